This is an optimization exercise on Yosys and OpenROAD, whose aim is small area, a short achievable clock period and few clock cycles, not a production implementation. At most, simulation tests tie the RTL to the original design; equivalence was not proved. Order is by start time. A run may have started before the one above it ended, and the first run may already hold edits. Some runs may be left out. An edit can pass the tests and still lose a function that they never use. No functional check of the RTL was part of run 5. No activity file was given, so power comes from the tool's default toggle rates.

==> design.v <==
`timescale 1ns / 1ps
package pire_pkg;
    localparam int SAMPLE_W  = 10;
    localparam int SPAN_W    = 14;
    localparam int RATE_W    = 6;
    localparam int SPACING_W = 8;
    localparam int DEPTH_DEFAULT = 64;
    localparam int DEPTH_MAX     = 64;
    localparam int GAP_W         = $clog2(DEPTH_MAX);
    localparam logic [SPACING_W-1:0] SPACING_RESET = 8'd20;
    localparam logic [RATE_W-1:0]    RATE_SAT      = 6'd63;
    localparam logic CMD_PUSH = 1'b0;
    localparam logic CMD_EVAL = 1'b1;
    typedef struct packed {
        logic                command;
        logic [SAMPLE_W-1:0] sample;
    } cmd_t;
    typedef struct packed {
        logic [SPAN_W-1:0] span;
        logic [RATE_W-1:0] rate;
        logic              last_result;
    } result_t;
    typedef struct packed {
        logic             vld;
        logic [GAP_W-1:0] gap;
        logic             last;
    } rate_req_t;
    function automatic logic [RATE_W-1:0] rate_of(input logic [SPAN_W-1:0] s);
        logic [RATE_W-1:0] r;
        if (s == 14'd0)
            r = RATE_SAT;
        else if (s == 14'd1)
            r = 6'd60;
        else if (s == 14'd2)
            r = 6'd30;
        else if (s == 14'd3)
            r = 6'd20;
        else if (s == 14'd4)
            r = 6'd15;
        else if (s == 14'd5)
            r = 6'd12;
        else if (s == 14'd6)
            r = 6'd10;
        else if (s == 14'd7)
            r = 6'd8;
        else if (s == 14'd8)
            r = 6'd7;
        else if (s <= 14'd10)
            r = 6'd6;
        else if (s <= 14'd12)
            r = 6'd5;
        else if (s <= 14'd15)
            r = 6'd4;
        else if (s <= 14'd20)
            r = 6'd3;
        else if (s <= 14'd30)
            r = 6'd2;
        else if (s <= 14'd60)
            r = 6'd1;
        else
            r = 6'd0;
        rate_of = r;
    endfunction
endpackage
`timescale 1ns / 1ps
module pire_ram #(
    parameter int WIDTH = 8,
    parameter int DEPTH = 64
) (
    input  logic                     clk,
    input  logic                     we,
    input  logic [$clog2(DEPTH)-1:0] waddr,
    input  logic [WIDTH-1:0]         wdata,
    input  logic                     re,
    input  logic [$clog2(DEPTH)-1:0] raddr,
    output logic [WIDTH-1:0]         rdata
);
    logic [WIDTH-1:0] mem [DEPTH];
    always_ff @(posedge clk)
    begin
        if (we)
        begin
            mem[waddr] <= wdata;
        end
        if (re)
        begin
            rdata <= mem[raddr];
        end
    end
endmodule
`timescale 1ns / 1ps
module pire_rate_unit (
    input  logic                          clk,
    input  logic                          rst_n,
    input  pire_pkg::rate_req_t           req,
    input  logic [pire_pkg::SPACING_W-1:0] spacing,
    output pire_pkg::result_t             result,
    output logic                          result_valid
);
    logic                        s1_vld_reg;
    logic                        s1_last_reg;
    logic [pire_pkg::SPAN_W-1:0] s1_span_reg;
    logic                        out_vld_reg;
    pire_pkg::result_t           out_reg;
    always_ff @(posedge clk or negedge rst_n)
    begin
        if (!rst_n)
        begin
            s1_vld_reg  <= 1'b0;
            out_vld_reg <= 1'b0;
        end
        else
        begin
            s1_vld_reg  <= req.vld;
            out_vld_reg <= s1_vld_reg;
        end
    end
    always_ff @(posedge clk)
    begin
        s1_last_reg <= req.last;
        s1_span_reg <= pire_pkg::SPAN_W'(req.gap) * pire_pkg::SPAN_W'(spacing);
        out_reg.span        <= s1_span_reg;
        out_reg.rate        <= pire_pkg::rate_of(s1_span_reg);
        out_reg.last_result <= s1_last_reg;
    end
    assign result       = out_reg;
    assign result_valid = out_vld_reg;
endmodule
`timescale 1ns / 1ps
module peak_interval_rate_estimator #(
    parameter int DEPTH = pire_pkg::DEPTH_DEFAULT
) (
    input  logic                           clk,
    input  logic                           rst_n,
    input  logic                           start,
    output logic                           busy,
    input  logic [10:0]                    cmd,
    output logic [20:0]                    result,
    output logic                           result_valid,
    input  logic                           cfg_valid,
    output logic                           cfg_ready,
    input  logic [pire_pkg::SPACING_W-1:0] cfg_data
);
    localparam int AW = $clog2(DEPTH);
    localparam int CW = $clog2(DEPTH + 1);
    localparam logic [AW-1:0] LAST_SLOT = AW'(DEPTH - 1);
    localparam logic [1:0] ST_IDLE = 2'd0;
    localparam logic [1:0] ST_SCAN = 2'd1;
    localparam logic [1:0] ST_EMIT = 2'd2;
    logic [1:0]    state_reg, state_next;
    logic [AW-1:0] iss_reg, iss_next;        
    logic          iss_on_reg, iss_on_next;  
    logic          pend_reg, pend_next;      
    logic [AW-1:0] rd_idx_reg, rd_idx_next;  
    logic [AW-1:0] wpos_reg, wpos_next;
    logic [DEPTH-1:0] vbits_reg, vbits_next;  
    logic          vbit_rd_reg, vbit_rd_next;
    logic [pire_pkg::SPACING_W-1:0] spacing_reg;
    logic [pire_pkg::SAMPLE_W-1:0] peak_reg, peak_next;
    logic [AW-1:0] first_reg, first_next;
    logic [CW-1:0] total_reg, total_next;
    logic [CW-1:0] emitted_reg, emitted_next;
    logic                          ram_we;
    logic                          ram_re;
    logic [pire_pkg::SAMPLE_W-1:0] ram_rdata;
    logic [pire_pkg::SAMPLE_W-1:0] rd_val;
    pire_pkg::rate_req_t req;
    pire_pkg::cmd_t      cmd_w;
    pire_pkg::result_t   result_w;
    assign cmd_w  = cmd;
    assign result = result_w;
    logic                accept;
    logic                is_last;
    assign accept    = start && !busy;
    assign busy      = (state_reg != ST_IDLE);
    assign cfg_ready = 1'b1;
    assign ram_we    = accept && (cmd_w.command == pire_pkg::CMD_PUSH);
    assign ram_re    = iss_on_reg;
    assign rd_val    = vbit_rd_reg ? ram_rdata : '0;
    assign is_last   = (emitted_reg + CW'(2)) == total_reg;
    pire_ram #(
        .WIDTH (pire_pkg::SAMPLE_W),
        .DEPTH (DEPTH)
    ) u_store (
        .clk   (clk),
        .we    (ram_we),
        .waddr (wpos_reg),
        .wdata (cmd_w.sample),
        .re    (ram_re),
        .raddr (iss_reg),
        .rdata (ram_rdata)
    );
    always_comb
    begin
        state_next   = state_reg;
        iss_next     = iss_reg;
        iss_on_next  = iss_on_reg;
        pend_next    = 1'b0;
        rd_idx_next  = rd_idx_reg;
        wpos_next    = wpos_reg;
        vbits_next   = vbits_reg;
        vbit_rd_next = vbit_rd_reg;
        peak_next    = peak_reg;
        first_next   = first_reg;
        total_next   = total_reg;
        emitted_next = emitted_reg;
        req.vld      = 1'b0;
        req.gap      = pire_pkg::GAP_W'(rd_idx_reg - first_reg);
        req.last     = is_last;
        if (iss_on_reg)
        begin
            pend_next    = 1'b1;
            rd_idx_next  = iss_reg;
            vbit_rd_next = vbits_reg[iss_reg];
            if (iss_reg == LAST_SLOT)
            begin
                iss_on_next = 1'b0;
            end
            else
            begin
                iss_next = iss_reg + AW'(1);
            end
        end
        case (state_reg)
            ST_IDLE:
            begin
                if (accept)
                begin
                    if (cmd_w.command == pire_pkg::CMD_PUSH)
                    begin
                        vbits_next[wpos_reg] = 1'b1;
                        wpos_next = (wpos_reg == LAST_SLOT) ? '0 : wpos_reg + AW'(1);
                    end
                    else
                    begin
                        state_next  = ST_SCAN;
                        iss_next    = '0;
                        iss_on_next = 1'b1;
                        peak_next   = '0;
                        first_next  = '0;
                        total_next  = '0;
                    end
                end
            end
            ST_SCAN:
            begin
                if (pend_reg)
                begin
                    if (rd_val > peak_reg)
                    begin
                        peak_next  = rd_val;
                        first_next = rd_idx_reg;
                        total_next = CW'(1);
                    end
                    else if (rd_val == peak_reg)
                    begin
                        if (total_reg == '0)
                        begin
                            first_next = rd_idx_reg;
                        end
                        total_next = total_reg + CW'(1);
                    end
                    if (rd_idx_reg == LAST_SLOT)
                    begin
                        if (total_next < CW'(2))
                        begin
                            state_next = ST_IDLE;
                        end
                        else
                        begin
                            state_next   = ST_EMIT;
                            iss_next     = first_next + AW'(1);
                            iss_on_next  = 1'b1;
                            emitted_next = '0;
                        end
                    end
                end
            end
            ST_EMIT:
            begin
                if (pend_reg && (rd_val == peak_reg))
                begin
                    req.vld      = 1'b1;
                    emitted_next = emitted_reg + CW'(1);
                    if (is_last)
                    begin
                        state_next  = ST_IDLE;
                        iss_on_next = 1'b0;
                        pend_next   = 1'b0;
                    end
                end
            end
            default:
            begin
                state_next  = ST_IDLE;
                iss_on_next = 1'b0;
                pend_next   = 1'b0;
            end
        endcase
    end
    always_ff @(posedge clk or negedge rst_n)
    begin
        if (!rst_n)
        begin
            state_reg   <= ST_IDLE;
            iss_reg     <= '0;
            iss_on_reg  <= 1'b0;
            pend_reg    <= 1'b0;
            rd_idx_reg  <= '0;
            wpos_reg    <= '0;
            vbits_reg   <= '0;
            vbit_rd_reg <= 1'b0;
            spacing_reg <= pire_pkg::SPACING_RESET;
            total_reg   <= '0;
            emitted_reg <= '0;
        end
        else
        begin
            state_reg   <= state_next;
            iss_reg     <= iss_next;
            iss_on_reg  <= iss_on_next;
            pend_reg    <= pend_next;
            rd_idx_reg  <= rd_idx_next;
            wpos_reg    <= wpos_next;
            vbits_reg   <= vbits_next;
            vbit_rd_reg <= vbit_rd_next;
            total_reg   <= total_next;
            emitted_reg <= emitted_next;
            if (cfg_valid && cfg_ready)
            begin
                spacing_reg <= cfg_data;
            end
        end
    end
    always_ff @(posedge clk)
    begin
        peak_reg  <= peak_next;
        first_reg <= first_next;
    end
    pire_rate_unit u_rate (
        .clk          (clk),
        .rst_n        (rst_n),
        .req          (req),
        .spacing      (spacing_reg),
        .result       (result_w),
        .result_valid (result_valid)
    );
endmodule
==> run.sh <==
#!/bin/bash
# synth_recipe.tcl (not shown) runs the flow's synth.tcl, then flattens the netlist and writes it again
# the make line also repeats each setting of config.mk as NAME=value (left out here)
make -C /OpenROAD-flow-scripts/flow DESIGN_CONFIG=/design/flow/config.mk WORK_HOME=/design/flow/orfs CLKGATE_MAP_FILE= SYNTH_SCRIPT=/design/flow/synth_recipe.tcl finish
==> config.mk <==
export PLATFORM = sky130hd
export DESIGN_NAME = peak_interval_rate_estimator
export DESIGN_NICKNAME = peak_interval_rate_estimator
export VERILOG_FILES = /design/flow/design.v
export SDC_FILE = /design/flow/constraint.sdc
export NUM_CORES = 4
export LEC_CHECK = 0
export CAP_MARGIN = 20
export CORE_MARGIN = 2
export CORE_UTILIZATION = 40
export SLEW_MARGIN = 20
==> constraint.sdc <==
create_clock -name core_clock -period 5.5 [get_ports {clk}]
set_input_delay 1.1000 -clock core_clock [delete_from_list [all_inputs] [get_ports {clk}]]
set_output_delay 1.1000 -clock core_clock [all_outputs]
set_load 0.01 [all_outputs]
==> results of run 1 <==
## final cells by class
cell class / count / area [um2] / share of cell area
clock inverter: 41 / 394.1 / 0.01010
clock buffer: 119 / 2425 / 0.06213
tap: 1144 / 1431 / 0.03667
sequential: 813 / 23510 / 0.6023
timing repair buffer: 123 / 1025 / 0.02625
inverter: 69 / 259.0 / 0.006636
multi-input combinational: 1125 / 9985 / 0.2558
antenna: 1 / 2.502 / 0.00006411
## what timing repair did
item | CTS | global route
setup buffers | 0 | 4
hold buffers | 0 | 0
cloned | 0 | 0
pin swaps | 0 | 5
endpoints found under the setup margin | 1 | 2
gates resized for setup | 1 | 7
## kinds of logic after synthesis
group	after synthesis	synth area share
compound gates	333	0.06961
xor+xnor	44	0.01128
mux	295	0.1245
other cells	1	0.0001098
simple gates	378	0.05243
buf+inv	175	0.02110
flops	813	0.6881
fa+ha+maj	74	0.03283
## layer usage
metal	track usage	up-vias
li1	-	8409
met1	0.2569	9656
met2	0.2857	546
met3	0.03522	125
met4	0.05457	4
met5	0	-
## per-stage QoR
| step | setup TNS [ns] | util |
|---|---|---|
| 6_report | 0 | 0.4598 |
| 5_1_grt | -0.01485 | 0.4598 |
| 4_1_cts | 0 | 0.4588 |
| 3_5_place_dp | 0 | 0.4255 |
| 3_3_place_gp | 0 | 0.4255 |
| 2_1_floorplan | 0 | - |
## how the worst max path moves through the flow
stage	from	to	slack, ns	cells after the start
final	first_reg[1]	u_rate.s1_span_reg[13]	0.22	20
after global routing	first_reg[1]	u_rate.s1_span_reg[13]	-0.01	21
after CTS	first_reg[1]	u_rate.s1_span_reg[13]	0.05	21
after detailed placement	first_reg[1]	u_rate.s1_span_reg[13]	0.02	21
after global placement	first_reg[1]	u_rate.s1_span_reg[13]	0.15	21
after floorplan	rd_idx_reg[1]	u_rate.s1_span_reg[13]	0.27	19
## synthesized netlist by cell type (7+ instances only)
cell / count
nand2_1: 119
buf_1: 13
edfxtp_1: 666
nor3_1: 12
xor2_1: 15
o21bai_1: 66
mux4_2: 101
ha_1: 48
xnor2_1: 29
nor2b_1: 7
inv_1: 68
nand3_1: 26
nand2b_1: 8
mux2_2: 15
o22ai_1: 45
nor2_1: 118
fa_1: 26
o221ai_1: 85
nand4_1: 7
a21oi_1: 63
a31oi_1: 7
buf_2: 32
clkbuf_1: 54
o21ai_0: 27
dfxtp_1: 36
mux2i_1: 177
dfrtp_1: 109
and2_1: 49
## power by group through the flow
stage	Sequential (mW)	Clock, mW	Combinational [mW]
floorplan	7.46	0	7.89
global placement	7.66	0	10.4
detailed placement	7.67	0	10.5
CTS	7.55	5.82	10.7
global route	7.59	6.07	12.1
finish	7.54	5.72	10.9
==> summary.md, run 1 <==
| Metric | Value |
|---|---|
| Via count | `18740` |
| Worst Hold Endpoint | `u_rate.out_reg[0]` |
| Top post-synthesis cells by area | `edfxtp_1, dfrtp_1, mux4_2` |
| Fin. Hold Viols | `0` |
| Num ports | `47` |
| CTS root buf | `clkbuf_16` |
| Max-cap violations | `0` |
| Ys flop type | `edfxtp_1` |
| Final Cell Area | `39030 um2` |
| Post-synth EDFFs | `666` |
| Die X | `296.2 um` |
| Sequential Power Share | `0.312` |
| Final Skew | `0.04606 ns` |
| Yosys Warn Count | `3` |
| Nets | `2316` |
| Drt pass-1 iters | `5` |
| Gate Count Post-Synth | `roughly 2100` |
| Site Rows | `107` |
| Max Root-Sink Buffers | `3` |
| Delay-heaviest family, CP | `adder cells` |
| DR WL/cell | `23.11 um` |
| Total die area | `about 88000 um2` |
| Worst Hold Class | `register to register` |
| R2r setup slk | `0.22 ns` |
| All-layer global routing usage | `0.1818` |
| Fillers | `between 7000 and 8000` |
| Most frequent cells in the layout | `edfxtp_1, mux2i_1, nor2_1, nand2_1, dfrtp_1` |
| CTS HTree Levels | `3` |
| Total chip power | `24.19 mW` |
| Crit. End Element | `register` |
| RD Place Congestion | `0.8110` |
| DRC violations left | `0` |
| Switching share of total power | `0.3679` |
| Commonest non-fill, non-tap cell in the layout | `edfxtp_1` |
| Ratio of cells with drive above 1 in the final layout | `0.1624` |
| Critical path class | `register to register` |
| Dpl cell area | `about 36000 um2` |
| Minimum clock period after layout | `between 5 and 6 ns` |
| Min-delay src | `u_rate.s1_last_reg` |
| Highest Signal Layer | `met5` |
| Area of the core | `84880 um2` |
| GRT overflow | `0` |
| Vias in the first global route | `between 15000 and 20000` |
| Worst Path Arrival | `5.84 ns` |
| RR Endpoint | `u_rate.s1_span_reg[13]` |
| Crit-path cells | `inv_2, ha_1, a21o_1, a21oi_2, o21bai_1, a21oi_1, xnor2_1, nand2_1, fa_1, fa_1, fa_1, inv_1, ha_1, a21o_1, a21oi_2, nor2b_1, o21a_1, o41ai_2, or4b_2, o211ai_1` |
| Fmax | `approximately 0.19 GHz` |
| Maximum fanout along the worst path | `3` |
| Pins Over Slew Limit | `0` |
| Maximum VDD drop | `approximately 1200 uV` |
| Die Y | `slightly below 300 um` |
| Met2 wire length | `37050 um` |
| Syn-to-layout area delta | `14.29%` |
| CTS clk-pin slew, worst paths | `around 0.06 ns` |
| Worst R2R Start | `first_reg[1]` |
| Met3 routed WL | `4775 um` |
| Worst stage delay on the critical path | `0.62 ns` |
| Post-synthesis async set-or-reset flop share | `0.1365` |
| Clock Power Share | `0.237` |
| Inst Count DP | `3269` |
| Largest register FFs | `640` |
| Internal | `15.29 mW` |
| Sinks on Clock Net | `813` |
| Clk Latency, worst-skew pair | `0.64 ns` |
| Sequential fraction of the synthesis area | `0.6881` |
| Port Buffers | `45` |
| Hold Crit Depth | `0` |
| Initial antenna violation count | `7` |
| Total Wirelength | `just under 80000 um` |
| Largest net degree at the start of global routing | `80` |
| Status | `no timing/DRC/antenna violations` |
| Synth cell types | `between 70 and 80` |
| Post-Layout Cell Count | `3435` |
| Syn_nets | `about 2200` |
| First-pass GRT wire length | `between 100000 and 150000 um` |
| Slew @ Worst Pin | `1.057 ns` |
| Post-DP HPWL | `roughly 48000 um` |
| Crit path buf inv count | `2` |
| Top cell type's share of synthesized area | `0.5856` |
| Vias/cell | `approximately 5.5` |
| Routed met1 length | `35640 um` |
| Critical Path RT | `around 6 ns` |
| Worst Reg2Reg Path Length in Cells | `20` |
| DR iter-0 viols | `1903` |
| Crit path setup slack, layout | `0.2235 ns` |
| Post-place setup slack | `0.01507 ns` |
| Final setup viols | `0` |
| Slowest CP cell | `or4b_2` |
| Antenna Nets Post-Route | `0` |
| Leakage power total | `13.76 nW` |
| CTS tree | `built` |
| CP Launch Type | `register` |
| Hold_ws | `approximately 0.32 ns` |
| Synth area leader | `edfxtp_1` |
| Power density cells | `roughly 620 nW/um2` |
| Num CTS Buffers | `87` |
| Starting Density | `0.4024` |
| Rel. slew slack | `0.2930` |
| Switching power | `8.898 mW` |
| Tcrit/Tclk final | `0.9594` |
| Comb pwr share | `0.451` |
| Post-synthesis register bit count | `813` |
| Post-Syn Area | `34150 um2` |
| CP dominant cell by count | `fa_1` |
| Mean post-synth cell area | `16.16 um2` |
Testbench counts, summed over its fixed seeds: cycles 62,896.
==> run 2, diff against run 1 <==
==> design.v (replaced) <==
`timescale 1ns / 1ps
package pire_pkg;
    localparam int SAMPLE_W  = 10;
    localparam int SPAN_W    = 14;
    localparam int RATE_W    = 6;
    localparam int SPACING_W = 8;
    localparam int DEPTH_DEFAULT = 64;
    localparam int AW            = 6;
    localparam int GRP_B = 2;
    localparam int NGRP  = SAMPLE_W / GRP_B;
    localparam logic [SPACING_W-1:0] SPACING_RESET = 8'd20;
    localparam logic [RATE_W-1:0]    RATE_SAT      = 6'd63;
    function automatic logic [RATE_W-1:0] rate_of(input logic [SPAN_W-1:0] s);
        logic [RATE_W-1:0] r;
        if (s == 14'd0)
            r = RATE_SAT;
        else if (s > 14'd60)
            r = 6'd0;
        else
            r = RATE_W'(6'd60 / s[5:0]);
        rate_of = r;
    endfunction
    function automatic logic [AW-1:0] low_idx(input logic [63:0] m);
        logic [AW-1:0] r;
        r = '0;
        for (int i = 63; i >= 0; i--)
            if (m[i])
                r = AW'(i);
        low_idx = r;
    endfunction
endpackage
`timescale 1ns / 1ps
module pire_ram #(
    parameter int WIDTH = 10,
    parameter int DEPTH = 64,
    parameter int GB    = 2
) (
    input  logic                                    clk,
    input  logic                                    clr,
    input  logic [WIDTH/GB-1:0]                     we,
    input  logic [WIDTH/GB-1:0][$clog2(DEPTH)-1:0]  waddr,
    input  logic [WIDTH-1:0]                        wdata,
    output logic [DEPTH-1:0][WIDTH-1:0]             q
);
    localparam int NG = WIDTH / GB;
    logic [DEPTH-1:0][WIDTH-1:0] mem;
    always_ff @(posedge clk)
    begin
        for (int s = 0; s < DEPTH; s++)
        begin
            for (int g = 0; g < NG; g++)
            begin
                if (clr || (we[g] && waddr[g] == $clog2(DEPTH)'(s)))
                begin
                    mem[s][g*GB +: GB] <= clr ? '0 : wdata[g*GB +: GB];
                end
            end
        end
    end
    assign q = mem;
endmodule
`timescale 1ns / 1ps
module pire_rate_unit (
    input  logic                           clk,
    input  logic                           rst_n,
    input  logic                           vld,
    input  logic [pire_pkg::AW-1:0]        idx,
    input  logic [pire_pkg::AW-1:0]        head,
    input  logic                           last,
    input  logic [pire_pkg::SPACING_W-1:0] spacing,
    output logic [20:0]                    result,
    output logic                           result_valid
);
    logic                        s1_vld_reg, s2_vld_reg, out_vld_reg;
    logic                        s1_last_reg, s2_last_reg;
    logic [pire_pkg::AW-1:0]     s1_gap_reg;
    logic [pire_pkg::SPAN_W-1:0] s2_span_reg;
    logic [20:0]                 out_reg;
    always_ff @(posedge clk or negedge rst_n)
    begin
        if (!rst_n)
        begin
            s1_vld_reg  <= 1'b0;
            s2_vld_reg  <= 1'b0;
            out_vld_reg <= 1'b0;
        end
        else
        begin
            s1_vld_reg  <= vld;
            s2_vld_reg  <= s1_vld_reg;
            out_vld_reg <= s2_vld_reg;
        end
    end
    always_ff @(posedge clk)
    begin
        s1_gap_reg  <= idx - head;
        s1_last_reg <= last;
        s2_span_reg <= pire_pkg::SPAN_W'(s1_gap_reg) * pire_pkg::SPAN_W'(spacing);
        s2_last_reg <= s1_last_reg;
        out_reg     <= {s2_span_reg, pire_pkg::rate_of(s2_span_reg), s2_last_reg};
    end
    assign result       = out_reg;
    assign result_valid = out_vld_reg;
endmodule
`timescale 1ns / 1ps
module peak_interval_rate_estimator #(
    parameter int DEPTH = pire_pkg::DEPTH_DEFAULT
) (
    input  logic                           clk,
    input  logic                           rst_n,
    input  logic                           start,
    output logic                           busy,
    input  logic [10:0]                    cmd,
    output logic [20:0]                    result,
    output logic                           result_valid,
    input  logic                           cfg_valid,
    output logic                           cfg_ready,
    input  logic [pire_pkg::SPACING_W-1:0] cfg_data
);
    localparam int AW   = pire_pkg::AW;
    localparam int W    = pire_pkg::SAMPLE_W;
    localparam int GB   = pire_pkg::GRP_B;
    localparam int NG   = pire_pkg::NGRP;
    localparam int CAP  = 2;
    localparam int CNTW = 3;
    logic        cr_v;
    logic [10:0] cr_cmd;
    logic        cr_push, cr_eval, eval_go;
    logic [CNTW-1:0] cnt;            
    logic                        clr;
    logic [AW-1:0]               wpos;
    logic [NG-1:0]               wq_v;
    logic [NG-1:0][AW-1:0]       wq_a;
    logic [NG-1:0][W-1:0]        wq_d;
    logic [NG-1:0]               r_we;
    logic [NG-1:0][AW-1:0]       r_wa;
    logic [W-1:0]                r_wd;
    logic [DEPTH-1:0][W-1:0]     ring;
    logic [NG:0]                 sv;
    logic [NG:0][DEPTH-1:0]      sm;
    logic             p_v;
    logic [DEPTH-1:0] p_m;
    logic             w_act;
    logic [DEPTH-1:0] w_m;
    logic [AW-1:0]    w_head;
    logic             w_done, w_load;
    logic             e_v;
    logic [AW-1:0]    e_i;
    logic [pire_pkg::SPACING_W-1:0] spacing_reg;
    assign cfg_ready = 1'b1;
    assign cr_push   = cr_v && !cr_cmd[10];
    assign cr_eval   = cr_v && cr_cmd[10];
    assign eval_go   = cr_eval && (cnt < CNTW'(CAP));
    assign busy      = cr_eval && !(cnt < CNTW'(CAP));
    always_ff @(posedge clk or negedge rst_n)
    begin
        if (!rst_n)
            cr_v <= 1'b0;
        else if (!busy)
            cr_v <= start;
    end
    always_ff @(posedge clk)
    begin
        if (!busy)
            cr_cmd <= cmd;
    end
    always_comb
    begin
        r_we = '0;
        r_wa = '0;
        r_wd = '0;
        for (int g = 0; g < NG; g++)
        begin
            r_we[NG-1-g]                = (g == 0) ? cr_push : wq_v[g];
            r_wa[NG-1-g]                = (g == 0) ? wpos : wq_a[g];
            r_wd[(NG-1-g)*GB +: GB]     = (g == 0) ? cr_cmd[(NG-1-g)*GB +: GB]
                                                   : wq_d[g][(NG-1-g)*GB +: GB];
        end
    end
    always_ff @(posedge clk or negedge rst_n)
    begin
        if (!rst_n)
        begin
            clr  <= 1'b1;
            wpos <= '0;
            wq_v <= '0;
        end
        else
        begin
            clr     <= 1'b0;
            wq_v[0] <= 1'b0;
            wq_v[1] <= cr_push;
            for (int g = 2; g < NG; g++)
                wq_v[g] <= wq_v[g-1];
            if (cr_push)
                wpos <= wpos + AW'(1);
        end
    end
    always_ff @(posedge clk)
    begin
        wq_a[0] <= '0;
        wq_d[0] <= '0;
        wq_a[1] <= wpos;
        wq_d[1] <= cr_cmd[W-1:0];
        for (int g = 2; g < NG; g++)
        begin
            wq_a[g] <= wq_a[g-1];
            wq_d[g] <= wq_d[g-1];
        end
    end
    pire_ram #(
        .WIDTH (W),
        .DEPTH (DEPTH),
        .GB    (GB)
    ) u_store (
        .clk   (clk),
        .clr   (clr),
        .we    (r_we),
        .waddr (r_wa),
        .wdata (r_wd),
        .q     (ring)
    );
    logic [NG-1:0][DEPTH-1:0] s_in, s_out;
    always_comb
    begin
        for (int g = 0; g < NG; g++)
        begin
            logic [DEPTH-1:0] c, hi, lo;
            logic a, b, d, pl;
            int   hb;
            hb = W - 1 - g * GB;
            c  = (g == 0) ? '1 : sm[g];
            for (int s = 0; s < DEPTH; s++)
            begin
                hi[s] = ring[s][hb];
                lo[s] = ring[s][hb-1];
            end
            a  = |(c & hi);
            b  = |(c & hi & lo);
            d  = |(c & lo);
            pl = a ? b : d;
            s_in[g]  = c;
            s_out[g] = c & (hi | {DEPTH{!a}}) & (lo | {DEPTH{!pl}});
        end
    end
    always_ff @(posedge clk or negedge rst_n)
    begin
        if (!rst_n)
            sv <= '0;
        else
        begin
            sv[0] <= 1'b0;
            sv[1] <= eval_go;
            for (int g = 2; g <= NG; g++)
                sv[g] <= sv[g-1];
        end
    end
    always_ff @(posedge clk)
    begin
        sm[0] <= '0;
        for (int g = 1; g <= NG; g++)
            sm[g] <= s_out[g-1];
    end
    assign w_done = w_act && (w_m == '0);
    assign w_load = p_v && (!w_act || w_done);
    always_ff @(posedge clk or negedge rst_n)
    begin
        if (!rst_n)
        begin
            cnt   <= '0;
            p_v   <= 1'b0;
            w_act <= 1'b0;
            e_v   <= 1'b0;
        end
        else
        begin
            cnt   <= cnt + CNTW'(eval_go) - CNTW'(w_done);
            p_v   <= sv[NG] || (p_v && !w_load);
            if (w_load)
                w_act <= 1'b1;
            else if (w_done)
                w_act <= 1'b0;
            e_v   <= w_act && (w_m != '0);
        end
    end
    always_ff @(posedge clk)
    begin
        if (sv[NG])
            p_m <= sm[NG];
        if (w_load)
        begin
            w_head <= pire_pkg::low_idx(p_m);
            w_m    <= p_m & (p_m - DEPTH'(1));
        end
        else if (w_act)
        begin
            w_m    <= w_m & (w_m - DEPTH'(1));
        end
        e_i <= pire_pkg::low_idx(w_m);
    end
    always_ff @(posedge clk or negedge rst_n)
    begin
        if (!rst_n)
            spacing_reg <= pire_pkg::SPACING_RESET;
        else if (cfg_valid)
            spacing_reg <= cfg_data;
    end
    pire_rate_unit u_rate (
        .clk          (clk),
        .rst_n        (rst_n),
        .vld          (e_v),
        .idx          (e_i),
        .head         (w_head),
        .last         (w_m == '0),
        .spacing      (spacing_reg),
        .result       (result),
        .result_valid (result_valid)
    );
endmodule
==> run 2 against run 1 <==
Against the previous run: the layout now fails its checks (setup timing); via count up 98%; sequential cell count grew 418; worst setup slack got worse by 0.33 ns; sequential share of layout area down 3.9 points; synthesized area rose by 48%; critical path depth is 10 higher; clock skew fell by 0.021 ns; first-iteration DRC count rose to 3.1 times the previous value; largest cell class unchanged; largest power group is now sequential cells; highest routed layer unchanged.
==> summary.md, run 2 <==
| Metric | Value |
|---|---|
| Status | `complete, but fails checks` |
| SO Faults | `setup timing` |
| Vias in the first global route | `35210` |
| Critical Path RT | `6.15 ns` |
| Total Wirelength | `175500 um` |
| Vias/cell | `6.537` |
| R2r setup slk | `-0.11 ns` |
| Slew @ Worst Pin | `~1.1 ns` |
| Total chip power | `31.53 mW` |
| Worst setup path end | `u_rate.out_reg[1]` |
| Synth area leader | `edfxtp_1` |
| CP dominant cell by count | `ha_4` |
| Fmax | `0.1783 GHz` |
| Nets | `4012` |
| Dpl cell area | `53290 um2` |
| Num ports | `47` |
| Worst Hold Class | `register to register` |
| Num CTS Buffers | `134` |
| Rel. slew slack | `0.2490` |
| Site Rows | `130` |
| CTS root buf | `clkbuf_16` |
| Top post-synthesis cells by area | `edfxtp_1, dfxtp_1, o221a_2` |
| Most flops, register | `u_store.mem` |
| Crit path buf inv count | `2` |
| Starting Density | `0.4021` |
| Ys flop type | `edfxtp_1` |
| Delay-heaviest family, CP | `compound AO/OA/AOI/OAI gates` |
| Minimum clock period after layout | `5.607 ns` |
| CTS HTree Levels | `4` |
| Tcrit/Tclk final | `1.019` |
| CP Launch Point | `u_rate.s2_span_reg[5]` |
| All-layer global routing usage | `0.2643` |
| Maximum fanout along the worst path | `4` |
| Sequential fraction of the synthesis area | `0.6477` |
| DRC violations left | `0` |
| CTS tree | `built` |
| Total die area | `128900 um2` |
| Worst Reg2Reg Path Length in Cells | `30` |
| Crit. path cell count | `30` |
| Gate Count Post-Synth | `around 3800` |
| Ratio of cells with drive above 1 in the final layout | `0.1706` |
| Die X | `359.1 um` |
| Crit path setup slack, layout | `-0.1071 ns` |
| Syn_nets | `3884` |
| Largest net degree at the start of global routing | `82` |
| Most frequent cells in the layout | `edfxtp_1, dfxtp_1, nand3_1, o221a_2, a21o_1` |
| Fin. Hold Viols | `0` |
| Top cell type's share of synthesized area | `0.4668` |
| GRT overflow | `0` |
| Commonest non-fill, non-tap cell in the layout | `edfxtp_1` |
| CTS clk-pin slew, worst paths | `0.05 ns` |
| Worst Path Arrival | `between 6 and 7 ns` |
| Critical path class | `register to register` |
| Maximum VDD drop | `407.5 uV` |
| Final Cell Area | `between 50000 and 60000 um2` |
| Max Root-Sink Buffers | `3` |
| Max-cap violations | `0` |
| Final setup viols | `1` |
| Post-DP HPWL | `127900 um` |
| Clk Latency, worst-skew pair | `~0.75 ns` |
| CTS Hold Bufs | `0` |
| Post-synth EDFFs | `784` |
| Top post-synthesis cells by count | `edfxtp_1, dfxtp_1, nand3_1, o221a_2, a21o_1` |
| Slowest CP cell | `mux2_4` |
| Antenna Nets Post-Route | `0` |
| Syn-to-layout area delta | `15.04%` |
| Port Buffers | `45` |
| RSZ-0062 raised after global routing | `true` |
| Largest register FFs | `640` |
| Yosys Warn Count | `3` |
| Leakage power total | `21.83 nW` |
| CP Launch Type | `register` |
| Post-Syn Area | `50430 um2` |
| Worst R2R Start | `u_rate.s2_span_reg[5]` |
| Drt pass-1 iters | `7` |
| Count leader, synth | `edfxtp_1` |
| Crit. End Element | `register` |
| Power density cells | `543.4 nW/um2` |
| RR Endpoint | `u_rate.out_reg[1]` |
| DR WL/cell | `30.90 um` |
| Post-synthesis register bit count | `1231` |
| Die Y | `359.1 um` |
| Pins Over Slew Limit | `0` |
| DR iter-0 viols | `a little under 6000` |
| Via count | `37120` |
| Sinks on Clock Net | `1231` |
| Worst stage delay on the critical path | `~0.34 ns` |
| Synth cell types | `79` |
| Area of the core | `~130000 um2` |
| Initial antenna violation count | `9` |
| First-pass GRT wire length | `249100 um` |
| Post-synthesis async set-or-reset flop share | `0.02762` |
| RD Place Congestion | `1.014` |
| Mean post-synth cell area | `13.32 um2` |
| Final Skew | `0.02511 ns` |
[run 2: cell types whose count changed after synthesis, moves of 109 or more]
| cell | before | now |
|---|---|---|
| dfxtp_1 | 36 | 413 |
| o221a_2 | 0 | 257 |
| nand3_1 | 26 | 346 |
| nand4_1 | 7 | 123 |
| a21o_1 | 4 | 186 |
| edfxtp_1 | 666 | 784 |
| a221oi_1 | 0 | 112 |
| mux2i_1 | 177 | 1 |
| a22o_1 | 1 | 110 |
[run 2: worst reg2reg max path, delay by kind of cell (launching register included)]
family,cells,cell delay (ns)
AOI/OAI and AO/OA,13,1.97
adders and majority gates,5,1.22
muxes,2,0.66
buffers and inverters,2,0.23
and+or+nand+nor,8,1.08
DFF,1,0.33
[run 2: cells by family after synthesis]
logic type / share of synthesized area
buf+inv: 0.01776
flops: 0.6477
simple gates: 0.1057
mux: 0.003771
other cells: 0.0001489
compound gates: 0.1977
fa+ha+maj: 0.02263
xor+xnor: 0.004515
[run 2: repair_timing]
item / in CTS / in global routing
cloned: 0 / 0
setup endpoints to repair: 1 / 1
setup buffers: 15 / 0
endpoints found under the hold margin: 0 / 0
pin swaps: 20 / 0
gates resized for setup: 16 / 3
[run 2: final cells by class]
type	count	area (um2)
fill	11080	67390
sequential	1231	32670
multi-input combinational	2322	17280
clock buffer	189	3892
tap	1650	2064
timing repair buffer	140	1199
clock inverter	60	583.1
inverter	85	324.1
antenna	1	2.502
[run 2: metal layers]
| metal | vias up | share of wire | track usage |
|---|---|---|---|
| met5 | - | 0.00028 | 0 |
| met4 | 8 | 0.058 | 0.1385 |
| met3 | 502 | 0.098 | 0.05354 |
| met2 | 2382 | 0.44 | 0.4007 |
| met1 | 18530 | 0.40 | 0.3583 |
| li1 | 15700 | - | - |
[run 2: worst min path at each step]
stage | cells after the start | endpoint | startpoint
floorplan | 0 | r_wd[0] | wq_d[30]
global placement | 0 | r_wd[2] | wq_d[22]
detailed placement | 0 | r_wd[4] | wq_d[14]
CTS | 0 | r_wd[4] | wq_d[14]
global route | 0 | r_wd[3] | wq_d[23]
finish | 0 | r_wd[4] | wq_d[14]
[run 2: power breakdown]
group          internal [mW]  switching, mW
Combinational           3.35           6.03
Clock                   5.20           3.82
Sequential              11.5           1.63
[run 2: through the flow]
stage | instances | TNS, ns | setup WS, ns | hold WS (ns) | util
after floorplan | 3786 | -0.2501 | -0.2501 | 0.3096 | -
after global placement | 5411 | -0.5387 | -0.5387 | 0.3119 | 0.4247
after detailed placement | 5412 | -0.5357 | -0.5357 | 0.3121 | 0.4250
after CTS | 5676 | -0.2025 | -0.2025 | 0.3256 | 0.4621
after global routing | 5677 | -0.4911 | -0.4911 | 0.3356 | 0.4626
final | 5678 | -0.1071 | -0.1071 | 0.3253 | 0.4626
Testbench counts for the RTL of run 2, summed over its fixed seeds: cycles 8,109.
==> run 3, diff against run 2 <==
--- a/design.v
+++ b/design.v
@@ -13,19 +13,48 @@
     function automatic logic [RATE_W-1:0] rate_of(input logic [SPAN_W-1:0] s);
         logic [RATE_W-1:0] r;
-        if (s == 14'd0)
-            r = RATE_SAT;
-        else if (s > 14'd60)
+        if (s[SPAN_W-1:6] != '0)
             r = 6'd0;
         else
-            r = RATE_W'(6'd60 / s[5:0]);
+            case (s[5:0])
+                6'd0:  r = RATE_SAT;
+                6'd1:  r = 6'd60;
+                6'd2:  r = 6'd30;
+                6'd3:  r = 6'd20;
+                6'd4:  r = 6'd15;
+                6'd5:  r = 6'd12;
+                6'd6:  r = 6'd10;
+                6'd7:  r = 6'd8;
+                6'd8:  r = 6'd7;
+                6'd9, 6'd10: r = 6'd6;
+                6'd11, 6'd12: r = 6'd5;
+                6'd13, 6'd14, 6'd15: r = 6'd4;
+                6'd16, 6'd17, 6'd18, 6'd19, 6'd20: r = 6'd3;
+                default:
+                    if (s[5:0] <= 6'd30)
+                        r = 6'd2;
+                    else if (s[5:0] <= 6'd60)
+                        r = 6'd1;
+                    else
+                        r = 6'd0;
+            endcase
         rate_of = r;
     endfunction
-    function automatic logic [AW-1:0] low_idx(input logic [63:0] m);
+    function automatic logic [63:0] below_or(input logic [63:0] m);
+        logic [63:0] p;
+        p = {m[62:0], 1'b0};
+        for (int k = 1; k < 64; k = k * 2)
+            p = p | (p << k);
+        below_or = p;
+    endfunction
+    function automatic logic [AW-1:0] onehot_idx(input logic [63:0] h);
         logic [AW-1:0] r;
-        r = '0;
-        for (int i = 63; i >= 0; i--)
-            if (m[i])
-                r = AW'(i);
-        low_idx = r;
+        for (int b = 0; b < AW; b++)
+        begin
+            r[b] = 1'b0;
+            for (int i = 0; i < 64; i++)
+                if (((i >> b) & 1) == 1)
+                    r[b] = r[b] | h[i];
+        end
+        onehot_idx = r;
     endfunction
 endpackage
@@ -72,9 +101,14 @@
     output logic                           result_valid
 );
+    localparam int SW = pire_pkg::SPAN_W;
     logic                        s1_vld_reg, s2_vld_reg, out_vld_reg;
     logic                        s1_last_reg, s2_last_reg;
-    logic [pire_pkg::AW-1:0]     s1_gap_reg;
-    logic [pire_pkg::SPAN_W-1:0] s2_span_reg;
+    logic [2:0][9:0]             s1_pp_reg;
+    logic [SW-1:0]               s2_span_reg;
+    logic [pire_pkg::AW-1:0]     gap;
+    logic [2:0][9:0]             pp;
+    logic [9:0]                  sp3_reg;
     logic [20:0]                 out_reg;
+    logic [SW-1:0]               span;
     always_ff @(posedge clk or negedge rst_n)
     begin
@@ -92,9 +126,24 @@
         end
     end
+    assign gap = idx - head;
+    always_comb
+    begin
+        for (int d = 0; d < 3; d++)
+        begin
+            case (gap[2*d +: 2])
+                2'd0:    pp[d] = '0;
+                2'd1:    pp[d] = 10'(spacing);
+                2'd2:    pp[d] = {1'b0, spacing, 1'b0};
+                default: pp[d] = sp3_reg;
+            endcase
+        end
+        span = SW'(s1_pp_reg[0]) + (SW'(s1_pp_reg[1]) << 2) + (SW'(s1_pp_reg[2]) << 4);
+    end
     always_ff @(posedge clk)
     begin
-        s1_gap_reg  <= idx - head;
+        sp3_reg     <= 10'(spacing) + {1'b0, spacing, 1'b0};
+        s1_pp_reg   <= pp;
         s1_last_reg <= last;
-        s2_span_reg <= pire_pkg::SPAN_W'(s1_gap_reg) * pire_pkg::SPAN_W'(spacing);
+        s2_span_reg <= span;
         s2_last_reg <= s1_last_reg;
         out_reg     <= {s2_span_reg, pire_pkg::rate_of(s2_span_reg), s2_last_reg};
@@ -123,57 +172,79 @@
     localparam int NG   = pire_pkg::NGRP;
     localparam int CAP  = 2;
-    localparam int CNTW = 3;
-    logic        cr_v;
-    logic [10:0] cr_cmd;
-    logic        cr_push, cr_eval, eval_go;
-    logic [CNTW-1:0] cnt;            
+    localparam int CNTW = 2;
+    logic            cr_v;
+    logic [10:0]     cr_cmd;
+    logic            busy_reg;
+    logic            cr_push, cr_eval, eval_go;
+    logic            done_reg;
+    logic [CNTW-1:0] cnt, cnt_next;   
     logic                        clr;
     logic [AW-1:0]               wpos;
-    logic [NG-1:0]               wq_v;
-    logic [NG-1:0][AW-1:0]       wq_a;
-    logic [NG-1:0][W-1:0]        wq_d;
+    logic [NG-1:1]               wq_v;
+    logic [NG-1:1][AW-1:0]       wq_a;
+    logic [NG-1:1][W-1:0]        wq_d;
     logic [NG-1:0]               r_we;
     logic [NG-1:0][AW-1:0]       r_wa;
     logic [W-1:0]                r_wd;
     logic [DEPTH-1:0][W-1:0]     ring;
-    logic [NG:0]                 sv;
-    logic [NG:0][DEPTH-1:0]      sm;
+    logic [NG-1:1]               sv;
+    logic [NG:1][DEPTH-1:0]      sm;
+    logic [NG-1:0][DEPTH-1:0]    s_out;
     logic             p_v;
-    logic [DEPTH-1:0] p_m;
     logic             w_act;
     logic [DEPTH-1:0] w_m;
     logic [AW-1:0]    w_head;
     logic             w_done, w_load;
+    logic [DEPTH-1:0] p_below, w_below;
     logic             e_v;
-    logic [AW-1:0]    e_i;
+    logic [AW-1:0]    e_idx;
     logic [pire_pkg::SPACING_W-1:0] spacing_reg;
     assign cfg_ready = 1'b1;
+    assign busy      = busy_reg;
     assign cr_push   = cr_v && !cr_cmd[10];
     assign cr_eval   = cr_v && cr_cmd[10];
-    assign eval_go   = cr_eval && (cnt < CNTW'(CAP));
-    assign busy      = cr_eval && !(cnt < CNTW'(CAP));
+    assign eval_go   = cr_eval && !busy_reg;
+    assign w_done    = w_act && (w_m == '0);
+    assign w_load    = p_v && (!w_act || w_done);
+    assign cnt_next  = cnt + CNTW'(eval_go) - CNTW'(done_reg);
     always_ff @(posedge clk or negedge rst_n)
     begin
         if (!rst_n)
-            cr_v <= 1'b0;
-        else if (!busy)
-            cr_v <= start;
+        begin
+            cr_v     <= 1'b0;
+            busy_reg <= 1'b0;
+            cnt      <= '0;
+            done_reg <= 1'b0;
+        end
+        else
+        begin
+            cnt      <= cnt_next;
+            done_reg <= w_done;
+            if (!busy_reg)
+            begin
+                cr_v     <= start;
+                busy_reg <= start && cmd[10] && (cnt_next >= CNTW'(CAP));
+            end
+            else
+            begin
+                busy_reg <= cnt_next >= CNTW'(CAP);
+            end
+        end
     end
     always_ff @(posedge clk)
     begin
-        if (!busy)
+        if (!busy_reg)
             cr_cmd <= cmd;
     end
     always_comb
     begin
-        r_we = '0;
-        r_wa = '0;
-        r_wd = '0;
-        for (int g = 0; g < NG; g++)
-        begin
-            r_we[NG-1-g]                = (g == 0) ? cr_push : wq_v[g];
-            r_wa[NG-1-g]                = (g == 0) ? wpos : wq_a[g];
-            r_wd[(NG-1-g)*GB +: GB]     = (g == 0) ? cr_cmd[(NG-1-g)*GB +: GB]
-                                                   : wq_d[g][(NG-1-g)*GB +: GB];
+        r_we[NG-1]              = cr_push;
+        r_wa[NG-1]              = wpos;
+        r_wd[(NG-1)*GB +: GB]   = cr_cmd[(NG-1)*GB +: GB];
+        for (int g = 1; g < NG; g++)
+        begin
+            r_we[NG-1-g]            = wq_v[g];
+            r_wa[NG-1-g]            = wq_a[g];
+            r_wd[(NG-1-g)*GB +: GB] = wq_d[g][(NG-1-g)*GB +: GB];
         end
     end
@@ -189,5 +260,4 @@
         begin
             clr     <= 1'b0;
-            wq_v[0] <= 1'b0;
             wq_v[1] <= cr_push;
             for (int g = 2; g < NG; g++)
@@ -199,6 +269,4 @@
     always_ff @(posedge clk)
     begin
-        wq_a[0] <= '0;
-        wq_d[0] <= '0;
         wq_a[1] <= wpos;
         wq_d[1] <= cr_cmd[W-1:0];
@@ -221,5 +289,4 @@
         .q     (ring)
     );
-    logic [NG-1:0][DEPTH-1:0] s_in, s_out;
     always_comb
     begin
@@ -228,11 +295,9 @@
             logic [DEPTH-1:0] c, hi, lo;
             logic a, b, d, pl;
-            int   hb;
-            hb = W - 1 - g * GB;
-            c  = (g == 0) ? '1 : sm[g];
+            c = (g == 0) ? '1 : sm[g];
             for (int s = 0; s < DEPTH; s++)
             begin
-                hi[s] = ring[s][hb];
-                lo[s] = ring[s][hb-1];
+                hi[s] = ring[s][W-1-g*GB];
+                lo[s] = ring[s][W-2-g*GB];
             end
             a  = |(c & hi);
@@ -240,5 +305,4 @@
             d  = |(c & lo);
             pl = a ? b : d;
-            s_in[g]  = c;
             s_out[g] = c & (hi | {DEPTH{!a}}) & (lo | {DEPTH{!pl}});
         end
@@ -250,7 +314,6 @@
         else
         begin
-            sv[0] <= 1'b0;
             sv[1] <= eval_go;
-            for (int g = 2; g <= NG; g++)
+            for (int g = 2; g < NG; g++)
                 sv[g] <= sv[g-1];
         end
@@ -258,15 +321,15 @@
     always_ff @(posedge clk)
     begin
-        sm[0] <= '0;
-        for (int g = 1; g <= NG; g++)
+        for (int g = 1; g < NG; g++)
             sm[g] <= s_out[g-1];
+        if (sv[NG-1])
+            sm[NG] <= s_out[NG-1];
     end
-    assign w_done = w_act && (w_m == '0);
-    assign w_load = p_v && (!w_act || w_done);
+    assign p_below = pire_pkg::below_or(sm[NG]);
+    assign w_below = pire_pkg::below_or(w_m);
     always_ff @(posedge clk or negedge rst_n)
     begin
         if (!rst_n)
         begin
-            cnt   <= '0;
             p_v   <= 1'b0;
             w_act <= 1'b0;
@@ -275,27 +338,24 @@
         else
         begin
-            cnt   <= cnt + CNTW'(eval_go) - CNTW'(w_done);
-            p_v   <= sv[NG] || (p_v && !w_load);
+            p_v <= sv[NG-1] || (p_v && !w_load);
             if (w_load)
                 w_act <= 1'b1;
             else if (w_done)
                 w_act <= 1'b0;
-            e_v   <= w_act && (w_m != '0);
+            e_v <= w_act && (w_m != '0);
         end
     end
     always_ff @(posedge clk)
     begin
-        if (sv[NG])
-            p_m <= sm[NG];
         if (w_load)
         begin
-            w_head <= pire_pkg::low_idx(p_m);
-            w_m    <= p_m & (p_m - DEPTH'(1));
+            w_head <= pire_pkg::onehot_idx(sm[NG] & ~p_below);
+            w_m    <= sm[NG] & p_below;
         end
         else if (w_act)
         begin
-            w_m    <= w_m & (w_m - DEPTH'(1));
+            w_m    <= w_m & w_below;
         end
-        e_i <= pire_pkg::low_idx(w_m);
+        e_idx <= pire_pkg::onehot_idx(w_m & ~w_below);
     end
     always_ff @(posedge clk or negedge rst_n)
@@ -310,5 +370,5 @@
         .rst_n        (rst_n),
         .vld          (e_v),
-        .idx          (e_i),
+        .idx          (e_idx),
         .head         (w_head),
         .last         (w_m == '0),
--- a/config.mk
+++ b/config.mk
@@ -6,6 +6,8 @@
 export NUM_CORES = 4
 export LEC_CHECK = 0
+export ABC_CLOCK_PERIOD_IN_PS = 2500
 export CAP_MARGIN = 20
 export CORE_MARGIN = 2
 export CORE_UTILIZATION = 40
+export SETUP_SLACK_MARGIN = 3.0
 export SLEW_MARGIN = 20
==> run 3 against run 2 <==
Against the previous run: hold slack worse by 0.014 ns; register-to-register slack better by 2.6 ns; critical path type unchanged; synthesized cell count is 3.2% higher; worst setup slack gained 2.6 ns; the run now finishes clean.
==> summary.md, run 3 <==
| Metric | Value |
|---|---|
| Status | `no timing/DRC/antenna violations` |
| Worst Path Arrival | `3.66 ns` |
| Tcrit/Tclk final | `0.5480` |
| Sinks on Clock Net | `1201` |
| Maximum fanout along the worst path | `4` |
| CTS root buf | `clkbuf_16` |
| Worst Hold Endpoint | `u_rate.s2_last_reg` |
| Synth cell types | `a little under 80` |
| R2r setup slk | `2.49 ns` |
| Post-synth EDFFs | `just under 800` |
| Rel. slew slack | `0.1167` |
| CTS HTree Levels | `4` |
| Gate Count Post-Synth | `3908` |
| Fin. Hold Viols | `0` |
| Top post-synthesis cells by count | `edfxtp_1, dfxtp_1, nand3_1, o221a_2, a21o_1` |
| Footprint of the multi-input gates | `~22000 um2` |
| Post-synthesis async set-or-reset flop share | `0.02831` |
| Crit-path cells | `or4_4, or4_4, or4_4, or4b_4, o2111ai_2, nor3_2, nand3_1` |
| Port Buffers | `45` |
| First-pass GRT wire length | `275900 um` |
| Site Rows | `130` |
| Worst stage delay on the critical path | `about 0.57 ns` |
| Starting Density | `0.4024` |
| Slew @ Worst Pin | `1.315 ns` |
| Hold Crit Depth | `0` |
| Die Y | `359.0 um` |
| Pins Over Slew Limit | `0` |
| Mean post-synth cell area | `12.90 um2` |
| Power density cells | `approximately 570 nW/um2` |
| Post-Layout Cell Count | `6001` |
| Inst Count DP | `around 5500` |
| Worst Reg2Reg Path Length in Cells | `7` |
| GRT overflow | `0` |
| Commonest non-fill, non-tap cell in the layout | `edfxtp_1` |
| Total die area | `between 100000 and 150000 um2` |
| Hold_ws | `0.3113 ns` |
| Final Cell Area | `about 65000 um2` |
| Vias/cell | `6.816` |
| Leakage power total | `between 20 and 25 nW` |
| Count leader, synth | `edfxtp_1` |
| Most frequent cells in the layout | `edfxtp_1, dfxtp_1, nand3_1, o221a_4, a21o_1` |
| Largest register FFs | `640` |
| Area of the core | `about 130000 um2` |
| RSZ-0062 raised after global routing | `true` |
| Top post-synthesis cells by area | `edfxtp_1, dfxtp_1, o221a_2` |
| RR Endpoint | `w_head[3]` |
| DR WL/cell | `33.46 um` |
| Maximum VDD drop | `~430 uV` |
| Via count | `around 41000` |
| Clk Latency, worst-skew pair | `0.78 ns` |
| All-layer global routing usage | `0.2942` |
| Num ports | `47` |
| Worst Hold Class | `register to register` |
| CP Launch Type | `register` |
| Num CTS Buffers | `roughly 130` |
| Ratio of cells with drive above 1 in the final layout | `0.2655` |
| CP dominant cell by count | `or4_4` |
| Slowest CP cell | `or4_4` |
| Die X | `around 360 um` |
| N_diodes | `0` |
| Fillers | `10530` |
| Drt pass-1 iters | `9` |
| Critical Path RT | `6.14 ns` |
| Total Neg Setup Slack | `0 ns` |
| Yosys Warn Count | `3` |
| Syn_nets | `3972` |
| Post-DP HPWL | `137000 um` |
| Max Root-Sink Buffers | `3` |
| Largest net degree at the start of global routing | `71` |
| Nets | `approximately 4300` |
| Antenna Nets Post-Route | `0` |
| Final setup viols | `0` |
| FF+latch area | `32100 um2` |
| Synth area leader | `edfxtp_1` |
| Vias in the first global route | `38000` |
| Initial antenna violation count | `8` |
| Post-synthesis register bit count | `1201` |
| Dpl cell area | `about 53000 um2` |
| Sequential fraction of the synthesis area | `0.6362` |
| Syn-to-layout area delta | `28.65%` |
| Final Skew | `0.02866 ns` |
| Most flops, register | `u_store.mem` |
| Ys flop type | `edfxtp_1` |
| Max-cap violations | `0` |
| DRC violations left | `0` |
| RD Place Congestion | `1.009` |
| Critical path class | `register to register` |
| Total chip power | `37.02 mW` |
| DR iter-0 viols | `around 5800` |
| Total Wirelength | `200800 um` |
| Fmax | `0.3318 GHz` |
| Top cell type's share of synthesized area | `0.4671` |
| Crit. End Element | `register` |
| Post-Syn Area | `50400 um2` |
| CTS tree | `built` |
| Worst R2R Start | `sm[277]` |
| Min-delay src | `u_rate.s1_last_reg` |
| Minimum clock period after layout | `~3.0 ns` |
| CTS clk-pin slew, worst paths | `about 0.060 ns` |
==> run 3: cell types whose count changed in the layout (fill, tap and decap cells not counted), moves of 34 or more <==
cell,change
a221oi_1,-53
a221oi_2,+47
buf_4,+76
buf_6,+57
dfxtp_1,-48
nand3_1,-34
o21ai_0,-61
o21ai_1,+45
o221a_2,-228
o221a_4,+227
==> run 3: metrics by stage <==
| step | util | setup slack [ns] |
|---|---|---|
| after detailed placement | 0.4238 | 1.833 |
| after global placement | 0.4237 | 1.868 |
| after floorplan | - | 2.559 |
| after global routing | 0.5177 | 2.450 |
| after CTS | 0.4890 | 2.499 |
| final | 0.5177 | 2.486 |
==> run 3: cell type report <==
class / count / share of cell area
inverter: 60 / 0.003879
sequential: 1201 / 0.4950
timing repair inverter: 1 / 0.0002509
clock buffer: 189 / 0.05938
multi-input combinational: 2498 / 0.3381
timing repair buffer: 343 / 0.06086
clock inverter: 59 / 0.01071
tap: 1650 / 0.03184
==> run 3: worst max-delay path, delay by kind of cell (launching register included) <==
family | cells | cell delay (ns)
AOI/OAI and AO/OA | 1 | 0.09
DFF | 1 | 0.43
and+or+nand+nor | 6 | 2.37
==> run 3: worst max path at each step <==
stage             from         to  slack (ns)
3_5_place_dp   w_m[24]    w_m[62]        1.83
3_3_place_gp   w_m[26]    w_m[62]        1.87
6_report       sm[277]  w_head[3]        2.49
4_1_cts        sm[258]  w_head[3]        2.50
5_1_grt        sm[277]  w_head[3]        2.45
2_1_floorplan  sm[258]  w_head[3]        2.56
==> run 3: per-layer routing <==
layer  wire [um]  global-route usage  vias to the layer above  share of wire
li1            -                   -                    16830              -
met2       88220              0.4516                     3001           0.44
met3       21920             0.06284                      762           0.11
met5          63                   0                        -        0.00031
met1       76480              0.3900                    20300           0.38
met4       14100              0.1584                       10          0.070
==> run 3: logic make-up after synthesis <==
logic type	Yosys count	synth area share
AO/OA/AOI/OAI	1221	0.2010
flip-flops	1201	0.6362
AND/OR/NAND/NOR	1144	0.1215
buffers and inverters	232	0.01743
adder cells (fa/ha/maj)	41	0.01077
multiplexers	35	0.007274
XOR/XNOR	32	0.005561
other	2	0.0001490
==> run 3: what timing repair did <==
action,CTS,global route
setup buffers,125,78
hold endpoints to repair,0,0
hold buffers,0,0
gates cloned,40,32
pin swaps,144,311
endpoints found under the setup margin,731,504
resized for setup,398,354
==> run 3: where the power goes <==
part	internal [mW]	switching (mW)
clock	5.37	3.80
combinational	5.95	8.66
sequential	11.3	1.89
total	22.7	14.4
Testbench counts for the RTL of run 3, summed over its fixed seeds: cycles 8,034.
==> run 4, diff against run 3 <==
--- a/config.mk
+++ b/config.mk
@@ -10,4 +10,3 @@
 export CORE_MARGIN = 2
 export CORE_UTILIZATION = 40
-export SETUP_SLACK_MARGIN = 3.0
 export SLEW_MARGIN = 20
==> run 4 against run 3 <==
Against the previous run: still clean on timing, DRC and antenna; die area did not move; power shrank 17%; global-route usage shrank 1.5 points; sequential share of layout area up 6.4 points; largest power group is now sequential cells.
==> summary.md, run 4 <==
| Metric | Value |
|---|---|
| Status | `no timing/DRC/antenna violations` |
| Post-synth EDFFs | `784` |
| Dpl cell area | `52850 um2` |
| Fillers | `between 10000 and 15000` |
| Maximum fanout along the worst path | `112` |
| DRC violations left | `0` |
| Commonest non-fill, non-tap cell in the layout | `edfxtp_1` |
| Rel. slew slack | `0.1264` |
| Syn_nets | `3972` |
| Crit-path cells | `nor4_1, nand4_1, nor3_2, a41oi_1, nand2b_4, buf_4, inv_1, or3_1, o21ai_0` |
| Fin. Hold Viols | `0` |
| Antenna Nets Post-Route | `0` |
| Post-cts resize count | `0` |
| Post-CTS Setup Inserts | `0` |
| Post-synthesis register bit count | `between 1000 and 1500` |
| DR iter-0 viols | `between 5000 and 6000` |
| Post-synthesis async set-or-reset flop share | `0.02831` |
| Max-cap violations | `0` |
| Critical path class | `register to register` |
| Total Neg Setup Slack | `0 ns` |
| Area of the core | `125200 um2` |
| Slowest CP cell | `inv_1` |
| RSZ-0062 raised after global routing | `false` |
| Crit path buf inv count | `2` |
| Drt pass-1 iters | `6` |
| DR WL/cell | `between 30 and 40 um` |
| Maximum VDD drop | `380.5 uV` |
| Sequential fraction of the synthesis area | `0.6362` |
| Vias/cell | `6.650` |
| Total die area | `~130000 um2` |
| Nets | `4023` |
| Critical Path RT | `5.97 ns` |
| CTS Hold Bufs | `0` |
| Synth area leader | `edfxtp_1` |
| Post-DP HPWL | `around 140000 um` |
| Largest net degree at the start of global routing | `163` |
| Most flops, register | `u_store.mem` |
| Yosys Warn Count | `3` |
| Top cell type's share of synthesized area | `0.4671` |
| Pins Over Slew Limit | `0` |
| Total Wirelength | `185400 um` |
| GRT overflow | `0` |
| Syn-to-layout area delta | `13.86%` |
| Worst Hold Class | `register to register` |
| Site Rows | `130` |
| CTS root buf | `clkbuf_16` |
| Num ports | `47` |
| CTS clk-pin slew, worst paths | `approximately 0.06 ns` |
| Gate Count Post-Synth | `3908` |
| Most frequent cells in the layout | `edfxtp_1, dfxtp_1, nand3_1, o221a_2, a21o_1` |
| Final Cell Area | `57380 um2` |
| Power density cells | `roughly 530 nW/um2` |
| Post-Syn Area | `50400 um2` |
| Clk Latency, worst-skew pair | `0.78 ns` |
| CTS tree | `built` |
| Total chip power | `approximately 31 mW` |
| Initial antenna violation count | `6` |
| CP Launch Type | `register` |
| Sinks on Clock Net | `1201` |
| Slew @ Worst Pin | `about 1.3 ns` |
| Starting Density | `0.4024` |
| Top post-synthesis cells by count | `edfxtp_1, dfxtp_1, nand3_1, o221a_2, a21o_1` |
| Count leader, synth | `edfxtp_1` |
| Vias in the first global route | `36230` |
| CTS HTree Levels | `4` |
| Mean post-synth cell area | `12.90 um2` |
| Via count | `38040` |
| Largest register FFs | `640` |
| Synth cell types | `77` |
| Delay-heaviest family, CP | `simple AND/OR/NAND/NOR gates` |
| Worst stage delay on the critical path | `0.74 ns` |
| Die Y | `359.0 um` |
| Minimum clock period after layout | `4.048 ns` |
| Crit. End Element | `register` |
| Final setup viols | `0` |
| Top post-synthesis cells by area | `edfxtp_1, dfxtp_1, o221a_2` |
| Die X | `359.0 um` |
| Port Buffers | `between 40 and 50` |
| Fmax | `0.2471 GHz` |
| Leakage power total | `approximately 22 nW` |
| Max Root-Sink Buffers | `3` |
| Tcrit/Tclk final | `0.7359` |
| Ys flop type | `edfxtp_1` |
| Core Util, Final | `0.4582` |
| RD Place Congestion | `1.010` |
| First-pass GRT wire length | `262300 um` |
| Final Skew | `~0.042 ns` |
| Num CTS Buffers | `131` |
| All-layer global routing usage | `0.2796` |
| Worst Path Arrival | `4.52 ns` |
| Ratio of cells with drive above 1 in the final layout | `0.1514` |
run 4: worst paths after layout:
| path | startpoint | to | slack [ns] | cells past startpoint |
|---|---|---|---|---|
| setup / recovery | w_m[19] | w_m[18] | 1.45 | 9 |
| hold reg to reg | wq_d[20] | wq_d[30] | 0.31 | 0 |
| hold / removal | wq_d[20] | wq_d[30] | 0.31 | 0 |
| setup reg to reg | w_m[19] | w_m[18] | 1.45 | 9 |
| max in group asynchronous | rst_n | sv[4] | 4.61 | 2 |
| min in group asynchronous | rst_n | spacing_reg[6] | 0.42 | 2 |
run 4: per-layer routing:
metal | up-vias | track usage | routed length [um]
li1 | 16100 | - | -
met1 | 18950 | 0.3704 | 73550
met2 | 2465 | 0.4357 | 83530
met3 | 514 | 0.05478 | 17480
met4 | 10 | 0.1458 | 10830
met5 | - | 0 | 52
run 4: area by class of cell:
class,instances,area [um2],share of cell area
tap,1650,2064,0.03598
antenna,1,2.502,0.00004361
inverter,60,225.2,0.003925
multi-input combinational,2475,17690,0.3083
clock buffer,186,3905,0.06805
sequential,1201,32070,0.5589
timing repair buffer,90,808.3,0.01409
clock inverter,58,615.6,0.01073
run 4: where the power goes:
group,internal (mW),switching [mW]
Clock,5.26,3.83
Combinational,2.54,5.94
Sequential,11.3,1.66
Total,19.1,11.4
run 4: kinds of logic (layout without fill, tap and decap cells):
family / after synthesis / in the layout / synth area share
AOI/OAI and AO/OA: 1221 / 1221 / 0.2010
xor gates and xnor gates: 32 / 32 / 0.005561
DFF: 1201 / 1201 / 0.6362
other: 2 / 3 / 0.0001490
buffers and inverters: 232 / 394 / 0.01743
muxes: 35 / 35 / 0.007274
and+or+nand+nor: 1144 / 1144 / 0.1215
adders and majority gates: 41 / 41 / 0.01077
run 4: worst reg2reg max path: cells and delay by family, from the launching register on:
family | cells | cell delay (ns)
AND/OR/NAND/NOR | 5 | 1.77
buffers and inverters | 2 | 1.13
AO/OA/AOI/OAI | 2 | 0.34
flip-flops | 1 | 0.50
run 4: through the flow:
stage / hold WS [ns] / setup slack [ns] / std cells
CTS: 0.3258 / 1.451 / 5720
global route: 0.3211 / 1.076 / 5720
finish: 0.3149 / 1.452 / 5721
floorplan: 0.3096 / 2.489 / 3908
global placement: 0.3105 / 1.506 / 5476
detailed placement: 0.3121 / 1.473 / 5476
==> run 5, diff against run 4 <==
--- a/design.v
+++ b/design.v
@@ -104,5 +104,6 @@
     logic                        s1_vld_reg, s2_vld_reg, out_vld_reg;
     logic                        s1_last_reg, s2_last_reg;
-    logic [2:0][9:0]             s1_pp_reg;
+    logic [SW-1:0]               s1_sum_reg, s1_cry_reg;
+    logic [SW-1:0]               sum, cry;
     logic [SW-1:0]               s2_span_reg;
     logic [pire_pkg::AW-1:0]     gap;
@@ -138,10 +139,19 @@
             endcase
         end
-        span = SW'(s1_pp_reg[0]) + (SW'(s1_pp_reg[1]) << 2) + (SW'(s1_pp_reg[2]) << 4);
+        begin
+            logic [SW-1:0] x, y, z;
+            x   = SW'(pp[0]);
+            y   = SW'(pp[1]) << 2;
+            z   = SW'(pp[2]) << 4;
+            sum = x ^ y ^ z;
+            cry = ((x & y) | (x & z) | (y & z)) << 1;
+        end
+        span = s1_sum_reg + s1_cry_reg;
     end
     always_ff @(posedge clk)
     begin
         sp3_reg     <= 10'(spacing) + {1'b0, spacing, 1'b0};
-        s1_pp_reg   <= pp;
+        s1_sum_reg  <= sum;
+        s1_cry_reg  <= cry;
         s1_last_reg <= last;
         s2_span_reg <= span;
@@ -188,13 +198,16 @@
     logic [W-1:0]                r_wd;
     logic [DEPTH-1:0][W-1:0]     ring;
-    logic [NG-1:1]               sv;
-    logic [NG:1][DEPTH-1:0]      sm;
-    logic [NG-1:0][DEPTH-1:0]    s_out;
+    logic [NG:1]                 sv;
+    logic [NG:2][DEPTH-1:0]      sm;
+    logic [NG:1]                 sa, sp;
+    logic [NG:0][DEPTH-1:0]      s_eff;
+    logic [NG-1:0]               s_a, s_p;
     logic             p_v;
-    logic             w_act;
+    logic [DEPTH-1:0] hm;
+    logic             w_act, w_first;
     logic [DEPTH-1:0] w_m;
-    logic [AW-1:0]    w_head;
-    logic             w_done, w_load;
-    logic [DEPTH-1:0] p_below, w_below;
+    logic [AW-1:0]    w_head, w_pick;
+    logic             w_empty, w_done, w_load;
+    logic [DEPTH-1:0] w_below;
     logic             e_v;
     logic [AW-1:0]    e_idx;
@@ -205,6 +218,4 @@
     assign cr_eval   = cr_v && cr_cmd[10];
     assign eval_go   = cr_eval && !busy_reg;
-    assign w_done    = w_act && (w_m == '0);
-    assign w_load    = p_v && (!w_act || w_done);
     assign cnt_next  = cnt + CNTW'(eval_go) - CNTW'(done_reg);
     always_ff @(posedge clk or negedge rst_n)
@@ -291,19 +302,33 @@
     always_comb
     begin
-        for (int g = 0; g < NG; g++)
+        for (int g = 0; g <= NG; g++)
         begin
             logic [DEPTH-1:0] c, hi, lo;
-            logic a, b, d, pl;
-            c = (g == 0) ? '1 : sm[g];
-            for (int s = 0; s < DEPTH; s++)
+            logic a, b, d;
+            c = '1;
+            if (g > 0)
+            begin
+                for (int s = 0; s < DEPTH; s++)
+                begin
+                    hi[s] = ring[s][W-1-(g-1)*GB];
+                    lo[s] = ring[s][W-2-(g-1)*GB];
+                end
+                c = (g == 1) ? '1 : sm[g];
+                c = c & (hi | {DEPTH{!sa[g]}}) & (lo | {DEPTH{!sp[g]}});
+            end
+            s_eff[g] = c;
+            if (g < NG)
             begin
-                hi[s] = ring[s][W-1-g*GB];
-                lo[s] = ring[s][W-2-g*GB];
+                for (int s = 0; s < DEPTH; s++)
+                begin
+                    hi[s] = ring[s][W-1-g*GB];
+                    lo[s] = ring[s][W-2-g*GB];
+                end
+                a = |(c & hi);
+                b = |(c & hi & lo);
+                d = |(c & lo);
+                s_a[g] = a;
+                s_p[g] = a ? b : d;
             end
-            a  = |(c & hi);
-            b  = |(c & hi & lo);
-            d  = |(c & lo);
-            pl = a ? b : d;
-            s_out[g] = c & (hi | {DEPTH{!a}}) & (lo | {DEPTH{!pl}});
         end
     end
@@ -315,5 +340,5 @@
         begin
             sv[1] <= eval_go;
-            for (int g = 2; g < NG; g++)
+            for (int g = 2; g <= NG; g++)
                 sv[g] <= sv[g-1];
         end
@@ -321,41 +346,46 @@
     always_ff @(posedge clk)
     begin
-        for (int g = 1; g < NG; g++)
-            sm[g] <= s_out[g-1];
-        if (sv[NG-1])
-            sm[NG] <= s_out[NG-1];
-    end
-    assign p_below = pire_pkg::below_or(sm[NG]);
+        for (int g = 1; g <= NG; g++)
+        begin
+            sa[g] <= s_a[g-1];
+            sp[g] <= s_p[g-1];
+        end
+        for (int g = 2; g <= NG; g++)
+            sm[g] <= s_eff[g-1];
+        if (sv[NG])
+            hm <= s_eff[NG];
+    end
+    assign w_empty = (w_m == '0);
+    assign w_load  = p_v && w_empty;
+    assign w_done  = w_act && w_empty;
     assign w_below = pire_pkg::below_or(w_m);
+    assign w_pick  = pire_pkg::onehot_idx(w_m & ~w_below);
     always_ff @(posedge clk or negedge rst_n)
     begin
         if (!rst_n)
         begin
-            p_v   <= 1'b0;
-            w_act <= 1'b0;
-            e_v   <= 1'b0;
+            p_v     <= 1'b0;
+            w_m     <= '0;
+            w_act   <= 1'b0;
+            w_first <= 1'b0;
+            e_v     <= 1'b0;
         end
         else
         begin
-            p_v <= sv[NG-1] || (p_v && !w_load);
+            p_v <= sv[NG] || (p_v && !w_load);
             if (w_load)
                 w_act <= 1'b1;
             else if (w_done)
                 w_act <= 1'b0;
-            e_v <= w_act && (w_m != '0);
+            w_m     <= (hm & {DEPTH{w_load}}) | (w_m & w_below);
+            w_first <= w_load;
+            e_v     <= !w_empty && !w_first;
         end
     end
     always_ff @(posedge clk)
     begin
-        if (w_load)
-        begin
-            w_head <= pire_pkg::onehot_idx(sm[NG] & ~p_below);
-            w_m    <= sm[NG] & p_below;
-        end
-        else if (w_act)
-        begin
-            w_m    <= w_m & w_below;
-        end
-        e_idx <= pire_pkg::onehot_idx(w_m & ~w_below);
+        if (w_first)
+            w_head <= w_pick;
+        e_idx <= w_pick;
     end
     always_ff @(posedge clk or negedge rst_n)
@@ -372,5 +402,5 @@
         .idx          (e_idx),
         .head         (w_head),
-        .last         (w_m == '0),
+        .last         (w_empty),
         .spacing      (spacing_reg),
         .result       (result),
--- a/config.mk
+++ b/config.mk
@@ -6,7 +6,7 @@
 export NUM_CORES = 4
 export LEC_CHECK = 0
-export ABC_CLOCK_PERIOD_IN_PS = 2500
 export CAP_MARGIN = 20
 export CORE_MARGIN = 2
 export CORE_UTILIZATION = 40
+export SETUP_SLACK_MARGIN = 2.6
 export SLEW_MARGIN = 20
==> run 5 against run 4 <==
Against the previous run: die area is 2.3% lower; count of clock-buffer cells in the layout stayed put; via count is 3.2% lower; design area is 1.6% lower; clock power is 3.5% lower; worst setup slack better by 1.1 ns; combinational power is 17% higher.
==> summary.md, run 5 <==
| Metric | Value |
|---|---|
| Via count | `36810` |
| DRC violations left | `0` |
| Slowest CP cell | `or4b_4` |
| Dpl cell area | `51550 um2` |
| Ys flop type | `edfxtp_1` |
| Commonest non-fill, non-tap cell in the layout | `edfxtp_1` |
| Sinks on Clock Net | `~1200` |
| Largest register FFs | `640` |
| Port Buffers | `45` |
| RD Place Congestion | `1.041` |
| Most frequent cells in the layout | `edfxtp_1, dfxtp_1, a22oi_1, a21o_1, o221a_2` |
| Met3 routed WL | `between 15000 and 20000 um` |
| Top post-synthesis cells by count | `edfxtp_1, dfxtp_1, a22oi_1, a21o_1, o221a_2` |
| Die Y | `354.8 um` |
| Total Neg Setup Slack | `0 ns` |
| Maximum fanout along the worst path | `5` |
| Post-synthesis async set-or-reset flop share | `0.08278` |
| Synth cell types | `a little under 90` |
| Worst Hold Class | `input port to asynchronous set/reset pin` |
| Drt pass-1 iters | `9` |
| Antenna Nets Post-Route | `0` |
| CP Launch Type | `register` |
| Post-synth EDFFs | `721` |
| Vias in the first global route | `35270` |
| DR WL/cell | `34.08 um` |
| Max Root-Sink Buffers | `3` |
| Pins Over Slew Limit | `0` |
| Syn_nets | `between 3000 and 4000` |
| Yosys Warn Count | `3` |
| R2r setup slk | `2.60 ns` |
| Minimum clock period after layout | `2.901 ns` |
| Power density cells | `558.8 nW/um2` |
| Starting Density | `0.4039` |
| GRT overflow | `0` |
| Syn-to-layout area delta | `14.67%` |
| Count leader, synth | `edfxtp_1` |
| Slew @ Worst Pin | `about 1.2 ns` |
| All-layer global routing usage | `0.2982` |
| Nets | `3954` |
| Fin. Hold Viols | `0` |
| FF+latch area | `31930 um2` |
| CTS root buf | `clkbuf_16` |
| CTS HTree Levels | `4` |
| Fmax | `0.3447 GHz` |
| DR iter-0 viols | `approximately 5600` |
| Largest net degree at the start of global routing | `120` |
| First-pass GRT wire length | `266500 um` |
| Worst Path Arrival | `3.51 ns` |
| Synth area leader | `edfxtp_1` |
| Site Rows | `128` |
| Vias/cell | `between 6 and 7` |
| Ratio of cells with drive above 1 in the final layout | `0.1498` |
| Sequential fraction of the synthesis area | `0.6482` |
| Delay-heaviest family, CP | `simple AND/OR/NAND/NOR gates` |
| CTS tree | `built` |
| Clk Latency, worst-skew pair | `0.78 ns` |
| RSZ-0062 raised after global routing | `true` |
| Total die area | `125900 um2` |
| Area of the core | `roughly 120000 um2` |
| Num ports | `47` |
| Status | `no timing/DRC/antenna violations` |
| Most flops, register | `u_store.mem` |
| Max-cap violations | `0` |
| Leakage power total | `21.78 nW` |
| Crit. End Element | `register` |
| Final setup viols | `0` |
| Top cell type's share of synthesized area | `0.4399` |
| Post-place setup slack | `1.746 ns` |
| Critical Path RT | `6.11 ns` |
| Post-Syn Area | `a little under 50000 um2` |
| Crit path buf inv count | `0` |
| Mean post-synth cell area | `12.97 um2` |
| Top post-synthesis cells by area | `edfxtp_1, dfxtp_1, dfrtp_1` |
| Maximum VDD drop | `between 500 and 600 uV` |
| Die X | `between 300 and 400 um` |
| Tcrit/Tclk final | `0.5274` |
| Post-synthesis register bit count | `between 1000 and 1500` |
| Post-DP HPWL | `about 140000 um` |
| Critical path class | `register to register` |
| Routed met1 length | `approximately 73000 um` |
| Rel. slew slack | `0.1667` |
| Fillers | `10860` |
| Footprint of the multi-input gates | `between 15000 and 20000 um2` |
| Crit path setup slack, layout | `2.599 ns` |
| Total Wirelength | `191500 um` |
| Worst stage delay on the critical path | `around 0.56 ns` |
| Initial antenna violation count | `8` |
| Final Cell Area | `roughly 56000 um2` |
| Gate Count Post-Synth | `3795` |
| Crit-path cells | `nor3_1, nand4_1, nor3_4, nand3_2, or4b_4, o2111ai_2, or4_4` |
| Met2 wire length | `between 80000 and 90000 um` |
| Final Skew | `0.03030 ns` |
| Num CTS Buffers | `131` |
| Highest Signal Layer | `met5` |
| CTS clk-pin slew, worst paths | `roughly 0.06 ns` |
-- run 5: cell families (layout without fill, tap and decap cells) --
logic type | count (synthesis) | after routing | share of synthesized area
AOI/OAI and AO/OA | 1234 | 1234 | 0.1957
xor gates and xnor gates | 24 | 24 | 0.004270
adders and majority gates | 43 | 43 | 0.01230
buffers and inverters | 307 | 501 | 0.02433
DFF | 1208 | 1208 | 0.6482
muxes | 34 | 34 | 0.007321
other | 2 | 4 | 0.0001526
and+or+nand+nor | 943 | 946 | 0.1078
-- run 5: worst paths after layout --
kind / start / endpoint / depth (start not counted)
worst min register to register: wq_d[5] / wq_d[15] / 0
min in group core_clock: wq_d[5] / wq_d[15] / 0
max in group asynchronous: rst_n / sv[5] / 2
worst max register to register: w_m[21] / w_head[3] / 7
worst max-delay path: w_m[21] / w_head[3] / 7
worst min-delay path: rst_n / w_m[43] / 1
-- run 5: layer usage --
layer / up-vias / GRT usage
met1: 18420 / 0.3855
met2: 2468 / 0.4630
li1: 15340 / -
met4: 2 / 0.1764
met5: - / 0
met3: 583 / 0.06333
-- run 5: per-stage QoR --
| stage | hold WS (ns) | instances | power (mW) | util |
|---|---|---|---|---|
| final | 0.3211 | 5619 | 31.54 | 0.4631 |
| after global routing | 0.3316 | 5617 | 32.77 | 0.4631 |
| after CTS | 0.3213 | 5603 | 30.84 | 0.4604 |
| after detailed placement | 0.3121 | 5353 | 21.50 | 0.4230 |
| after global placement | 0.3115 | 5353 | 21.53 | 0.4229 |
| after floorplan | 0.3096 | 3795 | 17.81 | - |
-- run 5: layout make-up --
| class | count | share of cell area |
|---|---|---|
| Tap cell | 1625 | 0.03602 |
| Antenna cell | 2 | 0.00008867 |
| Sequential cell | 1208 | 0.5657 |
| Clock inverter | 51 | 0.008047 |
| Clock buffer | 186 | 0.06721 |
| Inverter | 149 | 0.01017 |
| Timing Repair Buffer | 115 | 0.01844 |
| Multi-Input combinational cell | 2283 | 0.2943 |
-- run 5: repair_timing --
action | 4_1_cts | 5_1_grt
endpoints found under the setup margin | 103 | 92
setup buffers | 10 | 14
cloned | 3 | 0
hold buffers | 0 | 0
gates resized for setup | 58 | 43
pin swaps | 10 | 15
-- run 5: power by group --
group | leakage, nW | internal (mW) | switching, mW
Clock | 2.10 | 5.14 | 3.63
Sequential | 11.8 | 11.3 | 1.54
Combinational | 7.90 | 3.50 | 6.44
==> run 6, diff against run 5 <==
--- a/design.v
+++ b/design.v
@@ -205,9 +205,9 @@
     logic             p_v;
     logic [DEPTH-1:0] hm;
-    logic             w_act, w_first;
+    logic             w_act;
     logic [DEPTH-1:0] w_m;
     logic [AW-1:0]    w_head, w_pick;
     logic             w_empty, w_done, w_load;
-    logic [DEPTH-1:0] w_below;
+    logic [DEPTH-1:0] w_below, h_below;
     logic             e_v;
     logic [AW-1:0]    e_idx;
@@ -361,4 +361,5 @@
     assign w_below = pire_pkg::below_or(w_m);
     assign w_pick  = pire_pkg::onehot_idx(w_m & ~w_below);
+    assign h_below = pire_pkg::below_or(hm);
     always_ff @(posedge clk or negedge rst_n)
     begin
@@ -368,5 +369,4 @@
             w_m     <= '0;
             w_act   <= 1'b0;
-            w_first <= 1'b0;
             e_v     <= 1'b0;
         end
@@ -378,13 +378,12 @@
             else if (w_done)
                 w_act <= 1'b0;
-            w_m     <= (hm & {DEPTH{w_load}}) | (w_m & w_below);
-            w_first <= w_load;
-            e_v     <= !w_empty && !w_first;
+            w_m     <= (hm & h_below & {DEPTH{w_load}}) | (w_m & w_below);
+            e_v     <= !w_empty;
         end
     end
     always_ff @(posedge clk)
     begin
-        if (w_first)
-            w_head <= w_pick;
+        if (w_load)
+            w_head <= pire_pkg::onehot_idx(hm & ~h_below);
         e_idx <= w_pick;
     end
==> run 6 against run 5 <==
Against the previous run: sequential cell count fell by 2; hold slack improved by 0.0041 ns; combinational power fell by 5.5%; clock skew fell by 0.0042 ns; count of clock-buffer cells in the layout fell by 8; synthesized area rose by 3.0%; clock power rose by 5.5%; still clean; synthesized cell count rose by 6.7%; non-clock buffer count rose by 25.
==> summary.md, run 6 <==
| Metric | Value |
|---|---|
| Largest net degree at the start of global routing | `133` |
| First-pass GRT wire length | `277200 um` |
| CTS clk-pin slew, worst paths | `0.06 ns` |
| GRT overflow | `0` |
| Post-synthesis simple-gate area fraction | `0.1170` |
| RD Place Congestion | `1.016` |
| Top post-synthesis cells by area | `edfxtp_1, dfxtp_1, dfrtp_1` |
| Num ports | `47` |
| Xor-xnor portion of the synthesized cell area | `0.004147` |
| Tcrit/Tclk final | `0.5211` |
| Most flops, register | `u_store.mem` |
| Synth area leader | `edfxtp_1` |
| Worst Hold Endpoint | `u_rate.s2_span_reg[2]` |
| Site Rows | `130` |
| Die X | `360.0 um` |
| Fmax | `0.3489 GHz` |
| Mux cell area share after synthesis | `0.006715` |
| Yosys Warn Count | `3` |
| CTS HTree Levels | `4` |
| Largest register FFs | `640` |
| Gate Count Post-Synth | `between 4000 and 5000` |
| Maximum fanout along the worst path | `35` |
| Most frequent cells in the layout | `edfxtp_1, dfxtp_1, a22oi_1, o221a_2, a21o_1` |
| Max Root-Sink Buffers | `3` |
| Worst R2R Start | `sa[2]` |
| Internal | `19.75 mW` |
| Die Y | `360.0 um` |
| Switching power | `between 10 and 15 mW` |
| Rel. slew slack | `0.1937` |
| CTS tree | `built` |
| Total die area | `129600 um2` |
| Leakage power total | `between 20 and 25 nW` |
| Syn_nets | `slightly above 4000` |
| R2r setup slk | `2.63 ns` |
| Final Skew | `between 0.02 and 0.03 ns` |
| RSZ-0062 raised after global routing | `true` |
| Top post-synthesis cells by count | `edfxtp_1, dfxtp_1, a22oi_1, o221a_2, a21o_1` |
| Critical Path RT | `6.17 ns` |
| DR iter-0 viols | `5931` |
| Compound-Gate Fraction of Synth Area | `0.2056` |
| Met1 Usage GRT | `0.3900` |
| Adder-Cell Fraction of Synth Area | `0.01195` |
| Main combinational cell family by area after synthesis | `compound AO/OA/AOI/OAI gates` |
| Sequential Power Share | `0.409` |
| Area of the core | `125700 um2` |
| Worst Path Arrival | `3.54 ns` |
| Minimum clock period after layout | `2.866 ns` |
| Post-synthesis async set-or-reset flop share | `0.08126` |
| Vias/cell | `6.608` |
| Ys flop type | `edfxtp_1` |
| Inst Count DP | `approximately 5600` |
| Clock Power Share | `0.293` |
| Worst Hold Class | `register to register` |
| Maximum VDD drop | `450.9 uV` |
| Power density cells | `around 540 nW/um2` |
| Fillers | `11370` |
| Synth cell types | `93` |
| Clk Latency, worst-skew pair | `0.79 ns` |
| Vias in the first global route | `37230` |
| Mean post-synth cell area | `12.52 um2` |
| Pins Over Slew Limit | `0` |
| CTS root buf | `clkbuf_16` |
| CP Launch Type | `register` |
| Sequential fraction of the synthesis area | `0.6285` |
| Drt pass-1 iters | `6` |
| Crit path setup slack, layout | `2.634 ns` |
| Commonest non-fill, non-tap cell in the layout | `edfxtp_1` |
| Critical path class | `register to register` |
| Post-Layout Cell Count | `5925` |
| Comb pwr share | `0.298` |
| Antenna Nets Post-Route | `0` |
| Core Util, Final | `0.4635` |
| Post-place setup slack | `1.401 ns` |
| Nets | `4230` |
| Initial antenna violation count | `8` |
| Starting Density | `0.4031` |
| Total chip power | `around 32 mW` |
| Fin. Hold Viols | `0` |
| Post-DP HPWL | `between 100000 and 150000 um` |
| Crit-path cells | `inv_4, buf_6, o221a_2, a32o_1, or3_1, nor4_1, nand4_1, mux2_2` |
| Hold Crit Depth | `0` |
| Max-cap violations | `0` |
| Met3 Use GR | `0.05307` |
| Post-Syn Area | `between 50000 and 60000 um2` |
| Port Buffers | `45` |
| DRC violations left | `0` |
| Slowest CP cell | `dfxtp_1` |
| Crit. End Element | `register` |
| Post-synth EDFFs | `721` |
| Post-synthesis register bit count | `1206` |
| Top cell type's share of synthesized area | `0.4272` |
| Count leader, synth | `edfxtp_1` |
| Total Wirelength | `approximately 200000 um` |
| DR WL/cell | `33.25 um` |
| Num CTS Buffers | `133` |
| Syn-to-layout area delta | `14.99%` |
| Ratio of cells with drive above 1 in the final layout | `0.1511` |
| Met2 Usage GRT | `0.4693` |
| Min-delay src | `u_rate.s1_sum_reg[2]` |
| Sinks on Clock Net | `1206` |
| Status | `no timing/DRC/antenna violations` |
| Final setup viols | `0` |
| All-layer global routing usage | `0.2959` |
| Total Neg Setup Slack | `0 ns` |
| CTS Hold Bufs | `0` |
| Slew @ Worst Pin | `1.200 ns` |
| Busiest grt layer | `met2` |
| Worst Reg2Reg Path Length in Cells | `8` |
| RR Endpoint | `sp[3]` |
| Switching share of total power | `0.3740` |
| Via count | `just under 40000` |
| Worst stage delay on the critical path | `0.44 ns` |
run 6: cell count changes in the layout (fill, tap and decap cells not counted), sizes merged, moves of 18 or more:
cell    change
nand2      +33
a32o       +33
o21ai      +18
nand2b     -20
nor2       +36
a22oi      +33
inv        +33
buf        +25
a22o       -39
nor4       +18
a32oi      -19
nor3       +19
run 6: power by group through the flow:
stage	registers, mW	clock network (mW)	logic, mW
final	12.9	9.25	9.39
after CTS	12.8	9.34	8.91
after global routing	13.0	9.70	10.1
after detailed placement	13.0	0	8.65
after global placement	13.0	0	8.71
after floorplan	12.2	0	5.77
run 6: how the worst max path moves through the flow:
stage / start / to
floorplan: clr / u_store.mem[0]
global placement: w_m[8] / w_m[37]
detailed placement: w_m[4] / w_m[37]
CTS: hm[3] / w_head[3]
global route: e_idx[0] / u_rate.s1_sum_reg[11]
finish: sa[2] / sp[3]
run 6: cells by family (layout without fill, tap and decap cells):
| family | after synthesis | in the layout |
|---|---|---|
| mux | 32 | 32 |
| xor+xnor | 24 | 24 |
| other cells | 2 | 3 |
| flops | 1206 | 1206 |
| fa+ha+maj | 43 | 43 |
| buf+inv | 337 | 562 |
| compound gates | 1333 | 1333 |
| simple gates | 1072 | 1072 |
run 6: layout make-up:
class / instances / area (um2) / area share
diodes: 1 / 2.502 / 0.00004294
well taps: 1650 / 2064 / 0.03542
inverters: 177 / 700.7 / 0.01202
clock inverters: 67 / 868.3 / 0.01490
clock buffers: 178 / 3640 / 0.06245
multi-input cells: 2506 / 17950 / 0.3080
flip-flops and latches: 1206 / 31860 / 0.5467
repair buffers: 140 / 1190 / 0.02042
run 6: repair_timing:
action                     in CTS  in global routing
resized for setup              28                 46
pin swaps                       5                 12
setup buffers                  20                 29
setup endpoints to repair     141                 77
run 6: layer usage:
| metal | vias to the layer above | part of all wire |
|---|---|---|
| met5 | - | 0.00018 |
| met4 | 6 | 0.060 |
| met3 | 532 | 0.091 |
| met2 | 2475 | 0.46 |
| met1 | 19710 | 0.39 |
| li1 | 16430 | - |
run 6: worst max-delay path: cells and delay by family, from the launching register on:
kind	cells	cell delay, ns
muxes	1	0.28
and+or+nand+nor	3	0.88
AOI/OAI and AO/OA	2	0.68
buffers and inverters	2	0.43
DFF	1	0.44
run 6: metrics by stage:
stage          cell area, um2  hold slack [ns]
2_1_floorplan           50680           0.3096
3_3_place_gp            52990           0.3130
3_5_place_dp            53010           0.3121
4_1_cts                 57810           0.3262
5_1_grt                 58280           0.3298
6_report                58280           0.3252
Testbench counts for the RTL of run 6, summed over its fixed seeds: cycles 8,201.
==> run 7, diff against run 6 <==
--- a/config.mk
+++ b/config.mk
@@ -8,5 +8,5 @@
 export CAP_MARGIN = 20
 export CORE_MARGIN = 2
-export CORE_UTILIZATION = 40
+export CORE_UTILIZATION = 55
 export SETUP_SLACK_MARGIN = 2.6
 export SLEW_MARGIN = 20
==> run 7 against run 6 <==
Against the previous run: design area is 1.1% lower; fmax down 2.0%; sequential share of layout area is 0.58 points higher; power is 1.0% higher; via count is 2.3% higher; global-route usage is 11 points higher; first-iteration DRC count grew 19%; sequential power about the same; die area down 27%; critical endpoint unchanged; highest routed layer unchanged.
==> summary.md, run 7 <==
| Metric | Value |
|---|---|
| Site Rows | `111` |
| Top post-synthesis cells by count | `edfxtp_1, dfxtp_1, a22oi_1, o221a_2, a21o_1` |
| Most frequent cells in the layout | `edfxtp_1, dfxtp_1, a22oi_1, o221a_2, a21o_1` |
| Synth cell types | `93` |
| Post-synth EDFFs | `721` |
| Status | `no timing/DRC/antenna violations` |
| GRT overflow | `0` |
| Mux cell area share after synthesis | `0.006715` |
| Hold Crit Depth | `0` |
| Main combinational cell family by area after synthesis | `compound AO/OA/AOI/OAI gates` |
| Final setup viols | `0` |
| Xor-xnor portion of the synthesized cell area | `0.004147` |
| Clk Latency, worst-skew pair | `~0.76 ns` |
| Sinks on Clock Net | `about 1200` |
| RD Place Congestion | `1.063` |
| DR WL/cell | `35.55 um` |
| Area of the core | `91520 um2` |
| Min-delay src | `wq_d[20]` |
| Critical Path RT | `between 6 and 7 ns` |
| Largest net degree at the start of global routing | `131` |
| R2r setup slk | `2.58 ns` |
| Pins Over Slew Limit | `0` |
| Max-cap violations | `0` |
| Top post-synthesis cells by area | `edfxtp_1, dfxtp_1, dfrtp_1` |
| Dpl cell area | `52420 um2` |
| Leakage power total | `22.37 nW` |
| Total die area | `94600 um2` |
| Rel. slew slack | `0.1383` |
| All-layer global routing usage | `0.4030` |
| Compound-Gate Fraction of Synth Area | `0.2056` |
| Die Y | `307.6 um` |
| RR Endpoint | `sp[3]` |
| Synth area leader | `edfxtp_1` |
| CTS root buf | `clkbuf_16` |
| Tcrit/Tclk final | `0.5317` |
| Power density cells | `between 500 and 600 nW/um2` |
| Footprint of the multi-input gates | `18030 um2` |
| Top cell type's share of synthesized area | `0.4272` |
| Slew @ Worst Pin | `between 1 and 1.5 ns` |
| Starting Density | `0.5538` |
| Maximum VDD drop | `roughly 960 uV` |
| Largest register FFs | `640` |
| Sequential fraction of the synthesis area | `0.6285` |
| DR iter-0 viols | `7055` |
| Drt pass-1 iters | `9` |
| DRC violations left | `0` |
| Syn-to-layout area delta | `13.77%` |
| Most flops, register | `u_store.mem` |
| Post-DP HPWL | `143000 um` |
| Gate Count Post-Synth | `between 4000 and 5000` |
| First-pass GRT wire length | `about 270000 um` |
| Maximum fanout along the worst path | `35` |
| Worst Hold Class | `register to register` |
| Syn_nets | `~4100` |
| Post-Syn Area | `~50000 um2` |
| Post-synthesis simple-gate area fraction | `0.1170` |
| CTS Hold Bufs | `0` |
| Final Cell Area | `57660 um2` |
| Worst Path Arrival | `3.57 ns` |
| Slowest CP cell | `nor4_2` |
| CP Launch Type | `register` |
| Nets | `4220` |
| Antenna Nets Post-Route | `0` |
| Via count | `40060` |
| FF+latch area | `31860 um2` |
| Ys flop type | `edfxtp_1` |
| CTS HTree Levels | `4` |
| Post-synthesis async set-or-reset flop share | `0.08126` |
| Max Root-Sink Buffers | `3` |
| Fmax | `0.3420 GHz` |
| Num CTS Buffers | `131` |
| Crit-path cells | `clkinv_1, buf_4, o221a_2, a22oi_1, nand4_1, nor4_2, nand2_1, mux2_2` |
| Critical path class | `register to register` |
| Post-synthesis register bit count | `approximately 1200` |
| Port Buffers | `between 40 and 50` |
| Num ports | `47` |
| Ratio of cells with drive above 1 in the final layout | `0.1487` |
| CTS clk-pin slew, worst paths | `0.06 ns` |
| Worst stage delay on the critical path | `0.46 ns` |
| Total Wirelength | `193800 um` |
| Fin. Hold Viols | `0` |
| Commonest non-fill, non-tap cell in the layout | `edfxtp_1` |
| RSZ-0062 raised after global routing | `false` |
| Vias/cell | `7.350` |
| Fillers | `6933` |
| Count leader, synth | `edfxtp_1` |
| Minimum clock period after layout | `2.924 ns` |
| Initial antenna violation count | `13` |
| Final Skew | `0.02517 ns` |
| CTS tree | `built` |
| Adder-Cell Fraction of Synth Area | `0.01195` |
| Vias in the first global route | `37650` |
| Crit. End Element | `register` |
| Total Neg Setup Slack | `0 ns` |
| Mean post-synth cell area | `~13 um2` |
| Total chip power | `31.87 mW` |
| Worst R2R Start | `sp[2]` |
| Worst Hold Endpoint | `wq_d[30]` |
| Worst Reg2Reg Path Length in Cells | `8` |
| Die X | `307.6 um` |
| Yosys Warn Count | `3` |
## run 7: cell count changes in the layout (fill, tap and decap cells not counted), sizes merged, moves of 2 or more
cell and change:
inv -6, clkbuf +11, clkinvlp +2, clkinv -3, bufinv -7, buf -9
## run 7: area by class of cell
class / count / area share
Sequential cell: 1206 / 0.5526
Inverter: 177 / 0.01228
Clock inverter: 53 / 0.009092
Clock buffer: 189 / 0.06709
Multi-Input combinational cell: 2506 / 0.3127
Tap cell: 1186 / 0.02573
Timing Repair Buffer: 132 / 0.02046
Antenna cell: 2 / 0.00008679
## run 7: repair_timing
item,in CTS,in global routing
endpoints found under the setup margin,103,114
setup buffers,16,30
pin swaps,5,16
gates cloned,0,1
resized for setup,44,47
## run 7: kinds of logic after synthesis
family / after synthesis
and+or+nand+nor: 1072
other: 2
muxes: 32
AOI/OAI and AO/OA: 1333
xor gates and xnor gates: 24
adders and majority gates: 43
DFF: 1206
buffers and inverters: 337
## run 7: critical path: cells and delay by family (launching register included)
| family | cells | cell delay, ns |
|---|---|---|
| flops | 1 | 0.44 |
| buf+inv | 2 | 0.40 |
| compound gates | 2 | 0.85 |
| simple gates | 3 | 0.80 |
| mux | 1 | 0.28 |
## run 7: worst max path at each step
stage | to | cells after the start | from | slack (ns)
after floorplan | u_store.mem[0] | 3 | clr | 2.70
after global placement | w_m[3] | 9 | w_m[8] | 1.65
after detailed placement | w_m[58] | 9 | w_m[8] | 1.47
after CTS | w_m[58] | 9 | w_m[37] | 2.59
after global routing | u_rate.s1_sum_reg[6] | 11 | w_head[4] | 2.55
final | sp[3] | 8 | sp[2] | 2.58
## run 7: layer usage
metal / global-route usage / up-vias / share of wire
met2: 0.6024 / 3213 / 0.43
met4: 0.2302 / 2 / 0.071
met5: 0 / - / 0.000041
li1: - / 16410 / -
met1: 0.5328 / 19810 / 0.37
met3: 0.1083 / 631 / 0.13
## run 7: report_power, final
part | switching, mW | total [mW] | internal (mW) | leakage, nW
clock | 3.68 | 8.94 | 5.25 | 2.15
combinational | 6.64 | 10.0 | 3.38 | 8.46
sequential | 1.65 | 12.9 | 11.3 | 11.8
total | 12.0 | 31.9 | 19.9 | 22.4
## run 7: through the flow
| stage | hold slack [ns] | worst slack [ns] | std cells | utilization |
|---|---|---|---|---|
| final | 0.3229 | 2.576 | 5451 | 0.6300 |
| after floorplan | 0.3096 | 2.698 | 4049 | - |
| after CTS | 0.3279 | 2.588 | 5418 | 0.6248 |
| after global routing | 0.3326 | 2.550 | 5449 | 0.6300 |
| after detailed placement | 0.3121 | 1.465 | 5160 | 0.5727 |
| after global placement | 0.3125 | 1.646 | 5159 | 0.5722 |
==> run 8, diff against run 7 <==
--- a/design.v
+++ b/design.v
@@ -187,5 +187,5 @@
     logic            busy_reg;
     logic            cr_push, cr_eval, eval_go;
-    logic            done_reg;
+    logic            full_next;
     logic [CNTW-1:0] cnt, cnt_next;   
     logic                        clr;
@@ -218,5 +218,7 @@
     assign cr_eval   = cr_v && cr_cmd[10];
     assign eval_go   = cr_eval && !busy_reg;
-    assign cnt_next  = cnt + CNTW'(eval_go) - CNTW'(done_reg);
+    assign cnt_next  = cnt + CNTW'(eval_go) - CNTW'(w_done);
+    assign full_next = (cnt[1] && !(w_done && !eval_go))
+                    || (cnt[0] && eval_go && !w_done);
     always_ff @(posedge clk or negedge rst_n)
     begin
@@ -226,18 +228,16 @@
             busy_reg <= 1'b0;
             cnt      <= '0;
-            done_reg <= 1'b0;
         end
         else
         begin
             cnt      <= cnt_next;
-            done_reg <= w_done;
             if (!busy_reg)
             begin
                 cr_v     <= start;
-                busy_reg <= start && cmd[10] && (cnt_next >= CNTW'(CAP));
+                busy_reg <= start && cmd[10] && full_next;
             end
             else
             begin
-                busy_reg <= cnt_next >= CNTW'(CAP);
+                busy_reg <= full_next;
             end
         end
--- a/config.mk
+++ b/config.mk
@@ -8,5 +8,5 @@
 export CAP_MARGIN = 20
 export CORE_MARGIN = 2
-export CORE_UTILIZATION = 55
+export CORE_UTILIZATION = 40
 export SETUP_SLACK_MARGIN = 2.6
 export SLEW_MARGIN = 20
==> run 8 against run 7 <==
Against the previous run: clock power is 2.6% higher; power grew 1.9%; largest cell class unchanged; highest routed layer is now met4; synthesized area is 0.49% higher; die area grew 38%; critical path type unchanged; largest power group unchanged.
==> summary.md, run 8 <==
| Metric | Value |
|---|---|
| Status | `no timing/DRC/antenna violations` |
| Area of the core | `126100 um2` |
| Vias in the first global route | `37030` |
| Top post-synthesis cells by count | `edfxtp_1, dfxtp_1, a22oi_1, a21o_1, nand3_1` |
| Yosys Warn Count | `3` |
| Ys flop type | `edfxtp_1` |
| Sinks on Clock Net | `approximately 1200` |
| CTS tree | `built` |
| Sequential fraction of the synthesis area | `0.6249` |
| Largest net degree at the start of global routing | `118` |
| Fin. Hold Viols | `0` |
| Most frequent cells in the layout | `edfxtp_1, dfxtp_1, a22oi_1, a21o_1, nand3_1` |
| Post-Syn Area | `~51000 um2` |
| Leakage power total | `22.27 nW` |
| RSZ-0062 raised after global routing | `true` |
| Max Root-Sink Buffers | `3` |
| Maximum VDD drop | `369.7 uV` |
| Largest register FFs | `640` |
| Die X | `360.8 um` |
| Commonest non-fill, non-tap cell in the layout | `edfxtp_1` |
| Ratio of cells with drive above 1 in the final layout | `0.1391` |
| Num ports | `47` |
| GRT overflow | `0` |
| Die Y | `between 300 and 400 um` |
| Antenna Nets Post-Route | `0` |
| Crit. End Element | `register` |
| Vias/cell | `6.605` |
| DRC violations left | `0` |
| Footprint of the multi-input gates | `between 15000 and 20000 um2` |
| Power density cells | `557.8 nW/um2` |
| Post-DP HPWL | `153900 um` |
| Num CTS Buffers | `133` |
| CP Launch Type | `register` |
| Port Buffers | `between 40 and 50` |
| CTS root buf | `clkbuf_16` |
| Post-synthesis register bit count | `1205` |
| Gate Count Post-Synth | `4085` |
| Post-synth EDFFs | `between 700 and 800` |
| Worst Hold Class | `register to register` |
| Minimum clock period after layout | `2.884 ns` |
| FF+latch area | `31850 um2` |
| Rel. slew slack | `0.1590` |
| Maximum fanout along the worst path | `42` |
| Critical Path RT | `6.16 ns` |
| RD Place Congestion | `approximately 1.0` |
| Final Skew | `0.03484 ns` |
| Via count | `39110` |
| Total Wirelength | `204100 um` |
| Drt pass-1 iters | `6` |
| Mean post-synth cell area | `about 12 um2` |
| Site Rows | `130` |
| DR WL/cell | `34.46 um` |
| Top cell type's share of synthesized area | `0.4251` |
| Pins Over Slew Limit | `0` |
| Worst Path Arrival | `roughly 3.5 ns` |
| Syn-to-layout area delta | `14.34%` |
| CTS HTree Levels | `4` |
| Clk Latency, worst-skew pair | `0.79 ns` |
| Top post-synthesis cells by area | `edfxtp_1, dfxtp_1, dfrtp_1` |
| Synth area leader | `edfxtp_1` |
| Synth cell types | `92` |
| Most flops, register | `u_store.mem` |
| Fillers | `~11000` |
| Total die area | `130200 um2` |
| Initial antenna violation count | `4` |
| CTS Hold Bufs | `0` |
| Starting Density | `0.4040` |
| First-pass GRT wire length | `283600 um` |
| Tcrit/Tclk final | `0.5244` |
| CTS clk-pin slew, worst paths | `0.06 ns` |
| Count leader, synth | `edfxtp_1` |
| Final setup viols | `0` |
| Nets | `around 4200` |
| Syn_nets | `4151` |
| DR iter-0 viols | `5547` |
| Total chip power | `32.48 mW` |
| Fmax | `0.3467 GHz` |
| Slew @ Worst Pin | `1.252 ns` |
| Critical path class | `register to register` |
| Max-cap violations | `0` |
| All-layer global routing usage | `0.3052` |
| Post-synthesis async set-or-reset flop share | `0.08050` |
| Total Neg Setup Slack | `0 ns` |
## run 8: cell count changes in the layout (fill, tap and decap cells not counted), moves of 19 or more
| cell | previous run | this run |
|---|---|---|
| a32oi_1 | 16 | 35 |
| nand2b_1 | 48 | 69 |
| a22o_1 | 7 | 34 |
| a221oi_1 | 10 | 33 |
| a22oi_1 | 274 | 207 |
| buf_4 | 75 | 49 |
## run 8: report_power, final
group          switching, mW  internal [mW]  total [mW]
Sequential              1.89           11.4        13.3
Combinational           6.73           3.29        10.0
Clock                   3.85           5.33        9.17
## run 8: final cells by class
| cell class | count | share of cell area |
|---|---|---|
| Sequential cell | 1205 | 0.5469 |
| Multi-Input combinational cell | 2535 | 0.3121 |
| Clock buffer | 176 | 0.06306 |
| Tap cell | 1650 | 0.03545 |
| Timing Repair Buffer | 100 | 0.01573 |
| Clock inverter | 71 | 0.01407 |
| Inverter | 180 | 0.01212 |
| Timing Repair inverter | 2 | 0.0004297 |
| Antenna cell | 3 | 0.0001289 |
## run 8: final timing paths
check	from	end	slack, ns	cells past startpoint
max	sa[2]	sp[3]	2.62	8
min reg2reg	wq_d[12]	wq_d[22]	0.32	0
max in group asynchronous	rst_n	sv[5]	3.82	2
max reg2reg	sa[2]	sp[3]	2.62	8
min in group asynchronous	rst_n	w_m[47]	0.39	1
min	wq_d[12]	wq_d[22]	0.32	0
## run 8: kinds of logic after synthesis
family          count (synthesis)  share of synthesized area
xor+xnor                       24                   0.004127
compound gates               1280                     0.1974
fa+ha+maj                      43                    0.01189
buf+inv                       346                    0.02680
simple gates                 1152                     0.1278
mux                            33                   0.006854
other cells                     2                  0.0001475
flops                        1205                     0.6249
## run 8: repair_timing
| action | in CTS | in global routing |
|---|---|---|
| gates cloned | 1 | 2 |
| endpoints found under the setup margin | 92 | 97 |
| setup buffers | 6 | 10 |
| endpoints found under the hold margin | 0 | 0 |
| gates resized for setup | 40 | 53 |
| pin swaps | 1 | 9 |
## run 8: per-stage QoR
stage / worst slack [ns] / hold WS (ns) / util / instances / cell area, um2
final: 2.616 / 0.3240 / 0.4620 / 5922 / 58230
after global routing: 2.567 / 0.3378 / 0.4619 / 5919 / 58230
after CTS: 2.603 / 0.3237 / 0.4594 / 5907 / 57910
after detailed placement: 1.658 / 0.3121 / 0.4218 / 5653 / 53170
after global placement: 1.673 / 0.3123 / 0.4217 / 5653 / 53160
after floorplan: 2.698 / 0.3096 / - / 4085 / 50930
## run 8: worst max-delay path, stage by stage, from the launching register on
cell and delay (ns):
dfxtp_1 0.32, inv_2 0.20, buf_6 0.29, o221a_2 0.43
a32oi_1 0.55, nand4_1 0.18, nor4_2 0.32, nand4_1 0.14
mux2_2 0.29
## run 8: metal layers
metal  track usage  vias to the layer above  part of all wire
met5             0                        -                 0
met4        0.1442                        0             0.054
met3       0.05631                      455             0.091
met2        0.4786                     2433              0.45
met1        0.4091                    19780              0.40
li1              -                    16450                 -
Testbench counts for the RTL of run 8, summed over its fixed seeds: cycles 8,109.
==> run 9, diff against run 8 <==
--- a/design.v
+++ b/design.v
@@ -183,9 +183,8 @@
     localparam int CAP  = 2;
     localparam int CNTW = 2;
-    logic            cr_v;
-    logic [10:0]     cr_cmd;
-    logic            busy_reg;
-    logic            cr_push, cr_eval, eval_go;
-    logic            full_next;
+    logic            take, take_push, take_eval;
+    logic            park, busy_reg;
+    logic            eval_go;
+    logic            park_next, full_next;
     logic [CNTW-1:0] cnt, cnt_next;   
     logic                        clr;
@@ -215,7 +214,9 @@
     assign cfg_ready = 1'b1;
     assign busy      = busy_reg;
-    assign cr_push   = cr_v && !cr_cmd[10];
-    assign cr_eval   = cr_v && cr_cmd[10];
-    assign eval_go   = cr_eval && !busy_reg;
+    assign take      = start && !busy_reg;
+    assign take_push = take && !cmd[10];
+    assign take_eval = take && cmd[10];
+    assign eval_go   = !cnt[1] && (park || take_eval);
+    assign park_next = (park && cnt[1]) || (take_eval && (park || cnt[1]));
     assign cnt_next  = cnt + CNTW'(eval_go) - CNTW'(w_done);
     assign full_next = (cnt[1] && !(w_done && !eval_go))
@@ -225,6 +226,6 @@
         if (!rst_n)
         begin
-            cr_v     <= 1'b0;
-            busy_reg <= 1'b0;
+            park     <= 1'b0;
+            busy_reg <= 1'b1;
             cnt      <= '0;
         end
@@ -232,25 +233,13 @@
         begin
             cnt      <= cnt_next;
-            if (!busy_reg)
-            begin
-                cr_v     <= start;
-                busy_reg <= start && cmd[10] && full_next;
-            end
-            else
-            begin
-                busy_reg <= full_next;
-            end
+            park     <= park_next;
+            busy_reg <= park_next;
         end
     end
-    always_ff @(posedge clk)
-    begin
-        if (!busy_reg)
-            cr_cmd <= cmd;
-    end
     always_comb
     begin
-        r_we[NG-1]              = cr_push;
+        r_we[NG-1]              = take_push;
         r_wa[NG-1]              = wpos;
-        r_wd[(NG-1)*GB +: GB]   = cr_cmd[(NG-1)*GB +: GB];
+        r_wd[(NG-1)*GB +: GB]   = cmd[(NG-1)*GB +: GB];
         for (int g = 1; g < NG; g++)
         begin
@@ -271,8 +260,8 @@
         begin
             clr     <= 1'b0;
-            wq_v[1] <= cr_push;
+            wq_v[1] <= take_push;
             for (int g = 2; g < NG; g++)
                 wq_v[g] <= wq_v[g-1];
-            if (cr_push)
+            if (take_push)
                 wpos <= wpos + AW'(1);
         end
@@ -281,5 +270,5 @@
     begin
         wq_a[1] <= wpos;
-        wq_d[1] <= cr_cmd[W-1:0];
+        wq_d[1] <= cmd[W-1:0];
         for (int g = 2; g < NG; g++)
         begin
==> run 9 against run 8 <==
Against the previous run: clock skew increased by 0.0011 ns; count of clock-buffer cells in the layout is 9 higher; critical endpoint is now e_idx[5]; still clean; largest cell class unchanged; combinational power down 24%.
==> summary.md, run 9 <==
| Metric | Value |
|---|---|
| RD Place Congestion | `1.026` |
| Sequential fraction of the synthesis area | `0.6230` |
| Commonest non-fill, non-tap cell in the layout | `edfxtp_1` |
| Critical path class | `register to register` |
| Worst Path Arrival | `around 3.4 ns` |
| Largest net degree at the start of global routing | `a little over 80` |
| Crit path buf inv count | `2` |
| Crit path setup slack, layout | `2.614 ns` |
| Pins Over Slew Limit | `0` |
| Worst Hold Class | `register to register` |
| Switching power | `10.11 mW` |
| Leakage power total | `22.30 nW` |
| Port Buffers | `45` |
| Worst stage delay on the critical path | `around 0.71 ns` |
| Post-Syn Area | `50560 um2` |
| CTS tree | `built` |
| Fin. Hold Viols | `0` |
| Mean post-synth cell area | `about 12 um2` |
| Xor-xnor portion of the synthesized cell area | `0.004157` |
| Dpl cell area | `52950 um2` |
| Main combinational cell family by area after synthesis | `compound AO/OA/AOI/OAI gates` |
| CP Launch Type | `register` |
| Count leader, synth | `edfxtp_1` |
| Syn-to-layout area delta | `14.69%` |
| Rel. slew slack | `0.1273` |
| Comb pwr share | `0.267` |
| Num CTS Buffers | `roughly 140` |
| Starting Density | `0.4026` |
| Top post-synthesis cells by count | `edfxtp_1, dfxtp_1, a22oi_1, nand2_1, nand3_1` |
| Antenna Nets Post-Route | `0` |
| First-pass GRT wire length | `278900 um` |
| Total Neg Setup Slack | `0 ns` |
| Internal | `18.49 mW` |
| Die Y | `around 360 um` |
| CTS Hold Bufs | `0` |
| Status | `no timing/DRC/antenna violations` |
| Syn_nets | `4192` |
| Minimum clock period after layout | `approximately 2.9 ns` |
| Crit-path cells | `nor2_1, nand4_1, nor4_4, buf_4, buf_4, nand4b_1, nand3_1, a311oi_1, nand4_1` |
| Ratio of cells with drive above 1 in the final layout | `0.1357` |
| Clk Latency, worst-skew pair | `about 0.77 ns` |
| Area of the core | `125600 um2` |
| Max Root-Sink Buffers | `3` |
| Post-synthesis register bit count | `1194` |
| Vias in the first global route | `37090` |
| Post-synthesis async set-or-reset flop share | `0.08124` |
| Maximum fanout along the worst path | `9` |
| Max-cap violations | `0` |
| Yosys Warn Count | `3` |
| Vias/cell | `6.591` |
| Sinks on Clock Net | `1194` |
| Via count | `39520` |
| Nets | `4295` |
| Post-place setup slack | `2.077 ns` |
| Post-DP HPWL | `151100 um` |
| DR iter-0 viols | `roughly 6300` |
| Critical Path RT | `6.06 ns` |
| Top post-synthesis cells by area | `edfxtp_1, dfxtp_1, dfrtp_1` |
| Clock Power Share | `0.313` |
| All-layer global routing usage | `0.3013` |
| Most frequent cells in the layout | `edfxtp_1, dfxtp_1, a22oi_1, nand2_1, a21o_1` |
| CTS clk-pin slew, worst paths | `0.06 ns` |
| Core Util, Final | `0.4618` |
| Gate Count Post-Synth | `4126` |
| DR WL/cell | `33.41 um` |
| Tcrit/Tclk final | `0.5247` |
| Slew @ Worst Pin | `1.299 ns` |
| Maximum VDD drop | `between 400 and 500 uV` |
| Compound-Gate Fraction of Synth Area | `0.1944` |
| Initial antenna violation count | `6` |
| Site Rows | `130` |
| Drt pass-1 iters | `8` |
| Power density cells | `493.2 nW/um2` |
| Total Wirelength | `200300 um` |
| DRC violations left | `0` |
| Synth area leader | `edfxtp_1` |
| Die X | `359.5 um` |
| Delay-heaviest family, CP | `simple AND/OR/NAND/NOR gates` |
| Synth cell types | `around 90` |
| Fillers | `11420` |
| RSZ-0062 raised after global routing | `true` |
| Final Cell Area | `57990 um2` |
| Mux cell area share after synthesis | `0.006682` |
| Most flops, register | `u_store.mem` |
| Total die area | `129300 um2` |
| Final Skew | `roughly 0.036 ns` |
| Switching share of total power | `0.3536` |
| Largest register FFs | `640` |
| CTS root buf | `clkbuf_16` |
| Final setup viols | `0` |
| Slowest CP cell | `a311oi_1` |
| Ys flop type | `edfxtp_1` |
| Post-synth EDFFs | `710` |
| Fmax | `0.3465 GHz` |
| Sequential Power Share | `0.420` |
| Post-synthesis simple-gate area fraction | `0.1334` |
| Adder-Cell Fraction of Synth Area | `0.01198` |
| GRT overflow | `0` |
| Crit. End Element | `register` |
| Top cell type's share of synthesized area | `0.4217` |
| CTS HTree Levels | `4` |
| Num ports | `47` |
run 9: cell count changes after synthesis, moves of 20 or more:
cell | before | now
o221a_2 | 177 | 157
a221oi_1 | 34 | 9
o21ai_0 | 119 | 147
nand2_1 | 163 | 195
a22o_1 | 34 | 7
nand2b_1 | 69 | 109
a22oi_1 | 211 | 258
run 9: final timing paths:
check                      cells after the start               endpoint                 start  slack (ns)
max reg2reg                                    9               e_idx[5]               w_m[11]        2.61
max in group asynchronous                      2                 w_m[1]                 rst_n        3.94
max                                            9               e_idx[5]               w_m[11]        2.61
min                                            0  u_rate.s2_span_reg[0]  u_rate.s1_sum_reg[0]        0.32
min reg2reg                                    0  u_rate.s2_span_reg[0]  u_rate.s1_sum_reg[0]        0.32
min in group asynchronous                      1                w_m[60]                 rst_n        0.37
run 9: stage by stage:
stage / power (mW) / hold WS (ns) / instances
floorplan: 16.21 / 0.3096 / 4126
global placement: 19.11 / 0.3133 / 5713
detailed placement: 19.13 / 0.3138 / 5713
CTS: 28.19 / 0.3271 / 5968
global route: 29.75 / 0.3393 / 5989
finish: 28.60 / 0.3237 / 5996
run 9: cell type report:
cell class | count | area, um2 | share of cell area
flip-flops and latches | 1194 | 31520 | 0.5435
inverters | 179 | 691.9 | 0.01193
repair buffers | 126 | 1107 | 0.01910
well taps | 1650 | 2064 | 0.03560
clock buffers | 185 | 3759 | 0.06482
clock inverters | 62 | 635.6 | 0.01096
diodes | 7 | 17.52 | 0.0003021
multi-input cells | 2593 | 18200 | 0.3138
run 9: metal layers:
metal	up-vias	share of wire	routed length [um]	GRT usage
met2	2510	0.45	90120	0.4691
li1	16550	-	-	-
met4	4	0.063	12600	0.1645
met5	-	0.00010	20	0
met3	597	0.096	19160	0.05841
met1	19860	0.39	78430	0.3967
run 9: power by group through the flow:
| stage | Clock [mW] | Sequential [mW] | Combinational (mW) |
|---|---|---|---|
| after floorplan | 0 | 11.5 | 4.71 |
| after global placement | 0 | 12.1 | 6.99 |
| final | 8.96 | 12.0 | 7.63 |
| after global routing | 9.43 | 12.1 | 8.23 |
| after detailed placement | 0 | 12.1 | 7.01 |
| after CTS | 9.07 | 12.0 | 7.17 |
run 9: cell families after synthesis:
family / after synthesis
other: 2
multiplexers: 32
buffers and inverters: 339
XOR/XNOR: 24
adder cells (fa/ha/maj): 43
flip-flops: 1194
AO/OA/AOI/OAI: 1280
AND/OR/NAND/NOR: 1212
run 9: what timing repair did:
item | 4_1_cts | 5_1_grt
pin swaps | 5 | 15
gates resized for setup | 28 | 58
setup endpoints to repair | 48 | 32
setup buffers | 8 | 21
run 9: worst register-to-register path, stage by stage, from the launching register on:
cell and delay (ns):
dfrtp_1 0.47, nor2_1 0.13, nand4_1 0.26, nor4_4 0.08, buf_4 0.14, buf_4 0.16
nand4b_1 0.22, nand3_1 0.19, a311oi_1 0.71, nand4_1 0.33
Testbench counts for the RTL of run 9, summed over its fixed seeds: cycles 8,034.
==> run 10, diff against run 9 <==
--- a/design.v
+++ b/design.v
@@ -102,9 +102,8 @@
 );
     localparam int SW = pire_pkg::SPAN_W;
-    logic                        s1_vld_reg, s2_vld_reg, out_vld_reg;
-    logic                        s1_last_reg, s2_last_reg;
+    logic                        s1_vld_reg, out_vld_reg;
+    logic                        s1_last_reg;
     logic [SW-1:0]               s1_sum_reg, s1_cry_reg;
     logic [SW-1:0]               sum, cry;
-    logic [SW-1:0]               s2_span_reg;
     logic [pire_pkg::AW-1:0]     gap;
     logic [2:0][9:0]             pp;
@@ -117,5 +116,4 @@
         begin
             s1_vld_reg  <= 1'b0;
-            s2_vld_reg  <= 1'b0;
             out_vld_reg <= 1'b0;
         end
@@ -123,6 +121,5 @@
         begin
             s1_vld_reg  <= vld;
-            s2_vld_reg  <= s1_vld_reg;
-            out_vld_reg <= s2_vld_reg;
+            out_vld_reg <= s1_vld_reg;
         end
     end
@@ -155,7 +152,5 @@
         s1_cry_reg  <= cry;
         s1_last_reg <= last;
-        s2_span_reg <= span;
-        s2_last_reg <= s1_last_reg;
-        out_reg     <= {s2_span_reg, pire_pkg::rate_of(s2_span_reg), s2_last_reg};
+        out_reg     <= {span, pire_pkg::rate_of(span), s1_last_reg};
     end
     assign result       = out_reg;
==> run 10 against run 9 <==
Against the previous run: count of clock-buffer cells in the layout rose by 1; design area rose by 0.62%; global-route usage fell by 0.37 points; worst setup slack got worse by 0.078 ns; clock skew fell by 0.013 ns; critical endpoint is now cnt[1].
==> summary.md, run 10 <==
| Metric | Value |
|---|---|
| Synth cell types | `87` |
| Dpl cell area | `53040 um2` |
| Status | `no timing/DRC/antenna violations` |
| CTS HTree Levels | `4` |
| Fillers | `11430` |
| Clk Latency, worst-skew pair | `0.77 ns` |
| Largest register FFs | `640` |
| Syn_nets | `4313` |
| Synth area leader | `edfxtp_1` |
| Drt pass-1 iters | `8` |
| CTS tree | `built` |
| Max-cap violations | `0` |
| Critical Path RT | `6.18 ns` |
| Antenna Nets Post-Route | `0` |
| Top post-synthesis cells by area | `edfxtp_1, dfxtp_1, dfrtp_1` |
| Vias in the first global route | `37750` |
| GRT overflow | `0` |
| Gate Count Post-Synth | `approximately 4200` |
| Crit path setup slack, layout | `~2.5 ns` |
| Fmax | `0.3375 GHz` |
| Num CTS Buffers | `134` |
| Initial antenna violation count | `14` |
| First-pass GRT wire length | `277900 um` |
| Most frequent cells in the layout | `edfxtp_1, dfxtp_1, a22oi_1, inv_1, a21o_1` |
| Busiest grt layer | `met2` |
| Leakage power total | `22.61 nW` |
| Via count | `a little under 40000` |
| Sequential fraction of the synthesis area | `0.6153` |
| Die X | `between 300 and 400 um` |
| Largest net degree at the start of global routing | `87` |
| Area of the core | `125700 um2` |
| All-layer global routing usage | `0.2976` |
| Total Wirelength | `198400 um` |
| Met1 Usage GRT | `0.3933` |
| RD Place Congestion | `1.028` |
| Syn-to-layout area delta | `15.15%` |
| Maximum VDD drop | `roughly 360 uV` |
| DR WL/cell | `about 32 um` |
| Worst R2R Start | `w_m[36]` |
| CP Launch Point | `w_m[36]` |
| Mean post-synth cell area | `11.93 um2` |
| Total die area | `129500 um2` |
| Starting Density | `0.4030` |
| DRC violations left | `0` |
| Post-DP HPWL | `148600 um` |
| Rel. slew slack | `0.1699` |
| Final setup viols | `0` |
| Yosys Warn Count | `3` |
| Post-synthesis register bit count | `roughly 1200` |
| Count leader, synth | `edfxtp_1` |
| Min-delay src | `wq_d[10]` |
| Sinks on Clock Net | `1178` |
| Nets | `4423` |
| Post-synthesis async set-or-reset flop share | `0.08149` |
| Num ports | `47` |
| Met2 Usage GRT | `0.4582` |
| Die Y | `359.9 um` |
| Final Cell Area | `58350 um2` |
| CP Launch Type | `register` |
| Met3 Use GR | `0.06236` |
| Max Root-Sink Buffers | `3` |
| Top post-synthesis cells by count | `edfxtp_1, dfxtp_1, a22oi_1, inv_1, a21o_1` |
| Fin. Hold Viols | `0` |
| Crit. End Element | `register` |
| Tcrit/Tclk final | `0.5388` |
| Critical path class | `register to register` |
| Ys flop type | `edfxtp_1` |
| Ratio of cells with drive above 1 in the final layout | `0.1384` |
| Port Buffers | `45` |
| Site Rows | `130` |
| Slew @ Worst Pin | `between 1 and 1.5 ns` |
| Commonest non-fill, non-tap cell in the layout | `edfxtp_1` |
| Most flops, register | `u_store.mem` |
| Minimum clock period after layout | `between 2 and 3 ns` |
| Post-Syn Area | `between 50000 and 60000 um2` |
| DR iter-0 viols | `5964` |
| Total Neg Setup Slack | `0 ns` |
| Top cell type's share of synthesized area | `0.4208` |
| Worst Hold Class | `register to register` |
| Post-synth EDFFs | `710` |
| Worst Path Arrival | `approximately 3.6 ns` |
| Maximum fanout along the worst path | `8` |
| RSZ-0062 raised after global routing | `true` |
| CTS root buf | `clkbuf_16` |
| Pins Over Slew Limit | `0` |
| CTS clk-pin slew, worst paths | `0.06 ns` |
| Final Skew | `0.02282 ns` |
| Post-place setup slack | `1.669 ns` |
| Vias/cell | `6.482` |
| Power density cells | `494.5 nW/um2` |
## run 10: layout make-up
cell class | instances | area, um2 | area share
timing repair inverter | 3 | 37.54 | 0.0006433
antenna | 3 | 7.507 | 0.0001287
clock inverter | 64 | 529.3 | 0.009071
clock buffer | 186 | 3816 | 0.06540
inverter | 276 | 1081 | 0.01853
multi-input combinational | 2623 | 18310 | 0.3138
tap | 1650 | 2064 | 0.03538
sequential | 1178 | 31200 | 0.5348
timing repair buffer | 141 | 1300 | 0.02228
## run 10: report_power, final
part / leakage [nW] / internal, mW / switching [mW]
Clock: 2.13 / 5.15 / 3.71
Sequential: 11.5 / 10.5 / 1.30
Combinational: 9.00 / 2.77 / 5.41
Total: 22.6 / 18.4 / 10.4
## run 10: cell families after synthesis
group,count (synthesis),synth area share
AOI/OAI and AO/OA,1291,0.1920
adders and majority gates,44,0.01215
buffers and inverters,448,0.03489
muxes,31,0.006445
DFF,1178,0.6153
and+or+nand+nor,1232,0.1355
other,2,0.0001482
xor gates and xnor gates,21,0.003630
## run 10: path summary, 6_finish.rpt
check                      slack, ns        to  depth (start not counted)
max                             2.54    cnt[1]                         12
max reg2reg                     2.54    cnt[1]                         12
min                             0.32  wq_d[20]                          0
max in group asynchronous       4.01       clr                          2
min reg2reg                     0.32  wq_d[20]                          0
min in group asynchronous       0.47   w_m[39]                          1
## run 10: layer usage
metal	part of all wire	vias to the layer above	routed length [um]
li1	-	16870	-
met1	0.39	19800	77810
met2	0.45	2476	88540
met3	0.098	547	19530
met4	0.063	14	12410
met5	0.00042	-	83
## run 10: metrics by stage
step                      instances  hold slack [ns]  total power, mW    util
after floorplan                4247           0.3096            16.17       -
after global placement         5821           0.3102            19.28  0.4217
after detailed placement       5822           0.3121            19.29  0.4218
after CTS                      6094           0.3243            28.38  0.4597
after global routing           6121           0.3284            30.03  0.4640
final                          6124           0.3248            28.86  0.4641
## run 10: critical path: stages, from the launching register on
cell      delay [ns]
dfrtp_2         0.45
or4_4           0.59
nor4_4          0.19
and3b_2         0.29
nand4_4         0.12
or3_4           0.41
clkinv_4        0.08
and2_4          0.14
ha_4            0.19
inv_4           0.05
ha_4            0.11
xnor2_1         0.12
xnor2_1         0.13
## run 10: timing repair
item | CTS | global route
resized for setup | 55 | 65
pin swaps | 5 | 12
setup buffers | 22 | 21
hold buffers | 0 | 0
setup endpoints to repair | 99 | 188
gates cloned | 0 | 5
Testbench counts for the RTL of run 10, summed over its fixed seeds: cycles 7,960.
==> run 11, diff against run 10 <==
--- a/config.mk
+++ b/config.mk
@@ -9,4 +9,4 @@
 export CORE_MARGIN = 2
 export CORE_UTILIZATION = 40
-export SETUP_SLACK_MARGIN = 2.6
+export SETUP_SLACK_MARGIN = 2.3
 export SLEW_MARGIN = 20
==> run 11 against run 10 <==
Against the previous run: design area fell by 0.57%; hold slack got worse by 0.0021 ns; worst setup slack got worse by 0.26 ns; sequential cell count did not move; register-to-register slack got worse by 0.26 ns; combinational power fell by 2%; die area did not move; clock power rose by 4.7%; critical endpoint unchanged; clock skew rose by 0.0019 ns; critical path depth rose by 1.
==> summary.md, run 11 <==
| Metric | Value |
|---|---|
| DRC violations left | `0` |
| Final Cell Area | `58020 um2` |
| Syn-to-layout area delta | `14.50%` |
| Rel. slew slack | `0.2041` |
| Synth area leader | `edfxtp_1` |
| CTS root buf | `clkbuf_16` |
| Dpl cell area | `53040 um2` |
| Power density cells | `500.9 nW/um2` |
| Commonest non-fill, non-tap cell in the layout | `edfxtp_1` |
| Pins Over Slew Limit | `0` |
| CTS tree | `built` |
| Total die area | `129500 um2` |
| Ratio of cells with drive above 1 in the final layout | `0.1239` |
| Largest register FFs | `640` |
| Clk Latency, worst-skew pair | `0.78 ns` |
| Post-place setup slack | `1.605 ns` |
| Crit. End Element | `register` |
| Synth cell types | `87` |
| Maximum VDD drop | `approximately 480 uV` |
| Starting Density | `0.4030` |
| Most flops, register | `u_store.mem` |
| Worst Reg2Reg Path Length in Cells | `13` |
| CTS clk-pin slew, worst paths | `around 0.06 ns` |
| Fmax | `0.3106 GHz` |
| Antenna Nets Post-Route | `0` |
| Status | `no timing/DRC/antenna violations` |
| Mean post-synth cell area | `11.93 um2` |
| Sequential fraction of the synthesis area | `0.6153` |
| Drt pass-1 iters | `6` |
| Post-DP HPWL | `~150000 um` |
| GRT overflow | `0` |
| Met2 wire length | `90040 um` |
| Met3 routed WL | `18660 um` |
| Total Neg Setup Slack | `0 ns` |
| Initial antenna violation count | `7` |
| All-layer global routing usage | `0.3000` |
| First-pass GRT wire length | `around 280000 um` |
| RR Endpoint | `cnt[1]` |
| Die Y | `about 360 um` |
| Worst Hold Class | `register to register` |
| Num ports | `47` |
| Slew @ Worst Pin | `1.185 ns` |
| Tcrit/Tclk final | `0.5853` |
| DR iter-0 viols | `5690` |
| Post-synth EDFFs | `just over 700` |
| Total chip power | `29.06 mW` |
| Nets | `around 4400` |
| Critical path class | `register to register` |
| Routed met1 length | `78910 um` |
| Gate Count Post-Synth | `4247` |
| Max Root-Sink Buffers | `3` |
| Post-synthesis register bit count | `1178` |
| Leakage power total | `22.47 nW` |
| Count leader, synth | `edfxtp_1` |
| Area of the core | `~130000 um2` |
| Post-Syn Area | `50670 um2` |
| Worst setup path end | `cnt[1]` |
| Core Util, Final | `0.4614` |
| CP Launch Type | `register` |
| Syn_nets | `4313` |
| Crit path setup slack, layout | `2.281 ns` |
| Final Skew | `0.02471 ns` |
| Top cell type's share of synthesized area | `0.4208` |
| Critical Path RT | `between 6 and 7 ns` |
| Vias/cell | `6.440` |
| Post-synthesis async set-or-reset flop share | `0.08149` |
| Most frequent cells in the layout | `edfxtp_1, dfxtp_1, a22oi_1, inv_1, a21o_1` |
| Port Buffers | `45` |
| Via count | `39300` |
| Sinks on Clock Net | `around 1200` |
| Site Rows | `130` |
| Final setup viols | `0` |
| Maximum fanout along the worst path | `6` |
| Max-cap violations | `0` |
| Yosys Warn Count | `3` |
| Total Wirelength | `200300 um` |
| Minimum clock period after layout | `3.219 ns` |
| Worst R2R Start | `w_m[30]` |
| Largest net degree at the start of global routing | `84` |
| Highest Signal Layer | `met5` |
| Die X | `359.9 um` |
| Worst Path Arrival | `3.91 ns` |
| Ys flop type | `edfxtp_1` |
| Top post-synthesis cells by count | `edfxtp_1, dfxtp_1, a22oi_1, inv_1, a21o_1` |
| Num CTS Buffers | `133` |
| RD Place Congestion | `a little over 1` |
| Vias in the first global route | `37240` |
| CTS HTree Levels | `4` |
| RSZ-0062 raised after global routing | `true` |
| Top post-synthesis cells by area | `edfxtp_1, dfxtp_1, dfrtp_1` |
| R2r setup slk | `2.28 ns` |
| CP Launch Point | `w_m[30]` |
| DR WL/cell | `32.82 um` |
| Fin. Hold Viols | `0` |
[run 11: cell counts after synthesis]
No cell type changed its count.
[run 11: cells by family (layout without fill, tap and decap cells)]
| family | after synthesis | in the layout | synth area share |
|---|---|---|---|
| AND/OR/NAND/NOR | 1232 | 1232 | 0.1355 |
| AO/OA/AOI/OAI | 1291 | 1291 | 0.1920 |
| flip-flops | 1178 | 1178 | 0.6153 |
| adder cells (fa/ha/maj) | 44 | 44 | 0.01215 |
| XOR/XNOR | 21 | 21 | 0.003630 |
| multiplexers | 31 | 31 | 0.006445 |
| other | 2 | 7 | 0.0001482 |
| buffers and inverters | 448 | 648 | 0.03489 |
[run 11: worst min-delay path by stage]
stage	startpoint	to	cells past startpoint
floorplan	u_rate.s1_last_reg	u_rate.out_reg[0]	0
global placement	wq_d[3]	wq_d[13]	0
detailed placement	wq_d[5]	wq_d[15]	0
CTS	wq_d[21]	wq_d[31]	0
global route	wq_d[21]	wq_d[31]	0
finish	wq_d[13]	wq_d[23]	0
[run 11: critical path: stages, from the launching register on]
cell and delay [ns]:
dfrtp_2 0.41, or4_4 0.55, or3_4 0.36, nor4_4 0.15, buf_6 0.15, nand4_4 0.13
or3_4 0.48, clkinv_4 0.08, and2_1 0.13, ha_1 0.22, inv_1 0.06, ha_1 0.15
xnor2_1 0.13, xnor2_1 0.13
[run 11: cell type report]
cell class / instances / area, um2
multi-input combinational: 2621 / 18020
tap: 1650 / 2064
fill: 11440 / 67710
sequential: 1178 / 31200
clock inverter: 50 / 694.4
timing repair buffer: 126 / 1109
timing repair inverter: 1 / 16.27
clock buffer: 195 / 3837
antenna: 5 / 12.51
inverter: 276 / 1067
[run 11: what timing repair did]
action                     4_1_cts  5_1_grt
cloned                           0        1
gates resized for setup         13       33
pin swaps                        1        5
setup buffers                    4       21
setup endpoints to repair       82       53
hold buffers                     0        0
[run 11: per-stage QoR]
| step | cells | hold WS (ns) |
|---|---|---|
| 5_1_grt | 6097 | 0.3254 |
| 6_report | 6102 | 0.3227 |
| 3_5_place_dp | 5826 | 0.3121 |
| 2_1_floorplan | 4247 | 0.3096 |
| 4_1_cts | 6075 | 0.3240 |
| 3_3_place_gp | 5826 | 0.3098 |
[run 11: routing by layer]
layer / vias to the layer above / GRT usage
li1: 16790 / -
met1: 19650 / 0.3912
met2: 2341 / 0.4669
met3: 518 / 0.06127
met4: 2 / 0.1681
met5: - / 0
[run 11: where the power goes]
part           switching [mW]  total, mW  internal [mW]
clock                    3.71       9.28           5.56
sequential               1.26       11.8           10.5
combinational            5.29       8.02           2.73
==> run 12, diff against run 11 <==
--- a/config.mk
+++ b/config.mk
@@ -6,7 +6,8 @@
 export NUM_CORES = 4
 export LEC_CHECK = 0
+export ABC_AREA = 1
 export CAP_MARGIN = 20
 export CORE_MARGIN = 2
 export CORE_UTILIZATION = 40
-export SETUP_SLACK_MARGIN = 2.3
+export SETUP_SLACK_MARGIN = 2.6
 export SLEW_MARGIN = 20
==> run 12 against run 11 <==
Against the previous run: count of clock-buffer cells in the layout shrank 12; combinational power grew 53%; die area grew 3.9%; core utilization down 0.67 points; final cell count up 29%; design area grew 2.8%; clock power shrank 2.8%; register-to-register slack gained 0.48 ns; sequential share of layout area is 1.5 points lower; synthesized area grew 4.0%; via count grew 12%; largest power group is now combinational logic; clock skew is 0.023 ns higher.
==> summary.md, run 12 <==
| Metric | Value |
|---|---|
| Status | `no timing/DRC/antenna violations` |
| Port Buffers | `45` |
| Antenna Nets Post-Route | `0` |
| Max Root-Sink Buffers | `3` |
| Rel. slew slack | `0.2663` |
| CTS tree | `built` |
| Fin. Hold Viols | `0` |
| DR WL/cell | `~26 um` |
| DRC violations left | `0` |
| Sequential fraction of the synthesis area | `0.5917` |
| Die X | `366.9 um` |
| Largest net degree at the start of global routing | `152` |
| Nets | `just over 6000` |
| R2r setup slk | `2.76 ns` |
| Post-synthesis async set-or-reset flop share | `0.08149` |
| Crit-path cells | `inv_1, o211ai_1, inv_1, nand2_1, o21ai_0, nor2_1, nand2_1, nor2_1, nand2_1, nor2_1, nand2_1, nand2_1` |
| Synth area leader | `edfxtp_1` |
| RSZ-0062 raised after global routing | `true` |
| Post-synthesis register bit count | `1178` |
| Total Neg Setup Slack | `0 ns` |
| Yosys Warn Count | `3` |
| Syn_nets | `about 6000` |
| CTS clk-pin slew, worst paths | `roughly 0.070 ns` |
| Ratio of cells with drive above 1 in the final layout | `0.05802` |
| Total chip power | `33.11 mW` |
| Area of the core | `131100 um2` |
| Post-DP HPWL | `approximately 150000 um` |
| Count leader, synth | `nand2_1` |
| Final Skew | `0.04736 ns` |
| Synth cell types | `60` |
| Top post-synthesis cells by area | `edfxtp_1, dfxtp_1, nand2_1` |
| Crit path buf inv count | `2` |
| CP Launch Point | `sa[3]` |
| Clk Latency, worst-skew pair | `0.79 ns` |
| Minimum clock period after layout | `2.743 ns` |
| Starting Density | `0.4018` |
| CTS root buf | `clkbuf_16` |
| Num ports | `47` |
| Syn-to-layout area delta | `13.18%` |
| Post-synth EDFFs | `710` |
| Tcrit/Tclk final | `0.4988` |
| Pins Over Slew Limit | `0` |
| Ys flop type | `edfxtp_1` |
| Slowest CP cell | `o211ai_1` |
| Dpl cell area | `55090 um2` |
| Fillers | `~13000` |
| RD Place Congestion | `1.031` |
| Maximum VDD drop | `approximately 540 uV` |
| Delay-heaviest family, CP | `compound AO/OA/AOI/OAI gates` |
| Fmax | `0.3645 GHz` |
| Total Wirelength | `200000 um` |
| Via count | `44040` |
| Crit. End Element | `register` |
| Worst stage delay on the critical path | `0.93 ns` |
| Most frequent cells in the layout | `nand2_1, inv_1, edfxtp_1, o21ai_0, nor2_1` |
| Largest register FFs | `640` |
| First-pass GRT wire length | `284200 um` |
| Site Rows | `133` |
| Worst Path Arrival | `3.47 ns` |
| Total die area | `134600 um2` |
| Sinks on Clock Net | `1178` |
| Max-cap violations | `0` |
| Commonest non-fill, non-tap cell in the layout | `nand2_1` |
| DR iter-0 viols | `6176` |
| Top post-synthesis cells by count | `nand2_1, inv_1, edfxtp_1, o21ai_0, nor2_1` |
| Min-delay src | `u_rate.s1_last_reg` |
| Maximum fanout along the worst path | `18` |
| Post-place setup slack | `2.202 ns` |
| CTS HTree Levels | `4` |
| Die Y | `366.9 um` |
| Vias/cell | `between 5 and 6` |
| Core Util, Final | `0.4547` |
| Most flops, register | `u_store.mem` |
| Power density cells | `555.2 nW/um2` |
| Gate Count Post-Synth | `slightly below 6000` |
| Slew @ Worst Pin | `around 1.1 ns` |
| Final setup viols | `0` |
| Initial antenna violation count | `6` |
| Worst R2R Start | `sa[3]` |
| CP dominant cell by count | `nand2_1` |
| Num CTS Buffers | `131` |
| GRT overflow | `0` |
| Critical Path RT | `6.23 ns` |
| Crit path setup slack, layout | `2.757 ns` |
| CP Launch Type | `register` |
| All-layer global routing usage | `0.2899` |
| Vias in the first global route | `roughly 42000` |
| Top cell type's share of synthesized area | `0.4047` |
| Leakage power total | `around 27 nW` |
| Final Cell Area | `59630 um2` |
| Drt pass-1 iters | `7` |
| Critical path class | `register to register` |
| Mean post-synth cell area | `8.942 um2` |
| Post-Syn Area | `52690 um2` |
| Worst Hold Class | `register to register` |
==> run 12: cell count changes after synthesis, sizes merged, moves of 106 or more <==
cell | previous run | this run
a21o | 190 | 1
a22oi | 294 | 1
inv | 273 | 898
nand2 | 189 | 1364
nand2b | 106 | 0
nand3 | 178 | 373
nor2 | 122 | 601
o21ai | 172 | 600
o21bai | 146 | 3
o221a | 151 | 0
o22ai | 25 | 166
==> run 12: stage by stage <==
stage / hold slack (ns) / cells
after detailed placement: 0.3121 / 7591
after global placement: 0.3108 / 7591
after floorplan: 0.3096 / 5892
after global routing: 0.3240 / 7839
final: 0.3152 / 7842
after CTS: 0.3089 / 7832
==> run 12: cell type report <==
cell class / instances / area (um2) / area share
clock buffer: 183 / 3709 / 0.06219
antenna: 3 / 7.507 / 0.0001259
inverter: 899 / 3379 / 0.05667
clock inverter: 56 / 720.7 / 0.01209
multi-input combinational: 3685 / 17680 / 0.2965
sequential: 1178 / 31190 / 0.5231
tap: 1755 / 2196 / 0.03682
timing repair buffer: 83 / 748.2 / 0.01255
==> run 12: cells by family after synthesis <==
family	share of synthesized area
buf+inv	0.07471
flops	0.5917
xor+xnor	0.003823
fa+ha+maj	0.01168
simple gates	0.2130
other cells	0.0001425
compound gates	0.1049
==> run 12: report_power, final <==
part	switching, mW	leakage (nW)	internal, mW
Sequential	1.12	11.5	10.7
Combinational	9.15	12.9	3.16
Clock	3.81	2.15	5.21
Total	14.1	26.5	19.0
==> run 12: per-layer routing <==
layer / global-route usage / part of all wire / up-vias
li1: - / - / 19960
met1: 0.3780 / 0.39 / 21200
met2: 0.4554 / 0.45 / 2401
met3: 0.05425 / 0.092 / 475
met4: 0.1591 / 0.061 / 8
met5: 0 / 0.00027 / -
==> run 12: path summary, 6_finish.rpt <==
check                                          to  cells past startpoint
worst max-delay path                        sp[4]                     12
worst min-delay path            u_rate.out_reg[0]                      0
worst max register to register              sp[4]                     12
worst min register to register  u_rate.out_reg[0]                      0
max in group asynchronous                 wq_v[4]                      2
min in group asynchronous          spacing_reg[6]                      1
==> run 12: timing repair <==
action	4_1_cts	5_1_grt
setup endpoints to repair	14	21
gates resized for setup	2	13
hold buffers	0	0
setup buffers	2	7
pin swaps	0	5
==> run 13, diff against run 12 <==
--- a/config.mk
+++ b/config.mk
@@ -6,8 +6,7 @@
 export NUM_CORES = 4
 export LEC_CHECK = 0
-export ABC_AREA = 1
 export CAP_MARGIN = 20
 export CORE_MARGIN = 2
 export CORE_UTILIZATION = 40
-export SETUP_SLACK_MARGIN = 2.6
+export SETUP_SLACK_MARGIN = 2.8
 export SLEW_MARGIN = 20
==> run 13 against run 12 <==
Against the previous run: largest power group is now sequential cells; critical endpoint is now cnt[1]; sequential cell count did not move; synthesized area fell by 3.8%; die area fell by 3.8%; sequential share of layout area fell by 0.82 points; clock power barely moved.
==> summary.md, run 13 <==
| Metric | Value |
|---|---|
| Mean post-synth cell area | `around 12 um2` |
| Worst Hold Endpoint | `wq_d[14]` |
| Worst Hold Class | `register to register` |
| CTS root buf | `clkbuf_16` |
| Sinks on Clock Net | `1178` |
| R2r setup slk | `2.46 ns` |
| Power density cells | `498.4 nW/um2` |
| Gate Count Post-Synth | `roughly 4200` |
| First-pass GRT wire length | `roughly 290000 um` |
| Final setup viols | `0` |
| GRT overflow | `0` |
| Starting Density | `0.4030` |
| DRC violations left | `0` |
| CTS clk-pin slew, worst paths | `0.06 ns` |
| Drt pass-1 iters | `6` |
| Vias in the first global route | `38310` |
| Site Rows | `130` |
| Fillers | `11250` |
| Worst Path Arrival | `3.71 ns` |
| Post-DP HPWL | `150800 um` |
| Pins Over Slew Limit | `0` |
| Critical path class | `register to register` |
| Critical Path RT | `around 6.2 ns` |
| Clk Latency, worst-skew pair | `0.77 ns` |
| DR iter-0 viols | `6066` |
| RR Endpoint | `cnt[1]` |
| Area of the core | `125700 um2` |
| Commonest non-fill, non-tap cell in the layout | `edfxtp_1` |
| Num CTS Buffers | `134` |
| Ratio of cells with drive above 1 in the final layout | `0.1839` |
| Synth cell types | `87` |
| Largest net degree at the start of global routing | `68` |
| Syn-to-layout area delta | `19.60%` |
| Top post-synthesis cells by count | `edfxtp_1, dfxtp_1, a22oi_1, inv_1, a21o_1` |
| Most frequent cells in the layout | `edfxtp_1, dfxtp_1, a22oi_1, inv_1, a21o_1` |
| CTS tree | `built` |
| Fmax | `0.3294 GHz` |
| Post-Syn Area | `~50000 um2` |
| Initial antenna violation count | `8` |
| Antenna Nets Post-Route | `0` |
| Fin. Hold Viols | `0` |
| Worst R2R Start | `w_m[30]` |
| Largest register FFs | `640` |
| Final Skew | `0.02338 ns` |
| Total Neg Setup Slack | `0 ns` |
| Total die area | `between 100000 and 150000 um2` |
| Top cell type's share of synthesized area | `0.4208` |
| Leakage power total | `23.61 nW` |
| Max-cap violations | `0` |
| Most flops, register | `u_store.mem` |
| Num ports | `47` |
| RD Place Congestion | `~1` |
| Count leader, synth | `edfxtp_1` |
| Slew @ Worst Pin | `1.290 ns` |
| CP Launch Type | `register` |
| Crit. End Element | `register` |
| Dpl cell area | `between 50000 and 60000 um2` |
| Rel. slew slack | `0.1334` |
| Status | `no timing/DRC/antenna violations` |
| CTS HTree Levels | `4` |
| Hold Crit Depth | `0` |
| Post-synthesis async set-or-reset flop share | `0.08149` |
| Post-synthesis register bit count | `1178` |
| Via count | `40290` |
| Tcrit/Tclk final | `0.5519` |
| Min-delay src | `wq_d[4]` |
| Maximum VDD drop | `416.7 uV` |
| Syn_nets | `4313` |
| Ys flop type | `edfxtp_1` |
| Top post-synthesis cells by area | `edfxtp_1, dfxtp_1, dfrtp_1` |
| Nets | `around 4500` |
| Synth area leader | `edfxtp_1` |
| Total Wirelength | `206100 um` |
| All-layer global routing usage | `0.3088` |
| Yosys Warn Count | `3` |
| Max Root-Sink Buffers | `3` |
| Maximum fanout along the worst path | `2` |
| DR WL/cell | `around 33 um` |
| Vias/cell | `~6.5` |
| Die Y | `about 360 um` |
| Final Cell Area | `60600 um2` |
| RSZ-0062 raised after global routing | `true` |
| Die X | `359.9 um` |
| Port Buffers | `45` |
| Sequential fraction of the synthesis area | `0.6153` |
| Post-synth EDFFs | `710` |
| Minimum clock period after layout | `3.036 ns` |
| Worst Reg2Reg Path Length in Cells | `13` |
run 13: area by class of cell:
class,count,area (um2),area share
clock buffer,184,3789,0.06252
timing repair buffer,216,2228,0.03677
tap,1650,2064,0.03407
inverter,276,1112,0.01836
clock inverter,65,618.1,0.01020
antenna,3,7.507,0.0001239
multi-input combinational,2628,19520,0.3220
timing repair inverter,5,63.81,0.001053
sequential,1178,31200,0.5149
run 13: per-layer routing:
layer | routed length, um | share of wire | GRT usage
met2 | 91990 | 0.45 | 0.4758
met5 | 38 | 0.00018 | 0
met4 | 12690 | 0.062 | 0.1644
met3 | 20980 | 0.10 | 0.06330
met1 | 80410 | 0.39 | 0.4101
run 13: logic make-up (layout without fill, tap and decap cells):
| family | Yosys count | after routing | share of synthesized area |
|---|---|---|---|
| XOR/XNOR | 21 | 21 | 0.003630 |
| AND/OR/NAND/NOR | 1232 | 1239 | 0.1355 |
| other | 2 | 5 | 0.0001482 |
| AO/OA/AOI/OAI | 1291 | 1291 | 0.1920 |
| adder cells (fa/ha/maj) | 44 | 44 | 0.01215 |
| multiplexers | 31 | 31 | 0.006445 |
| buffers and inverters | 448 | 746 | 0.03489 |
| flip-flops | 1178 | 1178 | 0.6153 |
run 13: critical path, stage by stage, from the launching register on:
cell and delay [ns]:
dfrtp_2 0.40, or4_4 0.54, or3_4 0.36, nor4_4 0.15, buf_6 0.16, nand4_4 0.08
or3_4 0.42, clkinv_8 0.06, and2_4 0.14, ha_4 0.19, inv_4 0.05, ha_4 0.12
xnor2_1 0.12, xnor2_1 0.14
run 13: stage by stage:
step	setup WS [ns]	util	hold slack [ns]	total power, mW	std cells
floorplan	2.368	-	0.3096	16.17	4247
global placement	1.687	0.4220	0.3100	19.29	5822
detailed placement	1.633	0.4222	0.3150	19.31	5823
CTS	2.488	0.4739	0.3262	29.56	6163
global route	2.359	0.4819	0.3278	31.29	6202
finish	2.464	0.4820	0.3231	30.20	6205
run 13: worst max path at each step:
stage / from / cells past startpoint / to
after detailed placement: w_m[2] / 13 / cnt[1]
after global routing: w_m[30] / 13 / cnt[1]
after CTS: w_m[30] / 13 / cnt[1]
after floorplan: w_m[29] / 14 / cnt[1]
after global placement: w_m[2] / 13 / cnt[1]
final: w_m[30] / 13 / cnt[1]
run 13: report_power, final:
| part | switching [mW] | internal (mW) |
|---|---|---|
| clock | 3.75 | 5.26 |
| sequential | 1.33 | 10.5 |
| combinational | 6.03 | 3.32 |
| total | 11.1 | 19.1 |
run 13: what timing repair did:
item                       CTS  global route
setup endpoints to repair  259           230
pin swaps                   42            62
hold buffers                 0             0
gates cloned                19             2
setup buffers               72            36
resized for setup          255           147
==> run 14, diff against run 13 <==
--- a/config.mk
+++ b/config.mk
@@ -9,4 +9,5 @@
 export CORE_MARGIN = 2
 export CORE_UTILIZATION = 40
-export SETUP_SLACK_MARGIN = 2.8
+export PLACE_DENSITY = 0.75
+export SETUP_SLACK_MARGIN = 2.6
 export SLEW_MARGIN = 20
==> run 14 against run 13 <==
Against the previous run: global-route usage decreased by 0.89 points; synthesized area unchanged; die area is the same; critical path type unchanged.
==> summary.md, run 14 <==
| Metric | Value |
|---|---|
| Status | `no timing/DRC/antenna violations` |
| Drt pass-1 iters | `6` |
| Sequential fraction of the synthesis area | `0.6153` |
| Delay-heaviest family, CP | `simple AND/OR/NAND/NOR gates` |
| Clock Power Share | `0.316` |
| Ys flop type | `edfxtp_1` |
| Area of the core | `125700 um2` |
| Fin. Hold Viols | `0` |
| Slowest CP cell | `or4_4` |
| Top cell type's share of synthesized area | `0.4208` |
| CTS root buf | `clkbuf_16` |
| Worst stage delay on the critical path | `0.55 ns` |
| Most frequent cells in the layout | `edfxtp_1, dfxtp_1, a22oi_1, inv_1, a21o_1` |
| RD Place Congestion | `just over 1` |
| CP Launch Type | `register` |
| Gate Count Post-Synth | `4247` |
| DR WL/cell | `32.80 um` |
| Syn_nets | `4313` |
| Nets | `4418` |
| CTS clk-pin slew, worst paths | `0.06 ns` |
| Sinks on Clock Net | `1178` |
| DR iter-0 viols | `6418` |
| RSZ-0062 raised after global routing | `true` |
| Count leader, synth | `edfxtp_1` |
| Leakage power total | `22.66 nW` |
| Crit. End Element | `register` |
| Post-synthesis async set-or-reset flop share | `0.08149` |
| Minimum clock period after layout | `just over 3 ns` |
| Crit-path cells | `or4_4, or3_4, nor4_4, buf_6, nand4_4, or3_4, clkinv_4, and2_4, ha_4, inv_2, ha_4, xnor2_1, xnor2_1` |
| Num ports | `47` |
| Synth cell types | `87` |
| GRT overflow | `0` |
| Largest net degree at the start of global routing | `97` |
| Final setup viols | `0` |
| Max Root-Sink Buffers | `3` |
| Antenna Nets Post-Route | `0` |
| Total Wirelength | `~200000 um` |
| Power density cells | `between 400 and 500 nW/um2` |
| Post-DP HPWL | `149300 um` |
| All-layer global routing usage | `0.2999` |
| Pins Over Slew Limit | `0` |
| First-pass GRT wire length | `roughly 280000 um` |
| Clk Latency, worst-skew pair | `0.79 ns` |
| Die Y | `359.9 um` |
| Crit path buf inv count | `3` |
| Critical path class | `register to register` |
| Fillers | `11310` |
| Vias in the first global route | `37800` |
| Syn-to-layout area delta | `15.24%` |
| Yosys Warn Count | `3` |
| Switching power | `10.50 mW` |
| Top post-synthesis cells by count | `edfxtp_1, dfxtp_1, a22oi_1, inv_1, a21o_1` |
| Maximum VDD drop | `roughly 420 uV` |
| Most flops, register | `u_store.mem` |
| Commonest non-fill, non-tap cell in the layout | `edfxtp_1` |
| Worst Path Arrival | `3.72 ns` |
| Sequential Power Share | `0.406` |
| Vias/cell | `6.568` |
| Initial antenna violation count | `8` |
| Via count | `roughly 40000` |
| Fmax | `0.3303 GHz` |
| Post-synthesis register bit count | `~1200` |
| Site Rows | `130` |
| Switching share of total power | `0.3616` |
| CTS HTree Levels | `4` |
| Top post-synthesis cells by area | `edfxtp_1, dfxtp_1, dfrtp_1` |
| Slew @ Worst Pin | `1.244 ns` |
| Die X | `359.9 um` |
| Internal | `18.53 mW` |
| Core Util, Final | `0.4644` |
| Starting Density | `0.4030` |
| CTS Hold Bufs | `0` |
| Port Buffers | `45` |
| Total Neg Setup Slack | `0 ns` |
| Worst Hold Class | `register to register` |
| CTS tree | `built` |
| Largest register FFs | `640` |
| Num CTS Buffers | `132` |
| Comb pwr share | `0.278` |
| Rel. slew slack | `0.1646` |
| Maximum fanout along the worst path | `3` |
| Synth area leader | `edfxtp_1` |
| Ratio of cells with drive above 1 in the final layout | `0.1387` |
| Final Skew | `about 0.044 ns` |
| Critical Path RT | `6.19 ns` |
| Max-cap violations | `0` |
| Tcrit/Tclk final | `0.5505` |
| DRC violations left | `0` |
| Total die area | `129500 um2` |
| Post-synth EDFFs | `710` |
| Post-Syn Area | `just over 50000 um2` |
| Mean post-synth cell area | `11.93 um2` |
run 14: cell counts after synthesis:
Identical to the previous run, type by type.
run 14: final cells by class:
type,count,area (um2),area share
antenna,2,5.005,0.00008571
clock buffer,164,3620,0.06199
timing repair buffer,141,1246,0.02134
tap,1650,2064,0.03535
clock inverter,80,903.4,0.01547
inverter,276,1080,0.01849
multi-input combinational,2623,18270,0.3129
sequential,1178,31200,0.5343
run 14: metal layers:
metal	wire length, um	vias to the layer above	global-route usage
met5	54	-	0
met4	13360	6	0.1662
met3	21780	575	0.06330
met2	87370	2791	0.4542
met1	77990	19940	0.4013
li1	-	16840	-
run 14: worst reg2reg max path, delay by kind of cell, from the launching register on:
kind / cells / cell delay, ns
xor+xnor: 2 / 0.28
flops: 1 / 0.41
simple gates: 6 / 1.68
buf+inv: 3 / 0.28
fa+ha+maj: 2 / 0.31
run 14: logic make-up (layout without fill, tap and decap cells):
kind of cell / after synthesis / in the layout / share of synthesized area
AOI/OAI and AO/OA: 1291 / 1291 / 0.1920
xor gates and xnor gates: 21 / 21 / 0.003630
adders and majority gates: 44 / 44 / 0.01215
buffers and inverters: 448 / 661 / 0.03489
DFF: 1178 / 1178 / 0.6153
muxes: 31 / 31 / 0.006445
other: 2 / 4 / 0.0001482
and+or+nand+nor: 1232 / 1234 / 0.1355
run 14: path summary, 6_finish.rpt:
check                      cells after the start  slack, ns     from  endpoint
setup / recovery                              13       2.47  w_m[30]    cnt[1]
hold / removal                                 0       0.31  wq_d[4]  wq_d[14]
setup reg to reg                              13       2.47  w_m[30]    cnt[1]
hold reg to reg                                0       0.31  wq_d[4]  wq_d[14]
max in group asynchronous                      2       3.93    rst_n   w_m[32]
min in group asynchronous                      1       0.43    rst_n    w_m[6]
run 14: repair_timing:
action | in CTS | in global routing
hold endpoints to repair | 0 | 0
cloned | 0 | 2
setup buffers | 16 | 24
endpoints found under the setup margin | 110 | 74
pin swaps | 8 | 9
gates resized for setup | 60 | 46
run 14: per-stage QoR:
stage	cells	instance area, um2	worst slack [ns]	hold WS, ns	total power [mW]
2_1_floorplan	4247	50710	2.368	0.3096	16.17
3_3_place_gp	5826	53050	1.799	0.3102	19.05
3_5_place_dp	5826	53050	1.661	0.3121	19.16
4_1_cts	6086	57970	2.433	0.3088	28.62
5_1_grt	6112	58390	2.366	0.3123	30.14
6_report	6114	58390	2.472	0.3072	29.03
run 14: power groups by stage:
stage | Combinational, mW | Clock [mW] | Sequential [mW]
floorplan | 4.87 | 0 | 11.3
global placement | 7.18 | 0 | 11.9
detailed placement | 7.27 | 0 | 11.9
CTS | 7.63 | 9.27 | 11.7
global route | 8.67 | 9.62 | 11.8
finish | 8.07 | 9.18 | 11.8
==> run 15, diff against run 14 <==
--- a/config.mk
+++ b/config.mk
@@ -6,8 +6,8 @@
 export NUM_CORES = 4
 export LEC_CHECK = 0
+export ABC_AREA = 1
 export CAP_MARGIN = 20
 export CORE_MARGIN = 2
 export CORE_UTILIZATION = 40
-export PLACE_DENSITY = 0.75
-export SETUP_SLACK_MARGIN = 2.6
+export SETUP_SLACK_MARGIN = 2.9
 export SLEW_MARGIN = 20
==> run 15 against run 14 <==
Against the previous run: still clean; die area increased by 3.9%; global-route usage shrank 0.70 points; hold slack improved by 0.017 ns; worst setup slack better by 0.40 ns; via count is 10% higher; sequential cell count is the same; fmax grew 15%; register-to-register slack improved by 0.40 ns; power rose by 15%; synthesized area grew 4.0%; largest cell class unchanged.
==> summary.md, run 15 <==
| Metric | Value |
|---|---|
| Post-synthesis async set-or-reset flop share | `0.08149` |
| Top cell type's share of synthesized area | `0.4047` |
| Total chip power | `~33 mW` |
| Ys flop type | `edfxtp_1` |
| Crit path buf inv count | `4` |
| Top post-synthesis cells by area | `edfxtp_1, dfxtp_1, nand2_1` |
| Final setup viols | `0` |
| All-layer global routing usage | `0.2930` |
| Die Y | `366.9 um` |
| Footprint of the multi-input gates | `18000 um2` |
| Largest register FFs | `640` |
| First-pass GRT wire length | `between 200000 and 300000 um` |
| Sinks on Clock Net | `1178` |
| Critical path class | `register to register` |
| Total die area | `134600 um2` |
| Fin. Hold Viols | `0` |
| Synth cell types | `60` |
| Vias/cell | `5.614` |
| CTS tree | `built` |
| CTS clk-pin slew, worst paths | `about 0.060 ns` |
| RSZ-0062 raised after global routing | `true` |
| Drt pass-1 iters | `8` |
| Rel. slew slack | `0.3044` |
| Synth area leader | `edfxtp_1` |
| Area of the core | `131100 um2` |
| Slowest CP cell | `fa_1` |
| Final Skew | `0.03209 ns` |
| Pins Over Slew Limit | `0` |
| CTS root buf | `clkbuf_16` |
| Post-Syn Area | `~53000 um2` |
| Num CTS Buffers | `131` |
| Syn-to-layout area delta | `14.19%` |
| Nets | `6079` |
| Mean post-synth cell area | `around 8.9 um2` |
| Tcrit/Tclk final | `0.4773` |
| Num ports | `47` |
| CTS HTree Levels | `4` |
| Maximum fanout along the worst path | `6` |
| Post-DP HPWL | `around 150000 um` |
| Maximum VDD drop | `498.1 uV` |
| Leakage power total | `approximately 27 nW` |
| Clk Latency, worst-skew pair | `about 0.77 ns` |
| Post-synthesis register bit count | `1178` |
| Count leader, synth | `nand2_1` |
| Hold_ws | `0.3238 ns` |
| CP dominant cell by count | `inv_2` |
| CP Launch Type | `register` |
| RD Place Congestion | `~0.99` |
| Max-cap violations | `0` |
| DR WL/cell | `25.75 um` |
| Yosys Warn Count | `3` |
| Gate Count Post-Synth | `between 5000 and 6000` |
| Power density cells | `554.0 nW/um2` |
| Port Buffers | `45` |
| Worst Path Arrival | `3.24 ns` |
| Ratio of cells with drive above 1 in the final layout | `0.07202` |
| Status | `no timing/DRC/antenna violations` |
| Site Rows | `133` |
| Vias in the first global route | `41560` |
| Sequential fraction of the synthesis area | `0.5917` |
| DRC violations left | `0` |
| Crit. End Element | `register` |
| Commonest non-fill, non-tap cell in the layout | `nand2_1` |
| Syn_nets | `roughly 6000` |
| Minimum clock period after layout | `2.625 ns` |
| Die X | `366.9 um` |
| CTS Hold Bufs | `0` |
| Largest net degree at the start of global routing | `175` |
| Worst Hold Class | `register to register` |
| Most flops, register | `u_store.mem` |
| DR iter-0 viols | `6215` |
| Delay-heaviest family, CP | `adder cells` |
| GRT overflow | `0` |
| Post-synth EDFFs | `710` |
| Most frequent cells in the layout | `nand2_1, inv_1, edfxtp_1, o21ai_0, nor2_1` |
| Via count | `44270` |
| Starting Density | `0.4018` |
| Worst stage delay on the critical path | `0.49 ns` |
| Total Wirelength | `203100 um` |
| Fillers | `approximately 13000` |
| Critical Path RT | `6.12 ns` |
| Post-place setup slack | `1.571 ns` |
| Total Neg Setup Slack | `0 ns` |
| Slew @ Worst Pin | `1.040 ns` |
| Top post-synthesis cells by count | `nand2_1, inv_1, edfxtp_1, o21ai_0, nor2_1` |
| Initial antenna violation count | `14` |
| Antenna Nets Post-Route | `0` |
| FF+latch area | `31200 um2` |
| Fmax | `approximately 0.38 GHz` |
| Crit path setup slack, layout | `2.875 ns` |
| Crit-path cells | `ha_4, inv_2, fa_2, nand2_1, inv_2, or2_1, a21oi_2, nand2_1, nand2_4, inv_8, nor2_4, o22ai_4, o21ai_4, inv_2, fa_1` |
| Max Root-Sink Buffers | `3` |
==> run 15: metal layers <==
metal  wire [um]  vias to the layer above  track usage
met5          56                        -            0
met1       80440                    21390       0.3843
met3       17740                      456      0.04908
li1            -                    20040            -
met4       12310                        8       0.1579
met2       92500                     2375       0.4635
==> run 15: cell families (layout without fill, tap and decap cells) <==
kind of cell    after synthesis  count (layout)  synth area share
simple gates               2632            2633            0.2130
flops                      1178            1178            0.5917
buf+inv                    1029            1259           0.07471
compound gates              984             984            0.1049
fa+ha+maj                    44              44           0.01168
xor+xnor                     23              23          0.003823
other cells                   2               9         0.0001425
==> run 15: power by group <==
group / internal (mW) / total (mW) / switching [mW]
logic: 3.43 / 12.8 / 9.42
registers: 10.7 / 11.8 / 1.12
clock network: 5.02 / 8.71 / 3.69
total: 19.1 / 33.3 / 14.2
==> run 15: metrics by stage <==
stage,util,area [um2],std cells
3_5_place_dp,0.4200,55070,7589
6_report,0.4588,60160,7885
5_1_grt,0.4586,60140,7878
2_1_floorplan,-,52690,5892
3_3_place_gp,0.4200,55070,7589
4_1_cts,0.4548,59640,7852
==> run 15: worst paths after layout <==
kind,slack (ns),startpoint,depth (start not counted),to
worst min-delay path,0.32,wq_d[4],0,wq_d[14]
min in group asynchronous,0.44,rst_n,1,w_m[15]
worst min register to register,0.32,wq_d[4],0,wq_d[14]
max in group asynchronous,3.95,rst_n,2,w_m[61]
worst max register to register,2.87,w_head[0],15,u_rate.s1_sum_reg[7]
worst max-delay path,2.87,w_head[0],15,u_rate.s1_sum_reg[7]
==> run 15: area by class of cell <==
class	instances	share of cell area
inverter	899	0.05676
antenna	7	0.0002912
timing repair inverter	1	0.0001040
sequential	1178	0.5186
timing repair buffer	116	0.01778
multi-input combinational	3686	0.2992
clock buffer	192	0.06329
clock inverter	51	0.007508
tap	1755	0.03650
==> run 15: timing repair <==
item | 4_1_cts | 5_1_grt
endpoints found under the setup margin | 198 | 132
setup buffers | 19 | 25
gates cloned | 1 | 1
pin swaps | 9 | 18
gates resized for setup | 80 | 74
==> run 16, diff against run 15 <==
--- a/config.mk
+++ b/config.mk
@@ -10,4 +10,4 @@
 export CORE_MARGIN = 2
 export CORE_UTILIZATION = 40
-export SETUP_SLACK_MARGIN = 2.9
+export SETUP_SLACK_MARGIN = 2.4
 export SLEW_MARGIN = 20
==> run 16 against run 15 <==
Against the previous run: still clean; fmax decreased by 11%; non-clock buffer count decreased by 40; sequential power about the same; register-to-register slack got worse by 0.27 ns; via count decreased by 0.63%; synthesized area unchanged; combinational power decreased by 5%.
==> summary.md, run 16 <==
| Metric | Value |
|---|---|
| Tcrit/Tclk final | `0.5358` |
| Fmax | `0.3393 GHz` |
| Top post-synthesis cells by area | `edfxtp_1, dfxtp_1, nand2_1` |
| Crit path buf inv count | `1` |
| Post-synthesis register bit count | `1178` |
| Antenna Nets Post-Route | `0` |
| DR WL/cell | `about 25 um` |
| Port Buffers | `45` |
| CTS HTree Levels | `4` |
| Starting Density | `0.4018` |
| Count leader, synth | `nand2_1` |
| CTS root buf | `clkbuf_16` |
| Fin. Hold Viols | `0` |
| Synth area leader | `edfxtp_1` |
| Commonest non-fill, non-tap cell in the layout | `nand2_1` |
| Crit. End Element | `output port` |
| Post-Syn Area | `52690 um2` |
| Most frequent cells in the layout | `nand2_1, inv_1, edfxtp_1, o21ai_0, nor2_1` |
| Final Cell Area | `a little under 60000 um2` |
| Fillers | `12810` |
| Largest net degree at the start of global routing | `152` |
| Nets | `6037` |
| CP Launch Type | `register` |
| Most flops, register | `u_store.mem` |
| Total Neg Setup Slack | `0 ns` |
| Area of the core | `131100 um2` |
| Total Wirelength | `199600 um` |
| GRT overflow | `0` |
| Synth cell types | `60` |
| Pins Over Slew Limit | `0` |
| Die Y | `366.9 um` |
| DR iter-0 viols | `6190` |
| CTS tree | `built` |
| Syn_nets | `approximately 6000` |
| Gate Count Post-Synth | `5892` |
| Clk Latency, worst-skew pair | `0.79 ns` |
| Top cell type's share of synthesized area | `0.4047` |
| R2r setup slk | `2.60 ns` |
| Worst Hold Class | `register to register` |
| Crit-path cells | `clkdlybuf4s50_1` |
| RD Place Congestion | `just over 1` |
| Site Rows | `133` |
| Top post-synthesis cells by count | `nand2_1, inv_1, edfxtp_1, o21ai_0, nor2_1` |
| Total die area | `134600 um2` |
| Largest register FFs | `640` |
| Vias/cell | `5.616` |
| Post-synth EDFFs | `710` |
| Hold Crit Depth | `0` |
| Post-DP HPWL | `151100 um` |
| RSZ-0062 raised after global routing | `false` |
| Sinks on Clock Net | `1178` |
| Power density cells | `553.6 nW/um2` |
| Final setup viols | `0` |
| CTS clk-pin slew, worst paths | `approximately 0.060 ns` |
| Slew @ Worst Pin | `1.087 ns` |
| Worst Hold Endpoint | `u_rate.out_reg[0]` |
| Critical Path RT | `4.40 ns` |
| Worst Reg2Reg Path Length in Cells | `12` |
| Max Root-Sink Buffers | `3` |
| Die X | `366.9 um` |
| Maximum fanout along the worst path | `3` |
| Minimum clock period after layout | `2.947 ns` |
| Worst R2R Start | `sa[2]` |
| Status | `no timing/DRC/antenna violations` |
| Yosys Warn Count | `3` |
| Drt pass-1 iters | `8` |
| Via count | `approximately 44000` |
| Num CTS Buffers | `131` |
| Min-delay src | `u_rate.s1_last_reg` |
| Worst Path Arrival | `about 1.9 ns` |
| Post-synthesis async set-or-reset flop share | `0.08149` |
| DRC violations left | `0` |
| Worst stage delay on the critical path | `between 0.5 and 0.6 ns` |
| Delay-heaviest family, CP | `flip-flops` |
| Syn-to-layout area delta | `13.02%` |
| Num ports | `47` |
| Initial antenna violation count | `6` |
| Vias in the first global route | `roughly 42000` |
| Dpl cell area | `between 50000 and 60000 um2` |
| Ys flop type | `edfxtp_1` |
| Total chip power | `roughly 33 mW` |
| Critical path class | `register to output port` |
| First-pass GRT wire length | `284200 um` |
| Sequential fraction of the synthesis area | `0.5917` |
| Final Skew | `0.04952 ns` |
| Mean post-synth cell area | `approximately 8.9 um2` |
| Leakage power total | `26.50 nW` |
| Slowest CP cell | `dfstp_2` |
| RR Endpoint | `sp[3]` |
| Rel. slew slack | `0.2734` |
| Ratio of cells with drive above 1 in the final layout | `0.05595` |
| Max-cap violations | `0` |
| Maximum VDD drop | `523.2 uV` |
| All-layer global routing usage | `0.2898` |
## run 16: cell counts after synthesis
No cell type changed its count.
## run 16: cells by family after synthesis
| logic type | Yosys count | share of synthesized area |
|---|---|---|
| flip-flops | 1178 | 0.5917 |
| AO/OA/AOI/OAI | 984 | 0.1049 |
| buffers and inverters | 1029 | 0.07471 |
| adder cells (fa/ha/maj) | 44 | 0.01168 |
| AND/OR/NAND/NOR | 2632 | 0.2130 |
| XOR/XNOR | 23 | 0.003823 |
| other | 2 | 0.0001425 |
## run 16: where the power goes
group | leakage [nW] | internal, mW | switching (mW)
sequential | 11.5 | 10.7 | 1.12
clock | 2.15 | 5.21 | 3.81
combinational | 12.9 | 3.08 | 9.10
## run 16: worst max path at each step
stage,startpoint,end,slack (ns),cells after the start
detailed placement,start,u_store.mem[539],2.20,6
finish,busy_reg,busy,2.55,1
global placement,start,u_store.mem[488],2.26,6
CTS,e_idx[0],u_rate.s1_sum_reg[5],2.49,16
global route,sa[4],sp[5],2.41,11
floorplan,e_idx[0],u_rate.s1_sum_reg[5],2.85,16
## run 16: area by class of cell
class                   count  area [um2]  share of cell area
repair buffers             76       693.2             0.01164
clock buffers             183        3709             0.06228
multi-input cells        3685       17660              0.2965
flip-flops and latches   1178       31190              0.5237
well taps                1755        2196             0.03688
inverters                 899        3379             0.05675
clock inverters            56       720.7             0.01210
diodes                      2       5.005          0.00008405
## run 16: metal layers
metal  vias to the layer above  routed length, um  track usage
met5                         -                 71            0
met4                        10              12480       0.1591
met3                       491              18510      0.05425
met2                      2435              90470       0.4554
met1                     21100              78090       0.3780
li1                      19960                  -            -
## run 16: stage by stage
stage               std cells    util  hold WS, ns  worst slack [ns]
floorplan                5892       -       0.3096             2.851
global placement         7591  0.4201       0.3108             2.258
detailed placement       7591  0.4201       0.3121             2.202
CTS                      7832  0.4540       0.3089             2.494
global route             7832  0.4541       0.3240             2.413
finish                   7834  0.4541       0.3118             2.553
## run 16: what timing repair did
| item | 4_1_cts | 5_1_grt |
|---|---|---|
| cloned | 0 | 0 |
| pin swaps | 0 | 0 |
| hold buffers | 0 | 0 |
| resized for setup | 0 | 3 |
| endpoints found under the setup margin | 1 | 12 |
| setup buffers | 2 | 0 |
==> run 17, diff against run 16 <==
--- a/config.mk
+++ b/config.mk
@@ -10,4 +10,4 @@
 export CORE_MARGIN = 2
 export CORE_UTILIZATION = 40
-export SETUP_SLACK_MARGIN = 2.4
+export SETUP_SLACK_MARGIN = 3.2
 export SLEW_MARGIN = 20
==> run 17 against run 16 <==
Against the previous run: register-to-register slack better by 0.21 ns; count of clock-buffer cells in the layout up 17; synthesized area unchanged; core utilization up 1.9 points; routed wire length up 5.6%; final cell count up 1.7%; clock power down 2%; critical path type is now register to register; critical path depth up 15; still clean; fmax up 9.5%.
==> summary.md, run 17 <==
| Metric | Value |
|---|---|
| Post-synth EDFFs | `710` |
| Max-cap violations | `0` |
| Post-Syn Area | `around 53000 um2` |
| Status | `no timing/DRC/antenna violations` |
| CTS clk-pin slew, worst paths | `0.05 ns` |
| Die X | `366.9 um` |
| First-pass GRT wire length | `just under 300000 um` |
| Synth area leader | `edfxtp_1` |
| GRT overflow | `0` |
| Mean post-synth cell area | `a little under 9 um2` |
| Port Buffers | `45` |
| Via count | `44930` |
| Crit. End Element | `register` |
| Fmax | `0.3717 GHz` |
| Syn_nets | `5958` |
| Starting Density | `0.4018` |
| Synth cell types | `60` |
| Num ports | `47` |
| Ratio of cells with drive above 1 in the final layout | `0.1247` |
| CTS HTree Levels | `4` |
| Most frequent cells in the layout | `nand2_1, inv_1, edfxtp_1, o21ai_0, nor2_1` |
| Final setup viols | `0` |
| Total Wirelength | `approximately 210000 um` |
| Worst Path Arrival | `3.38 ns` |
| Largest register FFs | `640` |
| Slowest CP cell | `fa_2` |
| Area of the core | `approximately 130000 um2` |
| CP dominant cell by count | `inv_2` |
| DRC violations left | `0` |
| Critical Path RT | `6.19 ns` |
| Most flops, register | `u_store.mem` |
| Ys flop type | `edfxtp_1` |
| Post-DP HPWL | `155500 um` |
| Clock Power Share | `0.248` |
| Clk Latency, worst-skew pair | `0.77 ns` |
| Pins Over Slew Limit | `0` |
| All-layer global routing usage | `0.3032` |
| CTS root buf | `clkbuf_16` |
| Crit path buf inv count | `6` |
| Count leader, synth | `nand2_1` |
| Top post-synthesis cells by area | `edfxtp_1, dfxtp_1, nand2_1` |
| Sequential fraction of the synthesis area | `0.5917` |
| Top post-synthesis cells by count | `nand2_1, inv_1, edfxtp_1, o21ai_0, nor2_1` |
| Initial antenna violation count | `6` |
| Fin. Hold Viols | `0` |
| Comb pwr share | `0.420` |
| Post-synthesis async set-or-reset flop share | `0.08149` |
| Slew @ Worst Pin | `1.103 ns` |
| CP Launch Type | `register` |
| Site Rows | `~130` |
| Total die area | `134600 um2` |
| Tcrit/Tclk final | `0.4892` |
| Delay-heaviest family, CP | `adder cells` |
| Mux cell area share after synthesis | `0` |
| Gate Count Post-Synth | `5892` |
| DR iter-0 viols | `5953` |
| Crit-path cells | `ha_4, inv_2, fa_2, nand2_2, inv_2, or2_1, a21oi_2, buf_4, nand2_4, nand2_8, buf_12, buf_6, o22ai_4, o21ai_4, inv_2, fa_2` |
| Internal | `20.29 mW` |
| Power density cells | `574.7 nW/um2` |
| Post-Layout Cell Count | `approximately 8000` |
| Antenna Nets Post-Route | `0` |
| DR WL/cell | `26.46 um` |
| Num CTS Buffers | `between 100 and 150` |
| Vias/cell | `roughly 5.6` |
| Rel. slew slack | `0.2625` |
| Worst Hold Class | `register to register` |
| Critical path class | `register to register` |
| Crit path setup slack, layout | `2.810 ns` |
| Largest net degree at the start of global routing | `approximately 150` |
| Syn-to-layout area delta | `17.71%` |
| Worst stage delay on the critical path | `0.55 ns` |
| Maximum VDD drop | `504.2 uV` |
| Nets | `6164` |
| Fillers | `12750` |
| Xor-xnor portion of the synthesized cell area | `0.003824` |
| Final Skew | `approximately 0.038 ns` |
| Post-place setup slack | `1.987 ns` |
| Inst Count DP | `approximately 7600` |
| RSZ-0062 raised after global routing | `true` |
| Hold_ws | `0.3234 ns` |
| Main combinational cell family by area after synthesis | `simple AND/OR/NAND/NOR gates` |
| Compound-Gate Fraction of Synth Area | `0.1049` |
| Drt pass-1 iters | `6` |
| Minimum clock period after layout | `2.690 ns` |
| Dpl cell area | `around 55000 um2` |
| Final Cell Area | `62020 um2` |
| R2r setup slk | `2.81 ns` |
| Switching share of total power | `0.4308` |
| Maximum fanout along the worst path | `4` |
| Sinks on Clock Net | `1178` |
| Sequential Power Share | `0.332` |
| FF+latch area | `approximately 31000 um2` |
| CTS tree | `built` |
| Adder-Cell Fraction of Synth Area | `0.01168` |
| Yosys Warn Count | `3` |
| RD Place Congestion | `0.9766` |
| Footprint of the multi-input gates | `18990 um2` |
| Post-synthesis register bit count | `about 1200` |
| Max Root-Sink Buffers | `3` |
| Switching power | `15.35 mW` |
| Commonest non-fill, non-tap cell in the layout | `nand2_1` |
| Vias in the first global route | `between 40000 and 50000` |
| Leakage power total | `27.46 nW` |
| Post-synthesis simple-gate area fraction | `0.2130` |
| Total Neg Setup Slack | `0 ns` |
| Top cell type's share of synthesized area | `0.4047` |
| Die Y | `366.9 um` |
-- run 17: changes by cell type in the layout (fill, tap and decap cells not counted), sizes merged, moves of 3 or more --
cell,change
buf,+140
bufinv,-3
clkbuf,+19
clkdlybuf4s50,-24
clkinv,-5
inv,-6
nand2,+3
nor2,+3
-- run 17: cells by family after synthesis --
| family | Yosys count |
|---|---|
| buffers and inverters | 1029 |
| other | 2 |
| AOI/OAI and AO/OA | 984 |
| adders and majority gates | 44 |
| xor gates and xnor gates | 23 |
| and+or+nand+nor | 2632 |
| DFF | 1178 |
-- run 17: worst paths after layout --
kind | end | cells after the start | start
setup reg to reg | u_rate.s1_sum_reg[6] | 16 | w_head[0]
hold / removal | wq_d[20] | 0 | wq_d[10]
hold reg to reg | wq_d[20] | 0 | wq_d[10]
min in group asynchronous | spacing_reg[6] | 1 | rst_n
setup / recovery | u_rate.s1_sum_reg[6] | 16 | w_head[0]
max in group asynchronous | sv[5] | 2 | rst_n
-- run 17: through the flow --
stage	util	power, mW
4_1_cts	0.4614	33.90
6_report	0.4730	35.64
5_1_grt	0.4729	37.29
3_5_place_dp	0.4207	23.94
2_1_floorplan	-	19.17
3_3_place_gp	0.4207	24.04
-- run 17: power groups by stage --
| stage | combinational [mW] | sequential (mW) | clock [mW] |
|---|---|---|---|
| 5_1_grt | 16.1 | 11.9 | 9.29 |
| 6_report | 15.0 | 11.8 | 8.85 |
| 3_3_place_gp | 12.0 | 12.0 | 0 |
| 2_1_floorplan | 7.73 | 11.4 | 0 |
| 4_1_cts | 13.2 | 11.7 | 8.94 |
| 3_5_place_dp | 11.9 | 12.0 | 0 |
-- run 17: final cells by class --
class                           instances  share of cell area
Tap cell                             1755             0.03541
Clock inverter                         43            0.007243
Multi-Input combinational cell       3691              0.3061
Timing Repair inverter                  1           0.0001412
Antenna cell                            2          0.00008070
Timing Repair Buffer                  195             0.02946
Inverter                              899             0.05556
Sequential cell                      1178              0.5035
Clock buffer                          200             0.06248
-- run 17: metal layers --
layer	GRT usage	share of wire
met5	0	0.00022
met4	0.1560	0.059
met3	0.04559	0.086
met2	0.4843	0.46
met1	0.4000	0.40
-- run 17: timing repair --
action                     in CTS  in global routing
hold buffers                    0                  0
setup endpoints to repair     823                139
gates cloned                    4                  5
setup buffers                  58                 67
resized for setup             239                264
pin swaps                      42                 84

==> what the ideal ports hide <==
In the flow no input, the clock included, has a driving cell. The finished layouts below were timed again as built, in two steps. Step 1: set_driving_cell puts a clkbuf_16 on clk and a buf_2 on each other input, an assumption about the parent block. Step 2 also shifts input and output timing later by t, the mid clock arrival at the registers, as if the neighbouring blocks saw the same clock. Three values: ideal, step 1, step 2; two values: the first two.
run	t, ns	setup slack, ns	worst data-port slew with drivers (ns)	pins driven straight from the clock port
run 1	0.688	0.223 / 0.223 / 0.223	0.05	1
run 2	0.817	-0.107 / -0.107 / -0.107	0.04	1
run 3	0.839	2.486 / 2.486 / 2.486	0.04	1
run 4	0.843	1.452 / 1.452 / 1.452	0.05	1
run 5	0.837	2.599 / 2.599 / 2.599	0.09	1
run 6	0.855	2.634 / 2.617 / 2.634	0.04	1
run 7	0.817	2.576 / 2.576 / 2.576	0.05	1
run 8	0.839	2.616 / 2.616 / 2.616	0.04	1
run 9	0.836	2.614 / 2.614 / 2.049	0.05	1
run 10	0.833	2.537 / 2.537 / 1.864	0.05	1
run 11	0.848	2.281 / 2.281 / 1.712	0.05	1
run 12	0.847	2.757 / 2.676 / 2.189	0.04	1
run 13	0.839	2.464 / 2.464 / 2.198	0.05	1
run 14	0.839	2.472 / 2.472 / 2.038	0.04	1
run 15	0.839	2.875 / 2.875 / 2.361	0.05	1
run 16	0.847	2.553 / 2.471 / 2.205	0.04	1
run 17	0.833	2.810 / 2.810 / 2.575	0.05	1
The setup slack of run 10, which loses most, moves by 0.000 ns with the drivers and by -0.673 ns with both steps.
